From an optimization exercise on the open Yosys and OpenROAD flow, aimed at small area, a short achievable clock period and few clock cycles per item; shortcuts taken in it are not production practice.
Where RTL was checked, it was by simulation tests only, not by an equivalence proof against the original.
Order is by start time. A run may have started before the one above it ended, and the first run may already hold edits.
Not every run is shown, and edits may drop behaviour that the tests do not exercise.
Function not checked in runs 6, 9 and 14: the RTL went through the layout flow alone.
Power is estimated from default activity; no workload was simulated.

$ cat constraint.sdc
create_clock -name core_clock -period 4.5 [get_ports {clk}]
set_input_delay 0.9000 -clock core_clock [delete_from_list [all_inputs] [get_ports {clk}]]
set_output_delay 0.9000 -clock core_clock [all_outputs]
set_load 0.01 [all_outputs]
$ cat config.mk
export PLATFORM = sky130hd
export DESIGN_NAME = proj_readout_top
export DESIGN_NICKNAME = proj_readout_top
export VERILOG_FILES = /design/flow/design.v
export SDC_FILE = /design/flow/constraint.sdc
export NUM_CORES = 4
export LEC_CHECK = 0
export CAP_MARGIN = 20
export CORE_AREA = 10 10 300 300
export DIE_AREA = 0 0 310 310
export PLACE_DENSITY = 0.6
export SLEW_MARGIN = 20
$ cat run.sh
#!/bin/bash
# synth_recipe.tcl (not shown) runs the flow's synth.tcl, then flattens the netlist and writes it again
# the make line also repeats each setting of config.mk as NAME=value (left out here)
make -C /OpenROAD-flow-scripts/flow DESIGN_CONFIG=/design/flow/config.mk WORK_HOME=/design/flow/orfs CLKGATE_MAP_FILE= SYNTH_SCRIPT=/design/flow/synth_recipe.tcl finish
$ cat design.v
module bx_sequencer (
    input  logic       clk,
    input  logic       rst,
    input  logic       event_start,        
    input  logic       all_drained_done,   
    output logic       load,               
    output logic [2:0] bx,                 
    output logic       done                
);
    logic       busy;       
    logic       started;    
    logic       accept;     
    logic [2:0] bx_next;    
    assign accept  = event_start && !busy;           
    assign bx_next = started ? bx + 1'b1 : bx;       
    always_ff @(posedge clk) begin
        if (rst) begin
            busy    <= 1'b0;
            started <= 1'b0;
            load    <= 1'b0;
            bx      <= '0;
            done    <= 1'b0;
        end else begin
            load <= accept;                          
            done <= busy && all_drained_done;        
            if (accept) begin
                busy    <= 1'b1;
                started <= 1'b1;
                bx      <= bx_next;                  
            end else if (all_drained_done) begin
                busy <= 1'b0;                        
            end
        end
    end
endmodule
module mem_reader (
    input  logic        clk,
    input  logic        rst,
    input  logic        load,          
    input  logic [5:0]  item_count,    
    output logic        mem_rd_en,     
    output logic [4:0]  mem_rd_addr,   
    input  logic [43:0] mem_data,      
    input  logic        pop,           
    output logic        stat_valid,    
    output logic        stat_is_final, 
    output logic        stat_drained,  
    output logic [43:0] buf_word       
);
    logic [5:0]  remaining;    
    logic [4:0]  addr;         
    logic        pending;      
    logic        buf_valid;    
    logic        rd_en;        
    logic [43:0] buf_q;        
    assign rd_en = !load &&
                   (remaining != '0) &&
                   !pending &&
                   (!buf_valid || pop);
    assign mem_rd_en   = rd_en;
    assign mem_rd_addr = addr;
    always_ff @(posedge clk) begin
        if (rst) begin
            remaining <= '0;
            addr      <= '0;
            pending   <= 1'b0;
            buf_valid <= 1'b0;
        end else if (load) begin
            remaining <= item_count;            
            addr      <= '0;                    
            pending   <= 1'b0;
            buf_valid <= 1'b0;
        end else begin
            pending <= rd_en;
            if (rd_en) begin
                remaining <= remaining - 1'b1;
                addr      <= addr + 1'b1;
            end
            if (pending) begin
                buf_valid <= 1'b1;              
            end else if (pop) begin
                buf_valid <= 1'b0;              
            end
        end
    end
    always_ff @(posedge clk) begin
        if (pending) begin
            buf_q <= mem_data;                  
        end
    end
    assign buf_word = buf_q;
    assign stat_valid    = buf_valid;
    assign stat_is_final = buf_valid && (remaining == '0);    
    assign stat_drained  = !buf_valid && !pending && (remaining == '0);
endmodule
module stream_merger #(
    parameter int N_MEM = 12                                
) (
    input  logic                clk,
    input  logic                rst,
    input  logic                load,              
    input  logic [2:0]          bx,                
    input  logic [N_MEM-1:0]    stat_valid,        
    input  logic [N_MEM-1:0]    stat_is_final,
    input  logic [N_MEM-1:0]    stat_drained,
    input  logic [N_MEM*44-1:0] buf_word,          
    output logic [N_MEM-1:0]    pop,               
    output logic [53:0]         out_word,          
    output logic                out_req,           
    input  logic                out_ack,           
    output logic                all_drained_done   
);
    localparam int IDX_W = (N_MEM > 1) ? $clog2(N_MEM) : 1;
    localparam logic [1:0] S_IDLE    = 2'd0;   
    localparam logic [1:0] S_SCAN    = 2'd1;   
    localparam logic [1:0] S_REQ     = 2'd2;   
    localparam logic [1:0] S_ACK_LOW = 2'd3;   
    logic [1:0]       state;
    logic [IDX_W-1:0] idx;             
    logic [2:0]       bx_q;            
    logic             last_q;          
    logic             all_drained;     
    logic             rest_drained;    
    logic             take;            
    logic [53:0]      word_next;       
    logic             next_last;
    always_comb begin
        all_drained  = 1'b1;
        rest_drained = 1'b1;
        for (int k = 0; k < N_MEM; k++) begin
            if (!stat_drained[k]) begin
                all_drained = 1'b0;
                if (k > idx) begin
                    rest_drained = 1'b0;        
                end
            end
        end
    end
    assign take = (state == S_SCAN) && !all_drained && stat_valid[idx] && !out_ack;
    always_comb begin
        for (int k = 0; k < N_MEM; k++) begin
            pop[k] = take && (idx == k);        
        end
    end
    assign next_last = stat_is_final[idx] && rest_drained;
    assign word_next = {next_last,
                        bx_q,
                        2'(idx / 4),                   
                        2'(idx % 4),                   
                        2'b00,                         
                        buf_word[idx*44 +: 44]};
    assign all_drained_done = ((state == S_SCAN) && all_drained) ||
                              ((state == S_ACK_LOW) && !out_ack && last_q);
    always_ff @(posedge clk) begin
        if (rst) begin
            state   <= S_IDLE;
            idx     <= '0;
            out_req <= 1'b0;
            last_q  <= 1'b0;
        end else if (load) begin
            state <= S_SCAN;
            idx   <= '0;                               
        end else begin
            case (state)
                S_SCAN: begin
                    if (all_drained) begin
                        state <= S_IDLE;
                    end else if (take) begin
                        out_req <= 1'b1;
                        last_q  <= next_last;
                        state   <= S_REQ;
                    end else if (stat_drained[idx]) begin
                        idx <= idx + 1'b1;             
                    end
                end
                S_REQ: begin
                    if (out_ack) begin
                        out_req <= 1'b0;
                        state   <= S_ACK_LOW;
                    end
                end
                S_ACK_LOW: begin
                    if (!out_ack) begin
                        state <= last_q ? S_IDLE : S_SCAN;
                    end
                end
                default: begin
                    state <= S_IDLE;
                end
            endcase
        end
    end
    always_ff @(posedge clk) begin
        if (load) begin
            bx_q <= bx;                                
        end
        if (take) begin
            out_word <= word_next;
        end
    end
endmodule
module proj_readout_top (
    input  logic         clk,
    input  logic         rst,
    input  logic         event_start,    
    input  logic [71:0]  item_count,     
    input  logic [527:0] mem_data,       
    input  logic         out_ack,        
    output logic [11:0]  mem_rd_en,      
    output logic [59:0]  mem_rd_addr,    
    output logic [53:0]  out_word,       
    output logic         out_req,        
    output logic         done            
);
    localparam int N_MEM = 12;                 
    logic             load;                    
    logic [2:0]       bx;                      
    logic             all_drained_done;        
    logic [N_MEM-1:0] stat_valid;              
    logic [N_MEM-1:0] stat_is_final;
    logic [N_MEM-1:0] stat_drained;
    logic [N_MEM*44-1:0] buf_word;             
    logic [N_MEM-1:0] pop;                     
    bx_sequencer u_seq (
        .clk              (clk),
        .rst              (rst),
        .event_start      (event_start),
        .all_drained_done (all_drained_done),
        .load             (load),
        .bx               (bx),
        .done             (done)
    );
    for (genvar k = 0; k < N_MEM; k++) begin : g_reader
        mem_reader u_reader (
            .clk           (clk),
            .rst           (rst),
            .load          (load),
            .item_count    (item_count[6*k +: 6]),
            .mem_rd_en     (mem_rd_en[k]),
            .mem_rd_addr   (mem_rd_addr[5*k +: 5]),
            .mem_data      (mem_data[44*k +: 44]),
            .pop           (pop[k]),
            .stat_valid    (stat_valid[k]),
            .stat_is_final (stat_is_final[k]),
            .stat_drained  (stat_drained[k]),
            .buf_word      (buf_word[44*k +: 44])
        );
    end
    stream_merger #(
        .N_MEM (N_MEM)
    ) u_merger (
        .clk              (clk),
        .rst              (rst),
        .load             (load),
        .bx               (bx),
        .stat_valid       (stat_valid),
        .stat_is_final    (stat_is_final),
        .stat_drained     (stat_drained),
        .buf_word         (buf_word),
        .pop              (pop),
        .out_word         (out_word),
        .out_req          (out_req),
        .out_ack          (out_ack),
        .all_drained_done (all_drained_done)
    );
endmodule
==> flow_summary.json, run 1 <==
{
  "outcome": "timing/DRC/antenna clean",
  "synth_edf_count": 583,
  "p_int_uw": 16710,
  "cts_max_level": 3,
  "drv_slew": 0,
  "rsz0062_at_grt": "no",
  "cts.sinks": 754,
  "place.gp.congestion": 0.8860,
  "p_leak_uw": 0.01444,
  "min_path_type": "flip-flop to flip-flop",
  "slew_headroom_pct": 25.31,
  "r2r_start": "u_merger.idx[0]$_SDFFE_PP0P_",
  "grt_use_met2_pct": 38.61,
  "grt_pass1_vias": 21700,
  "ir_drop_mv": 0.2991,
  "hold_path_depth": 0,
  "synth-seq-cells": 754,
  "hold_start": "u_merger.bx_q[2]$_DFFE_PP_",
  "drt_iter0_drc": 1879,
  "clk_latency_ns": 0.65,
  "grt-busiest-layer": "met2",
  "worstSetupStartpointType": "input pin",
  "area_delta_synth_final_pct": 38.22,
  "initial_core_util_pct": 36.34,
  "drive_gt1_share_pct": 12.47,
  "die_area_um2": 96100,
  "postPlaceCellArea_um2": 39010,
  "vias": 20810,
  "ys.warnings.count": 3,
  "skew_ns": 0.04781,
  "antenna_found_initial": 31,
  "switching_share_pct": 30.92,
  "finalCriticalPeriod_ns": 4.407,
  "drv_cap": 0,
  "root_buffer": "clkbuf_16",
  "dp_hpwl_mm": 82.25,
  "grt.overflow.total": 0,
  "die_height_um": 310,
  "grt_use_met1_pct": 28.45,
  "synth-seq-area-share_pct": 68.93,
  "ant_nets": 0,
  "cp-end-kind": "output port",
  "layout.nets": 3363,
  "drt_pre_antenna_iters": 5,
  "p_switching_uw": 7480,
  "critPathLaunch": "out_ack",
  "path_class": "input pin to output port",
  "routed_wl_mm": 114.0,
  "grt_pass1_wl_mm": 159.0,
  "cts_setup_buffers": 0,
  "synth_cells": 1967,
  "synthTopCellsByArea": "edfxtp_1 (58%), dfxtp_1 (11%), mux4_2 (8.6%)",
  "setup_viol": 0,
  "avgSynthCellArea_um2": 15.44,
  "tightest_slew_ns": 1.120,
  "pwr_density_cell_nw_per_um2": 576.4,
  "gr-usage-met3_pct": 6.783,
  "final_cell_area_um2": 41970,
  "clk_pin_slew_worst_paths_ns": 0.06,
  "fmax_mhz": 226.9,
  "critPathArrivalTime_ns": 3.51,
  "wl_per_cell_um": 29.27,
  "path_max_fanout": 6,
  "clkPwrFrac_pct": 29.6,
  "track_usage_pct": 22.89,
  "hold_viol": 0,
  "total_power_uw": 24190,
  "drc": 0,
  "final_common_cell": "clkdlybuf4s50_1",
  "final_cell_mix": "clkdlybuf4s50_1 (728), edfxtp_1 (583), nor2_1 (161), dfxtp_1 (154), nand2_1 (117)",
  "syn_area_um2": 30370,
  "core.rowCount": 106,
  "synthArstFlopShare_pct": 0,
  "numCtsBuffers": 84,
  "synthFlopType": "edfxtp_1",
  "numPortBuffers": 729,
  "fin_tns_setup_ns": 0,
  "synth.top_cell.area_share_pct": 57.65,
  "viasPerCell": 5.341,
  "required_ns": 3.60,
  "postCtsHoldBufs": 0,
  "synth_top_area_cell": "edfxtp_1",
  "core_region_area_um2": 83560,
  "cts_tree": "done",
  "combinationalPowerShare_pct": 25.4,
  "cts_buffer_depth": 3,
  "min_period_over_period_pct": 97.93,
  "worst_hold_slack_ns": 0.4219,
  "grt_max_degree": 77,
  "seqPwrFrac_pct": 45.0,
  "cts_resized": 0,
  "yosysUniqueCellTypes": 75,
  "ios": 732,
  "fp.dieW_um": 310,
  "nFillCells": 7049,
  "r2r_cells": 5
}
logic make-up (layout without fill, tap and decap cells):
kind of cell	Yosys count	count (layout)	synth area share (%)
xor gates and xnor gates	102	102	2.942
adders and majority gates	32	32	1.319
other	1	20	0.01235
AOI/OAI and AO/OA	225	225	4.870
DFF	754	754	68.93
buffers and inverters	154	984	2.143
and+or+nand+nor	486	486	7.973
muxes	213	213	11.81
final timing paths:
path         slack, ns                         endpoint
max reg2reg       1.14   u_merger.out_word[6]$_DFFE_PP_
max               0.09                     mem_rd_en[0]
min reg2reg       0.42  u_merger.out_word[52]$_DFFE_PP_
min               0.42  u_merger.out_word[52]$_DFFE_PP_
stage by stage:
step,worst slack [ns],std cells,utilization (%)
final,0.09293,3896,50.23
after global routing,0.01356,3892,50.22
after floorplan,1.029,1968,-
after detailed placement,0.1487,3721,46.69
after CTS,0.007578,3878,50.18
after global placement,0.08079,3721,46.69
cell usage after synthesis, types with 8 or more instances:
cell type    n
nor3_1      25
xor2_1      63
a211o_1     13
nor2b_1      9
edfxtp_1   583
and3_1      12
xnor2_1     39
mux4_2     116
nand2_1    118
inv_1       41
o21a_1       8
buf_1       18
nand4_1     31
nor2_1     162
dfxtp_1    171
mux2i_1     94
o21ai_0     56
a211oi_1    34
ha_1        32
clkbuf_1    65
nand2b_1    11
or3_1       13
nor4_1      19
a21oi_1     48
o22ai_1     22
nand3_1     28
nor3b_1      9
buf_2       10
buf_4       16
layout make-up:
| type | count | area (um2) | share of cell area (%) |
|---|---|---|---|
| diodes | 18 | 45.04 | 0.1073 |
| clock buffers | 106 | 2266 | 5.399 |
| inverters | 45 | 172.7 | 0.4114 |
| clock inverters | 51 | 646.9 | 1.541 |
| flip-flops and latches | 754 | 20990 | 50.00 |
| well taps | 1080 | 1351 | 3.220 |
| repair buffers | 782 | 7702 | 18.35 |
| multi-input cells | 1060 | 8801 | 20.97 |
critical path, cell delays in order:
cell and delay, ns:
clkdlybuf4s50_1 0.47, nor2_1 0.24, nand2b_4 0.07, buf_4 0.15
o41a_1 0.48, nor4_1 0.39, buf_4 0.21, clkdlybuf4s50_1 0.58
power by group through the flow:
| stage | clock [uW] | sequential, uW | combinational [uW] |
|---|---|---|---|
| finish | 7170 | 10900 | 6150 |
| global route | 7590 | 11100 | 6710 |
| CTS | 7320 | 10900 | 6200 |
| detailed placement | 0 | 11100 | 6170 |
| global placement | 0 | 10900 | 6030 |
| floorplan | 0 | 10800 | 3420 |
metal layers:
| metal | share of wire, % | wire length (um) |
|---|---|---|
| met1 | 39 | 44380 |
| met2 | 50 | 57060 |
| met3 | 8.8 | 10020 |
| met4 | 2.1 | 2440 |
| met5 | 0.12 | 134 |
sequential cells by signal, indices dropped and copies added (netlist names), named ones only:
register	cells
g_reader.u_reader.addr	60
g_reader.u_reader.pending	12
u_merger.idx	4
u_seq.busy	1
u_seq.load	1
u_seq.bx	3
g_reader.u_reader.buf_valid	12
u_merger.bx_q	3
u_seq.done	1
u_merger.out_word	52
u_merger.state	1
u_merger.out_req	1
u_merger.last_q	1
g_reader.u_reader.buf_q	528
g_reader.u_reader.remaining	72
u_seq.started	1
Testbench counts, summed over its fixed seeds: cycles 120,595, words 22,694.
==> inputs of run 2 (changes only) <==
==> design.v (replaced) <==
module proj_readout_top (
    input  logic         clk,
    input  logic         rst,
    input  logic         event_start,    
    input  logic [71:0]  item_count,     
    input  logic [527:0] mem_data,       
    input  logic         out_ack,        
    output logic [11:0]  mem_rd_en,      
    output logic [59:0]  mem_rd_addr,    
    output logic [53:0]  out_word,       
    output logic         out_req,        
    output logic         done            
);
    localparam int N_MEM = 12;
    logic             busy;       
    logic             arm;        
    logic             fin;        
    logic [2:0]       bx;         
    logic [3:0]       k;          
    logic [4:0]       a;          
    logic [5:0]       cnt;        
    logic [N_MEM-1:0] nzq;        
    logic [43:0]      data_q;     
    logic             last_q;     
    logic [N_MEM-1:0] nz;         
    logic [3:0]       k_first;    
    logic [N_MEM-1:0] above;      
    logic [3:0]       k_next;     
    logic             any_above;
    logic             end_of_mem; 
    logic             accept;     
    logic             ack_seen;   
    always_comb begin
        for (int j = 0; j < N_MEM; j++) begin
            nz[j]    = |item_count[6*j +: 6];
            above[j] = nzq[j] && (4'(j) > k);
        end
        k_first = '0;
        for (int j = N_MEM - 1; j >= 0; j--) begin
            if (nz[j]) k_first = 4'(j);
        end
        k_next = '0;
        for (int j = N_MEM - 1; j >= 0; j--) begin
            if (above[j]) k_next = 4'(j);
        end
    end
    assign any_above  = |above;
    assign end_of_mem = ({1'b0, a} + 6'd1) == cnt;
    assign accept     = event_start && !busy;
    assign ack_seen   = out_req && out_ack;
    always_ff @(posedge clk) begin
        if (rst) begin
            busy    <= 1'b0;
            arm     <= 1'b0;
            fin     <= 1'b0;
            out_req <= 1'b0;
            done    <= 1'b0;
            bx      <= 3'd7;
        end else begin
            done <= 1'b0;
            if (accept) begin
                bx   <= bx + 3'd1;
                arm  <= 1'b0;
                fin  <= 1'b0;
                a    <= '0;
                k    <= k_first;
                if (nz == '0) begin
                    done <= 1'b1;              
                end else begin
                    busy <= 1'b1;
                end
            end else if (busy) begin
                arm <= 1'b1;
                if (ack_seen) begin
                    out_req <= 1'b0;
                    if (!end_of_mem) begin
                        a <= a + 5'd1;
                    end else if (any_above) begin
                        a <= '0;
                        k <= k_next;
                    end else begin
                        fin <= 1'b1;
                    end
                end else if (!out_req && !out_ack) begin
                    if (fin) begin
                        done <= 1'b1;          
                        busy <= 1'b0;
                    end else if (arm) begin
                        out_req <= 1'b1;
                    end
                end
            end
        end
    end
    always_ff @(posedge clk) begin
        nzq    <= nz;
        cnt    <= item_count[6*k +: 6];
        data_q <= mem_data[44*k +: 44];
        last_q <= end_of_mem && !any_above;
    end
    assign mem_rd_en   = '1;
    assign mem_rd_addr = {N_MEM{a}};
    assign out_word    = {last_q, bx, k, 2'b00, data_q};
endmodule
==> run 2 against run 1 <==
Compared with the run above: sequential power fell by 93%; setup slack improved by 1.4 ns; critical path type is now input pin to flip-flop; sequential share of layout area fell by 40 points; largest cell class is now non-clock buffers; non-clock buffer count fell by 54; die area did not move; critical path depth fell by 1; still clean; final area fell by 62%; routed wire length fell by 45%; clock power fell by 88%; first-iteration DRC count fell by 71%.
==> flow_summary.json, run 2 <==
{
  "routed_wl_mm": 62.16,
  "cts_max_level": 3,
  "cts_setup_buffers": 0,
  "drc": 0,
  "dp_hpwl_mm": 54.90,
  "drv_cap": 0,
  "cts_tree": "done",
  "ios": 732,
  "synth_comb_area_leader": "multiplexers",
  "p_int_uw": 2033,
  "clk_pin_slew_worst_paths_ns": 0.08,
  "instances_no_fill": 2401,
  "wl_per_cell_um": 25.89,
  "viasPerCell": 3.637,
  "combinationalPowerShare_pct": 43.5,
  "initial_core_util_pct": 9.292,
  "place_inst": 2375,
  "grt-busiest-layer": "met2",
  "switching_share_pct": 31.30,
  "grt_pass1_wl_mm": 80.54,
  "root_buffer": "clkbuf_16",
  "fin_tns_setup_ns": 0,
  "cts_buffer_depth": 2,
  "grt_pass1_vias": 9583,
  "synth_top_cells_by_count": "mux4_2 (150), buf_4 (71), nand2_1 (71), dfxtp_1 (70), o21ai_0 (58)",
  "p_leak_uw": 0.005493,
  "muxShareOfSynthArea_pct": 49.96,
  "worst_hold_slack_ns": 0.4978,
  "path_class": "input pin to flip-flop",
  "synth_cells": 681,
  "synth_top_area_cell": "mux4_2",
  "slew_headroom_pct": 40.33,
  "tightest_slew_ns": 0.8868,
  "skew_ns": 0.01753,
  "area_delta_synth_final_pct": 106.5,
  "largest_registers": "data_q (44), nzq (11), cnt (6)",
  "clk_latency_ns": 0.38,
  "clkPwrFrac_pct": 29.1,
  "outcome": "timing/DRC/antenna clean",
  "synthArstFlopShare_pct": 0,
  "drt_pre_antenna_iters": 5,
  "largest_reg_flops": 44,
  "die_height_um": 310,
  "largest-register": "data_q",
  "synth_adder_area_share_pct": 0.6446,
  "utilization_pct": 19.19,
  "grt_use_met1_pct": 14.18,
  "setup_viol": 0,
  "place.gp.congestion": 0.9015,
  "p_switching_uw": 926.0,
  "numCtsBuffers": 9,
  "rsz0062_at_grt": "no",
  "seqPwrFrac_pct": 27.4,
  "antenna_found_initial": 27,
  "synth.top_cell.area_share_pct": 43.51,
  "synth-seq-cells": 79,
  "core_region_area_um2": 83560,
  "critPathArrivalTime_ns": 3.11,
  "core.rowCount": 106,
  "total_power_uw": 2959,
  "cts_resized": 0,
  "yosys.cell_count.top_type": "mux4_2",
  "drv_slew": 0,
  "cts.sinks": 79,
  "grt.overflow.total": 0,
  "synth-seq-area-share_pct": 21.53,
  "layout.nets": 1914,
  "avgSynthCellArea_um2": 11.40,
  "ir_drop_mv": 0.1483,
  "synth_edf_count": 9,
  "die_area_um2": 96100,
  "fmax_mhz": 334.7,
  "syn_area_um2": 7764,
  "numPortBuffers": 717,
  "postCtsHoldBufs": 0,
  "ant_nets": 0,
  "grt_max_degree": 81,
  "finalCriticalPeriod_ns": 2.987,
  "yosys.area_share.xor_xnor_pct": 1.128,
  "fp.dieW_um": 310,
  "final_common_cell": "clkdlybuf4s50_1",
  "ys.warnings.count": 1,
  "worstSetupStartpointType": "input pin",
  "yosysUniqueCellTypes": 46,
  "path_max_fanout": 4,
  "drt_iter0_drc": 546,
  "required_ns": 4.62,
  "final_cell_mix": "clkdlybuf4s50_1 (717), mux4_2 (150), nand2_1 (71), dfxtp_1 (70), o21ai_0 (58)",
  "synthTopCellsByArea": "mux4_2 (44%), dfxtp_1 (18%), buf_4 (6.9%)",
  "synthSimpleGateAreaFrac_pct": 9.041,
  "min_path_type": "flip-flop to flip-flop",
  "vias": 8732,
  "cp-end-kind": "flip-flop",
  "pwr_density_cell_nw_per_um2": 184.5,
  "min_period_over_period_pct": 66.39,
  "track_usage_pct": 12.19,
  "grt_use_met2_pct": 20.07,
  "hold_viol": 0,
  "drive_gt1_share_pct": 14.04,
  "gr-usage-met3_pct": 4.866,
  "synthFlopType": "dfxtp_1",
  "synth-compound-area-share_pct": 7.188
}
## run 2: cell types whose count changed after synthesis, sizes merged, moves of 34 or more
cell / delta
nor2: -123
inv: -34
clkbuf: -50
edfxtp: -574
buf: +67
dfxtp: -101
mux2i: -44
mux4: +34
xor2: -58
a21oi: -35
xnor2: -34
nand2: -48
## run 2: layer usage
metal,wire length [um],vias to the layer above
met1,24600,4272
met5,60,-
met3,6400,59
met4,1270,10
li1,-,3860
met2,29830,531
## run 2: path summary, 6_finish.rpt
kind	cells past startpoint	slack (ns)	to	start
max	7	1.51	k[0]$_DFFE_PP_	item_count[56]
min	2	0.50	arm$_SDFFE_PP0P_	arm$_SDFFE_PP0P_
min reg2reg	2	0.50	arm$_SDFFE_PP0P_	arm$_SDFFE_PP0P_
max reg2reg	7	1.67	k[3]$_DFFE_PP_	a[0]$_SDFFCE_PN0P_
## run 2: kinds of logic (layout without fill, tap and decap cells)
| logic type | after synthesis | after routing |
|---|---|---|
| compound gates | 97 | 97 |
| flops | 79 | 79 |
| simple gates | 155 | 155 |
| xor+xnor | 10 | 10 |
| fa+ha+maj | 4 | 4 |
| buf+inv | 134 | 752 |
| other cells | 2 | 24 |
| mux | 200 | 200 |
## run 2: per-stage QoR
| step | cell area (um2) | setup slack [ns] |
|---|---|---|
| 2_1_floorplan | 7809 | 2.025 |
| 3_3_place_gp | 15700 | 1.212 |
| 3_5_place_dp | 15700 | 1.175 |
| 4_1_cts | 16010 | 1.418 |
| 5_1_grt | 16030 | 1.356 |
| 6_report | 16030 | 1.513 |
## run 2: power by group through the flow
stage | clock network, uW | logic [uW] | registers, uW
2_1_floorplan | 0 | 449 | 837
3_3_place_gp | 0 | 1300 | 826
3_5_place_dp | 0 | 1300 | 827
4_1_cts | 920 | 1310 | 811
5_1_grt | 929 | 1360 | 817
6_report | 862 | 1290 | 810
## run 2: cell type report
type | count | area (um2)
antenna | 10 | 25.02
multi-input combinational | 480 | 5336
fill | 9208 | 67520
inverter | 8 | 32.53
clock buffer | 10 | 250.2
clock inverter | 6 | 57.56
sequential | 79 | 1672
tap | 1080 | 1351
timing repair buffer | 728 | 7310
## run 2: worst max-delay path, cell delays in order
cell and delay, ns:
clkdlybuf4s50_1 0.43, nor4_1 0.64, nand2_1 0.25, a41oi_1 0.37
o22ai_1 0.17, o31ai_1 0.21, o21ai_0 0.12
Testbench counts for the RTL of run 2, summed over its fixed seeds: cycles 92,696, words 22,694.
==> inputs of run 3 (changes only) <==
--- a/design.v
+++ b/design.v
@@ -1,3 +1,11 @@
+module aoi222 (
+    input  logic a1, a2,
+    input  logic b1, b2,
+    input  logic c1, c2,
+    output logic y
+);
+    assign y = ~((a1 & a2) | (b1 & b2) | (c1 & c2));
+endmodule
 module proj_readout_top (
     input  logic         clk,
     input  logic         rst,
@@ -12,6 +20,7 @@
     output logic         done            
 );
     localparam int N_MEM = 12;
+    localparam int SEL_W = 50;            
     logic             busy;       
     logic             arm;        
     logic             fin;        
@@ -19,32 +28,50 @@
     logic [3:0]       k;          
     logic [4:0]       a;          
     logic [5:0]       cnt;        
-    logic [N_MEM-1:0] nzq;        
+    logic [3:0]       nk;         
+    logic             any_q;      
     logic [43:0]      data_q;     
     logic             last_q;     
     logic [N_MEM-1:0] nz;         
+    logic [N_MEM-1:0] above;      
     logic [3:0]       k_first;    
-    logic [N_MEM-1:0] above;      
-    logic [3:0]       k_next;     
-    logic             any_above;
+    logic [3:0]       k_above;    
     logic             end_of_mem; 
     logic             accept;     
     logic             ack_seen;   
     always_comb begin
         for (int j = 0; j < N_MEM; j++) begin
             nz[j]    = |item_count[6*j +: 6];
-            above[j] = nzq[j] && (4'(j) > k);
+            above[j] = nz[j] && (4'(j) > k);
         end
         k_first = '0;
+        k_above = '0;
         for (int j = N_MEM - 1; j >= 0; j--) begin
-            if (nz[j]) k_first = 4'(j);
-        end
-        k_next = '0;
-        for (int j = N_MEM - 1; j >= 0; j--) begin
-            if (above[j]) k_next = 4'(j);
+            if (nz[j])    k_first = 4'(j);
+            if (above[j]) k_above = 4'(j);
         end
     end
-    assign any_above  = |above;
+    logic [N_MEM-1:0] ksel;
+    logic [SEL_W-1:0] src [N_MEM];
+    logic [SEL_W-1:0] sel_n [N_MEM/3];
+    logic [SEL_W-1:0] sel;
+    always_comb begin
+        for (int j = 0; j < N_MEM; j++) begin
+            ksel[j] = (k == 4'(j));
+            src[j]  = {item_count[6*j +: 6], mem_data[44*j +: 44]};
+        end
+    end
+    for (genvar g = 0; g < N_MEM / 3; g++) begin : g_grp
+        for (genvar i = 0; i < SEL_W; i++) begin : g_bit
+            aoi222 u_aoi (
+                .a1 (ksel[3*g]),     .a2 (src[3*g][i]),
+                .b1 (ksel[3*g + 1]), .b2 (src[3*g + 1][i]),
+                .c1 (ksel[3*g + 2]), .c2 (src[3*g + 2][i]),
+                .y  (sel_n[g][i])
+            );
+        end
+    end
+    assign sel = ~(sel_n[0] & sel_n[1] & sel_n[2] & sel_n[3]);
     assign end_of_mem = ({1'b0, a} + 6'd1) == cnt;
     assign accept     = event_start && !busy;
     assign ack_seen   = out_req && out_ack;
@@ -75,9 +102,9 @@
                     out_req <= 1'b0;
                     if (!end_of_mem) begin
                         a <= a + 5'd1;
-                    end else if (any_above) begin
+                    end else if (any_q) begin
                         a <= '0;
-                        k <= k_next;
+                        k <= nk;
                     end else begin
                         fin <= 1'b1;
                     end
@@ -93,10 +120,11 @@
         end
     end
     always_ff @(posedge clk) begin
-        nzq    <= nz;
-        cnt    <= item_count[6*k +: 6];
-        data_q <= mem_data[44*k +: 44];
-        last_q <= end_of_mem && !any_above;
+        nk     <= k_above;
+        any_q  <= |above;
+        cnt    <= sel[49:44];
+        data_q <= sel[43:0];
+        last_q <= end_of_mem && !any_q;
     end
     assign mem_rd_en   = '1;
     assign mem_rd_addr = {N_MEM{a}};
--- a/config.mk
+++ b/config.mk
@@ -10,3 +10,5 @@
 export DIE_AREA = 0 0 310 310
 export PLACE_DENSITY = 0.6
 export SLEW_MARGIN = 20
+export SYNTH_HIERARCHICAL = 1
+export SYNTH_MINIMUM_KEEP_SIZE = 0
==> run 3 against run 2 <==
Compared with the run above: die area unchanged; setup slack lost 0.27 ns; hold slack gained 0.0014 ns; first-iteration DRC count increased to 3.4 times the previous value; final cell count fell by 1.3%; count of clock-buffer cells in the layout shrank 1; critical path depth decreased by 2.
==> flow_summary.json, run 3 <==
{
  "critPathArrivalTime_ns": 3.53,
  "ys.warnings.count": 10,
  "reg2reg_slack_ns": 1.25,
  "drc": 0,
  "synth_cells": 584,
  "cts.sinks": 73,
  "largest_registers": "data_q (44), cnt (6), a (5)",
  "clk_pin_slew_worst_paths_ns": 0.07,
  "worstSetupStartpointType": "flip-flop",
  "largest-register": "data_q",
  "routed_wl_mm": 77.17,
  "p_leak_uw": 0.004634,
  "track_usage_pct": 14.96,
  "vias": 9875,
  "r2r_cells": 5,
  "place.gp.congestion": 0.9174,
  "path_class": "flip-flop to flip-flop",
  "path_max_fanout": 24,
  "initial_core_util_pct": 6.632,
  "root_buffer": "clkbuf_16",
  "grt_pass1_vias": 10070,
  "wl_per_cell_um": 32.57,
  "finalCriticalPeriod_ns": 3.254,
  "synth-seq-area-share_pct": 28.00,
  "synth-seq-cells": 73,
  "setup_viol": 0,
  "yosys.cell_count.top_type": "a222oi_1",
  "area_delta_synth_final_pct": 156.0,
  "avgSynthCellArea_um2": 9.489,
  "synth_edf_count": 9,
  "die_height_um": 310,
  "outcome": "timing/DRC/antenna clean",
  "cts_resized": 0,
  "seq_area_um2": 1551,
  "antenna_found_initial": 48,
  "die_area_um2": 96100,
  "drv_slew": 0,
  "layout.nets": 1887,
  "drt_pre_antenna_iters": 9,
  "rsz0062_at_grt": "no",
  "cts_setup_buffers": 0,
  "numCtsBuffers": 9,
  "required_ns": 4.78,
  "multi_input_area_um2": 3556,
  "r2r-end": "data_q[19]$_DFF_P_",
  "pwr_density_cell_nw_per_um2": 185.9,
  "min_path_type": "flip-flop to flip-flop",
  "largest_reg_flops": 44,
  "r2r_start": "k[0]$_DFFE_PP_",
  "synthArstFlopShare_pct": 0,
  "core.rowCount": 106,
  "ios": 732,
  "postCtsHoldBufs": 0,
  "dp_hpwl_mm": 66.41,
  "fp.dieW_um": 310,
  "tightest_slew_ns": 1.054,
  "ant_nets": 0,
  "nFillCells": 9401,
  "hold_start": "arm$_SDFFE_PP0P_",
  "synth_top_area_cell": "a222oi_1",
  "min_period_over_period_pct": 72.31,
  "cp-end-kind": "flip-flop",
  "numPortBuffers": 717,
  "drive_gt1_share_pct": 5.144,
  "total_power_uw": 2638,
  "fmax_mhz": 307.3,
  "hold_path_depth": 2,
  "final_common_cell": "clkdlybuf4s50_1",
  "synth.top_cell.area_share_pct": 36.13,
  "skew_ns": 0.01692,
  "drv_cap": 0,
  "final_cell_mix": "clkdlybuf4s50_1 (717), a222oi_1 (200), dfxtp_1 (64), nand4_1 (56), buf_4 (29)",
  "cts_tree": "done",
  "clk_latency_ns": 0.38,
  "slew_headroom_pct": 29.75,
  "synthTopCellsByArea": "a222oi_1 (36%), dfxtp_1 (23%), buf_4 (9.5%)",
  "drt_iter0_drc": 1852,
  "yosysUniqueCellTypes": 56,
  "synth_top_cells_by_count": "a222oi_1 (200), buf_4 (70), dfxtp_1 (64), nand4_1 (56), nor2_1 (27)",
  "cts_buffer_depth": 2,
  "ir_drop_mv": 0.1389,
  "fin_tns_setup_ns": 0,
  "grt_pass1_wl_mm": 96.08,
  "syn_area_um2": 5542,
  "grt.overflow.total": 0,
  "core_region_area_um2": 83560,
  "hold_viol": 0,
  "grt_max_degree": 51,
  "viasPerCell": 4.168,
  "synthFlopType": "dfxtp_1",
  "cts_max_level": 3,
  "min_to": "arm$_SDFFE_PP0P_"
}
-- run 3: cell types whose count changed after synthesis, sizes merged, moves of 9 or more --
cell    change
mux2i      -50
a222oi    +200
nand2      -46
clkbuf      -9
nand4      +55
nor2       -12
mux4      -150
nor3        +9
o21ai      -51
buf        -41
-- run 3: metal layers --
layer	vias up	global-route usage (%)	part of all wire (%)
met2	817	23.60	44
met4	50	3.377	1.9
met5	-	0	0.45
li1	4147	-	-
met1	4753	17.77	39
met3	108	7.823	14
-- run 3: Yosys stat by module, one instance, submodules excluded --
module / copies in the design / flops+latches
aoi222: 200 / 0
proj_readout_top: 1 / 73
-- run 3: layout make-up --
type | instances | share of cell area (%)
Antenna cell | 6 | 0.1058
Clock inverter | 6 | 0.2998
Timing Repair Buffer | 748 | 52.30
Multi-Input combinational cell | 440 | 25.06
Sequential cell | 73 | 10.94
Tap cell | 1080 | 9.525
Clock buffer | 9 | 1.587
Inverter | 7 | 0.1852
-- run 3: worst max-delay path: stages (launching register included) --
cell and delay, ns:
edfxtp_1 0.89, nand2_1 0.39, nor3_2 0.77, buf_4 0.48
a222oi_1 0.29, nand4_1 0.28
-- run 3: worst max path at each step --
stage | start | endpoint | slack, ns
finish | k[0]$_DFFE_PP_ | data_q[19]$_DFF_P_ | 1.25
global route | k[0]$_DFFE_PP_ | data_q[19]$_DFF_P_ | 1.10
CTS | k[2]$_DFFE_PP_ | data_q[19]$_DFF_P_ | 1.16
detailed placement | item_count[7] | busy$_SDFFE_PP0P_ | 1.10
global placement | item_count[7] | k[3]$_DFFE_PP_ | 1.05
floorplan | k[2]$_DFFE_PP_ | cnt[0]$_DFF_P_ | 0.26
-- run 3: cell families after synthesis --
family | after synthesis | synth area share (%)
adder cells (fa/ha/maj) | 4 | 0.9032
buffers and inverters | 83 | 10.36
AND/OR/NAND/NOR | 170 | 17.66
other | 2 | 0.1355
AO/OA/AOI/OAI | 242 | 41.36
flip-flops | 73 | 28.00
XOR/XNOR | 10 | 1.580
-- run 3: per-stage QoR --
step / hold WS [ns] / setup slack, ns / cell area [um2] / cells / util, %
after floorplan: 0.4486 / 0.2552 / 5605 / 596 / -
after global placement: 0.4744 / 1.051 / 13900 / 2347 / 16.64
after detailed placement: 0.4803 / 1.098 / 13900 / 2348 / 16.64
after CTS: 0.4973 / 1.159 / 14170 / 2363 / 16.96
after global routing: 0.5277 / 1.095 / 14180 / 2365 / 16.97
final: 0.4992 / 1.246 / 14190 / 2369 / 16.98
-- run 3: report_power, final --
part           switching, uW  internal [uW]
clock network            378            374
logic                    419            690
registers               48.9            729
total                    845           1790
Testbench counts for the RTL of run 3, summed over its fixed seeds: cycles 92,696, words 22,694.
==> inputs of run 4 (changes only) <==
==> flow/run.sh (new file) <==
#!/bin/bash
# Standard layout, with the smallest buffer on every input and output port.
set -uo pipefail
export BUFFER_PORTS_ARGS="-buffer_cell sky130_fd_sc_hd__buf_1"
bash standard.sh > standard.log 2>&1
==> standard.sh (new file) <==
#!/bin/bash
# synth_recipe.tcl (not shown) runs the flow's synth.tcl, then flattens the netlist and writes it again
# the make line also repeats each setting of config.mk as NAME=value (left out here)
make -C /OpenROAD-flow-scripts/flow DESIGN_CONFIG=/design/flow/config.mk WORK_HOME=/design/flow/orfs CLKGATE_MAP_FILE= SYNTH_SCRIPT=/design/flow/synth_recipe.tcl "${@:-finish}"
--- a/config.mk
+++ b/config.mk
@@ -6,9 +6,10 @@
 export NUM_CORES = 4
 export LEC_CHECK = 0
 export CAP_MARGIN = 20
-export CORE_AREA = 10 10 300 300
-export DIE_AREA = 0 0 310 310
+export CORE_AREA = 5 5 155 155
+export DIE_AREA = 0 0 160 160
 export PLACE_DENSITY = 0.6
+export SETUP_SLACK_MARGIN = 2.6
 export SLEW_MARGIN = 20
 export SYNTH_HIERARCHICAL = 1
 export SYNTH_MINIMUM_KEEP_SIZE = 0
removed: run.sh
==> run 4 against run 3 <==
Compared with the run above: the run now fails in I/O pin placement (3_2_place_iop); area after synthesis unchanged; synthesized cell count stayed put.
==> flow_summary.json, run 4 <==
{
  "outcome": "did not finish",
  "haltStage": "I/O pin placement (3_2_place_iop)",
  "error": "[ERROR PPL-0024] Number of IO pins (732) exceeds maximum number of available positions (572). Increase the die perimeter from 640.00um to 995.52um.",
  "initial_core_util_pct": 25.24,
  "syn_area_um2": 5542,
  "core.rowCount": 54,
  "synth_top_cells_by_count": "a222oi_1 (200), buf_4 (70), dfxtp_1 (64), nand4_1 (56), nor2_1 (27)",
  "die_height_um": 160,
  "synth.top_cell.area_share_pct": 36.13,
  "synthArstFlopShare_pct": 0,
  "ys.warnings.count": 10,
  "synthTopCellsByArea": "a222oi_1 (36%), dfxtp_1 (23%), buf_4 (9.5%)",
  "synth-seq-area-share_pct": 28.00,
  "synth_cells": 584,
  "synth_top_area_cell": "a222oi_1",
  "avgSynthCellArea_um2": 9.489,
  "synth-seq-cells": 73,
  "yosysUniqueCellTypes": 56,
  "fp.dieW_um": 160,
  "synth_edf_count": 9,
  "yosys.cell_count.top_type": "a222oi_1",
  "synthFlopType": "dfxtp_1"
}
## run 4: cell counts after synthesis
Identical to the previous run, type by type.
## run 4: kinds of logic after synthesis
group	share of synthesized area, %
XOR/XNOR	1.580
buffers and inverters	10.36
AO/OA/AOI/OAI	41.36
AND/OR/NAND/NOR	17.66
adder cells (fa/ha/maj)	0.9032
other	0.1355
flip-flops	28.00
## run 4: modules after synthesis, one instance, submodules excluded
module            times used  cells inside  area [um2]  flip-flops and latches
aoi222                   200             1       10.01                       0
proj_readout_top           1           384        3540                      73
==> inputs of run 5 (changes only) <==
--- a/config.mk
+++ b/config.mk
@@ -6,8 +6,8 @@
 export NUM_CORES = 4
 export LEC_CHECK = 0
 export CAP_MARGIN = 20
-export CORE_AREA = 5 5 155 155
-export DIE_AREA = 0 0 160 160
+export CORE_AREA = 5 5 245 245
+export DIE_AREA = 0 0 250 250
 export PLACE_DENSITY = 0.6
 export SETUP_SLACK_MARGIN = 2.6
 export SLEW_MARGIN = 20
==> run 5 against run 4 <==
Compared with the run above: now clean on timing, DRC and antenna; area after synthesis is the same; synthesized cell count unchanged.
==> flow_summary.json, run 5 <==
{
  "clk_latency_ns": 0.39,
  "numCtsBuffers": 9,
  "path_class": "input pin to flip-flop",
  "nFillCells": 6377,
  "avgSynthCellArea_um2": 9.489,
  "synth_top_area_cell": "a222oi_1",
  "crit_slowest_cell": "or4_4",
  "largest-register": "data_q",
  "largest_registers": "data_q (44), cnt (6), a (5)",
  "grt_pass1_vias": 10630,
  "drive_gt1_share_pct": 21.55,
  "utilization_pct": 21.36,
  "clk_pin_slew_worst_paths_ns": 0.07,
  "numPortBuffers": 717,
  "ios": 732,
  "wl_per_cell_um": 30.78,
  "cts_buffer_depth": 2,
  "ys.warnings.count": 10,
  "track_usage_pct": 19.33,
  "place.gp.congestion": 1.030,
  "synthArstFlopShare_pct": 0,
  "fin_tns_setup_ns": 0,
  "final_cell_mix": "buf_1 (661), a222oi_1 (200), buf_6 (102), buf_4 (61), dfxtp_1 (60)",
  "yosys.cell_count.top_type": "a222oi_1",
  "outcome": "timing/DRC/antenna clean",
  "critPathArrivalTime_ns": 2.60,
  "cts.sinks": 73,
  "reg2reg_slack_ns": 2.28,
  "synth-seq-cells": 73,
  "drv_slew": 0,
  "initial_core_util_pct": 9.660,
  "total_power_uw": 2389,
  "core.rowCount": 88,
  "required_ns": 4.76,
  "cp-end-kind": "flip-flop",
  "root_buffer": "clkbuf_16",
  "layout.nets": 2032,
  "final_common_cell": "buf_1",
  "syn_area_um2": 5542,
  "pwr_density_cell_nw_per_um2": 194.9,
  "grt_pass1_wl_mm": 84.28,
  "grt_max_degree": 27,
  "path_cells": "buf_6, or4_4, nor3_4, a31oi_2, or3b_4, or2_1",
  "r2r_start": "k[1]$_DFFE_PP_",
  "fmax_mhz": 428.6,
  "core_region_area_um2": 57370,
  "crit_buf_inv": 1,
  "path_max_fanout": 5,
  "drv_cap": 0,
  "cp.depth": 6,
  "min_period_over_period_pct": 51.85,
  "synth_cells": 584,
  "antenna_found_initial": 22,
  "synthFlopType": "dfxtp_1",
  "p_leak_uw": 0.004131,
  "grt.overflow.total": 0,
  "synthTopCellsByArea": "a222oi_1 (36%), dfxtp_1 (23%), buf_4 (9.5%)",
  "worstSetupStartpointType": "input pin",
  "fp.dieW_um": 250,
  "die_area_um2": 62500,
  "drc": 0,
  "cts_tree": "done",
  "min_path_type": "flip-flop to flip-flop",
  "die_height_um": 250,
  "tightest_slew_ns": 0.7706,
  "ir_drop_mv": 0.1813,
  "routed_wl_mm": 67.78,
  "synth-seq-area-share_pct": 28.00,
  "area_delta_synth_final_pct": 121.1,
  "vias": 11060,
  "hold_start": "bx[1]$_SDFFE_PP1P_",
  "finalCriticalPeriod_ns": 2.333,
  "min_to": "bx[1]$_SDFFE_PP1P_",
  "setup_viol": 0,
  "synth_edf_count": 9,
  "rsz0062_at_grt": "yes",
  "slowest_delay_ns": 0.54,
  "crit_family": "simple AND/OR/NAND/NOR gates",
  "cts_max_level": 3,
  "synth_top_cells_by_count": "a222oi_1 (200), buf_4 (70), dfxtp_1 (64), nand4_1 (56), nor2_1 (27)",
  "viasPerCell": 5.025,
  "skew_ns": 0.01895,
  "largest_reg_flops": 44,
  "slew_headroom_pct": 48.63,
  "postCtsHoldBufs": 0,
  "drt_pre_antenna_iters": 11,
  "drt_iter0_drc": 2232,
  "r2r-end": "data_q[18]$_DFF_P_",
  "yosysUniqueCellTypes": 56,
  "hold_viol": 0,
  "r2r_cells": 7,
  "dp_hpwl_mm": 45.35,
  "ant_nets": 0,
  "synth.top_cell.area_share_pct": 36.13,
  "hold_path_depth": 2
}
run 5: worst max-delay path by stage:
stage	to	slack (ns)	startpoint
6_report	any_q$_DFF_P_	2.17	item_count[56]
5_1_grt	any_q$_DFF_P_	2.19	item_count[56]
4_1_cts	any_q$_DFF_P_	2.25	item_count[59]
3_5_place_dp	data_q[37]$_DFF_P_	1.49	k[2]$_DFFE_PP_
3_3_place_gp	data_q[37]$_DFF_P_	1.53	k[2]$_DFFE_PP_
2_1_floorplan	nk[1]$_SDFF_PP0_	1.91	k[3]$_DFFE_PP_
run 5: area by class of cell:
cell class	instances	area, um2	share of cell area [%]
Antenna cell	8	20.02	0.1634
Clock buffer	10	229.0	1.868
Clock inverter	6	42.54	0.3471
Inverter	7	26.28	0.2144
Multi-Input combinational cell	440	3951	32.24
Sequential cell	73	1556	12.70
Tap cell	765	957.2	7.811
Timing Repair Buffer	893	5472	44.65
run 5: kinds of logic after synthesis:
group / share of synthesized area [%]
AOI/OAI and AO/OA: 41.36
and+or+nand+nor: 17.66
buffers and inverters: 10.36
DFF: 28.00
xor gates and xnor gates: 1.580
adders and majority gates: 0.9032
other: 0.1355
run 5: worst reg2reg max path: cells and delay by family (launching register included):
family	cells	cell delay, ns
buf+inv	4	0.62
simple gates	2	0.36
compound gates	1	0.58
flops	1	0.53
run 5: where the power goes:
| part | total (uW) | internal, uW | switching [uW] | leakage, uW |
|---|---|---|---|---|
| Combinational | 879 | 398 | 481 | 0.00338 |
| Clock | 747 | 377 | 370 | 0.000131 |
| Sequential | 763 | 729 | 33.7 | 0.000620 |
| Total | 2390 | 1500 | 885 | 0.00413 |
run 5: per-layer routing:
layer | vias up | GRT usage, % | part of all wire (%)
met5 | - | 0 | 0.12
met4 | 14 | 7.968 | 4.9
met3 | 216 | 8.660 | 14
met2 | 1132 | 32.11 | 46
met1 | 5254 | 21.60 | 35
li1 | 4448 | - | -
run 5: per-stage QoR:
stage / instances / setup WS, ns / cell area, um2 / hold WS [ns]
floorplan: 596 / 1.906 / 5841 / 0.4470
global placement: 2030 / 1.529 / 9154 / 0.4796
detailed placement: 2030 / 1.493 / 9154 / 0.4828
CTS: 2163 / 2.254 / 11500 / 0.4917
global route: 2200 / 2.186 / 12250 / 0.5273
finish: 2202 / 2.167 / 12250 / 0.4916
run 5: modules after synthesis, one instance, submodules excluded:
| module | copies in the design | flip-flops and latches | cells | cell area, um2 |
|---|---|---|---|---|
| proj_readout_top | 1 | 73 | 384 | 3540 |
| aoi222 | 200 | 0 | 1 | 10.01 |
run 5: timing repair:
item                       4_1_cts  5_1_grt
cloned                          22        6
setup buffers                   95       25
resized for setup              181      134
setup endpoints to repair      150      142
pin swaps                      128      104
==> inputs of run 6 (changes only) <==
--- a/design.v
+++ b/design.v
@@ -30,6 +30,7 @@
     logic [5:0]       cnt;        
     logic [3:0]       nk;         
     logic             any_q;      
+    logic [N_MEM-1:0] nzq;        
     logic [43:0]      data_q;     
     logic             last_q;     
     logic [N_MEM-1:0] nz;         
@@ -42,7 +43,7 @@
     always_comb begin
         for (int j = 0; j < N_MEM; j++) begin
             nz[j]    = |item_count[6*j +: 6];
-            above[j] = nz[j] && (4'(j) > k);
+            above[j] = nzq[j] && (4'(j) > k);
         end
         k_first = '0;
         k_above = '0;
@@ -120,6 +121,7 @@
         end
     end
     always_ff @(posedge clk) begin
+        nzq    <= nz;
         nk     <= k_above;
         any_q  <= |above;
         cnt    <= sel[49:44];
--- a/config.mk
+++ b/config.mk
@@ -9,7 +9,7 @@
 export CORE_AREA = 5 5 245 245
 export DIE_AREA = 0 0 250 250
 export PLACE_DENSITY = 0.6
-export SETUP_SLACK_MARGIN = 2.6
+export SETUP_SLACK_MARGIN = 2.4
 export SLEW_MARGIN = 20
 export SYNTH_HIERARCHICAL = 1
 export SYNTH_MINIMUM_KEEP_SIZE = 0
==> run 6 against run 5 <==
Compared with the run above: area after synthesis increased by 4.7%; clock skew is 0.0092 ns lower; synthesized cell count rose by 4.1%; first-iteration DRC count shrank 4.2%; sequential cell count up 11; non-clock buffer count fell by 78; routed wire length up 2.9%; still clean; hold slack worse by 0.0017 ns; largest power group is now registers; global-route usage up 0.83 points; combinational power fell by 4.7%; setup slack gained 0.053 ns.
==> flow_summary.json, run 6 <==
{
  "worstSetupStartpointType": "flip-flop",
  "crit_slowest_cell": "a222oi_1",
  "grt_max_degree": 52,
  "postCtsHoldBufs": 0,
  "final_common_cell": "buf_1",
  "largest-register": "data_q",
  "slew_headroom_pct": 39.63,
  "syn_area_um2": 5804,
  "synthFlopType": "dfxtp_1",
  "final_cell_area_um2": 10940,
  "pwr_density_cell_nw_per_um2": 226.9,
  "synth-seq-area-share_pct": 30.52,
  "numCtsBuffers": 9,
  "ys.warnings.count": 10,
  "setup_viol": 0,
  "numPortBuffers": 717,
  "synth_edf_count": 9,
  "largest_reg_flops": 44,
  "vias": 10730,
  "yosysUniqueCellTypes": 47,
  "routed_wl_mm": 69.77,
  "die_height_um": 250,
  "postPlaceCellArea_um2": 9265,
  "synthTopCellsByArea": "a222oi_1 (34%), dfxtp_1 (26%), buf_4 (9.1%)",
  "synth-seq-cells": 84,
  "hold_start": "nzq[1]$_DFF_P_",
  "place.gp.congestion": 0.9701,
  "drive_gt1_share_pct": 14.07,
  "avgSynthCellArea_um2": 9.547,
  "die_area_um2": 62500,
  "path_cells": "buf_6, nand2b_4, nor2_4, buf_6, buf_4, a222oi_1, nand4_1",
  "grt_pass1_vias": 10190,
  "p_leak_uw": 0.003431,
  "cp-end-kind": "flip-flop",
  "viasPerCell": 4.950,
  "track_usage_pct": 20.15,
  "cts_buffer_depth": 2,
  "slowest_delay_ns": 0.62,
  "fp.dieW_um": 250,
  "initial_core_util_pct": 10.12,
  "fmax_mhz": 438.6,
  "synth.top_cell.area_share_pct": 34.49,
  "ios": 732,
  "critPathArrivalTime_ns": 2.50,
  "area_delta_synth_final_pct": 88.42,
  "layout.nets": 1982,
  "tightest_slew_ns": 0.9056,
  "hold_viol": 0,
  "r2r_start": "k[3]$_DFFE_PP_",
  "min_path_type": "flip-flop to flip-flop",
  "grt.overflow.total": 0,
  "synth_cells": 608,
  "critPathLaunch": "k[3]$_DFFE_PP_",
  "synth_top_area_cell": "a222oi_1",
  "synth_top_cells_by_count": "a222oi_1 (200), dfxtp_1 (75), buf_4 (70), nand4_1 (56), nor2_1 (31)",
  "synthArstFlopShare_pct": 0,
  "core.rowCount": 88,
  "skew_ns": 0.009746,
  "cp_common_cell": "buf_6",
  "drt_iter0_drc": 2139,
  "ant_nets": 0,
  "drc": 0,
  "yosys.cell_count.top_type": "a222oi_1",
  "grt_pass1_wl_mm": 87.44,
  "path_class": "flip-flop to flip-flop",
  "ir_drop_mv": 0.1914,
  "path_max_fanout": 10,
  "core_region_area_um2": 57370,
  "root_buffer": "clkbuf_16",
  "finalCriticalPeriod_ns": 2.280,
  "clk_latency_ns": 0.38,
  "wl_per_cell_um": 32.20,
  "min_period_over_period_pct": 50.66,
  "cts.sinks": 84,
  "cts_max_level": 3,
  "drt_pre_antenna_iters": 10,
  "fin_tns_setup_ns": 0,
  "clk_pin_slew_worst_paths_ns": 0.07,
  "cts_tree": "done",
  "largest_registers": "data_q (44), nzq (11), cnt (6)",
  "outcome": "timing/DRC/antenna clean",
  "dp_hpwl_mm": 54.76,
  "drv_slew": 0,
  "required_ns": 4.72,
  "rsz0062_at_grt": "yes",
  "final_cell_mix": "buf_1 (691), a222oi_1 (200), dfxtp_1 (75), nand4_1 (56), buf_4 (56)",
  "drv_cap": 0,
  "antenna_found_initial": 47
}
==> run 6: changes by cell type in the layout (fill, tap and decap cells not counted), moves of 10 or more <==
| cell | change |
|---|---|
| buf_6 | -63 |
| buf_1 | +30 |
| buf_16 | -20 |
| buf_12 | -17 |
| dfxtp_1 | +15 |
| diode_2 | +15 |
| nor2_4 | +10 |
==> run 6: Yosys stat by module, one instance, submodules excluded <==
| module | cells inside | cell area, um2 |
|---|---|---|
| aoi222 | 1 | 10.01 |
| proj_readout_top | 408 | 3802 |
==> run 6: kinds of logic after synthesis <==
| kind of cell | share of synthesized area, % |
|---|---|
| AND/OR/NAND/NOR | 16.15 |
| flip-flops | 30.52 |
| adder cells (fa/ha/maj) | 0.8623 |
| buffers and inverters | 10.22 |
| other | 0.1294 |
| XOR/XNOR | 1.768 |
| AO/OA/AOI/OAI | 40.35 |
==> run 6: worst paths after layout <==
kind	slack, ns	to	cells past startpoint
worst min-delay path	0.49	nk[1]$_SDFF_PP0_	1
worst max-delay path	2.22	data_q[16]$_DFF_P_	7
worst min register to register	0.49	nk[1]$_SDFF_PP0_	1
worst max register to register	2.22	data_q[16]$_DFF_P_	7
==> run 6: timing repair <==
item,in CTS,in global routing
cloned,7,5
setup buffers,54,18
gates resized for setup,93,44
endpoints found under the setup margin,139,76
pin swaps,23,44
==> run 6: layout make-up <==
type	instances	area (um2)
inverter	10	40.04
antenna	23	57.56
sequential	84	1772
timing repair buffer	815	3844
clock inverter	7	50.05
fill	6524	46430
multi-input combinational	454	3991
clock buffer	9	225.2
tap	765	957.2
==> run 6: through the flow <==
stage | setup slack (ns) | power (uW) | hold WS (ns) | util (%) | instances
3_3_place_gp | 1.551 | 1587 | 0.4775 | 16.15 | 2044
4_1_cts | 2.337 | 2494 | 0.4749 | 18.17 | 2121
6_report | 2.220 | 2481 | 0.4900 | 19.07 | 2167
5_1_grt | 2.253 | 2610 | 0.5140 | 19.02 | 2157
2_1_floorplan | 2.114 | 1166 | 0.4272 | - | 620
3_5_place_dp | 1.465 | 1590 | 0.4821 | 16.15 | 2044
==> run 6: routing by layer <==
layer | vias to the layer above | routed length, um | GRT usage (%)
li1 | 4362 | - | -
met1 | 5157 | 24620 | 23.17
met2 | 995 | 30650 | 31.44
met3 | 183 | 10820 | 10.78
met4 | 30 | 3497 | 8.218
met5 | - | 179 | 0
==> run 6: critical path, delay by kind of cell, from the launching register on <==
family / cells / cell delay, ns
DFF: 1 / 0.52
AOI/OAI and AO/OA: 1 / 0.62
buffers and inverters: 3 / 0.50
and+or+nand+nor: 3 / 0.46
==> run 6: power by group <==
part	internal [uW]	leakage [uW]	switching, uW
clock	379	0.000130	405
combinational	332	0.00259	506
sequential	825	0.000710	35.4
==> inputs of run 7 (changes only) <==
--- a/design.v
+++ b/design.v
@@ -20,7 +20,6 @@
     output logic         done            
 );
     localparam int N_MEM = 12;
-    localparam int SEL_W = 50;            
     logic             busy;       
     logic             arm;        
     logic             fin;        
@@ -52,27 +51,37 @@
             if (above[j]) k_above = 4'(j);
         end
     end
-    logic [N_MEM-1:0] ksel;
-    logic [SEL_W-1:0] src [N_MEM];
-    logic [SEL_W-1:0] sel_n [N_MEM/3];
-    logic [SEL_W-1:0] sel;
+    logic [N_MEM-1:0] kdec;       
+    logic [N_MEM-1:0] ksel;       
+    logic [5:0]       cnt_n [N_MEM/3];
+    logic [43:0]      data_n [N_MEM/3];
+    logic [5:0]       cnt_sel;
+    logic [43:0]      data_sel;
     always_comb begin
         for (int j = 0; j < N_MEM; j++) begin
-            ksel[j] = (k == 4'(j));
-            src[j]  = {item_count[6*j +: 6], mem_data[44*j +: 44]};
+            kdec[j] = (k == 4'(j));
         end
     end
     for (genvar g = 0; g < N_MEM / 3; g++) begin : g_grp
-        for (genvar i = 0; i < SEL_W; i++) begin : g_bit
+        for (genvar i = 0; i < 6; i++) begin : g_cnt
             aoi222 u_aoi (
-                .a1 (ksel[3*g]),     .a2 (src[3*g][i]),
-                .b1 (ksel[3*g + 1]), .b2 (src[3*g + 1][i]),
-                .c1 (ksel[3*g + 2]), .c2 (src[3*g + 2][i]),
-                .y  (sel_n[g][i])
+                .a1 (kdec[3*g]),     .a2 (item_count[6*(3*g) + i]),
+                .b1 (kdec[3*g + 1]), .b2 (item_count[6*(3*g + 1) + i]),
+                .c1 (kdec[3*g + 2]), .c2 (item_count[6*(3*g + 2) + i]),
+                .y  (cnt_n[g][i])
+            );
+        end
+        for (genvar i = 0; i < 44; i++) begin : g_dat
+            aoi222 u_aoi (
+                .a1 (ksel[3*g]),     .a2 (mem_data[44*(3*g) + i]),
+                .b1 (ksel[3*g + 1]), .b2 (mem_data[44*(3*g + 1) + i]),
+                .c1 (ksel[3*g + 2]), .c2 (mem_data[44*(3*g + 2) + i]),
+                .y  (data_n[g][i])
             );
         end
     end
-    assign sel = ~(sel_n[0] & sel_n[1] & sel_n[2] & sel_n[3]);
+    assign cnt_sel  = ~(cnt_n[0] & cnt_n[1] & cnt_n[2] & cnt_n[3]);
+    assign data_sel = ~(data_n[0] & data_n[1] & data_n[2] & data_n[3]);
     assign end_of_mem = ({1'b0, a} + 6'd1) == cnt;
     assign accept     = event_start && !busy;
     assign ack_seen   = out_req && out_ack;
@@ -124,8 +133,9 @@
         nzq    <= nz;
         nk     <= k_above;
         any_q  <= |above;
-        cnt    <= sel[49:44];
-        data_q <= sel[43:0];
+        ksel   <= kdec;
+        cnt    <= cnt_sel;
+        data_q <= data_sel;
         last_q <= end_of_mem && !any_q;
     end
     assign mem_rd_en   = '1;
==> run 7 against run 6 <==
Compared with the run above: still clean on timing, DRC and antenna; via count is 6.2% lower; synthesized cell count grew 1.5%; clock skew up 0.0062 ns; hold slack got worse by 0.0097 ns; fmax up 6.8%; final cell count fell by 2.6%; critical endpoint is now cnt[0]$_DFF_P_; largest power group unchanged.
==> flow_summary.json, run 7 <==
{
  "yosysUniqueCellTypes": 49,
  "die_height_um": 250,
  "place.gp.congestion": 0.9731,
  "instances_no_fill": 2111,
  "final_cell_mix": "buf_1 (712), a222oi_1 (200), dfxtp_1 (75), nand4_1 (54), buf_4 (48)",
  "clk_latency_ns": 0.39,
  "fin_tns_setup_ns": 0,
  "pwr_density_cell_nw_per_um2": 248.0,
  "critPathArrivalTime_ns": 2.32,
  "ys.warnings.count": 9,
  "viasPerCell": 4.768,
  "place_inst": 2054,
  "wl_per_cell_um": 28.32,
  "grt.overflow.total": 0,
  "dpl_worst_slack_ns": 1.801,
  "setup_ws_ns": 2.366,
  "ios": 732,
  "vias": 10070,
  "initial_core_util_pct": 10.50,
  "routed_wl_mm": 59.79,
  "synth_top_cells_by_count": "a222oi_1 (200), dfxtp_1 (87), buf_4 (70), nand4_1 (54), nor2_1 (33)",
  "largest_registers": "data_q (44), ksel (12), nzq (11)",
  "grt_pass1_vias": 9578,
  "largest_reg_flops": 44,
  "core_region_area_um2": 57370,
  "root_buffer": "clkbuf_16",
  "nFillCells": 6554,
  "path_class": "flip-flop to flip-flop",
  "fmax_mhz": 468.6,
  "slowest_delay_ns": 0.70,
  "cts.sinks": 96,
  "synthTopCellsByArea": "a222oi_1 (33%), dfxtp_1 (29%), buf_4 (8.7%)",
  "ir_drop_mv": 0.1418,
  "drc": 0,
  "yosys.cell_count.top_type": "a222oi_1",
  "drive_gt1_share_pct": 8.371,
  "drt_iter0_drc": 2007,
  "drv_cap": 0,
  "area_delta_synth_final_pct": 68.27,
  "rsz0062_at_grt": "yes",
  "cp-end-kind": "flip-flop",
  "synth-seq-cells": 96,
  "cts_max_level": 3,
  "min_period_over_period_pct": 47.42,
  "drv_slew": 0,
  "slew_headroom_pct": 30.47,
  "min_path_type": "flip-flop to flip-flop",
  "synthArstFlopShare_pct": 0,
  "skew_ns": 0.01597,
  "required_ns": 4.69,
  "path_cells": "buf_4, nand2b_1, nor2_1, a222oi_1, nand4_1",
  "fp.dieW_um": 250,
  "numPortBuffers": 717,
  "worstSetupStartpointType": "flip-flop",
  "p_leak_uw": 0.003086,
  "clk_pin_slew_worst_paths_ns": 0.08,
  "synth_top_area_cell": "a222oi_1",
  "total_power_uw": 2512,
  "synth.top_cell.area_share_pct": 33.25,
  "antenna_found_initial": 25,
  "syn_area_um2": 6021,
  "synth_edf_count": 9,
  "crit_slowest_cell": "a222oi_1",
  "utilization_pct": 17.66,
  "cts_tree": "done",
  "outcome": "timing/DRC/antenna clean",
  "core.rowCount": 88,
  "synthFlopType": "dfxtp_1",
  "largest-register": "data_q",
  "final_common_cell": "buf_1",
  "cts_buffer_depth": 2,
  "hold_viol": 0,
  "track_usage_pct": 17.62,
  "layout.nets": 1941,
  "setup_viol": 0,
  "drt_pre_antenna_iters": 10,
  "path_max_fanout": 7,
  "avgSynthCellArea_um2": 9.758,
  "die_area_um2": 62500,
  "dp_hpwl_mm": 49.51,
  "tightest_slew_ns": 1.043,
  "synth_cells": 617,
  "reg2reg_slack_ns": 2.37,
  "synth-seq-area-share_pct": 33.42,
  "grt_pass1_wl_mm": 77.18,
  "ant_nets": 0,
  "grt_max_degree": 30,
  "finalCriticalPeriod_ns": 2.134,
  "numCtsBuffers": 9
}
==> run 7: changes by cell type after synthesis, sizes merged, moves of 3 or more <==
| cell | previous run | this run |
|---|---|---|
| nor4 | 14 | 11 |
| clkbuf | 8 | 11 |
| inv | 10 | 6 |
| xor2 | 5 | 2 |
| dfxtp | 75 | 87 |
| o21bai | 7 | 2 |
==> run 7: Yosys stat by module, one instance, submodules excluded <==
module / copies in the design / cells / cell area (um2)
proj_readout_top: 1 / 417 / 4019
aoi222: 200 / 1 / 10.01
==> run 7: logic make-up after synthesis <==
logic type	count (synthesis)	share of synthesized area (%)
fa+ha+maj	4	0.8313
simple gates	170	15.23
flops	96	33.42
other cells	2	0.1247
compound gates	249	38.80
buf+inv	87	9.788
xor+xnor	9	1.808
==> run 7: metrics by stage <==
step	instance area [um2]	hold WS (ns)
2_1_floorplan	6121	0.4386
3_3_place_gp	9398	0.4628
3_5_place_dp	9398	0.4680
4_1_cts	9983	0.4741
5_1_grt	10110	0.5125
6_report	10130	0.4803
==> run 7: area by class of cell <==
| type | count | area, um2 | share of cell area (%) |
|---|---|---|---|
| diodes | 8 | 20.02 | 0.1976 |
| clock buffers | 9 | 225.2 | 2.223 |
| clock inverters | 7 | 91.34 | 0.9016 |
| inverters | 6 | 22.52 | 0.2223 |
| multi-input cells | 446 | 3618 | 35.72 |
| flip-flops and latches | 96 | 2029 | 20.03 |
| well taps | 765 | 957.2 | 9.448 |
| repair buffers | 774 | 3167 | 31.26 |
==> run 7: repair_timing <==
item	in CTS	in global routing
setup buffers	27	5
pin swaps	3	10
hold buffers	0	0
gates resized for setup	9	19
setup endpoints to repair	93	73
==> run 7: per-layer routing <==
metal	track usage, %	routed length (um)
met3	7.263	7420
met5	0	126
met2	28.50	27390
met1	21.69	23270
met4	4.834	1586
==> run 7: worst paths after layout <==
kind | start | to | cells past startpoint
setup reg to reg | k[0]$_DFFE_PP_ | cnt[0]$_DFF_P_ | 5
hold / removal | fin$_SDFFE_PP0P_ | fin$_SDFFE_PP0P_ | 2
setup / recovery | k[0]$_DFFE_PP_ | cnt[0]$_DFF_P_ | 5
hold reg to reg | fin$_SDFFE_PP0P_ | fin$_SDFFE_PP0P_ | 2
==> run 7: worst max-delay path: cells and delay by family (launching register included) <==
kind	cells	cell delay, ns
flip-flops	1	0.44
buffers and inverters	1	0.17
AND/OR/NAND/NOR	3	0.61
AO/OA/AOI/OAI	1	0.70
==> run 7: where the power goes <==
| part | switching [uW] | total (uW) | internal (uW) |
|---|---|---|---|
| clock | 465 | 872 | 408 |
| combinational | 376 | 653 | 277 |
| sequential | 55.3 | 986 | 931 |
Testbench counts for the RTL of run 7, summed over its fixed seeds: cycles 92,696, words 22,694.
==> inputs of run 8 (changes only) <==
--- a/design.v
+++ b/design.v
@@ -21,33 +21,34 @@
 );
     localparam int N_MEM = 12;
     logic             busy;       
+    logic             init;       
+    logic             wait1;      
     logic             arm;        
     logic             fin;        
     logic [2:0]       bx;         
     logic [3:0]       k;          
     logic [4:0]       a;          
+    logic [N_MEM-1:0] nzq;        
     logic [5:0]       cnt;        
     logic [3:0]       nk;         
     logic             any_q;      
-    logic [N_MEM-1:0] nzq;        
+    logic             eom_q;      
     logic [43:0]      data_q;     
     logic             last_q;     
     logic [N_MEM-1:0] nz;         
     logic [N_MEM-1:0] above;      
-    logic [3:0]       k_first;    
     logic [3:0]       k_above;    
-    logic             end_of_mem; 
+    logic             end_of_mem;
     logic             accept;     
     logic             ack_seen;   
+    logic             idle_link;  
     always_comb begin
         for (int j = 0; j < N_MEM; j++) begin
             nz[j]    = |item_count[6*j +: 6];
-            above[j] = nzq[j] && (4'(j) > k);
+            above[j] = nzq[j] && (init || (4'(j) > k));
         end
-        k_first = '0;
         k_above = '0;
         for (int j = N_MEM - 1; j >= 0; j--) begin
-            if (nz[j])    k_first = 4'(j);
             if (above[j]) k_above = 4'(j);
         end
     end
@@ -85,40 +86,38 @@
     assign end_of_mem = ({1'b0, a} + 6'd1) == cnt;
     assign accept     = event_start && !busy;
     assign ack_seen   = out_req && out_ack;
+    assign idle_link  = !out_req && !out_ack;
     always_ff @(posedge clk) begin
         if (rst) begin
             busy    <= 1'b0;
+            init    <= 1'b0;
+            wait1   <= 1'b0;
             arm     <= 1'b0;
             fin     <= 1'b0;
             out_req <= 1'b0;
             done    <= 1'b0;
             bx      <= 3'd7;
         end else begin
-            done <= 1'b0;
+            done  <= 1'b0;
+            init  <= 1'b0;
+            wait1 <= init;
             if (accept) begin
-                bx   <= bx + 3'd1;
+                busy <= 1'b1;
+                init <= 1'b1;
                 arm  <= 1'b0;
                 fin  <= 1'b0;
-                a    <= '0;
-                k    <= k_first;
-                if (nz == '0) begin
-                    done <= 1'b1;              
-                end else begin
-                    busy <= 1'b1;
-                end
+                bx   <= bx + 3'd1;
             end else if (busy) begin
-                arm <= 1'b1;
-                if (ack_seen) begin
+                if (wait1) arm <= 1'b1;
+                if (init) begin
+                    if (nzq == '0) begin
+                        done <= 1'b1;          
+                        busy <= 1'b0;
+                    end
+                end else if (ack_seen) begin
                     out_req <= 1'b0;
-                    if (!end_of_mem) begin
-                        a <= a + 5'd1;
-                    end else if (any_q) begin
-                        a <= '0;
-                        k <= nk;
-                    end else begin
-                        fin <= 1'b1;
-                    end
-                end else if (!out_req && !out_ack) begin
+                    if (last_q) fin <= 1'b1;
+                end else if (idle_link) begin
                     if (fin) begin
                         done <= 1'b1;          
                         busy <= 1'b0;
@@ -130,12 +129,26 @@
         end
     end
     always_ff @(posedge clk) begin
+        if (init) begin
+            a <= '0;
+            k <= k_above;
+        end else if (ack_seen) begin
+            if (!eom_q) begin
+                a <= a + 5'd1;
+            end else if (!last_q) begin
+                a <= '0;
+                k <= nk;
+            end
+        end
+    end
+    always_ff @(posedge clk) begin
         nzq    <= nz;
         nk     <= k_above;
         any_q  <= |above;
         ksel   <= kdec;
         cnt    <= cnt_sel;
         data_q <= data_sel;
+        eom_q  <= end_of_mem;
         last_q <= end_of_mem && !any_q;
     end
     assign mem_rd_en   = '1;
--- a/config.mk
+++ b/config.mk
@@ -9,7 +9,7 @@
 export CORE_AREA = 5 5 245 245
 export DIE_AREA = 0 0 250 250
 export PLACE_DENSITY = 0.6
-export SETUP_SLACK_MARGIN = 2.4
+export SETUP_SLACK_MARGIN = 2.7
 export SLEW_MARGIN = 20
 export SYNTH_HIERARCHICAL = 1
 export SYNTH_MINIMUM_KEEP_SIZE = 0
==> run 8 against run 7 <==
Compared with the run above: sequential power up 6%; synthesized cell count up 1.1%; count of clock-buffer cells in the layout up 1; largest cell class is now non-clock buffers; largest power group unchanged; highest routed layer unchanged.
==> flow_summary.json, run 8 <==
{
  "outcome": "timing/DRC/antenna clean",
  "p_leak_uw": 0.003686,
  "drv_slew": 0,
  "grt_pass1_wl_mm": 79.34,
  "skew_ns": 0.02409,
  "track_usage_pct": 17.88,
  "ios": 732,
  "largest_registers": "data_q (44), ksel (12), nzq (12)",
  "vias": 10290,
  "cts_max_level": 3,
  "synth_top_area_cell": "a222oi_1",
  "multi_input_area_um2": 3652,
  "slowest_delay_ns": 0.54,
  "drt_pre_antenna_iters": 9,
  "required_ns": 4.73,
  "avgSynthCellArea_um2": 9.767,
  "numPortBuffers": 717,
  "seq_area_um2": 2135,
  "min_period_over_period_pct": 43.28,
  "pwr_density_cell_nw_per_um2": 248.3,
  "largest_reg_flops": 44,
  "rsz0062_at_grt": "yes",
  "ant_nets": 0,
  "drc": 0,
  "drt_iter0_drc": 2031,
  "largest-register": "data_q",
  "finalCriticalPeriod_ns": 1.948,
  "slew_headroom_pct": 44.64,
  "routed_wl_mm": 61.64,
  "synthArstFlopShare_pct": 0,
  "final_cell_mix": "buf_1 (603), a222oi_1 (200), buf_6 (74), nand4_1 (52)",
  "nFillCells": 6546,
  "top_layer_used": "met5",
  "total_power_uw": 2719,
  "initial_core_util_pct": 10.62,
  "cp-end-kind": "flip-flop",
  "wl_met1_mm": 24.44,
  "cts_buffer_depth": 2,
  "worstSetupStartpointType": "flip-flop",
  "crit_slowest_cell": "a222oi_1",
  "antenna_found_initial": 24,
  "core.rowCount": 88,
  "numCtsBuffers": 9,
  "grt_pass1_vias": 10000,
  "critPathLaunch": "k[2]$_DFFE_PP_",
  "hold_start": "any_q$_DFF_P_",
  "die_height_um": 250,
  "die_area_um2": 62500,
  "synth-seq-area-share_pct": 33.50,
  "fp.dieW_um": 250,
  "place.gp.congestion": 1.019,
  "synth_cells": 624,
  "clk_pin_slew_worst_paths_ns": 0.07,
  "layout.nets": 1955,
  "drv_cap": 0,
  "hold_viol": 0,
  "viasPerCell": 4.844,
  "critPathArrivalTime_ns": 2.18,
  "synthFlopType": "dfxtp_1",
  "setup_viol": 0,
  "grt_max_degree": 40,
  "synth.top_cell.area_share_pct": 32.85,
  "cp_common_cell": "buf_4",
  "core_region_area_um2": 57370,
  "yosys.cell_count.top_type": "a222oi_1",
  "clk_latency_ns": 0.40,
  "drive_gt1_share_pct": 20.56,
  "yosysUniqueCellTypes": 58,
  "ys.warnings.count": 9,
  "postCtsHoldBufs": 0,
  "synthTopCellsByArea": "a222oi_1 (33%), dfxtp_1 (32%), buf_4 (8.9%)",
  "synth_top_cells_by_count": "a222oi_1 (200), dfxtp_1 (96), buf_4 (72), nand4_1 (52), nor2_1 (32)",
  "ir_drop_mv": 0.1870,
  "path_class": "flip-flop to flip-flop",
  "area_delta_synth_final_pct": 79.72,
  "tightest_slew_ns": 0.8304,
  "grt.overflow.total": 0,
  "wl_per_cell_um": 29.00,
  "root_buffer": "clkbuf_16",
  "synth_edf_count": 4,
  "wl_met3_mm": 8.411,
  "r2r_start": "k[2]$_DFFE_PP_",
  "dp_hpwl_mm": 49.34,
  "synth-seq-cells": 100,
  "path_cells": "buf_4, clkinvlp_4, buf_4, nand2_8, nor2_4, a222oi_1, nand4_1",
  "min_path_type": "flip-flop to flip-flop",
  "cts.sinks": 100,
  "path_max_fanout": 7,
  "syn_area_um2": 6095,
  "final_common_cell": "buf_1",
  "fin_tns_setup_ns": 0,
  "dr_wl_met2_mm": 25.89,
  "cts_tree": "done",
  "fmax_mhz": 513.4
}
run 8: changes by cell type after synthesis, moves of 5 or more:
| cell | change |
|---|---|
| nor3b_1 | +5 |
| edfxtp_1 | -5 |
| buf_2 | +5 |
| dfxtp_1 | +9 |
| clkbuf_1 | -9 |
| nand2_1 | +8 |
| nor3_1 | -6 |
run 8: layout make-up:
cell class / count / area share [%]
Timing Repair Buffer: 781 / 35.24
Multi-Input combinational cell: 446 / 33.34
Sequential cell: 100 / 19.49
Tap cell: 765 / 8.739
Clock buffer: 10 / 2.182
Clock inverter: 6 / 0.4798
Inverter: 9 / 0.3427
Antenna cell: 8 / 0.1828
run 8: kinds of logic after synthesis:
family | after synthesis | synth area share [%]
xor gates and xnor gates | 8 | 1.150
other | 2 | 0.1232
DFF | 100 | 33.50
AOI/OAI and AO/OA | 245 | 38.37
and+or+nand+nor | 173 | 15.48
buffers and inverters | 90 | 10.20
adders and majority gates | 4 | 0.8212
muxes | 2 | 0.3490
run 8: worst paths after layout:
check,to,slack (ns),depth (start not counted)
setup / recovery,cnt[3]$_DFF_P_,2.55,7
hold / removal,last_q$_DFF_P_,0.40,1
setup reg to reg,cnt[3]$_DFF_P_,2.55,7
hold reg to reg,last_q$_DFF_P_,0.40,1
run 8: per-stage QoR:
| step | setup WS, ns | instances | util (%) | hold slack, ns | instance area (um2) |
|---|---|---|---|---|---|
| 6_report | 2.552 | 2125 | 19.09 | 0.4028 | 10950 |
| 3_3_place_gp | 2.380 | 2054 | 16.31 | 0.3852 | 9355 |
| 2_1_floorplan | 2.705 | 636 | - | 0.3674 | 6153 |
| 5_1_grt | 2.535 | 2120 | 19.07 | 0.4158 | 10940 |
| 3_5_place_dp | 2.344 | 2054 | 16.31 | 0.3953 | 9355 |
| 4_1_cts | 2.546 | 2106 | 18.56 | 0.3994 | 10650 |
run 8: worst max-delay path, delay by kind of cell, from the launching register on:
kind | cells | cell delay (ns)
compound gates | 1 | 0.54
simple gates | 3 | 0.33
buf+inv | 3 | 0.50
flops | 1 | 0.43
run 8: metal layers:
metal	GRT usage [%]	vias up
li1	-	4295
met2	26.97	947
met4	6.861	30
met5	0	-
met1	22.42	4866
met3	8.024	156
run 8: repair_timing:
action | 4_1_cts | 5_1_grt
pin swaps | 15 | 19
gates cloned | 0 | 0
setup buffers | 36 | 11
gates resized for setup | 266 | 40
setup endpoints to repair | 153 | 110
run 8: modules after synthesis (local to each module, per instance):
module / area, um2 / cells
aoi222: 10.01 / 1
proj_readout_top: 4093 / 424
run 8: power breakdown:
group	switching (uW)	internal [uW]
Clock	458	402
Sequential	71.8	980
Combinational	440	367
Testbench counts for the RTL of run 8, summed over its fixed seeds: cycles 93,176, words 22,694.
==> inputs of run 9 (changes only) <==
--- a/design.v
+++ b/design.v
@@ -21,18 +21,13 @@
 );
     localparam int N_MEM = 12;
     logic             busy;       
-    logic             init;       
     logic             wait1;      
     logic             arm;        
     logic             fin;        
     logic [2:0]       bx;         
     logic [3:0]       k;          
     logic [4:0]       a;          
-    logic [N_MEM-1:0] nzq;        
     logic [5:0]       cnt;        
-    logic [3:0]       nk;         
-    logic             any_q;      
-    logic             eom_q;      
     logic [43:0]      data_q;     
     logic             last_q;     
     logic [N_MEM-1:0] nz;         
@@ -45,7 +40,7 @@
     always_comb begin
         for (int j = 0; j < N_MEM; j++) begin
             nz[j]    = |item_count[6*j +: 6];
-            above[j] = nzq[j] && (init || (4'(j) > k));
+            above[j] = nz[j] && (accept || (4'(j) > k));
         end
         k_above = '0;
         for (int j = N_MEM - 1; j >= 0; j--) begin
@@ -90,7 +85,6 @@
     always_ff @(posedge clk) begin
         if (rst) begin
             busy    <= 1'b0;
-            init    <= 1'b0;
             wait1   <= 1'b0;
             arm     <= 1'b0;
             fin     <= 1'b0;
@@ -99,22 +93,20 @@
             bx      <= 3'd7;
         end else begin
             done  <= 1'b0;
-            init  <= 1'b0;
-            wait1 <= init;
+            wait1 <= 1'b0;
             if (accept) begin
-                busy <= 1'b1;
-                init <= 1'b1;
-                arm  <= 1'b0;
-                fin  <= 1'b0;
-                bx   <= bx + 3'd1;
+                wait1 <= 1'b1;
+                arm   <= 1'b0;
+                fin   <= 1'b0;
+                bx    <= bx + 3'd1;
+                if (nz == '0) begin
+                    done <= 1'b1;              
+                end else begin
+                    busy <= 1'b1;
+                end
             end else if (busy) begin
                 if (wait1) arm <= 1'b1;
-                if (init) begin
-                    if (nzq == '0) begin
-                        done <= 1'b1;          
-                        busy <= 1'b0;
-                    end
-                end else if (ack_seen) begin
+                if (ack_seen) begin
                     out_req <= 1'b0;
                     if (last_q) fin <= 1'b1;
                 end else if (idle_link) begin
@@ -129,27 +121,23 @@
         end
     end
     always_ff @(posedge clk) begin
-        if (init) begin
+        if (accept) begin
             a <= '0;
             k <= k_above;
         end else if (ack_seen) begin
-            if (!eom_q) begin
+            if (!end_of_mem) begin
                 a <= a + 5'd1;
             end else if (!last_q) begin
                 a <= '0;
-                k <= nk;
+                k <= k_above;
             end
         end
     end
     always_ff @(posedge clk) begin
-        nzq    <= nz;
-        nk     <= k_above;
-        any_q  <= |above;
         ksel   <= kdec;
         cnt    <= cnt_sel;
         data_q <= data_sel;
-        eom_q  <= end_of_mem;
-        last_q <= end_of_mem && !any_q;
+        last_q <= end_of_mem && !(|above);
     end
     assign mem_rd_en   = '1;
     assign mem_rd_addr = {N_MEM{a}};
--- a/config.mk
+++ b/config.mk
@@ -9,7 +9,7 @@
 export CORE_AREA = 5 5 245 245
 export DIE_AREA = 0 0 250 250
 export PLACE_DENSITY = 0.6
-export SETUP_SLACK_MARGIN = 2.7
+export SETUP_SLACK_MARGIN = 2.4
 export SLEW_MARGIN = 20
 export SYNTH_HIERARCHICAL = 1
 export SYNTH_MINIMUM_KEEP_SIZE = 0
==> run 9 against run 8 <==
Compared with the run above: count of clock-buffer cells in the layout stayed put; clock skew shrank 0.0030 ns; non-clock buffer count shrank 29; fmax down 7.3%; utilization down 2.0 points; routed wire length is 5.1% lower; sequential power fell by 11%.
==> flow_summary.json, run 9 <==
{
  "synthArstFlopShare_pct": 0,
  "min_period_over_period_pct": 46.67,
  "grt_pass1_vias": 9787,
  "path_class": "flip-flop to flip-flop",
  "synthFlopType": "dfxtp_1",
  "place_inst": 2051,
  "yosysUniqueCellTypes": 66,
  "numPortBuffers": 717,
  "drt_pre_antenna_iters": 10,
  "synth_edf_count": 4,
  "dpl_worst_slack_ns": 1.745,
  "clk_latency_ns": 0.38,
  "rsz0062_at_grt": "yes",
  "core_region_area_um2": 57370,
  "synth_top_cells_by_count": "a222oi_1 (200), dfxtp_1 (77), buf_4 (72), nand4_1 (57), nor2_1 (31)",
  "hold_viol": 0,
  "root_buffer": "clkbuf_16",
  "die_area_um2": 62500,
  "initial_core_util_pct": 10.31,
  "wl_met1_mm": 22.29,
  "final_cell_mix": "buf_1 (714), a222oi_1 (200), dfxtp_1 (60), nand4_1 (57), nor2_1 (31)",
  "min_path_type": "flip-flop to flip-flop",
  "seq_area_um2": 1698,
  "largest_registers": "data_q (44), ksel (12), cnt (6)",
  "slew_headroom_pct": 31.55,
  "pwr_density_cell_nw_per_um2": 279.2,
  "synth-seq-area-share_pct": 28.09,
  "fp.dieW_um": 250,
  "instances_no_fill": 2094,
  "p_leak_uw": 0.002887,
  "fin_tns_setup_ns": 0,
  "clkPwrFrac_pct": 31.5,
  "cts_max_level": 3,
  "grt_max_degree": 45,
  "drive_gt1_share_pct": 7.985,
  "drv_slew": 0,
  "viasPerCell": 4.755,
  "synth_cells": 619,
  "skew_ns": 0.02109,
  "grt.overflow.total": 0,
  "dr_wl_met2_mm": 26.21,
  "ir_drop_mv": 0.1559,
  "postCtsHoldBufs": 0,
  "drv_cap": 0,
  "tightest_slew_ns": 1.027,
  "synth_top_area_cell": "a222oi_1",
  "layout.nets": 1918,
  "area_delta_synth_final_pct": 65.98,
  "cts_tree": "done",
  "combinationalPowerShare_pct": 34.5,
  "place.gp.congestion": 1.004,
  "synth.top_cell.area_share_pct": 33.85,
  "avgSynthCellArea_um2": 9.555,
  "vias": 9958,
  "critPathArrivalTime_ns": 2.25,
  "setup_viol": 0,
  "largest-register": "data_q",
  "clk_pin_slew_worst_paths_ns": 0.09,
  "ys.warnings.count": 9,
  "dp_hpwl_mm": 49.19,
  "p_int_uw": 1677,
  "p_switching_uw": 1064,
  "largest_reg_flops": 44,
  "utilization_pct": 17.11,
  "ios": 732,
  "grt_pass1_wl_mm": 76.53,
  "finalCriticalPeriod_ns": 2.100,
  "path_max_fanout": 44,
  "wl_met3_mm": 7.380,
  "ant_nets": 0,
  "yosys.cell_count.top_type": "a222oi_1",
  "cts.sinks": 81,
  "core.rowCount": 88,
  "synth-seq-cells": 81,
  "nFillCells": 6641,
  "wl_per_cell_um": 27.94,
  "switching_share_pct": 38.81,
  "drt_iter0_drc": 1860,
  "top_layer_used": "met5",
  "multi_input_area_um2": 3797,
  "final_common_cell": "buf_1",
  "numCtsBuffers": 9,
  "worstSetupStartpointType": "flip-flop",
  "cp-end-kind": "flip-flop",
  "drc": 0,
  "cts_buffer_depth": 2,
  "setup_ws_ns": 2.400,
  "fmax_mhz": 476.2,
  "routed_wl_mm": 58.52,
  "die_height_um": 250,
  "required_ns": 4.65,
  "outcome": "timing/DRC/antenna clean",
  "antenna_found_initial": 34,
  "syn_area_um2": 5914,
  "synthTopCellsByArea": "a222oi_1 (34%), dfxtp_1 (26%), buf_4 (9.1%)",
  "track_usage_pct": 17.19,
  "seqPwrFrac_pct": 34.0
}
run 9: cell count changes after synthesis, moves of 3 or more:
cell,change
nor3b_1,-4
dfxtp_1,-19
a22oi_1,+3
and3_1,+3
inv_1,-3
nand4_1,+5
nor4_1,-6
nand2_1,-4
run 9: timing repair:
| item | CTS | global route |
|---|---|---|
| resized for setup | 19 | 20 |
| endpoints found under the setup margin | 60 | 41 |
| pin swaps | 2 | 9 |
| setup buffers | 8 | 5 |
run 9: path summary, 6_finish.rpt:
path                          from                  to  slack, ns  cells after the start
hold / removal    wait1$_SDFF_PP0_    arm$_SDFFE_PP0P_       0.49                      2
setup / recovery   ksel[3]$_DFF_P_  data_q[29]$_DFF_P_       2.40                      3
hold reg to reg   wait1$_SDFF_PP0_    arm$_SDFFE_PP0P_       0.49                      2
setup reg to reg   ksel[3]$_DFF_P_  data_q[29]$_DFF_P_       2.40                      3
run 9: power by group through the flow:
stage	clock network, uW	registers [uW]	logic (uW)
after detailed placement	0	951	912
after CTS	924	930	938
after global routing	942	945	1010
final	865	931	945
after floorplan	0	979	362
after global placement	0	946	922
run 9: critical path, cell delays in order, from the launching register on:
cell	delay, ns
dfxtp_2	0.31
buf_4	0.25
a222oi_1	0.81
nand4_1	0.39
run 9: area by class of cell:
type	count	area share [%]
clock buffers	10	2.549
multi-input cells	460	38.68
diodes	14	0.3569
flip-flops and latches	81	17.30
well taps	765	9.750
clock inverters	6	0.8284
inverters	6	0.2294
repair buffers	752	30.31
run 9: logic make-up after synthesis:
group                      synth area share (%)
adders and majority gates                0.8462
xor gates and xnor gates                  1.185
and+or+nand+nor                           17.18
DFF                                       28.09
AOI/OAI and AO/OA                         41.53
muxes                                    0.3808
buffers and inverters                     10.66
other                                    0.1270
run 9: Yosys stat by module (local to each module, per instance):
module	area [um2]	cells	times used
aoi222	10.01	1	200
proj_readout_top	3913	419	1
run 9: per-stage QoR:
step	hold WS, ns	cell area (um2)	power, uW
final	0.4853	9817	2741
after global routing	0.5363	9804	2897
after CTS	0.4924	9659	2792
after detailed placement	0.4749	9208	1863
after global placement	0.4684	9203	1869
after floorplan	0.4591	5989	1341
run 9: routing by layer:
metal / vias to the layer above / GRT usage (%)
li1: 4255 / -
met3: 128 / 6.867
met1: 4715 / 20.59
met5: - / 0
met4: 20 / 6.923
met2: 840 / 27.57
==> inputs of run 10 (changes only) <==
==> design.v: back to that of run 8 <==
--- a/config.mk
+++ b/config.mk
@@ -9,7 +9,7 @@
 export CORE_AREA = 5 5 245 245
 export DIE_AREA = 0 0 250 250
 export PLACE_DENSITY = 0.6
-export SETUP_SLACK_MARGIN = 2.4
+export SETUP_SLACK_MARGIN = 2.2
 export SLEW_MARGIN = 20
 export SYNTH_HIERARCHICAL = 1
 export SYNTH_MINIMUM_KEEP_SIZE = 0
==> run 10 against run 9 <==
Compared with the run above: area after synthesis grew 3.0%; sequential power grew 12%; sequential cell count grew 19; non-clock buffer count shrank 13; synthesized cell count grew 0.81%; count of clock-buffer cells in the layout shrank 1; critical path type is now flip-flop to output port.
==> flow_summary.json, run 10 <==
{
  "outcome": "timing/DRC/antenna clean",
  "crit_slowest_cell": "edfxtp_1",
  "final_common_cell": "buf_1",
  "postPlaceCellArea_um2": 9328,
  "path_cells": "buf_1",
  "synth.top_cell.area_share_pct": 32.85,
  "critPathArrivalTime_ns": 1.32,
  "cts_buffer_depth": 2,
  "tightest_slew_ns": 0.8295,
  "required_ns": 3.60,
  "rsz0062_at_grt": "no",
  "drv_slew": 0,
  "dpl_worst_slack_ns": 2.199,
  "place_inst": 2052,
  "grt_max_degree": 45,
  "clk_pin_slew_worst_paths_ns": 0.08,
  "ir_drop_mv": 0.1832,
  "cts.sinks": 100,
  "drive_gt1_share_pct": 4.885,
  "cp-end-kind": "output port",
  "antenna_found_initial": 13,
  "root_buffer": "clkbuf_16",
  "grt.overflow.total": 0,
  "grt_pass1_vias": 9774,
  "core_region_area_um2": 57370,
  "setup_ws_ns": 2.282,
  "syn_area_um2": 6095,
  "drc": 0,
  "slowest_delay_ns": 0.70,
  "ant_nets": 0,
  "synthTopCellsByArea": "a222oi_1 (33%), dfxtp_1 (32%), buf_4 (8.9%)",
  "layout.nets": 1913,
  "synth_cells": 624,
  "ios": 732,
  "ys.warnings.count": 9,
  "core.rowCount": 88,
  "total_power_uw": 2587,
  "numPortBuffers": 717,
  "clk_latency_ns": 0.40,
  "synthArstFlopShare_pct": 0,
  "p_leak_uw": 0.002869,
  "drt_pre_antenna_iters": 9,
  "synth_top_cells_by_count": "a222oi_1 (200), dfxtp_1 (96), buf_4 (72), nand4_1 (52), nor2_1 (32)",
  "fin_tns_setup_ns": 0,
  "drt_iter0_drc": 2228,
  "track_usage_pct": 16.63,
  "postCtsHoldBufs": 0,
  "crit_family": "flip-flops",
  "cts_tree": "done",
  "min_period_over_period_pct": 49.28,
  "finalCriticalPeriod_ns": 2.218,
  "path_max_fanout": 13,
  "initial_core_util_pct": 10.62,
  "drv_cap": 0,
  "worstSetupStartpointType": "flip-flop",
  "cts_max_level": 3,
  "synth_top_area_cell": "a222oi_1",
  "crit_buf_inv": 1,
  "synth-seq-area-share_pct": 33.50,
  "largest_registers": "data_q (44), ksel (12), nzq (12)",
  "area_delta_synth_final_pct": 59.13,
  "die_height_um": 250,
  "synth-seq-cells": 100,
  "pwr_density_cell_nw_per_um2": 266.8,
  "synth_edf_count": 4,
  "vias": 10040,
  "place.gp.congestion": 0.9965,
  "path_class": "flip-flop to output port",
  "setup_viol": 0,
  "grt_pass1_wl_mm": 74.57,
  "viasPerCell": 4.832,
  "wl_per_cell_um": 27.25,
  "die_area_um2": 62500,
  "routed_wl_mm": 56.63,
  "skew_ns": 0.02268,
  "yosys.cell_count.top_type": "a222oi_1",
  "numCtsBuffers": 9,
  "slew_headroom_pct": 44.70,
  "yosysUniqueCellTypes": 58,
  "synthFlopType": "dfxtp_1",
  "dp_hpwl_mm": 45.86,
  "final_cell_area_um2": 9698,
  "avgSynthCellArea_um2": 9.767,
  "largest-register": "data_q",
  "hold_viol": 0,
  "instances_no_fill": 2078,
  "fp.dieW_um": 250,
  "fmax_mhz": 450.9,
  "final_cell_mix": "buf_1 (717), a222oi_1 (200), dfxtp_1 (81), nand4_1 (52), nor2_1 (32)",
  "largest_reg_flops": 44,
  "min_path_type": "flip-flop to flip-flop"
}
## run 10: cells by family (layout without fill, tap and decap cells)
kind of cell             after synthesis  count (layout)  share of synthesized area, %
AND/OR/NAND/NOR                      173             173                         15.48
XOR/XNOR                               8               8                         1.150
AO/OA/AOI/OAI                        245             245                         38.37
buffers and inverters                 90             764                         10.20
adder cells (fa/ha/maj)                4               4                        0.8212
flip-flops                           100             100                         33.50
multiplexers                           2               2                        0.3490
other                                  2              17                        0.1232
## run 10: power by group
group | switching [uW] | leakage [uW] | internal (uW)
clock network | 464 | 0.000142 | 393
logic | 422 | 0.00189 | 271
registers | 59.7 | 0.000839 | 977
## run 10: area by class of cell
cell class | count | area (um2)
Antenna cell | 3 | 7.507
Clock buffer | 9 | 225.2
Clock inverter | 7 | 72.57
Fill cell | 6660 | 47670
Inverter | 9 | 33.78
Multi-Input combinational cell | 446 | 3485
Sequential cell | 100 | 2061
Tap cell | 765 | 957.2
Timing Repair Buffer | 739 | 2856
## run 10: worst paths after layout
kind | startpoint | endpoint | slack (ns) | cells after the start
worst max-delay path | k[0]$_DFFE_PP_ | out_word[46] | 2.28 | 1
worst min-delay path | any_q$_DFF_P_ | last_q$_DFF_P_ | 0.39 | 1
worst max register to register | k[0]$_DFFE_PP_ | k[2]$_DFFE_PP_ | 2.39 | 5
worst min register to register | any_q$_DFF_P_ | last_q$_DFF_P_ | 0.39 | 1
## run 10: what timing repair did
item | 4_1_cts | 5_1_grt
endpoints found under the setup margin | 25 | 14
pin swaps | 0 | 0
gates resized for setup | 3 | 1
setup buffers | 0 | 7
endpoints found under the hold margin | 0 | 0
## run 10: modules after synthesis, one instance, submodules excluded
module,cells,flops+latches
proj_readout_top,424,100
aoi222,1,0
## run 10: routing by layer
metal / global-route usage [%] / wire length (um) / share of wire, %
met5: 0 / 126 / 0.22
met2: 27.21 / 25860 / 46
met3: 6.815 / 7953 / 14
met1: 20.04 / 21030 / 37
met4: 5.052 / 1671 / 3.0
## run 10: through the flow
| step | hold slack (ns) | util [%] |
|---|---|---|
| floorplan | 0.3674 | - |
| global placement | 0.3723 | 16.26 |
| detailed placement | 0.3768 | 16.26 |
| CTS | 0.3884 | 16.80 |
| global route | 0.4119 | 16.90 |
| finish | 0.3865 | 16.91 |
## run 10: worst reg2reg max path: cells and delay by family, from the launching register on
family / cells / cell delay (ns)
multiplexers: 1 / 0.30
AND/OR/NAND/NOR: 2 / 0.73
flip-flops: 1 / 0.63
AO/OA/AOI/OAI: 2 / 0.22
Testbench counts for the RTL of run 10, summed over its fixed seeds: cycles 93,176, words 22,694.
==> inputs of run 11 (changes only) <==
--- a/config.mk
+++ b/config.mk
@@ -9,7 +9,7 @@
 export CORE_AREA = 5 5 245 245
 export DIE_AREA = 0 0 250 250
 export PLACE_DENSITY = 0.6
-export SETUP_SLACK_MARGIN = 2.2
+export SETUP_SLACK_MARGIN = 2.4
 export SLEW_MARGIN = 20
 export SYNTH_HIERARCHICAL = 1
 export SYNTH_MINIMUM_KEEP_SIZE = 0
==> run 11 against run 10 <==
Compared with the run above: still clean on timing, DRC and antenna; fmax is 10% higher; global-route usage hardly changed; area after synthesis stayed put; die area stayed put; clock skew hardly changed; sequential share of layout area is 0.076 points lower; hold slack worse by 0.00089 ns; largest power group unchanged; routed wire length is 0.33% higher.
==> flow_summary.json, run 11 <==
{
  "outcome": "timing/DRC/antenna clean",
  "largest_registers": "data_q (44), ksel (12), nzq (12)",
  "synth_edf_count": 4,
  "hold_viol": 0,
  "final_common_cell": "buf_1",
  "path_class": "flip-flop to flip-flop",
  "r2r_start": "ksel[2]$_DFF_P_",
  "pwr_density_cell_nw_per_um2": 264.9,
  "synth_cells": 624,
  "setup_viol": 0,
  "layout.nets": 1922,
  "syn_area_um2": 6095,
  "drc": 0,
  "vias": 10070,
  "cts_tree": "done",
  "p_leak_uw": 0.002933,
  "worstSetupStartpointType": "flip-flop",
  "core.rowCount": 88,
  "area_delta_synth_final_pct": 60.67,
  "synthArstFlopShare_pct": 0,
  "drive_gt1_share_pct": 6.141,
  "root_buffer": "clkbuf_16",
  "largest_reg_flops": 44,
  "grt_pass1_wl_mm": 74.80,
  "routed_wl_mm": 56.82,
  "hold_path_depth": 1,
  "fin_tns_setup_ns": 0,
  "synth_top_cells_by_count": "a222oi_1 (200), dfxtp_1 (96), buf_4 (72), nand4_1 (52), nor2_1 (32)",
  "final_cell_area_um2": 9792,
  "path_max_fanout": 32,
  "skew_ns": 0.02277,
  "grt_pass1_vias": 9852,
  "ios": 732,
  "yosysUniqueCellTypes": 58,
  "nFillCells": 6652,
  "final_cell_mix": "buf_1 (712), a222oi_1 (200), dfxtp_1 (79), nand4_1 (52), nor2_1 (32)",
  "numPortBuffers": 717,
  "clk_pin_slew_worst_paths_ns": 0.09,
  "clk_latency_ns": 0.40,
  "slew_headroom_pct": 45.07,
  "avgSynthCellArea_um2": 9.767,
  "reg2reg_slack_ns": 2.49,
  "yosys.cell_count.top_type": "a222oi_1",
  "grt.overflow.total": 0,
  "initial_core_util_pct": 10.62,
  "hold_start": "any_q$_DFF_P_",
  "largest-register": "data_q",
  "postPlaceCellArea_um2": 9328,
  "fmax_mhz": 497.6,
  "drt_pre_antenna_iters": 9,
  "cts_buffer_depth": 2,
  "r2r-end": "data_q[4]$_DFF_P_",
  "synth_top_area_cell": "a222oi_1",
  "synth-seq-cells": 100,
  "synthTopCellsByArea": "a222oi_1 (33%), dfxtp_1 (32%), buf_4 (8.9%)",
  "cts_max_level": 3,
  "drt_iter0_drc": 2127,
  "finalCriticalPeriod_ns": 2.010,
  "synth-seq-area-share_pct": 33.50,
  "synthFlopType": "dfxtp_1",
  "critPathArrivalTime_ns": 2.24,
  "grt_max_degree": 45,
  "drv_cap": 0,
  "die_area_um2": 62500,
  "viasPerCell": 4.821,
  "cp-end-kind": "flip-flop",
  "fp.dieW_um": 250,
  "ys.warnings.count": 9,
  "total_power_uw": 2594,
  "required_ns": 4.73,
  "die_height_um": 250,
  "drv_slew": 0,
  "seq_area_um2": 2073,
  "min_path_type": "flip-flop to flip-flop",
  "wl_per_cell_um": 27.21,
  "min_to": "last_q$_DFF_P_",
  "numCtsBuffers": 9,
  "antenna_found_initial": 12,
  "postCtsHoldBufs": 0,
  "cts.sinks": 100,
  "min_period_over_period_pct": 44.66,
  "synth.top_cell.area_share_pct": 32.85,
  "multi_input_area_um2": 3490,
  "ant_nets": 0,
  "rsz0062_at_grt": "yes",
  "r2r_cells": 3,
  "tightest_slew_ns": 0.8176,
  "dp_hpwl_mm": 45.86,
  "core_region_area_um2": 57370,
  "ir_drop_mv": 0.1826,
  "place.gp.congestion": 0.9965,
  "track_usage_pct": 16.67
}
run 11: cell counts after synthesis:
No cell type changed its count.
run 11: area by class of cell:
| class | instances | area share (%) |
|---|---|---|
| Sequential cell | 100 | 21.17 |
| Clock inverter | 7 | 0.7411 |
| Clock buffer | 9 | 2.300 |
| Antenna cell | 4 | 0.1022 |
| Multi-Input combinational cell | 446 | 35.64 |
| Tap cell | 765 | 9.775 |
| Inverter | 9 | 0.3450 |
| Timing Repair Buffer | 748 | 29.93 |
run 11: worst max-delay path by stage:
| stage | start | endpoint | slack [ns] | depth (start not counted) |
|---|---|---|---|---|
| floorplan | k[3]$_DFFE_PP_ | k[2]$_DFFE_PP_ | 2.57 | 6 |
| global placement | k[1]$_DFFE_PP_ | k[2]$_DFFE_PP_ | 2.21 | 5 |
| detailed placement | k[1]$_DFFE_PP_ | k[2]$_DFFE_PP_ | 2.20 | 5 |
| CTS | ksel[0]$_DFF_P_ | data_q[4]$_DFF_P_ | 2.41 | 3 |
| global route | ksel[2]$_DFF_P_ | data_q[4]$_DFF_P_ | 2.40 | 3 |
| finish | ksel[2]$_DFF_P_ | data_q[4]$_DFF_P_ | 2.49 | 3 |
run 11: cell families after synthesis:
logic type,after synthesis,synth area share [%]
AO/OA/AOI/OAI,245,38.37
XOR/XNOR,8,1.150
adder cells (fa/ha/maj),4,0.8212
buffers and inverters,90,10.20
flip-flops,100,33.50
multiplexers,2,0.3490
other,2,0.1232
AND/OR/NAND/NOR,173,15.48
run 11: layer usage:
layer / vias up / global-route usage [%] / wire length, um
li1: 4212 / - / -
met1: 4762 / 20.16 / 21130
met2: 947 / 27.38 / 26040
met3: 124 / 6.649 / 7954
met4: 22 / 4.959 / 1570
met5: - / 0 / 126
run 11: metrics by stage:
step	setup WS, ns	util, %	instances	hold slack, ns
after floorplan	2.571	-	636	0.3674
after global placement	2.206	16.26	2052	0.3723
after detailed placement	2.199	16.26	2052	0.3768
final	2.490	17.07	2088	0.3856
after CTS	2.405	17.03	2084	0.3884
after global routing	2.396	17.06	2085	0.4118
run 11: worst max-delay path: stages (launching register included):
cell and delay (ns):
dfxtp_2 0.52, buf_4 0.39, a222oi_1 0.76, nand4_1 0.14
run 11: what timing repair did:
item / in CTS / in global routing
pin swaps: 0 / 2
cloned: 0 / 0
gates resized for setup: 13 / 3
setup buffers: 16 / 0
setup endpoints to repair: 74 / 5
run 11: report_power, final:
part           switching (uW)  leakage [uW]  internal [uW]
Clock                     466      0.000142            393
Combinational             425       0.00195            278
Sequential               57.0      0.000841            975
run 11: modules after synthesis, one instance, submodules excluded:
module | cells inside | flops+latches | times used | area (um2)
aoi222 | 1 | 0 | 200 | 10.01
proj_readout_top | 424 | 100 | 1 | 4093
==> inputs of run 12 (changes only) <==
==> flow/run.sh (replaced) <==
#!/bin/bash
# Standard layout, with the smallest buffer on every input and output port
# and pins allowed one routing track apart.
set -uo pipefail
export BUFFER_PORTS_ARGS="-buffer_cell sky130_fd_sc_hd__buf_1"
export PLACE_PINS_ARGS="-min_distance 1 -min_distance_in_tracks"
bash standard.sh > standard.log 2>&1
--- a/config.mk
+++ b/config.mk
@@ -6,8 +6,8 @@
 export NUM_CORES = 4
 export LEC_CHECK = 0
 export CAP_MARGIN = 20
-export CORE_AREA = 5 5 245 245
-export DIE_AREA = 0 0 250 250
+export CORE_AREA = 5 5 195 195
+export DIE_AREA = 0 0 200 200
 export PLACE_DENSITY = 0.6
 export SETUP_SLACK_MARGIN = 2.4
 export SLEW_MARGIN = 20
==> run 12 against run 11 <==
Compared with the run above: still clean; clock skew is 0.0054 ns lower; sequential power hardly changed; final area is 3.7% lower; combinational power is 9.0% lower; largest power group unchanged.
==> flow_summary.json, run 12 <==
{
  "synth-seq-cells": 100,
  "critPathCapture": "mem_rd_addr[53]",
  "hold_viol": 0,
  "track_usage_pct": 21.23,
  "worstSetupStartpointType": "flip-flop",
  "postCtsHoldBufs": 0,
  "synth.top_cell.area_share_pct": 32.85,
  "antenna_found_initial": 25,
  "ant_nets": 0,
  "cts_tree": "done",
  "critPathLaunch": "a[3]$_SDFFE_PP0P_",
  "min_period_over_period_pct": 44.61,
  "numPortBuffers": 717,
  "hold_start": "any_q$_DFF_P_",
  "slew_headroom_pct": 40.64,
  "dp_hpwl_mm": 35.40,
  "drive_gt1_share_pct": 5.619,
  "slowest_delay_ns": 0.53,
  "final_cell_mix": "buf_1 (717), a222oi_1 (200), dfxtp_1 (79), nand4_1 (52), nor2_1 (32)",
  "drc": 0,
  "required_ns": 3.60,
  "path_cells": "buf_1",
  "outcome": "timing/DRC/antenna clean",
  "die_area_um2": 40000,
  "cts_max_level": 3,
  "synthFlopType": "dfxtp_1",
  "r2r_cells": 6,
  "core_region_area_um2": 35570,
  "drt_iter0_drc": 1831,
  "rsz0062_at_grt": "no",
  "cts.sinks": 100,
  "cp.depth": 1,
  "grt_pass1_wl_mm": 62.69,
  "grt_pass1_vias": 9913,
  "largest_reg_flops": 44,
  "setup_ws_ns": 2.493,
  "initial_core_util_pct": 17.13,
  "synthArstFlopShare_pct": 0,
  "yosys.cell_count.top_type": "a222oi_1",
  "avgSynthCellArea_um2": 9.767,
  "tightest_slew_ns": 0.8836,
  "min_path_type": "flip-flop to flip-flop",
  "path_max_fanout": 19,
  "final_common_cell": "buf_1",
  "pwr_density_cell_nw_per_um2": 259.7,
  "place.gp.congestion": 1.142,
  "drv_slew": 0,
  "synth_edf_count": 4,
  "drt_pre_antenna_iters": 12,
  "crit_buf_inv": 1,
  "clk_latency_ns": 0.38,
  "yosysUniqueCellTypes": 58,
  "clk_pin_slew_worst_paths_ns": 0.07,
  "layout.nets": 1920,
  "viasPerCell": 5.616,
  "synth_cells": 624,
  "nFillCells": 3990,
  "path_class": "flip-flop to output port",
  "finalCriticalPeriod_ns": 2.007,
  "wl_per_cell_um": 25.91,
  "grt.overflow.total": 0,
  "synth_top_cells_by_count": "a222oi_1 (200), dfxtp_1 (96), buf_4 (72), nand4_1 (52), nor2_1 (32)",
  "setup_viol": 0,
  "crit_slowest_cell": "dfxtp_2",
  "reg2reg_slack_ns": 2.50,
  "synth-seq-area-share_pct": 33.50,
  "syn_area_um2": 6095,
  "critPathArrivalTime_ns": 1.11,
  "skew_ns": 0.01734,
  "ys.warnings.count": 9,
  "cp-end-kind": "output port",
  "area_delta_synth_final_pct": 54.73,
  "numCtsBuffers": 9,
  "r2r-end": "cnt[4]$_DFF_P_",
  "fp.dieW_um": 200,
  "core.rowCount": 69,
  "grt_max_degree": 45,
  "routed_wl_mm": 46.72,
  "fmax_mhz": 498.1,
  "largest_registers": "data_q (44), ksel (12), nzq (12)",
  "ios": 732,
  "fin_tns_setup_ns": 0,
  "synth_top_area_cell": "a222oi_1",
  "die_height_um": 200,
  "worst_hold_slack_ns": 0.3871,
  "dpl_worst_slack_ns": 2.153,
  "crit_family": "flip-flops",
  "p_leak_uw": 0.002908,
  "ir_drop_mv": 0.1882,
  "cts_buffer_depth": 2,
  "vias": 10130,
  "largest-register": "data_q",
  "synthTopCellsByArea": "a222oi_1 (33%), dfxtp_1 (32%), buf_4 (8.9%)",
  "drv_cap": 0,
  "root_buffer": "clkbuf_16",
  "r2r_start": "k[2]$_DFFE_PP_"
}
-- run 12: cells by family after synthesis --
logic type	count (synthesis)	synth area share (%)
compound gates	245	38.37
simple gates	173	15.48
flops	100	33.50
buf+inv	90	10.20
xor+xnor	8	1.150
fa+ha+maj	4	0.8212
other cells	2	0.1232
mux	2	0.3490
-- run 12: worst min-delay path by stage --
stage	to	depth (start not counted)
finish	last_q$_DFF_P_	1
global route	last_q$_DFF_P_	1
CTS	last_q$_DFF_P_	1
detailed placement	last_q$_DFF_P_	1
global placement	last_q$_DFF_P_	1
floorplan	last_q$_DFF_P_	1
-- run 12: per-module statistics from Yosys (local to each module, per instance) --
| module | cells inside | area (um2) | times used |
|---|---|---|---|
| proj_readout_top | 424 | 4093 | 1 |
| aoi222 | 1 | 10.01 | 200 |
-- run 12: final cells by class --
class	instances	area [um2]	area share (%)
antenna	25	62.56	0.6634
clock buffer	10	239.0	2.534
clock inverter	6	46.29	0.4909
inverter	9	33.78	0.3582
multi-input combinational	446	3485	36.95
sequential	100	2066	21.91
tap	461	576.8	6.116
timing repair buffer	746	2922	30.98
-- run 12: report_power, final --
group          internal [uW]  leakage [uW]  switching (uW)  total [uW]
sequential               976      0.000840            44.3        1020
clock                    397      0.000141             392         788
combinational            276       0.00193             364         640
total                   1650       0.00291             800        2450
-- run 12: layer usage --
metal	vias to the layer above	wire length [um]	track usage [%]
met5	-	0	0.3584
met4	0	3574	15.75
met3	261	6414	7.268
met2	1035	20190	33.07
met1	4583	16540	24.05
li1	4246	-	-
-- run 12: per-stage QoR --
step,area [um2],total power (uW),utilization (%),instances
6_report,9430,2449,26.51,1803
5_1_grt,9423,2562,26.49,1800
4_1_cts,9358,2472,26.31,1777
3_5_place_dp,8932,1647,25.11,1746
3_3_place_gp,8932,1646,25.11,1746
2_1_floorplan,6140,1293,-,636
-- run 12: what timing repair did --
item                       CTS  global route
resized for setup            6             1
setup buffers               15             1
hold endpoints to repair     0             0
pin swaps                    0             1
setup endpoints to repair   70            13
==> inputs of run 13 (changes only) <==
==> flow/run.sh (replaced) <==
#!/bin/bash
# Standard layout, with the smallest buffer on every input and output port,
# pins allowed one routing track apart, and the pins of each selected bit
# (its twelve memory inputs and its output) placed side by side.
set -uo pipefail
export BUFFER_PORTS_ARGS="-buffer_cell sky130_fd_sc_hd__buf_1"
export PLACE_PINS_ARGS="-min_distance 1 -min_distance_in_tracks $(cat flow/pin_groups.txt)"
bash standard.sh > standard.log 2>&1
==> flow/pin_groups.txt (new file) <==
-group_pins {mem_data[0] mem_data[44] mem_data[88] mem_data[132] mem_data[176] mem_data[220] mem_data[264] mem_data[308] mem_data[352] mem_data[396] mem_data[440] mem_data[484] out_word[0]} -group_pins {mem_data[1] mem_data[45] mem_data[89] mem_data[133] mem_data[177] mem_data[221] mem_data[265] mem_data[309] mem_data[353] mem_data[397] mem_data[441] mem_data[485] out_word[1]} -group_pins {mem_data[2] mem_data[46] mem_data[90] mem_data[134] mem_data[178] mem_data[222] mem_data[266] mem_data[310] mem_data[354] mem_data[398] mem_data[442] mem_data[486] out_word[2]} -group_pins {mem_data[3] mem_data[47] mem_data[91] mem_data[135] mem_data[179] mem_data[223] mem_data[267] mem_data[311] mem_data[355] mem_data[399] mem_data[443] mem_data[487] out_word[3]} -group_pins {mem_data[4] mem_data[48] mem_data[92] mem_data[136] mem_data[180] mem_data[224] mem_data[268] mem_data[312] mem_data[356] mem_data[400] mem_data[444] mem_data[488] out_word[4]} -group_pins {mem_data[5] mem_data[49] mem_data[93] mem_data[137] mem_data[181] mem_data[225] mem_data[269] mem_data[313] mem_data[357] mem_data[401] mem_data[445] mem_data[489] out_word[5]} -group_pins {mem_data[6] mem_data[50] mem_data[94] mem_data[138] mem_data[182] mem_data[226] mem_data[270] mem_data[314] mem_data[358] mem_data[402] mem_data[446] mem_data[490] out_word[6]} -group_pins {mem_data[7] mem_data[51] mem_data[95] mem_data[139] mem_data[183] mem_data[227] mem_data[271] mem_data[315] mem_data[359] mem_data[403] mem_data[447] mem_data[491] out_word[7]} -group_pins {mem_data[8] mem_data[52] mem_data[96] mem_data[140] mem_data[184] mem_data[228] mem_data[272] mem_data[316] mem_data[360] mem_data[404] mem_data[448] mem_data[492] out_word[8]} -group_pins {mem_data[9] mem_data[53] mem_data[97] mem_data[141] mem_data[185] mem_data[229] mem_data[273] mem_data[317] mem_data[361] mem_data[405] mem_data[449] mem_data[493] out_word[9]} -group_pins {mem_data[10] mem_data[54] mem_data[98] mem_data[142] mem_data[186] mem_data[230] mem_data[274] mem_data[318] mem_data[362] mem_data[406] mem_data[450] mem_data[494] out_word[10]} -group_pins {mem_data[11] mem_data[55] mem_data[99] mem_data[143] mem_data[187] mem_data[231] mem_data[275] mem_data[319] mem_data[363] mem_data[407] mem_data[451] mem_data[495] out_word[11]} -group_pins {mem_data[12] mem_data[56] mem_data[100] mem_data[144] mem_data[188] mem_data[232] mem_data[276] mem_data[320] mem_data[364] mem_data[408] mem_data[452] mem_data[496] out_word[12]} -group_pins {mem_data[13] mem_data[57] mem_data[101] mem_data[145] mem_data[189] mem_data[233] mem_data[277] mem_data[321] mem_data[365] mem_data[409] mem_data[453] mem_data[497] out_word[13]} -group_pins {mem_data[14] mem_data[58] mem_data[102] mem_data[146] mem_data[190] mem_data[234] mem_data[278] mem_data[322] mem_data[366] mem_data[410] mem_data[454] mem_data[498] out_word[14]} -group_pins {mem_data[15] mem_data[59] mem_data[103] mem_data[147] mem_data[191] mem_data[235] mem_data[279] mem_data[323] mem_data[367] mem_data[411] mem_data[455] mem_data[499] out_word[15]} -group_pins {mem_data[16] mem_data[60] mem_data[104] mem_data[148] mem_data[192] mem_data[236] mem_data[280] mem_data[324] mem_data[368] mem_data[412] mem_data[456] mem_data[500] out_word[16]} -group_pins {mem_data[17] mem_data[61] mem_data[105] mem_data[149] mem_data[193] mem_data[237] mem_data[281] mem_data[325] mem_data[369] mem_data[413] mem_data[457] mem_data[501] out_word[17]} -group_pins {mem_data[18] mem_data[62] mem_data[106] mem_data[150] mem_data[194] mem_data[238] mem_data[282] mem_data[326] mem_data[370] mem_data[414] mem_data[458] mem_data[502] out_word[18]} -group_pins {mem_data[19] mem_data[63] mem_data[107] mem_data[151] mem_data[195] mem_data[239] mem_data[283] mem_data[327] mem_data[371] mem_data[415] mem_data[459] mem_data[503] out_word[19]} -group_pins {mem_data[20] mem_data[64] mem_data[108] mem_data[152] mem_data[196] mem_data[240] mem_data[284] mem_data[328] mem_data[372] mem_data[416] mem_data[460] mem_data[504] out_word[20]} -group_pins {mem_data[21] mem_data[65] mem_data[109] mem_data[153] mem_data[197] mem_data[241] mem_data[285] mem_data[329] mem_data[373] mem_data[417] mem_data[461] mem_data[505] out_word[21]} -group_pins {mem_data[22] mem_data[66] mem_data[110] mem_data[154] mem_data[198] mem_data[242] mem_data[286] mem_data[330] mem_data[374] mem_data[418] mem_data[462] mem_data[506] out_word[22]} -group_pins {mem_data[23] mem_data[67] mem_data[111] mem_data[155] mem_data[199] mem_data[243] mem_data[287] mem_data[331] mem_data[375] mem_data[419] mem_data[463] mem_data[507] out_word[23]} -group_pins {mem_data[24] mem_data[68] mem_data[112] mem_data[156] mem_data[200] mem_data[244] mem_data[288] mem_data[332] mem_data[376] mem_data[420] mem_data[464] mem_data[508] out_word[24]} -group_pins {mem_data[25] mem_data[69] mem_data[113] mem_data[157] mem_data[201] mem_data[245] mem_data[289] mem_data[333] mem_data[377] mem_data[421] mem_data[465] mem_data[509] out_word[25]} -group_pins {mem_data[26] mem_data[70] mem_data[114] mem_data[158] mem_data[202] mem_data[246] mem_data[290] mem_data[334] mem_data[378] mem_data[422] mem_data[466] mem_data[510] out_word[26]} -group_pins {mem_data[27] mem_data[71] mem_data[115] mem_data[159] mem_data[203] mem_data[247] mem_data[291] mem_data[335] mem_data[379] mem_data[423] mem_data[467] mem_data[511] out_word[27]} -group_pins {mem_data[28] mem_data[72] mem_data[116] mem_data[160] mem_data[204] mem_data[248] mem_data[292] mem_data[336] mem_data[380] mem_data[424] mem_data[468] mem_data[512] out_word[28]} -group_pins {mem_data[29] mem_data[73] mem_data[117] mem_data[161] mem_data[205] mem_data[249] mem_data[293] mem_data[337] mem_data[381] mem_data[425] mem_data[469] mem_data[513] out_word[29]} -group_pins {mem_data[30] mem_data[74] mem_data[118] mem_data[162] mem_data[206] mem_data[250] mem_data[294] mem_data[338] mem_data[382] mem_data[426] mem_data[470] mem_data[514] out_word[30]} -group_pins {mem_data[31] mem_data[75] mem_data[119] mem_data[163] mem_data[207] mem_data[251] mem_data[295] mem_data[339] mem_data[383] mem_data[427] mem_data[471] mem_data[515] out_word[31]} -group_pins {mem_data[32] mem_data[76] mem_data[120] mem_data[164] mem_data[208] mem_data[252] mem_data[296] mem_data[340] mem_data[384] mem_data[428] mem_data[472] mem_data[516] out_word[32]} -group_pins {mem_data[33] mem_data[77] mem_data[121] mem_data[165] mem_data[209] mem_data[253] mem_data[297] mem_data[341] mem_data[385] mem_data[429] mem_data[473] mem_data[517] out_word[33]} -group_pins {mem_data[34] mem_data[78] mem_data[122] mem_data[166] mem_data[210] mem_data[254] mem_data[298] mem_data[342] mem_data[386] mem_data[430] mem_data[474] mem_data[518] out_word[34]} -group_pins {mem_data[35] mem_data[79] mem_data[123] mem_data[167] mem_data[211] mem_data[255] mem_data[299] mem_data[343] mem_data[387] mem_data[431] mem_data[475] mem_data[519] out_word[35]} -group_pins {mem_data[36] mem_data[80] mem_data[124] mem_data[168] mem_data[212] mem_data[256] mem_data[300] mem_data[344] mem_data[388] mem_data[432] mem_data[476] mem_data[520] out_word[36]} -group_pins {mem_data[37] mem_data[81] mem_data[125] mem_data[169] mem_data[213] mem_data[257] mem_data[301] mem_data[345] mem_data[389] mem_data[433] mem_data[477] mem_data[521] out_word[37]} -group_pins {mem_data[38] mem_data[82] mem_data[126] mem_data[170] mem_data[214] mem_data[258] mem_data[302] mem_data[346] mem_data[390] mem_data[434] mem_data[478] mem_data[522] out_word[38]} -group_pins {mem_data[39] mem_data[83] mem_data[127] mem_data[171] mem_data[215] mem_data[259] mem_data[303] mem_data[347] mem_data[391] mem_data[435] mem_data[479] mem_data[523] out_word[39]} -group_pins {mem_data[40] mem_data[84] mem_data[128] mem_data[172] mem_data[216] mem_data[260] mem_data[304] mem_data[348] mem_data[392] mem_data[436] mem_data[480] mem_data[524] out_word[40]} -group_pins {mem_data[41] mem_data[85] mem_data[129] mem_data[173] mem_data[217] mem_data[261] mem_data[305] mem_data[349] mem_data[393] mem_data[437] mem_data[481] mem_data[525] out_word[41]} -group_pins {mem_data[42] mem_data[86] mem_data[130] mem_data[174] mem_data[218] mem_data[262] mem_data[306] mem_data[350] mem_data[394] mem_data[438] mem_data[482] mem_data[526] out_word[42]} -group_pins {mem_data[43] mem_data[87] mem_data[131] mem_data[175] mem_data[219] mem_data[263] mem_data[307] mem_data[351] mem_data[395] mem_data[439] mem_data[483] mem_data[527] out_word[43]} -group_pins {mem_rd_addr[0] mem_rd_addr[5] mem_rd_addr[10] mem_rd_addr[15] mem_rd_addr[20] mem_rd_addr[25] mem_rd_addr[30] mem_rd_addr[35] mem_rd_addr[40] mem_rd_addr[45] mem_rd_addr[50] mem_rd_addr[55]} -group_pins {mem_rd_addr[1] mem_rd_addr[6] mem_rd_addr[11] mem_rd_addr[16] mem_rd_addr[21] mem_rd_addr[26] mem_rd_addr[31] mem_rd_addr[36] mem_rd_addr[41] mem_rd_addr[46] mem_rd_addr[51] mem_rd_addr[56]} -group_pins {mem_rd_addr[2] mem_rd_addr[7] mem_rd_addr[12] mem_rd_addr[17] mem_rd_addr[22] mem_rd_addr[27] mem_rd_addr[32] mem_rd_addr[37] mem_rd_addr[42] mem_rd_addr[47] mem_rd_addr[52] mem_rd_addr[57]} -group_pins {mem_rd_addr[3] mem_rd_addr[8] mem_rd_addr[13] mem_rd_addr[18] mem_rd_addr[23] mem_rd_addr[28] mem_rd_addr[33] mem_rd_addr[38] mem_rd_addr[43] mem_rd_addr[48] mem_rd_addr[53] mem_rd_addr[58]} -group_pins {mem_rd_addr[4] mem_rd_addr[9] mem_rd_addr[14] mem_rd_addr[19] mem_rd_addr[24] mem_rd_addr[29] mem_rd_addr[34] mem_rd_addr[39] mem_rd_addr[44] mem_rd_addr[49] mem_rd_addr[54] mem_rd_addr[59]} -group_pins {item_count[0] item_count[6] item_count[12] item_count[18] item_count[24] item_count[30] item_count[36] item_count[42] item_count[48] item_count[54] item_count[60] item_count[66]} -group_pins {item_count[1] item_count[7] item_count[13] item_count[19] item_count[25] item_count[31] item_count[37] item_count[43] item_count[49] item_count[55] item_count[61] item_count[67]} -group_pins {item_count[2] item_count[8] item_count[14] item_count[20] item_count[26] item_count[32] item_count[38] item_count[44] item_count[50] item_count[56] item_count[62] item_count[68]} -group_pins {item_count[3] item_count[9] item_count[15] item_count[21] item_count[27] item_count[33] item_count[39] item_count[45] item_count[51] item_count[57] item_count[63] item_count[69]} -group_pins {item_count[4] item_count[10] item_count[16] item_count[22] item_count[28] item_count[34] item_count[40] item_count[46] item_count[52] item_count[58] item_count[64] item_count[70]} -group_pins {item_count[5] item_count[11] item_count[17] item_count[23] item_count[29] item_count[35] item_count[41] item_count[47] item_count[53] item_count[59] item_count[65] item_count[71]}
--- a/config.mk
+++ b/config.mk
@@ -6,8 +6,8 @@
 export NUM_CORES = 4
 export LEC_CHECK = 0
 export CAP_MARGIN = 20
-export CORE_AREA = 5 5 195 195
-export DIE_AREA = 0 0 200 200
+export CORE_AREA = 5 5 245 245
+export DIE_AREA = 0 0 250 250
 export PLACE_DENSITY = 0.6
 export SETUP_SLACK_MARGIN = 2.4
 export SLEW_MARGIN = 20
==> run 13 against run 12 <==
Compared with the run above: sequential cell count stayed put; final area is 3.4% higher; count of clock-buffer cells in the layout is 1 lower; total power is 2.7% higher; area after synthesis stayed put; register-to-register slack worse by 0.12 ns; highest routed layer unchanged; first-iteration DRC count is 9.9% higher.
==> flow_summary.json, run 13 <==
{
  "yosysUniqueCellTypes": 58,
  "min_path_type": "flip-flop to flip-flop",
  "place.gp.congestion": 0.9812,
  "die_height_um": 250,
  "final_cell_mix": "buf_1 (717), a222oi_1 (200), dfxtp_1 (78), nand4_1 (52), nor2_1 (32)",
  "wl_per_cell_um": 17.68,
  "synthFlopType": "dfxtp_1",
  "ios": 732,
  "synth.top_cell.area_share_pct": 32.85,
  "crit_buf_inv": 1,
  "path_class": "flip-flop to flip-flop",
  "slew_headroom_pct": 28.17,
  "r2r_start": "k[3]$_DFFE_PP_",
  "hold_start": "any_q$_DFF_P_",
  "routed_wl_mm": 36.71,
  "total_power_uw": 2514,
  "synth-seq-cells": 100,
  "pwr_density_cell_nw_per_um2": 258.0,
  "largest_reg_flops": 44,
  "tightest_slew_ns": 1.069,
  "synthArstFlopShare_pct": 0,
  "synthTopCellsByArea": "a222oi_1 (33%), dfxtp_1 (32%), buf_4 (8.9%)",
  "synth_edf_count": 4,
  "skew_ns": 0.01160,
  "numCtsBuffers": 9,
  "fp.dieW_um": 250,
  "min_to": "last_q$_DFF_P_",
  "cts_buffer_depth": 2,
  "track_usage_pct": 10.40,
  "nFillCells": 6476,
  "outcome": "timing/DRC/antenna clean",
  "cts_tree": "done",
  "instances_no_fill": 2076,
  "root_buffer": "clkbuf_16",
  "dp_hpwl_mm": 27.60,
  "final_common_cell": "buf_1",
  "grt_max_degree": 45,
  "cts_max_level": 3,
  "grt_pass1_vias": 9500,
  "numPortBuffers": 717,
  "drt_pre_antenna_iters": 20,
  "reg2reg_slack_ns": 2.38,
  "hold_viol": 0,
  "critPathArrivalTime_ns": 2.43,
  "antenna_found_initial": 0,
  "die_area_um2": 62500,
  "postCtsHoldBufs": 0,
  "finalCriticalPeriod_ns": 2.116,
  "clk_latency_ns": 0.39,
  "ant_nets": 0,
  "initial_core_util_pct": 10.62,
  "yosys.cell_count.top_type": "a222oi_1",
  "rsz0062_at_grt": "yes",
  "grt_pass1_wl_mm": 51.49,
  "drv_cap": 0,
  "min_period_over_period_pct": 47.02,
  "utilization_pct": 16.99,
  "synth_top_cells_by_count": "a222oi_1 (200), dfxtp_1 (96), buf_4 (72), nand4_1 (52), nor2_1 (32)",
  "drv_slew": 0,
  "required_ns": 4.82,
  "crit_family": "simple AND/OR/NAND/NOR gates",
  "avgSynthCellArea_um2": 9.767,
  "cp-end-kind": "flip-flop",
  "r2r_cells": 5,
  "slowest_delay_ns": 0.84,
  "fin_tns_setup_ns": 0,
  "ir_drop_mv": 0.1864,
  "path_max_fanout": 8,
  "clk_pin_slew_worst_paths_ns": 0.08,
  "crit_slowest_cell": "nor3_1",
  "r2r-end": "cnt[3]$_DFF_P_",
  "drc": 0,
  "setup_viol": 0,
  "core_region_area_um2": 57370,
  "drt_iter0_drc": 2013,
  "fmax_mhz": 472.6,
  "vias": 9689,
  "grt.overflow.total": 0,
  "syn_area_um2": 6095,
  "p_leak_uw": 0.002893,
  "synth-seq-area-share_pct": 33.50,
  "drive_gt1_share_pct": 5.339,
  "antenna_cells": 0,
  "path_cells": "buf_4, nand2b_1, nor3_1, a222oi_1, nand4_1",
  "synth_cells": 624,
  "ys.warnings.count": 9,
  "largest_registers": "data_q (44), ksel (12), nzq (12)",
  "core.rowCount": 88,
  "hold_path_depth": 1,
  "largest-register": "data_q",
  "place_inst": 2048,
  "layout.nets": 1914,
  "cts.sinks": 100,
  "viasPerCell": 4.667,
  "area_delta_synth_final_pct": 59.93,
  "synth_top_area_cell": "a222oi_1",
  "worstSetupStartpointType": "flip-flop"
}
-- run 13: cell counts after synthesis --
No cell type changed its count.
-- run 13: final cells by class --
| class | instances | area (um2) | share of cell area [%] |
|---|---|---|---|
| clock buffers | 9 | 225.2 | 2.311 |
| multi-input cells | 446 | 3490 | 35.80 |
| inverters | 9 | 33.78 | 0.3466 |
| repair buffers | 740 | 2864 | 29.38 |
| clock inverters | 7 | 100.1 | 1.027 |
| flip-flops and latches | 100 | 2077 | 21.31 |
| well taps | 765 | 957.2 | 9.820 |
-- run 13: modules after synthesis, one instance, submodules excluded --
module,times used,flops+latches,area (um2)
proj_readout_top,1,100,4093
aoi222,200,0,10.01
-- run 13: metal layers --
layer | vias up | wire length (um) | track usage (%)
met5 | - | 0 | 0
met4 | 0 | 2546 | 7.578
met3 | 220 | 4980 | 3.366
met2 | 1008 | 15920 | 16.36
met1 | 4269 | 13270 | 11.83
li1 | 4192 | - | -
-- run 13: worst max path at each step --
stage	cells after the start	slack, ns	start	end
after global placement	5	2.17	k[1]$_DFFE_PP_	k[2]$_DFFE_PP_
final	5	2.38	k[3]$_DFFE_PP_	cnt[3]$_DFF_P_
after floorplan	6	2.57	k[3]$_DFFE_PP_	k[2]$_DFFE_PP_
after global routing	5	2.37	k[3]$_DFFE_PP_	cnt[2]$_DFF_P_
after detailed placement	5	2.15	k[1]$_DFFE_PP_	k[2]$_DFFE_PP_
after CTS	6	2.43	k[2]$_DFFE_PP_	cnt[0]$_DFF_P_
-- run 13: cells by family after synthesis --
group,count (synthesis),share of synthesized area (%)
and+or+nand+nor,173,15.48
other,2,0.1232
DFF,100,33.50
muxes,2,0.3490
adders and majority gates,4,0.8212
xor gates and xnor gates,8,1.150
buffers and inverters,90,10.20
AOI/OAI and AO/OA,245,38.37
-- run 13: power by group --
part           total (uW)  switching [uW]  leakage [uW]  internal, uW
Sequential           1030            57.4      0.000842           974
Clock                 896             446      0.000158           451
Combinational         586             314       0.00189           272
-- run 13: worst register-to-register path: cells and delay by family, from the launching register on --
kind / cells / cell delay, ns
AND/OR/NAND/NOR: 3 / 1.15
flip-flops: 1 / 0.47
AO/OA/AOI/OAI: 1 / 0.23
buffers and inverters: 1 / 0.20
-- run 13: repair_timing --
item / 4_1_cts / 5_1_grt
pin swaps: 0 / 1
setup buffers: 11 / 1
setup endpoints to repair: 68 / 22
resized for setup: 6 / 5
-- run 13: stage by stage --
stage	setup WS [ns]	hold slack (ns)	instance area [um2]
CTS	2.433	0.3853	9721
global route	2.366	0.4222	9747
finish	2.384	0.3839	9747
detailed placement	2.148	0.3732	9298
global placement	2.165	0.3713	9298
floorplan	2.571	0.3674	6140
==> inputs of run 14 (changes only) <==
--- a/design.v
+++ b/design.v
@@ -27,6 +27,7 @@
     logic             fin;        
     logic [2:0]       bx;         
     logic [3:0]       k;          
+    logic [N_MEM-1:0] khot;       
     logic [4:0]       a;          
     logic [N_MEM-1:0] nzq;        
     logic [5:0]       cnt;        
@@ -38,6 +39,10 @@
     logic [N_MEM-1:0] nz;         
     logic [N_MEM-1:0] above;      
     logic [3:0]       k_above;    
+    logic [N_MEM-1:0] nkh;        
+    logic [N_MEM-1:0] h_above;    
+    logic [3:0]       k_first;    
+    logic [N_MEM-1:0] h_first;    
     logic             end_of_mem;
     logic             accept;     
     logic             ack_seen;   
@@ -45,30 +50,30 @@
     always_comb begin
         for (int j = 0; j < N_MEM; j++) begin
             nz[j]    = |item_count[6*j +: 6];
-            above[j] = nzq[j] && (init || (4'(j) > k));
+            above[j] = nzq[j] && (4'(j) > k);
         end
         k_above = '0;
+        k_first = '0;
         for (int j = N_MEM - 1; j >= 0; j--) begin
             if (above[j]) k_above = 4'(j);
+            if (nzq[j])   k_first = 4'(j);
+        end
+        for (int j = 0; j < N_MEM; j++) begin
+            h_above[j] = (k_above == 4'(j)) && (above != '0);
+            h_first[j] = (k_first == 4'(j)) && (nzq != '0);
         end
     end
-    logic [N_MEM-1:0] kdec;       
     logic [N_MEM-1:0] ksel;       
     logic [5:0]       cnt_n [N_MEM/3];
     logic [43:0]      data_n [N_MEM/3];
     logic [5:0]       cnt_sel;
     logic [43:0]      data_sel;
-    always_comb begin
-        for (int j = 0; j < N_MEM; j++) begin
-            kdec[j] = (k == 4'(j));
-        end
-    end
     for (genvar g = 0; g < N_MEM / 3; g++) begin : g_grp
         for (genvar i = 0; i < 6; i++) begin : g_cnt
             aoi222 u_aoi (
-                .a1 (kdec[3*g]),     .a2 (item_count[6*(3*g) + i]),
-                .b1 (kdec[3*g + 1]), .b2 (item_count[6*(3*g + 1) + i]),
-                .c1 (kdec[3*g + 2]), .c2 (item_count[6*(3*g + 2) + i]),
+                .a1 (khot[3*g]),     .a2 (item_count[6*(3*g) + i]),
+                .b1 (khot[3*g + 1]), .b2 (item_count[6*(3*g + 1) + i]),
+                .c1 (khot[3*g + 2]), .c2 (item_count[6*(3*g + 2) + i]),
                 .y  (cnt_n[g][i])
             );
         end
@@ -130,22 +135,25 @@
     end
     always_ff @(posedge clk) begin
         if (init) begin
-            a <= '0;
-            k <= k_above;
+            a    <= '0;
+            k    <= k_first;
+            khot <= h_first;
         end else if (ack_seen) begin
             if (!eom_q) begin
                 a <= a + 5'd1;
             end else if (!last_q) begin
-                a <= '0;
-                k <= nk;
+                a    <= '0;
+                k    <= nk;
+                khot <= nkh;
             end
         end
     end
     always_ff @(posedge clk) begin
         nzq    <= nz;
         nk     <= k_above;
+        nkh    <= h_above;
         any_q  <= |above;
-        ksel   <= kdec;
+        ksel   <= khot;
         cnt    <= cnt_sel;
         data_q <= data_sel;
         eom_q  <= end_of_mem;
==> flow/run.sh (replaced) <==
#!/bin/bash
# Standard layout, with the smallest buffer on every input and output port.
set -uo pipefail
export BUFFER_PORTS_ARGS="-buffer_cell sky130_fd_sc_hd__buf_1"
bash standard.sh > standard.log 2>&1
removed: flow/pin_groups.txt
==> run 14 against run 13 <==
Compared with the run above: register-to-register slack worse by 0.18 ns; still clean; area after synthesis up 13%; utilization up 2.3 points; sequential power up 17%; largest power group is now the clock network; sequential share of layout area up 3.0 points; non-clock buffer count up 12.
==> flow_summary.json, run 14 <==
{
  "synth_top_area_cell": "dfxtp_1",
  "crit_family": "compound AO/OA/AOI/OAI gates",
  "avgSynthCellArea_um2": 10.04,
  "cts_max_level": 4,
  "path_cells": "buf_1, a222oi_1, nand4_1",
  "viasPerCell": 4.773,
  "postPlaceCellArea_um2": 10240,
  "cts.sinks": 124,
  "largest_reg_flops": 44,
  "synthFlopType": "dfxtp_1",
  "tightest_slew_ns": 1.156,
  "ys.warnings.count": 9,
  "clk_latency_ns": 0.48,
  "hold_viol": 0,
  "crit_slowest_cell": "a222oi_1",
  "grt_pass1_wl_mm": 83.53,
  "skew_ns": 0.04044,
  "yosysUniqueCellTypes": 53,
  "drt_pre_antenna_iters": 9,
  "wl_per_cell_um": 29.42,
  "largest-register": "data_q",
  "fp.dieW_um": 250,
  "initial_core_util_pct": 12.01,
  "synth_top_cells_by_count": "a222oi_1 (200), dfxtp_1 (108), buf_4 (70), nand4_1 (52), nor2_1 (42)",
  "final_common_cell": "buf_1",
  "path_class": "input pin to flip-flop",
  "synth_edf_count": 16,
  "top_layer_used": "met5",
  "final_cell_mix": "buf_1 (699), a222oi_1 (200), dfxtp_1 (90), nand4_1 (52), nor2_1 (42)",
  "place.gp.congestion": 0.9823,
  "final_cell_area_um2": 11050,
  "reg2reg_slack_ns": 2.20,
  "routed_wl_mm": 64.17,
  "worstSetupStartpointType": "input pin",
  "dr_wl_met2_mm": 30.89,
  "fmax_mhz": 425.3,
  "min_path_type": "flip-flop to flip-flop",
  "setup_ws_ns": 2.149,
  "p_leak_uw": 0.003427,
  "synth_cells": 686,
  "root_buffer": "clkbuf_16",
  "numPortBuffers": 717,
  "slowest_delay_ns": 0.96,
  "fin_tns_setup_ns": 0,
  "required_ns": 4.67,
  "die_height_um": 250,
  "crit_buf_inv": 1,
  "wl_met1_mm": 21.31,
  "ios": 732,
  "area_delta_synth_final_pct": 60.38,
  "cp-end-kind": "flip-flop",
  "grt.overflow.total": 0,
  "core.rowCount": 88,
  "critPathArrivalTime_ns": 2.52,
  "worst_hold_slack_ns": 0.3943,
  "min_period_over_period_pct": 52.25,
  "finalCriticalPeriod_ns": 2.351,
  "grt_max_degree": 45,
  "die_area_um2": 62500,
  "drc": 0,
  "pwr_density_cell_nw_per_um2": 301.5,
  "drive_gt1_share_pct": 7.977,
  "cts_buffer_depth": 2,
  "synthArstFlopShare_pct": 0,
  "ir_drop_mv": 0.2807,
  "numCtsBuffers": 17,
  "syn_area_um2": 6888,
  "path_max_fanout": 1,
  "vias": 10410,
  "clk_pin_slew_worst_paths_ns": 0.07,
  "drt_iter0_drc": 2242,
  "outcome": "timing/DRC/antenna clean",
  "setup_viol": 0,
  "postCtsHoldBufs": 0,
  "rsz0062_at_grt": "yes",
  "drv_cap": 0,
  "antenna_found_initial": 38,
  "synth.top_cell.area_share_pct": 31.39,
  "yosys.cell_count.top_type": "a222oi_1",
  "wl_met3_mm": 9.807,
  "track_usage_pct": 19.31,
  "slew_headroom_pct": 22.96,
  "drv_slew": 0,
  "dp_hpwl_mm": 54.19,
  "core_region_area_um2": 57370,
  "grt_pass1_vias": 10050,
  "nFillCells": 6625,
  "utilization_pct": 19.26,
  "synth-seq-area-share_pct": 38.37,
  "cts_tree": "done",
  "layout.nets": 1999,
  "synthTopCellsByArea": "dfxtp_1 (31%), a222oi_1 (29%), buf_4 (7.6%)",
  "synth-seq-cells": 124,
  "dpl_worst_slack_ns": 1.764,
  "ant_nets": 0
}
## run 14: changes by cell type after synthesis, moves of 6 or more
cell,change
edfxtp_1,+12
nor2_1,+10
o2bb2ai_1,+6
dfxtp_1,+12
o21ai_0,+6
inv_1,+8
nor2b_1,+7
## run 14: worst register-to-register path: cells and delay by family (launching register included)
kind / cells / cell delay, ns
AND/OR/NAND/NOR: 1 / 0.57
buffers and inverters: 1 / 0.15
AO/OA/AOI/OAI: 1 / 0.93
flip-flops: 1 / 0.35
## run 14: Yosys stat by module, one instance, submodules excluded
module,flip-flops and latches,cell area [um2],copies in the design
aoi222,0,10.01,200
proj_readout_top,124,4886,1
## run 14: metal layers
metal | global-route usage, % | up-vias
met5 | 0 | -
met4 | 5.816 | 30
met3 | 11.10 | 120
met2 | 32.89 | 839
met1 | 20.32 | 4937
li1 | - | 4484
## run 14: path summary, 6_finish.rpt
| kind | from | to | cells past startpoint |
|---|---|---|---|
| max | mem_data[412] | data_q[16]$_DFF_P_ | 3 |
| min | any_q$_DFF_P_ | last_q$_DFF_P_ | 1 |
| max reg2reg | ksel[10]$_DFF_P_ | data_q[16]$_DFF_P_ | 3 |
| min reg2reg | any_q$_DFF_P_ | last_q$_DFF_P_ | 1 |
## run 14: cells by family (layout without fill, tap and decap cells)
kind of cell / Yosys count / count (layout) / share of synthesized area (%)
flip-flops: 124 / 124 / 38.37
AO/OA/AOI/OAI: 261 / 261 / 35.35
AND/OR/NAND/NOR: 184 / 184 / 14.30
other: 2 / 27 / 0.1090
multiplexers: 4 / 4 / 0.6358
buffers and inverters: 96 / 801 / 9.119
adder cells (fa/ha/maj): 4 / 4 / 0.7266
XOR/XNOR: 11 / 11 / 1.399
## run 14: layout make-up
cell class              instances  area [um2]  share of cell area (%)
multi-input cells             479        3666                   33.19
inverters                      17       63.81                  0.5776
flip-flops and latches        124        2680                   24.26
clock buffers                  19       464.2                   4.202
well taps                     765       957.2                   8.665
clock inverters                13       142.6                   1.291
repair buffers                752        3043                   27.55
diodes                         12       30.03                  0.2718
## run 14: through the flow
stage               power [uW]  std cells
floorplan                 1468        699
global placement          1889       2127
detailed placement        1891       2130
CTS                       3401       2166
global route              3492       2175
finish                    3330       2181
## run 14: timing repair
item	4_1_cts	5_1_grt
endpoints found under the setup margin	87	27
pin swaps	6	4
gates resized for setup	44	3
setup buffers	4	3
## run 14: where the power goes
group	switching, uW	total, uW	internal [uW]
Sequential	45.3	1210	1160
Combinational	384	663	280
Clock	629	1460	829
==> inputs of run 15 (changes only) <==
==> design.v: back to that of run 8 <==
--- a/config.mk
+++ b/config.mk
@@ -8,7 +8,7 @@
 export CAP_MARGIN = 20
 export CORE_AREA = 5 5 245 245
 export DIE_AREA = 0 0 250 250
-export PLACE_DENSITY = 0.6
+export PLACE_DENSITY = 0.85
 export SETUP_SLACK_MARGIN = 2.4
 export SLEW_MARGIN = 20
 export SYNTH_HIERARCHICAL = 1
==> run 15 against run 14 <==
Compared with the run above: non-clock buffer count down 12; routed wire length down 5.4%; largest power group is now registers; largest cell class unchanged; first-iteration DRC count up 13%; combinational power up 7.7%; sequential share of layout area down 3.0 points; total power down 21%; still clean; area after synthesis down 12%; critical path depth up 3; final cell count down 4.2%; setup slack better by 0.27 ns; synthesized cell count down 9.0%.
==> flow_summary.json, run 15 <==
{
  "critPathLaunch": "k[2]$_DFFE_PP_",
  "grt.overflow.total": 0,
  "min_path_type": "flip-flop to flip-flop",
  "syn_area_um2": 6095,
  "yosys.cell_count.top_type": "a222oi_1",
  "synthTopCellsByArea": "a222oi_1 (33%), dfxtp_1 (32%), buf_4 (8.9%)",
  "viasPerCell": 4.918,
  "p_leak_uw": 0.002917,
  "routed_wl_mm": 60.73,
  "cts_max_level": 3,
  "vias": 10280,
  "drv_cap": 0,
  "cts_buffer_depth": 2,
  "min_period_over_period_pct": 46.21,
  "finalCriticalPeriod_ns": 2.079,
  "die_area_um2": 62500,
  "clk_pin_slew_worst_paths_ns": 0.08,
  "ys.warnings.count": 9,
  "antenna_found_initial": 42,
  "synth_edf_count": 4,
  "critPathArrivalTime_ns": 2.22,
  "synthFlopType": "dfxtp_1",
  "ant_nets": 0,
  "wl_per_cell_um": 29.06,
  "final_common_cell": "buf_1",
  "synth-seq-cells": 100,
  "track_usage_pct": 17.90,
  "place.gp.congestion": 1.061,
  "fp.dieW_um": 250,
  "die_height_um": 250,
  "drive_gt1_share_pct": 5.950,
  "setup_viol": 0,
  "drt_iter0_drc": 2540,
  "critPathCapture": "k[2]$_DFFE_PP_",
  "tightest_slew_ns": 1.043,
  "area_delta_synth_final_pct": 60.34,
  "r2r_start": "k[2]$_DFFE_PP_",
  "largest_registers": "data_q (44), ksel (12), nzq (12)",
  "outcome": "timing/DRC/antenna clean",
  "rsz0062_at_grt": "yes",
  "ir_drop_mv": 0.1830,
  "r2r-end": "k[2]$_DFFE_PP_",
  "cts.sinks": 100,
  "yosysUniqueCellTypes": 58,
  "required_ns": 4.64,
  "reg2reg_slack_ns": 2.42,
  "slew_headroom_pct": 30.47,
  "ios": 732,
  "fmax_mhz": 480.9,
  "largest_reg_flops": 44,
  "seq_area_um2": 2073,
  "hold_viol": 0,
  "pwr_density_cell_nw_per_um2": 269.5,
  "synthArstFlopShare_pct": 0,
  "synth_cells": 624,
  "dp_hpwl_mm": 50.56,
  "grt_pass1_vias": 9979,
  "layout.nets": 1914,
  "synth_top_area_cell": "a222oi_1",
  "final_cell_mix": "buf_1 (706), a222oi_1 (200), dfxtp_1 (79), nand4_1 (52), nor2_1 (32)",
  "largest-register": "data_q",
  "numPortBuffers": 717,
  "initial_core_util_pct": 10.62,
  "hold_start": "any_q$_DFF_P_",
  "drt_pre_antenna_iters": 13,
  "multi_input_area_um2": 3485,
  "grt_max_degree": 45,
  "nFillCells": 6588,
  "root_buffer": "clkbuf_16",
  "path_class": "flip-flop to flip-flop",
  "total_power_uw": 2633,
  "clk_latency_ns": 0.40,
  "synth.top_cell.area_share_pct": 32.85,
  "avgSynthCellArea_um2": 9.767,
  "cts_tree": "done",
  "cp-end-kind": "flip-flop",
  "drv_slew": 0,
  "numCtsBuffers": 9,
  "synth-seq-area-share_pct": 33.50,
  "core.rowCount": 88,
  "grt_pass1_wl_mm": 78.80,
  "path_max_fanout": 9,
  "core_region_area_um2": 57370,
  "drc": 0,
  "fin_tns_setup_ns": 0,
  "worstSetupStartpointType": "flip-flop",
  "skew_ns": 0.01997,
  "r2r_cells": 6,
  "worst_hold_slack_ns": 0.3849,
  "synth_top_cells_by_count": "a222oi_1 (200), dfxtp_1 (96), buf_4 (72), nand4_1 (52), nor2_1 (32)"
}
## run 15: cell count changes in the layout (fill, tap and decap cells not counted), sizes merged, moves of 4 or more
cell	previous run	this run
nor3	5	9
clkbuf	20	9
o2bb2ai	6	0
nor2b	12	5
nor2	42	32
o32ai	4	0
dfxtp	108	96
edfxtp	16	4
inv	25	12
o21bai	5	1
nand2b	13	9
buf	751	740
## run 15: critical path, cell delays in order, from the launching register on
cell and delay [ns]:
edfxtp_1 0.41, buf_4 0.20, nor4_4 0.57, o21ai_2 0.14
nand4_1 0.14, a41oi_1 0.08, mux2_2 0.30
## run 15: area by class of cell
type                            instances  share of cell area, %
Clock inverter                          7                 0.7426
Antenna cell                           14                 0.3585
Tap cell                              765                  9.795
Inverter                                9                 0.3457
Timing Repair Buffer                  740                  29.58
Clock buffer                            9                  2.305
Sequential cell                       100                  21.22
Multi-Input combinational cell        446                  35.66
## run 15: where the power goes
| part | internal [uW] | switching, uW |
|---|---|---|
| clock network | 394 | 481 |
| registers | 975 | 70.1 |
| logic | 277 | 436 |
## run 15: metal layers
metal  vias to the layer above  global-route usage [%]  wire [um]
li1                       4208                       -          -
met5                         -                       0        324
met1                      4787                   21.35      22790
met4                        48                   6.877       2380
met2                      1042                   27.62      26180
met3                       193                   9.004       9063
## run 15: what timing repair did
item / 4_1_cts / 5_1_grt
pin swaps: 0 / 1
setup buffers: 10 / 0
gates cloned: 0 / 0
resized for setup: 17 / 4
hold buffers: 0 / 0
endpoints found under the setup margin: 79 / 39
## run 15: kinds of logic after synthesis
family | count (synthesis) | synth area share (%)
AO/OA/AOI/OAI | 245 | 38.37
other | 2 | 0.1232
AND/OR/NAND/NOR | 173 | 15.48
XOR/XNOR | 8 | 1.150
flip-flops | 100 | 33.50
adder cells (fa/ha/maj) | 4 | 0.8212
buffers and inverters | 90 | 10.20
multiplexers | 2 | 0.3490
## run 15: modules after synthesis, one instance, submodules excluded
module	area, um2	flip-flops and latches	copies in the design	cells
aoi222	10.01	0	200	1
proj_readout_top	4093	100	1	424
## run 15: how the worst min path moves through the flow
stage	endpoint	slack [ns]	cells after the start
after floorplan	last_q$_DFF_P_	0.37	1
after global placement	last_q$_DFF_P_	0.37	1
after detailed placement	last_q$_DFF_P_	0.38	1
after CTS	last_q$_DFF_P_	0.39	1
after global routing	last_q$_DFF_P_	0.39	1
final	last_q$_DFF_P_	0.38	1
## run 15: stage by stage
step | utilization (%) | cells | setup WS [ns] | cell area (um2)
global placement | 16.23 | 2050 | 2.173 | 9313
finish | 17.03 | 2090 | 2.421 | 9772
floorplan | - | 636 | 2.571 | 6140
detailed placement | 16.23 | 2050 | 2.109 | 9313
global route | 17.00 | 2081 | 2.364 | 9749
CTS | 16.96 | 2076 | 2.416 | 9727
Testbench counts for the RTL of run 15, summed over its fixed seeds: cycles 93,176, words 22,694.
==> inputs of run 16 (changes only) <==
--- a/config.mk
+++ b/config.mk
@@ -5,11 +5,12 @@
 export SDC_FILE = /design/flow/constraint.sdc
 export NUM_CORES = 4
 export LEC_CHECK = 0
-export CAP_MARGIN = 20
+export CAP_MARGIN = 5
 export CORE_AREA = 5 5 245 245
 export DIE_AREA = 0 0 250 250
-export PLACE_DENSITY = 0.85
+export GPL_ROUTABILITY_DRIVEN = 0
+export PLACE_DENSITY = 0.6
 export SETUP_SLACK_MARGIN = 2.4
-export SLEW_MARGIN = 20
+export SLEW_MARGIN = 5
 export SYNTH_HIERARCHICAL = 1
 export SYNTH_MINIMUM_KEEP_SIZE = 0
==> run 16 against run 15 <==
Compared with the run above: still clean; first-iteration DRC count shrank 12%; via count shrank 2.1%; non-clock buffer count grew 6; highest routed layer unchanged.
==> flow_summary.json, run 16 <==
{
  "crit_family": "compound AO/OA/AOI/OAI gates",
  "pwr_density_cell_nw_per_um2": 264.2,
  "slew_headroom_pct": 45.53,
  "drive_gt1_share_pct": 6.302,
  "place_inst": 2050,
  "dp_hpwl_mm": 46.27,
  "clk_pin_slew_worst_paths_ns": 0.08,
  "final_cell_mix": "buf_1 (711), a222oi_1 (200), dfxtp_1 (78), nand4_1 (52), nor2_1 (32)",
  "grt_use_met1_pct": 19.25,
  "p_leak_uw": 0.002929,
  "combinationalPowerShare_pct": 26.8,
  "p_switching_uw": 940.6,
  "crit_slowest_cell": "a222oi_1",
  "synth_cells": 624,
  "vias": 10060,
  "reg2reg_slack_ns": 2.40,
  "setup_viol": 0,
  "seqPwrFrac_pct": 40.4,
  "drv_slew": 0,
  "worstSetupStartpointType": "flip-flop",
  "largest-register": "data_q",
  "gr-usage-met3_pct": 8.712,
  "core_region_area_um2": 57370,
  "grt_pass1_vias": 9975,
  "final_common_cell": "buf_1",
  "fmax_mhz": 476.2,
  "fp.dieW_um": 250,
  "synth.top_cell.area_share_pct": 32.85,
  "clkPwrFrac_pct": 32.8,
  "synth-seq-area-share_pct": 33.50,
  "ir_drop_mv": 0.1851,
  "grt_pass1_wl_mm": 74.94,
  "fin_tns_setup_ns": 0,
  "rsz0062_at_grt": "no",
  "hold_start": "any_q$_DFF_P_",
  "initial_core_util_pct": 10.62,
  "area_delta_synth_final_pct": 60.62,
  "nFillCells": 6661,
  "ys.warnings.count": 9,
  "yosysUniqueCellTypes": 58,
  "switching_share_pct": 36.37,
  "min_path_type": "flip-flop to flip-flop",
  "ios": 732,
  "skew_ns": 0.01697,
  "grt.overflow.total": 0,
  "synth_edf_count": 4,
  "cts.sinks": 100,
  "die_area_um2": 62500,
  "synth_top_cells_by_count": "a222oi_1 (200), dfxtp_1 (96), buf_4 (72), nand4_1 (52), nor2_1 (32)",
  "drc": 0,
  "numPortBuffers": 717,
  "root_buffer": "clkbuf_16",
  "routed_wl_mm": 56.31,
  "numCtsBuffers": 9,
  "p_int_uw": 1645,
  "cp-end-kind": "flip-flop",
  "tightest_slew_ns": 0.8170,
  "path_cells": "buf_4, a222oi_1, nand4_1",
  "drt_pre_antenna_iters": 14,
  "synth-seq-cells": 100,
  "synth_top_area_cell": "a222oi_1",
  "core.rowCount": 88,
  "cts_max_level": 3,
  "r2r-end": "data_q[7]$_DFF_P_",
  "clk_latency_ns": 0.40,
  "cts_tree": "done",
  "antenna_found_initial": 20,
  "min_period_over_period_pct": 46.66,
  "ant_nets": 0,
  "syn_area_um2": 6095,
  "viasPerCell": 4.819,
  "required_ns": 4.72,
  "synthTopCellsByArea": "a222oi_1 (33%), dfxtp_1 (32%), buf_4 (8.9%)",
  "seq_area_um2": 2072,
  "avgSynthCellArea_um2": 9.767,
  "r2r_start": "ksel[0]$_DFF_P_",
  "instances_no_fill": 2087,
  "slowest_delay_ns": 0.76,
  "yosys.cell_count.top_type": "a222oi_1",
  "synthFlopType": "dfxtp_1",
  "hold_viol": 0,
  "hold_path_depth": 1,
  "min_to": "last_q$_DFF_P_",
  "die_height_um": 250,
  "cts_buffer_depth": 2,
  "grt-busiest-layer": "met2",
  "layout.nets": 1920,
  "track_usage_pct": 16.66,
  "multi_input_area_um2": 3500,
  "path_class": "flip-flop to flip-flop",
  "grt_use_met2_pct": 26.93,
  "wl_per_cell_um": 26.98,
  "path_max_fanout": 29,
  "critPathArrivalTime_ns": 2.32,
  "largest_reg_flops": 44,
  "drt_iter0_drc": 2240,
  "crit_buf_inv": 1,
  "drv_cap": 0,
  "grt_max_degree": 45,
  "largest_registers": "data_q (44), ksel (12), nzq (12)",
  "synthArstFlopShare_pct": 0,
  "r2r_cells": 3,
  "outcome": "timing/DRC/antenna clean",
  "finalCriticalPeriod_ns": 2.100
}
## run 16: worst max path at each step
stage / from / to / slack, ns / cells after the start
after floorplan: k[3]$_DFFE_PP_ / k[2]$_DFFE_PP_ / 2.57 / 6
after global placement: k[1]$_DFFE_PP_ / k[2]$_DFFE_PP_ / 2.24 / 5
after detailed placement: k[1]$_DFFE_PP_ / k[2]$_DFFE_PP_ / 2.21 / 5
after CTS: data_q[5]$_DFF_P_ / out_word[5] / 2.41 / 1
after global routing: a[4]$_SDFFE_PP0P_ / mem_rd_addr[19] / 2.43 / 1
final: ksel[0]$_DFF_P_ / data_q[7]$_DFF_P_ / 2.40 / 3
## run 16: cell families after synthesis
logic type / count (synthesis) / share of synthesized area (%)
xor gates and xnor gates: 8 / 1.150
muxes: 2 / 0.3490
buffers and inverters: 90 / 10.20
adders and majority gates: 4 / 0.8212
DFF: 100 / 33.50
AOI/OAI and AO/OA: 245 / 38.37
and+or+nand+nor: 173 / 15.48
other: 2 / 0.1232
## run 16: worst register-to-register path: cells and delay by family (launching register included)
family | cells | cell delay [ns]
buffers and inverters | 1 | 0.39
AND/OR/NAND/NOR | 1 | 0.22
flip-flops | 1 | 0.55
AO/OA/AOI/OAI | 1 | 0.78
## run 16: area by class of cell
type / instances / area share (%)
Sequential cell: 100 / 21.17
Antenna cell: 5 / 0.1278
Tap cell: 765 / 9.778
Timing Repair Buffer: 746 / 29.79
Clock inverter: 7 / 0.7413
Multi-Input combinational cell: 446 / 35.75
Clock buffer: 9 / 2.301
Inverter: 9 / 0.3451
## run 16: modules after synthesis (local to each module, per instance)
module | area [um2] | flops+latches | times used
proj_readout_top | 4093 | 100 | 1
aoi222 | 10.01 | 0 | 200
## run 16: per-layer routing
metal  vias to the layer above  share of wire (%)
met5                         -               0.31
met4                        28                2.8
met3                       112                 16
met2                       969                 45
met1                      4735                 35
li1                       4214                  -
## run 16: through the flow
step	worst slack, ns	cell area [um2]	total power (uW)	hold slack [ns]	util (%)
floorplan	2.571	6140	1293	0.3674	-
finish	2.400	9789	2586	0.3838	17.07
global placement	2.241	9313	1741	0.3753	16.23
detailed placement	2.212	9313	1742	0.3763	16.23
global route	2.425	9782	2732	0.3982	17.05
CTS	2.412	9749	2644	0.3882	17.00
## run 16: power by group through the flow
stage               logic, uW  registers, uW  clock network (uW)
floorplan                 210           1080                   0
detailed placement        671           1070                   0
CTS                       695           1040                 905
global placement          673           1070                   0
global route              747           1050                 932
finish                    693           1040                 848
## run 16: what timing repair did
item	CTS	global route
gates cloned	0	0
resized for setup	13	6
setup buffers	15	1
hold buffers	0	0
pin swaps	0	1
endpoints found under the setup margin	76	17
==> inputs of run 17 (changes only) <==
==> config.mk (replaced) <==
export PLATFORM = sky130hd
export DESIGN_NAME = proj_readout_top
export DESIGN_NICKNAME = proj_readout_top
export VERILOG_FILES = /design/flow/design.v
export SDC_FILE = /design/flow/constraint.sdc
export NUM_CORES = 4
export LEC_CHECK = 0
export CAP_MARGIN = 20
export CORE_AREA = 5 5 245 245
export DIE_AREA = 0 0 250 250
export PLACE_DENSITY = 0.6
export SETUP_SLACK_MARGIN = 2.5
export SLEW_MARGIN = 20
export SYNTH_HIERARCHICAL = 1
export SYNTH_MINIMUM_KEEP_SIZE = 0
==> run 17 against run 16 <==
Compared with the run above: critical path type unchanged; global-route usage about the same; sequential cell count unchanged; critical path depth unchanged; utilization up 0.087 points; register-to-register slack better by 0.097 ns.
==> flow_summary.json, run 17 <==
{
  "reg2reg_slack_ns": 2.50,
  "cts.sinks": 100,
  "p_leak_uw": 0.002975,
  "path_class": "flip-flop to flip-flop",
  "r2r-end": "data_q[43]$_DFF_P_",
  "hold_start": "any_q$_DFF_P_",
  "cts_tree": "done",
  "ant_nets": 0,
  "grt.overflow.total": 0,
  "core.rowCount": 88,
  "layout.nets": 1922,
  "yosys.cell_count.top_type": "a222oi_1",
  "antenna_found_initial": 13,
  "viasPerCell": 4.831,
  "numPortBuffers": 717,
  "drv_cap": 0,
  "synthArstFlopShare_pct": 0,
  "dp_hpwl_mm": 45.86,
  "r2r_start": "ksel[3]$_DFF_P_",
  "critPathArrivalTime_ns": 2.23,
  "synth_edf_count": 4,
  "outcome": "timing/DRC/antenna clean",
  "area_delta_synth_final_pct": 61.45,
  "grt_max_degree": 45,
  "routed_wl_mm": 56.77,
  "rsz0062_at_grt": "yes",
  "vias": 10090,
  "worst_hold_slack_ns": 0.3857,
  "numCtsBuffers": 9,
  "synth_top_area_cell": "a222oi_1",
  "final_cell_mix": "buf_1 (703), a222oi_1 (200), dfxtp_1 (79), nand4_1 (52), nor2_1 (32)",
  "min_path_type": "flip-flop to flip-flop",
  "r2r_cells": 3,
  "worstSetupStartpointType": "flip-flop",
  "synth_cells": 624,
  "drt_pre_antenna_iters": 13,
  "synth-seq-area-share_pct": 33.50,
  "drt_iter0_drc": 2237,
  "yosysUniqueCellTypes": 58,
  "track_usage_pct": 16.66,
  "clk_latency_ns": 0.40,
  "nFillCells": 6655,
  "slew_headroom_pct": 45.84,
  "die_height_um": 250,
  "root_buffer": "clkbuf_16",
  "path_max_fanout": 24,
  "fp.dieW_um": 250,
  "drv_slew": 0,
  "cp-end-kind": "flip-flop",
  "required_ns": 4.73,
  "finalCriticalPeriod_ns": 2.003,
  "largest_registers": "data_q (44), ksel (12), nzq (12)",
  "hold_viol": 0,
  "die_area_um2": 62500,
  "initial_core_util_pct": 10.62,
  "synthFlopType": "dfxtp_1",
  "ir_drop_mv": 0.1846,
  "hold_path_depth": 1,
  "synth-seq-cells": 100,
  "cts_buffer_depth": 2,
  "min_to": "last_q$_DFF_P_",
  "clk_pin_slew_worst_paths_ns": 0.08,
  "fmax_mhz": 499.2,
  "ys.warnings.count": 9,
  "setup_viol": 0,
  "drc": 0,
  "cts_max_level": 3,
  "core_region_area_um2": 57370,
  "synthTopCellsByArea": "a222oi_1 (33%), dfxtp_1 (32%), buf_4 (8.9%)",
  "synth_top_cells_by_count": "a222oi_1 (200), dfxtp_1 (96), buf_4 (72), nand4_1 (52), nor2_1 (32)",
  "min_period_over_period_pct": 44.51,
  "grt_pass1_vias": 9872,
  "grt_pass1_wl_mm": 74.71,
  "ios": 732,
  "drive_gt1_share_pct": 6.975,
  "syn_area_um2": 6095,
  "skew_ns": 0.02124,
  "pwr_density_cell_nw_per_um2": 263.5,
  "wl_per_cell_um": 27.19,
  "place.gp.congestion": 0.9965,
  "tightest_slew_ns": 0.8123,
  "largest_reg_flops": 44,
  "fin_tns_setup_ns": 0,
  "synth.top_cell.area_share_pct": 32.85,
  "postCtsHoldBufs": 0,
  "avgSynthCellArea_um2": 9.767,
  "largest-register": "data_q",
  "final_common_cell": "buf_1"
}
-- run 17: cell counts after synthesis --
Identical to the previous run, type by type.
-- run 17: cell families (layout without fill, tap and decap cells) --
kind of cell,Yosys count,after routing,synth area share [%]
compound gates,245,245,38.37
xor+xnor,8,8,1.150
fa+ha+maj,4,4,0.8212
buf+inv,90,773,10.20
flops,100,100,33.50
mux,2,2,0.3490
other cells,2,18,0.1232
simple gates,173,173,15.48
-- run 17: per-layer routing --
layer | track usage (%) | vias to the layer above | routed length, um
met5 | 0 | - | 112
met4 | 5.193 | 20 | 1855
met3 | 6.544 | 131 | 7876
met2 | 27.28 | 957 | 25750
met1 | 20.19 | 4763 | 21170
li1 | - | 4216 | -
-- run 17: layout make-up --
class / instances / area [um2] / share of cell area, %
antenna: 4 / 10.01 / 0.1017
inverter: 9 / 33.78 / 0.3433
tap: 765 / 957.2 / 9.728
multi-input combinational: 446 / 3498 / 35.55
sequential: 100 / 2081 / 21.15
clock buffer: 9 / 225.2 / 2.289
clock inverter: 7 / 72.57 / 0.7375
timing repair buffer: 748 / 2962 / 30.10
-- run 17: how the worst max path moves through the flow --
stage / from / to / slack [ns] / cells after the start
floorplan: k[3]$_DFFE_PP_ / k[2]$_DFFE_PP_ / 2.57 / 6
global placement: k[1]$_DFFE_PP_ / k[2]$_DFFE_PP_ / 2.21 / 5
detailed placement: k[1]$_DFFE_PP_ / k[2]$_DFFE_PP_ / 2.20 / 5
CTS: data_q[3]$_DFF_P_ / out_word[3] / 2.51 / 1
global route: k[2]$_DFFE_PP_ / cnt[5]$_DFF_P_ / 2.48 / 5
finish: ksel[3]$_DFF_P_ / data_q[43]$_DFF_P_ / 2.50 / 3
-- run 17: power by group --
part | total (uW) | switching [uW] | leakage (uW) | internal, uW
Clock | 855 | 463 | 0.000142 | 393
Combinational | 709 | 428 | 0.00199 | 281
Sequential | 1030 | 55.8 | 0.000842 | 973
-- run 17: worst max-delay path: stages, from the launching register on --
cell and delay [ns]:
dfxtp_2 0.54, buf_4 0.37, a222oi_1 0.74, nand4_1 0.17
-- run 17: through the flow --
stage	total power, uW	setup WS, ns	cell area [um2]	cells	util [%]
floorplan	1293	2.571	6140	636	-
global placement	1748	2.206	9328	2052	16.26
detailed placement	1746	2.199	9328	2052	16.26
CTS	2666	2.507	9801	2083	17.08
global route	2741	2.477	9834	2086	17.14
finish	2593	2.497	9839	2088	17.15
-- run 17: repair_timing --
| item | CTS | global route |
|---|---|---|
| gates resized for setup | 26 | 6 |
| setup buffers | 15 | 1 |
| pin swaps | 2 | 1 |
| setup endpoints to repair | 89 | 11 |
-- run 17: per-module statistics from Yosys, one instance, submodules excluded --
module            flops+latches  cell area, um2  cells  copies in the design
proj_readout_top            100            4093    424                     1
aoi222                        0           10.01      1                   200
==> inputs of run 18 (changes only) <==
--- a/config.mk
+++ b/config.mk
@@ -5,11 +5,12 @@
 export SDC_FILE = /design/flow/constraint.sdc
 export NUM_CORES = 4
 export LEC_CHECK = 0
+export ABC_AREA = 1
 export CAP_MARGIN = 20
 export CORE_AREA = 5 5 245 245
 export DIE_AREA = 0 0 250 250
 export PLACE_DENSITY = 0.6
-export SETUP_SLACK_MARGIN = 2.5
+export SETUP_SLACK_MARGIN = 2.4
 export SLEW_MARGIN = 20
 export SYNTH_HIERARCHICAL = 1
 export SYNTH_MINIMUM_KEEP_SIZE = 0
==> run 18 against run 17 <==
Compared with the run above: still clean; global-route usage down 0.51 points; final cell count rose by 48%; routed wire length decreased by 4.8%; synthesized cell count increased to 2.6 times the previous value; final area up 28%; critical path depth down 2; clock power down 1%; combinational power is 2% higher; area after synthesis is 47% higher; via count increased by 23%.
==> flow_summary.json, run 18 <==
{
  "outcome": "timing/DRC/antenna clean",
  "cts_max_level": 3,
  "gr-usage-met3_pct": 3.804,
  "finalCriticalPeriod_ns": 2.040,
  "antenna_cells": 0,
  "tightest_slew_ns": 0.9462,
  "largest_registers": "data_q (44), ksel (12), nzq (12)",
  "skew_ns": 0.01504,
  "area_delta_synth_final_pct": 39.79,
  "slew_headroom_pct": 36.92,
  "final_common_cell": "nand2_1",
  "fp.dieW_um": 250,
  "path_max_fanout": 6,
  "drc": 0,
  "path_class": "flip-flop to output port",
  "layout.nets": 2925,
  "switching_share_pct": 36.79,
  "vias": 12420,
  "synthTopCellsByArea": "nand2_1 (36%), dfxtp_1 (21%), nor2_2 (14%)",
  "cts.sinks": 100,
  "final_cell_mix": "nand2_1 (869), buf_1 (716), inv_1 (217), nor2_2 (204), dfxtp_1 (78)",
  "fin_tns_setup_ns": 0,
  "crit_buf_inv": 1,
  "p_switching_uw": 975.2,
  "fmax_mhz": 490.2,
  "synth.top_cell.area_share_pct": 36.34,
  "dp_hpwl_mm": 43.81,
  "grt_pass1_wl_mm": 75.39,
  "routed_wl_mm": 54.02,
  "root_buffer": "clkbuf_16",
  "synthArstFlopShare_pct": 0,
  "synth_cells": 1635,
  "ios": 732,
  "required_ns": 3.60,
  "numPortBuffers": 717,
  "worstSetupStartpointType": "flip-flop",
  "utilization_pct": 21.87,
  "clkPwrFrac_pct": 31.8,
  "cts_buffer_depth": 2,
  "largest_reg_flops": 44,
  "drt_pre_antenna_iters": 5,
  "grt_use_met2_pct": 27.22,
  "p_int_uw": 1676,
  "avgSynthCellArea_um2": 5.489,
  "syn_area_um2": 8975,
  "min_period_over_period_pct": 45.34,
  "track_usage_pct": 16.15,
  "largest-register": "data_q",
  "core_region_area_um2": 57370,
  "synth-seq-area-share_pct": 22.75,
  "yosysUniqueCellTypes": 36,
  "drt_iter0_drc": 794,
  "cp-end-kind": "output port",
  "clk_latency_ns": 0.39,
  "drive_gt1_share_pct": 11.71,
  "path_cells": "clkbuf_2",
  "yosys.cell_count.top_type": "nand2_1",
  "critPathArrivalTime_ns": 1.14,
  "drv_cap": 0,
  "pwr_density_cell_nw_per_um2": 211.3,
  "synth-seq-cells": 100,
  "setup_viol": 0,
  "rsz0062_at_grt": "yes",
  "die_height_um": 250,
  "ant_nets": 0,
  "grt_use_met1_pct": 20.09,
  "cts_tree": "done",
  "ys.warnings.count": 9,
  "core.rowCount": 88,
  "ir_drop_mv": 0.1844,
  "grt_pass1_vias": 12000,
  "min_path_type": "flip-flop to flip-flop",
  "synth_edf_count": 4,
  "crit_slowest_cell": "edfxtp_1",
  "wl_per_cell_um": 17.50,
  "clk_pin_slew_worst_paths_ns": 0.08,
  "seqPwrFrac_pct": 40.9,
  "crit_family": "flip-flops",
  "combinationalPowerShare_pct": 27.3,
  "slowest_delay_ns": 0.53,
  "p_leak_uw": 0.006711,
  "postCtsHoldBufs": 0,
  "grt_max_degree": 45,
  "synthFlopType": "dfxtp_1",
  "synth_top_area_cell": "nand2_1",
  "nFillCells": 6848,
  "numCtsBuffers": 9,
  "viasPerCell": 4.023,
  "initial_core_util_pct": 15.65,
  "grt-busiest-layer": "met2",
  "grt.overflow.total": 0,
  "hold_viol": 0,
  "place.gp.congestion": 0.9641,
  "antenna_found_initial": 3,
  "worst_hold_slack_ns": 0.3931,
  "drv_slew": 0,
  "synth_top_cells_by_count": "nand2_1 (869), inv_1 (217), nor2_2 (205), dfxtp_1 (96), buf_4 (71)",
  "die_area_um2": 62500
}
run 18: cell types whose count changed after synthesis, sizes merged, moves of 3 or more:
cell    before  now
a31oi        4    1
nand2       32  874
nand3        4   10
nor2b        5    0
buf         79   73
a222oi     200    0
nand2b       9    0
nor2        32  240
inv          9  220
and2         3    0
nor3b        5    0
o21ai        9   12
nor3         9    4
run 18: stage by stage:
stage	power, uW	worst slack [ns]	instance area, um2	std cells
final	2651	2.460	12550	3087
after global routing	2834	2.397	12550	3087
after CTS	2717	2.389	12530	3087
after detailed placement	1828	2.320	12220	3068
after global placement	1831	2.303	12220	3068
after floorplan	1393	2.615	9020	1647
run 18: metal layers:
layer | wire [um] | up-vias
li1 | - | 6178
met4 | 1784 | 4
met3 | 4720 | 94
met2 | 25310 | 670
met5 | 27 | -
met1 | 22180 | 5473
run 18: timing repair:
action                                  CTS  global route
endpoints found under the setup margin   63             4
pin swaps                                 0             0
setup buffers                             3             0
gates resized for setup                   6             4
run 18: final cells by class:
type	instances	area, um2	share of cell area [%]
well taps	765	957.2	7.629
repair buffers	732	2805	22.36
flip-flops and latches	100	2069	16.50
clock buffers	11	242.7	1.935
multi-input cells	1253	5597	44.61
clock inverters	5	43.79	0.3491
inverters	221	830.8	6.622
run 18: Yosys stat by module, one instance, submodules excluded:
module	cell area (um2)	flip-flops and latches	copies in the design	cells
aoi222	25.02	0	200	6
proj_readout_top	3970	100	1	435
run 18: kinds of logic after synthesis:
group / share of synthesized area [%]
AO/OA/AOI/OAI: 2.147
XOR/XNOR: 0.5856
adder cells (fa/ha/maj): 0.5577
buffers and inverters: 15.45
flip-flops: 22.75
other: 0.08368
AND/OR/NAND/NOR: 58.43
run 18: power by group through the flow:
stage	clock network, uW	logic [uW]	registers, uW
CTS	902	729	1090
finish	843	724	1080
floorplan	0	286	1110
global route	930	809	1090
detailed placement	0	723	1110
global placement	0	724	1110
run 18: final timing paths:
path	to	cells after the start	from	slack [ns]
worst min-delay path	last_q$_DFF_P_	1	any_q$_DFF_P_	0.39
worst max-delay path	out_word[47]	1	k[1]$_DFFE_PP_	2.46
worst min register to register	last_q$_DFF_P_	1	any_q$_DFF_P_	0.39
worst max register to register	k[3]$_DFFE_PP_	13	k[3]$_DFFE_PP_	2.61
==> inputs of run 19 (changes only) <==
--- a/design.v
+++ b/design.v
@@ -45,7 +45,7 @@
     always_comb begin
         for (int j = 0; j < N_MEM; j++) begin
             nz[j]    = |item_count[6*j +: 6];
-            above[j] = nzq[j] && (init || (4'(j) > k));
+            above[j] = nzq[j] && (4'(j) > k);
         end
         k_above = '0;
         for (int j = N_MEM - 1; j >= 0; j--) begin
@@ -100,7 +100,7 @@
         end else begin
             done  <= 1'b0;
             init  <= 1'b0;
-            wait1 <= init;
+            wait1 <= init && !nzq[0];
             if (accept) begin
                 busy <= 1'b1;
                 init <= 1'b1;
@@ -108,7 +108,7 @@
                 fin  <= 1'b0;
                 bx   <= bx + 3'd1;
             end else if (busy) begin
-                if (wait1) arm <= 1'b1;
+                if (wait1 || (init && nzq[0])) arm <= 1'b1;
                 if (init) begin
                     if (nzq == '0) begin
                         done <= 1'b1;          
@@ -129,9 +129,11 @@
         end
     end
     always_ff @(posedge clk) begin
-        if (init) begin
+        if (accept) begin
             a <= '0;
-            k <= k_above;
+            k <= '0;
+        end else if (init) begin
+            if (!nzq[0]) k <= k_above;
         end else if (ack_seen) begin
             if (!eom_q) begin
                 a <= a + 5'd1;
--- a/config.mk
+++ b/config.mk
@@ -5,7 +5,6 @@
 export SDC_FILE = /design/flow/constraint.sdc
 export NUM_CORES = 4
 export LEC_CHECK = 0
-export ABC_AREA = 1
 export CAP_MARGIN = 20
 export CORE_AREA = 5 5 245 245
 export DIE_AREA = 0 0 250 250
==> run 19 against run 18 <==
Compared with the run above: register-to-register slack lost 0.13 ns; clock power is 5.1% higher; die area did not move; critical path depth did not move; critical path type unchanged; critical endpoint is now out_word[9]; largest cell class unchanged; highest routed layer unchanged.
==> flow_summary.json, run 19 <==
{
  "synth_top_area_cell": "a222oi_1",
  "tightest_slew_ns": 1.090,
  "drv_cap": 0,
  "drc": 0,
  "hold_path_depth": 1,
  "dpl_worst_slack_ns": 2.155,
  "cts_tree": "done",
  "fp.dieW_um": 250,
  "skew_ns": 0.01739,
  "initial_core_util_pct": 10.66,
  "synthFlopType": "dfxtp_1",
  "largest-register": "data_q",
  "core_region_area_um2": 57370,
  "cts_setup_buffers": 0,
  "grt.overflow.total": 0,
  "reg2reg_slack_ns": 2.48,
  "r2r-end": "data_q[6]$_DFF_P_",
  "numCtsBuffers": 9,
  "synthArstFlopShare_pct": 0,
  "grt_pass1_vias": 9978,
  "fmax_mhz": 485.2,
  "seq_area_um2": 2052,
  "layout.nets": 1924,
  "top_layer_used": "met5",
  "hold_start": "any_q$_DFF_P_",
  "setup_ws_ns": 2.439,
  "routed_wl_mm": 59.10,
  "synth_top_cells_by_count": "a222oi_1 (200), dfxtp_1 (100), buf_4 (73), nand4_1 (52), nor2_1 (37)",
  "crit_family": "buffers and inverters",
  "area_delta_synth_final_pct": 59.23,
  "outcome": "timing/DRC/antenna clean",
  "crit_buf_inv": 1,
  "viasPerCell": 4.905,
  "crit_slowest_cell": "buf_1",
  "slowest_delay_ns": 0.43,
  "yosysUniqueCellTypes": 57,
  "ir_drop_mv": 0.1876,
  "drt_iter0_drc": 1977,
  "synth_edf_count": 0,
  "p_leak_uw": 0.002827,
  "finalCriticalPeriod_ns": 2.061,
  "ios": 732,
  "setup_viol": 0,
  "min_path_type": "flip-flop to flip-flop",
  "wl_met3_mm": 9.093,
  "synth-seq-area-share_pct": 32.73,
  "pwr_density_cell_nw_per_um2": 243.1,
  "worstSetupStartpointType": "flip-flop",
  "grt_pass1_wl_mm": 77.53,
  "cp-end-kind": "output port",
  "track_usage_pct": 17.46,
  "critPathLaunch": "data_q[9]$_DFF_P_",
  "synth.top_cell.area_share_pct": 32.73,
  "required_ns": 3.60,
  "dr_wl_met2_mm": 24.91,
  "r2r_cells": 4,
  "min_period_over_period_pct": 45.80,
  "wl_met1_mm": 22.99,
  "wl_per_cell_um": 28.26,
  "path_cells": "buf_1",
  "path_max_fanout": 1,
  "core.rowCount": 88,
  "dp_hpwl_mm": 48.80,
  "clk_pin_slew_worst_paths_ns": 0.09,
  "ys.warnings.count": 9,
  "largest_registers": "data_q (44), ksel (12), nzq (12)",
  "min_to": "last_q$_DFF_P_",
  "synth_cells": 640,
  "final_cell_mix": "buf_1 (709), a222oi_1 (200), dfxtp_1 (78), nand4_1 (52), nor2_1 (37)",
  "drv_slew": 0,
  "hold_viol": 0,
  "antenna_found_initial": 25,
  "grt_max_degree": 44,
  "fin_tns_setup_ns": 0,
  "die_height_um": 250,
  "rsz0062_at_grt": "no",
  "numPortBuffers": 717,
  "postCtsHoldBufs": 0,
  "multi_input_area_um2": 3560,
  "slew_headroom_pct": 27.20,
  "r2r_start": "ksel[2]$_DFF_P_",
  "vias": 10260,
  "nFillCells": 6664,
  "final_common_cell": "buf_1",
  "drive_gt1_share_pct": 5.450,
  "cts_max_level": 3,
  "die_area_um2": 62500,
  "avgSynthCellArea_um2": 9.556,
  "root_buffer": "clkbuf_16",
  "largest_reg_flops": 44,
  "drt_pre_antenna_iters": 12,
  "path_class": "flip-flop to output port",
  "place.gp.congestion": 0.9806,
  "ant_nets": 0,
  "critPathArrivalTime_ns": 1.16,
  "cts_buffer_depth": 2,
  "synthTopCellsByArea": "a222oi_1 (33%), dfxtp_1 (33%), buf_4 (9.0%)",
  "clk_latency_ns": 0.39,
  "yosys.cell_count.top_type": "a222oi_1",
  "synth-seq-cells": 100,
  "cts.sinks": 100,
  "syn_area_um2": 6116
}
## run 19: repair_timing
action,CTS,global route
endpoints found under the setup margin,83,13
gates resized for setup,27,2
hold endpoints to repair,0,0
## run 19: per-module statistics from Yosys, one instance, submodules excluded
module	cells inside	times used
proj_readout_top	440	1
aoi222	1	200
## run 19: worst reg2reg max path, cell delays in order (launching register included)
cell and delay, ns:
dfxtp_2 0.36, buf_4 0.26, buf_4 0.30, a222oi_1 0.81, nand4_1 0.15
## run 19: area by class of cell
type / instances / share of cell area, %
well taps: 765 / 9.829
multi-input cells: 464 / 36.55
inverters: 6 / 0.2313
repair buffers: 735 / 29.13
flip-flops and latches: 100 / 21.07
clock buffers: 9 / 2.313
diodes: 5 / 0.1285
clock inverters: 7 / 0.7452
## run 19: metal layers
metal	vias up	GRT usage, %
met5	-	0
met4	40	6.128
met3	150	7.899
met2	980	26.05
met1	4835	22.32
li1	4252	-
## run 19: how the worst max path moves through the flow
stage                   endpoint  cells past startpoint  slack [ns]
6_report             out_word[9]                      1        2.44
5_1_grt             out_word[48]                      1        2.41
4_1_cts           mem_rd_addr[7]                      1        2.41
3_5_place_dp      cnt[0]$_DFF_P_                      4        2.16
3_3_place_gp      cnt[0]$_DFF_P_                      4        2.14
2_1_floorplan  k[1]$_SDFFE_PP0P_                      6        2.61
## run 19: kinds of logic (layout without fill, tap and decap cells)
group,count (synthesis),count (layout),share of synthesized area [%]
buffers and inverters,88,757,10.05
AOI/OAI and AO/OA,256,256,39.10
adders and majority gates,4,4,0.8184
other,2,19,0.1228
and+or+nand+nor,184,184,16.31
muxes,1,1,0.1637
xor gates and xnor gates,5,5,0.7162
DFF,100,100,32.73
## run 19: power by group
part	internal, uW	leakage [uW]	total, uW	switching (uW)
sequential	927	0.000839	979	51.4
combinational	211	0.00184	503	292
clock	393	0.000146	886	493
total	1530	0.00283	2370	836
## run 19: metrics by stage
stage	hold WS (ns)	instances	instance area (um2)	power, uW	util [%]
6_report	0.4164	2091	9738	2368	16.98
5_1_grt	0.4349	2089	9733	2493	16.97
4_1_cts	0.4400	2086	9722	2427	16.95
3_5_place_dp	0.4084	2070	9368	1499	16.33
3_3_place_gp	0.3975	2070	9368	1498	16.33
2_1_floorplan	0.3674	652	6161	1196	-
Testbench counts for the RTL of run 19, summed over its fixed seeds: cycles 92,895, words 22,694.
==> inputs of run 20 (changes only) <==
--- a/config.mk
+++ b/config.mk
@@ -9,7 +9,7 @@
 export CORE_AREA = 5 5 245 245
 export DIE_AREA = 0 0 250 250
 export PLACE_DENSITY = 0.6
-export SETUP_SLACK_MARGIN = 2.4
+export SETUP_SLACK_MARGIN = 2.5
 export SLEW_MARGIN = 20
 export SYNTH_HIERARCHICAL = 1
 export SYNTH_MINIMUM_KEEP_SIZE = 0
==> run 20 against run 19 <==
Compared with the run above: register-to-register slack got worse by 0.02 ns; largest cell class unchanged; final area rose by 2.5%; largest power group unchanged; utilization rose by 0.42 points; area after synthesis did not move.
==> flow_summary.json, run 20 <==
{
  "min_path_type": "flip-flop to flip-flop",
  "hold_path_depth": 1,
  "synthFlopType": "dfxtp_1",
  "rsz0062_at_grt": "yes",
  "fmax_mhz": 491.4,
  "synthSimpleGateAreaFrac_pct": 16.31,
  "area_delta_synth_final_pct": 63.13,
  "root_buffer": "clkbuf_16",
  "outcome": "timing/DRC/antenna clean",
  "syn_area_um2": 6116,
  "synth_cells": 640,
  "core.rowCount": 88,
  "die_area_um2": 62500,
  "min_to": "last_q$_DFF_P_",
  "nFillCells": 6667,
  "core_region_area_um2": 57370,
  "postPlaceCellArea_um2": 9368,
  "cts.sinks": 100,
  "dr_wl_met2_mm": 25.29,
  "worstSetupStartpointType": "flip-flop",
  "layout.nets": 1943,
  "finalCriticalPeriod_ns": 2.035,
  "largest_reg_flops": 44,
  "ant_nets": 0,
  "fp.dieW_um": 250,
  "cts_buffer_depth": 2,
  "ir_drop_mv": 0.1876,
  "ios": 732,
  "yosysUniqueCellTypes": 57,
  "viasPerCell": 4.898,
  "synth.top_cell.area_share_pct": 32.73,
  "dp_hpwl_mm": 48.80,
  "r2r_cells": 4,
  "routed_wl_mm": 59.51,
  "ys.warnings.count": 9,
  "numPortBuffers": 717,
  "grt_pass1_vias": 10070,
  "yosys.area_share.xor_xnor_pct": 0.7160,
  "initial_core_util_pct": 10.66,
  "r2r-end": "data_q[6]$_DFF_P_",
  "clk_pin_slew_worst_paths_ns": 0.10,
  "wl_met1_mm": 23.36,
  "path_class": "flip-flop to flip-flop",
  "synth-seq-area-share_pct": 32.73,
  "synthArstFlopShare_pct": 0,
  "cts_tree": "done",
  "numCtsBuffers": 9,
  "hold_start": "any_q$_DFF_P_",
  "cp-end-kind": "flip-flop",
  "seq_area_um2": 2054,
  "final_cell_mix": "buf_1 (689), a222oi_1 (200), dfxtp_1 (78), nand4_1 (52), nor2_1 (36)",
  "slew_headroom_pct": 28.62,
  "synth_edf_count": 0,
  "grt_pass1_wl_mm": 78.09,
  "grt.overflow.total": 0,
  "final_common_cell": "buf_1",
  "wl_per_cell_um": 28.23,
  "hold_viol": 0,
  "required_ns": 4.74,
  "worst_hold_slack_ns": 0.4250,
  "largest-register": "data_q",
  "path_max_fanout": 22,
  "largest_registers": "data_q (44), ksel (12), nzq (12)",
  "synth-seq-cells": 100,
  "cts_max_level": 3,
  "final_cell_area_um2": 9977,
  "synth_adder_area_share_pct": 0.8183,
  "wl_met3_mm": 8.776,
  "synth_top_cells_by_count": "a222oi_1 (200), dfxtp_1 (100), buf_4 (73), nand4_1 (52), nor2_1 (37)",
  "drv_slew": 0,
  "synthTopCellsByArea": "a222oi_1 (33%), dfxtp_1 (33%), buf_4 (9.0%)",
  "drc": 0,
  "place.gp.congestion": 0.9806,
  "critPathArrivalTime_ns": 2.28,
  "track_usage_pct": 17.58,
  "multi_input_area_um2": 3580,
  "clk_latency_ns": 0.40,
  "drt_iter0_drc": 2188,
  "p_leak_uw": 0.003013,
  "setup_viol": 0,
  "vias": 10320,
  "die_height_um": 250,
  "tightest_slew_ns": 1.068,
  "muxShareOfSynthArea_pct": 0.1637,
  "min_period_over_period_pct": 45.22,
  "antenna_found_initial": 25,
  "top_layer_used": "met5",
  "drive_gt1_share_pct": 8.582,
  "reg2reg_slack_ns": 2.46,
  "synth-compound-area-share_pct": 39.10,
  "skew_ns": 0.01817,
  "avgSynthCellArea_um2": 9.556,
  "drt_pre_antenna_iters": 10,
  "synth_comb_area_leader": "compound AO/OA/AOI/OAI gates",
  "pwr_density_cell_nw_per_um2": 241.3,
  "synth_top_area_cell": "a222oi_1",
  "r2r_start": "ksel[2]$_DFF_P_",
  "drv_cap": 0,
  "yosys.cell_count.top_type": "a222oi_1",
  "fin_tns_setup_ns": 0,
  "grt_max_degree": 44
}
[run 20: cell count changes in the layout (fill, tap and decap cells not counted), sizes merged]
cell	previous run	this run
buf	734	747
clkbuf	10	16
diode	5	3
[run 20: layout make-up]
cell class / count / area share, %
tap: 765 / 9.594
multi-input combinational: 464 / 35.88
timing repair buffer: 754 / 30.65
antenna: 3 / 0.07524
inverter: 6 / 0.2257
sequential: 100 / 20.59
clock buffer: 9 / 2.257
clock inverter: 7 / 0.7274
[run 20: per-layer routing]
metal  vias to the layer above  global-route usage, %
li1                       4294                      -
met1                      4921                  22.47
met2                       929                  26.27
met3                       140                  7.962
met4                        40                  6.081
met5                         -                      0
[run 20: worst max-delay path by stage]
stage | start | to | cells after the start | slack (ns)
finish | ksel[2]$_DFF_P_ | data_q[6]$_DFF_P_ | 4 | 2.46
detailed placement | k[0]$_SDFFE_PP0P_ | cnt[0]$_DFF_P_ | 4 | 2.16
global route | a[0]$_SDFFE_PP0P_ | mem_rd_addr[15] | 1 | 2.49
global placement | k[0]$_SDFFE_PP0P_ | cnt[0]$_DFF_P_ | 4 | 2.14
floorplan | out_ack | k[1]$_SDFFE_PP0P_ | 6 | 2.61
CTS | data_q[7]$_DFF_P_ | out_word[7] | 1 | 2.50
[run 20: worst max-delay path, cell delays in order, from the launching register on]
cell and delay, ns:
dfxtp_2 0.37, buf_4 0.25, buf_4 0.29, a222oi_1 0.78, nand4_1 0.15
[run 20: timing repair]
| action | CTS | global route |
|---|---|---|
| gates resized for setup | 47 | 12 |
| endpoints found under the setup margin | 97 | 23 |
| cloned | 0 | 0 |
| hold endpoints to repair | 0 | 0 |
| hold buffers | 0 | 0 |
| pin swaps | 0 | 1 |
| setup buffers | 16 | 3 |
[run 20: kinds of logic after synthesis]
group | Yosys count
AO/OA/AOI/OAI | 256
AND/OR/NAND/NOR | 184
flip-flops | 100
buffers and inverters | 88
XOR/XNOR | 5
adder cells (fa/ha/maj) | 4
other | 2
multiplexers | 1
[run 20: stage by stage]
step           total power, uW  utilization (%)  cells  setup slack [ns]
2_1_floorplan             1196                -    652             2.612
3_3_place_gp              1498            16.33   2070             2.136
3_5_place_dp              1499            16.33   2070             2.155
4_1_cts                   2463            17.28   2102             2.500
5_1_grt                   2535            17.39   2108             2.490
6_report                  2408            17.39   2108             2.465
[run 20: power breakdown]
part / internal [uW] / switching, uW
Combinational: 245 / 316
Clock: 393 / 492
Sequential: 927 / 34.5
[run 20: per-module statistics from Yosys, one instance, submodules excluded]
module,area [um2],times used,cells
aoi222,10.01,200,1
proj_readout_top,4114,1,440
==> inputs of run 21 (changes only) <==
--- a/design.v
+++ b/design.v
@@ -30,8 +30,6 @@
     logic [4:0]       a;          
     logic [N_MEM-1:0] nzq;        
     logic [5:0]       cnt;        
-    logic [3:0]       nk;         
-    logic             any_q;      
     logic             eom_q;      
     logic [43:0]      data_q;     
     logic             last_q;     
@@ -41,6 +39,7 @@
     logic             end_of_mem;
     logic             accept;     
     logic             ack_seen;   
+    logic             k_ok;       
     logic             idle_link;  
     always_comb begin
         for (int j = 0; j < N_MEM; j++) begin
@@ -87,6 +86,7 @@
     assign accept     = event_start && !busy;
     assign ack_seen   = out_req && out_ack;
     assign idle_link  = !out_req && !out_ack;
+    assign k_ok       = k[0] ? nzq[1] : nzq[0];
     always_ff @(posedge clk) begin
         if (rst) begin
             busy    <= 1'b0;
@@ -100,7 +100,7 @@
         end else begin
             done  <= 1'b0;
             init  <= 1'b0;
-            wait1 <= init && !nzq[0];
+            wait1 <= init && !k_ok;
             if (accept) begin
                 busy <= 1'b1;
                 init <= 1'b1;
@@ -108,7 +108,7 @@
                 fin  <= 1'b0;
                 bx   <= bx + 3'd1;
             end else if (busy) begin
-                if (wait1 || (init && nzq[0])) arm <= 1'b1;
+                if (wait1 || (init && k_ok)) arm <= 1'b1;
                 if (init) begin
                     if (nzq == '0) begin
                         done <= 1'b1;          
@@ -131,27 +131,25 @@
     always_ff @(posedge clk) begin
         if (accept) begin
             a <= '0;
-            k <= '0;
+            k <= {3'b000, !nz[0]};
         end else if (init) begin
-            if (!nzq[0]) k <= k_above;
+            if (!k_ok) k <= k_above;
         end else if (ack_seen) begin
             if (!eom_q) begin
                 a <= a + 5'd1;
             end else if (!last_q) begin
                 a <= '0;
-                k <= nk;
+                k <= k_above;
             end
         end
     end
     always_ff @(posedge clk) begin
         nzq    <= nz;
-        nk     <= k_above;
-        any_q  <= |above;
         ksel   <= kdec;
         cnt    <= cnt_sel;
         data_q <= data_sel;
         eom_q  <= end_of_mem;
-        last_q <= end_of_mem && !any_q;
+        last_q <= end_of_mem && !(|above);
     end
     assign mem_rd_en   = '1;
     assign mem_rd_addr = {N_MEM{a}};
==> run 21 against run 20 <==
Compared with the run above: still clean on timing, DRC and antenna; clock power up 0.8%; routed wire length down 1.5%; global-route usage down 0.26 points; critical path type unchanged; critical endpoint is now data_q[34]$_DFF_P_; highest routed layer unchanged.
==> flow_summary.json, run 21 <==
{
  "die_height_um": 250,
  "synth_edf_count": 1,
  "largest-register": "data_q",
  "core.rowCount": 88,
  "cts_buffer_depth": 2,
  "cp-end-kind": "flip-flop",
  "utilization_pct": 16.82,
  "dp_hpwl_mm": 48.94,
  "p_leak_uw": 0.002936,
  "drv_cap": 0,
  "drive_gt1_share_pct": 7.521,
  "clk_pin_slew_worst_paths_ns": 0.09,
  "min_path_type": "flip-flop to flip-flop",
  "fin_tns_setup_ns": 0,
  "min_period_over_period_pct": 43.90,
  "antenna_found_initial": 21,
  "postCtsHoldBufs": 0,
  "grt_pass1_vias": 9684,
  "grt_pass1_wl_mm": 77.31,
  "setup_ws_ns": 2.525,
  "outcome": "timing/DRC/antenna clean",
  "skew_ns": 0.01635,
  "largest_reg_flops": 44,
  "fmax_mhz": 506.2,
  "initial_core_util_pct": 10.28,
  "ir_drop_mv": 0.1791,
  "path_cells": "buf_4, a222oi_1, nand4_1",
  "wl_per_cell_um": 28.26,
  "crit_slowest_cell": "dfxtp_2",
  "vias": 10060,
  "largest_registers": "data_q (44), ksel (12), nzq (12)",
  "crit_family": "flip-flops",
  "grt_max_degree": 45,
  "ios": 732,
  "synth-seq-cells": 95,
  "syn_area_um2": 5898,
  "cts_tree": "done",
  "path_class": "flip-flop to flip-flop",
  "avgSynthCellArea_um2": 9.606,
  "drt_pre_antenna_iters": 13,
  "final_cell_mix": "buf_1 (692), a222oi_1 (200), dfxtp_1 (73), nand4_1 (50), nor2_1 (33)",
  "drt_iter0_drc": 2286,
  "synthArstFlopShare_pct": 0,
  "synth-seq-area-share_pct": 32.41,
  "yosys.cell_count.top_type": "a222oi_1",
  "required_ns": 4.72,
  "setup_viol": 0,
  "critPathArrivalTime_ns": 2.20,
  "numCtsBuffers": 9,
  "routed_wl_mm": 58.65,
  "synth_cells": 614,
  "synthFlopType": "dfxtp_1",
  "drv_slew": 0,
  "numPortBuffers": 717,
  "area_delta_synth_final_pct": 63.58,
  "crit_buf_inv": 1,
  "place.gp.congestion": 0.9690,
  "track_usage_pct": 17.32,
  "yosysUniqueCellTypes": 49,
  "worstSetupStartpointType": "flip-flop",
  "path_max_fanout": 26,
  "fp.dieW_um": 250,
  "grt.overflow.total": 0,
  "synth.top_cell.area_share_pct": 33.94,
  "cts.sinks": 95,
  "final_common_cell": "buf_1",
  "finalCriticalPeriod_ns": 1.975,
  "root_buffer": "clkbuf_16",
  "rsz0062_at_grt": "yes",
  "layout.nets": 1906,
  "synth_top_area_cell": "a222oi_1",
  "pwr_density_cell_nw_per_um2": 254.6,
  "tightest_slew_ns": 0.9365,
  "die_area_um2": 62500,
  "viasPerCell": 4.849,
  "core_region_area_um2": 57370,
  "cts_max_level": 3,
  "dpl_worst_slack_ns": 2.238,
  "clk_latency_ns": 0.39,
  "slew_headroom_pct": 37.57,
  "drc": 0,
  "synth_top_cells_by_count": "a222oi_1 (200), dfxtp_1 (94), buf_4 (71), nand4_1 (50), nor2_1 (33)",
  "hold_viol": 0,
  "synthTopCellsByArea": "a222oi_1 (34%), dfxtp_1 (32%), buf_4 (9.0%)",
  "ys.warnings.count": 9,
  "slowest_delay_ns": 0.60,
  "ant_nets": 0
}
[run 21: cell types whose count changed after synthesis, sizes merged, moves of 3 or more]
| cell | before | now |
|---|---|---|
| o21ai | 10 | 3 |
| xnor2 | 2 | 5 |
| dfxtp | 100 | 94 |
| o32ai | 3 | 0 |
| nor2b | 9 | 5 |
| nand2b | 10 | 7 |
| a21oi | 16 | 12 |
| nor2 | 38 | 33 |
[run 21: kinds of logic (layout without fill, tap and decap cells)]
family | Yosys count | in the layout | share of synthesized area (%)
AO/OA/AOI/OAI | 240 | 240 | 38.82
adder cells (fa/ha/maj) | 4 | 4 | 0.8486
XOR/XNOR | 10 | 10 | 1.485
AND/OR/NAND/NOR | 173 | 173 | 15.61
multiplexers | 2 | 2 | 0.5091
buffers and inverters | 88 | 765 | 10.18
other | 2 | 21 | 0.1273
flip-flops | 95 | 95 | 32.41
[run 21: timing repair]
action,CTS,global route
setup buffers,3,8
pin swaps,0,2
setup endpoints to repair,94,51
resized for setup,37,10
[run 21: power by group]
part	internal (uW)	switching [uW]
clock network	462	430
registers	902	38.8
logic	247	377
total	1610	846
[run 21: metrics by stage]
step / cell area (um2) / hold WS [ns] / total power (uW) / std cells
after floorplan: 5956 / 0.4603 / 1214 / 626
after global placement: 9150 / 0.4860 / 1577 / 2041
after detailed placement: 9150 / 0.4881 / 1577 / 2041
after CTS: 9549 / 0.4984 / 2521 / 2060
after global routing: 9638 / 0.5188 / 2601 / 2071
final: 9648 / 0.4981 / 2457 / 2075
[run 21: final timing paths]
kind / startpoint / endpoint / slack [ns] / depth (start not counted)
worst max-delay path: ksel[2]$_DFF_P_ / data_q[34]$_DFF_P_ / 2.52 / 3
worst min-delay path: bx[1]$_SDFFE_PP1P_ / bx[1]$_SDFFE_PP1P_ / 0.50 / 2
worst max register to register: ksel[2]$_DFF_P_ / data_q[34]$_DFF_P_ / 2.52 / 3
worst min register to register: bx[1]$_SDFFE_PP1P_ / bx[1]$_SDFFE_PP1P_ / 0.50 / 2
[run 21: routing by layer]
layer	share of wire, %	up-vias	global-route usage, %
li1	-	4177	-
met1	39	4799	21.84
met2	45	959	27.30
met3	13	112	7.420
met4	2.5	14	4.522
met5	0.15	-	0
[run 21: cell type report]
type,instances,area [um2]
Clock inverter,6,78.83
Sequential cell,95,1961
Multi-Input combinational cell,443,3455
Fill cell,6618,47720
Timing Repair Buffer,742,2914
Inverter,7,26.28
Tap cell,765,957.2
Antenna cell,7,17.52
Clock buffer,10,239.0
[run 21: worst min-delay path: stages (launching register included)]
cell and delay [ns]:
dfxtp_1 0.33, nand2_1 0.06, nand3b_1 0.06
[run 21: modules after synthesis, one instance, submodules excluded]
module	copies in the design	flops+latches	area, um2	cells inside
proj_readout_top	1	95	3896	414
aoi222	200	0	10.01	1
Testbench counts for the RTL of run 21, summed over its fixed seeds: cycles 92,778, words 22,694.
==> inputs of run 22 (changes only) <==
--- a/config.mk
+++ b/config.mk
@@ -9,7 +9,7 @@
 export CORE_AREA = 5 5 245 245
 export DIE_AREA = 0 0 250 250
 export PLACE_DENSITY = 0.6
-export SETUP_SLACK_MARGIN = 2.5
+export SETUP_SLACK_MARGIN = 2.4
 export SLEW_MARGIN = 20
 export SYNTH_HIERARCHICAL = 1
 export SYNTH_MINIMUM_KEEP_SIZE = 0
==> run 22 against run 21 <==
Compared with the run above: still clean on timing, DRC and antenna; utilization down 0.17 points; via count down 1.3%; sequential cell count unchanged; clock skew down 0.0035 ns; largest cell class unchanged; largest power group unchanged; highest routed layer unchanged.
==> flow_summary.json, run 22 <==
{
  "outcome": "timing/DRC/antenna clean",
  "hold_viol": 0,
  "drt_iter0_drc": 2140,
  "grt_pass1_wl_mm": 76.22,
  "viasPerCell": 4.805,
  "skew_ns": 0.01287,
  "largest-register": "data_q",
  "clk_pin_slew_worst_paths_ns": 0.09,
  "utilization_pct": 16.65,
  "track_usage_pct": 17.12,
  "drt_pre_antenna_iters": 10,
  "critPathArrivalTime_ns": 2.35,
  "setup_viol": 0,
  "fin_tns_setup_ns": 0,
  "vias": 9927,
  "clk_latency_ns": 0.39,
  "cts_max_level": 3,
  "cp-end-kind": "flip-flop",
  "ys.warnings.count": 9,
  "p_leak_uw": 0.002820,
  "drv_slew": 0,
  "cts.sinks": 95,
  "synthTopCellsByArea": "a222oi_1 (34%), dfxtp_1 (32%), buf_4 (9.0%)",
  "synth_top_area_cell": "a222oi_1",
  "path_max_fanout": 9,
  "routed_wl_mm": 57.79,
  "rsz0062_at_grt": "yes",
  "largest_registers": "data_q (44), ksel (12), nzq (12)",
  "crit_slowest_cell": "nor3_1",
  "yosysUniqueCellTypes": 49,
  "ir_drop_mv": 0.1856,
  "drv_cap": 0,
  "initial_core_util_pct": 10.28,
  "ant_nets": 0,
  "instances_no_fill": 2066,
  "synth_top_cells_by_count": "a222oi_1 (200), dfxtp_1 (94), buf_4 (71), nand4_1 (50), nor2_1 (33)",
  "avgSynthCellArea_um2": 9.606,
  "syn_area_um2": 5898,
  "antenna_found_initial": 28,
  "grt.overflow.total": 0,
  "die_height_um": 250,
  "synth-seq-area-share_pct": 32.41,
  "ios": 732,
  "fp.dieW_um": 250,
  "cp_common_cell": "buf_4",
  "path_class": "flip-flop to flip-flop",
  "finalCriticalPeriod_ns": 2.033,
  "largest_reg_flops": 44,
  "core.rowCount": 88,
  "final_common_cell": "buf_1",
  "layout.nets": 1899,
  "synthArstFlopShare_pct": 0,
  "min_period_over_period_pct": 45.18,
  "drc": 0,
  "path_cells": "buf_4, buf_4, nor3_1, a222oi_1, nand4_1",
  "drive_gt1_share_pct": 5.093,
  "final_cell_area_um2": 9549,
  "yosys.cell_count.top_type": "a222oi_1",
  "synth_cells": 614,
  "numPortBuffers": 717,
  "tightest_slew_ns": 0.9559,
  "grt_max_degree": 33,
  "slowest_delay_ns": 0.76,
  "place.gp.congestion": 0.9647,
  "worstSetupStartpointType": "flip-flop",
  "synth-seq-cells": 95,
  "synth_edf_count": 1,
  "dp_hpwl_mm": 48.06,
  "cts_buffer_depth": 2,
  "pwr_density_cell_nw_per_um2": 252.0,
  "synth.top_cell.area_share_pct": 33.94,
  "numCtsBuffers": 9,
  "final_cell_mix": "buf_1 (716), a222oi_1 (200), dfxtp_1 (74), nand4_1 (50), nor2_1 (33)",
  "postPlaceCellArea_um2": 9158,
  "die_area_um2": 62500,
  "required_ns": 4.81,
  "min_path_type": "flip-flop to flip-flop",
  "core_region_area_um2": 57370,
  "synthFlopType": "dfxtp_1",
  "cts_tree": "done",
  "fmax_mhz": 491.9,
  "slew_headroom_pct": 35.79,
  "place_inst": 2042,
  "area_delta_synth_final_pct": 61.90,
  "root_buffer": "clkbuf_16",
  "wl_per_cell_um": 27.97,
  "grt_pass1_vias": 9675,
  "nFillCells": 6643
}
[run 22: logic make-up (layout without fill, tap and decap cells)]
kind of cell / after synthesis / in the layout / share of synthesized area, %
XOR/XNOR: 10 / 10 / 1.485
adder cells (fa/ha/maj): 4 / 4 / 0.8486
AND/OR/NAND/NOR: 173 / 173 / 15.61
flip-flops: 95 / 95 / 32.41
other: 2 / 19 / 0.1273
AO/OA/AOI/OAI: 240 / 240 / 38.82
multiplexers: 2 / 2 / 0.5091
buffers and inverters: 88 / 758 / 10.18
[run 22: power breakdown]
group | leakage [uW] | internal [uW] | total [uW] | switching (uW)
logic | 0.00187 | 236 | 574 | 338
registers | 0.000800 | 904 | 975 | 70.9
clock network | 0.000151 | 399 | 858 | 459
total | 0.00282 | 1540 | 2410 | 867
[run 22: cell type report]
cell class	count	area [um2]	share of cell area, %
diodes	5	12.51	0.1310
clock buffers	9	225.2	2.358
clock inverters	7	83.83	0.8779
inverters	7	26.28	0.2752
multi-input cells	443	3455	36.18
flip-flops and latches	95	1954	20.47
well taps	765	957.2	10.02
repair buffers	735	2835	29.69
[run 22: critical path, delay by kind of cell (launching register included)]
family / cells / cell delay, ns
buf+inv: 2 / 0.34
compound gates: 1 / 0.26
flops: 1 / 0.43
simple gates: 2 / 0.94
[run 22: final timing paths]
check / cells after the start / slack (ns) / endpoint / start
min reg2reg: 2 / 0.50 / out_req$_SDFFE_PP0P_ / arm$_SDFFE_PP0P_
max reg2reg: 5 / 2.47 / cnt[4]$_DFF_P_ / k[0]$_DFFE_PP_
min: 2 / 0.50 / out_req$_SDFFE_PP0P_ / arm$_SDFFE_PP0P_
max: 5 / 2.47 / cnt[4]$_DFF_P_ / k[0]$_DFFE_PP_
[run 22: metrics by stage]
stage                     hold WS (ns)  power [uW]  setup slack, ns
after global routing            0.5177        2549            2.397
after detailed placement        0.4874        1559            2.155
after floorplan                 0.4603        1214            2.429
after global placement          0.4814        1558            1.762
after CTS                       0.5058        2476            2.323
final                           0.4980        2406            2.467
[run 22: what timing repair did]
item | in CTS | in global routing
pin swaps | 1 | 1
setup endpoints to repair | 74 | 21
hold buffers | 0 | 0
setup buffers | 3 | 0
gates resized for setup | 14 | 6
[run 22: Yosys stat by module (local to each module, per instance)]
module | flops+latches | cell area, um2
proj_readout_top | 95 | 3896
aoi222 | 0 | 10.01
[run 22: routing by layer]
| layer | routed length [um] | track usage, % |
|---|---|---|
| met4 | 2082 | 6.440 |
| met1 | 23260 | 22.08 |
| met3 | 7409 | 6.690 |
| met2 | 24880 | 25.86 |
| met5 | 158 | 0 |

what the ideal ports hide:
The results above use ideal ports. As a check the final layouts listed here were re-extracted and re-timed, cells and wires unchanged.
Step 1, drivers: a clkbuf_16 drives clk and a buf_2 each remaining input, both assumed.
Step 2 times the ports against the registers' clock, not the clock port: input delays grow and output delays shrink by t, the midpoint of the rising clock arrivals with the driver on.
a / b / c = ideal ports / drivers / drivers and shift; a / b = the first two.
run	t, ns	slack for setup (ns)	worst setup path after step 2	worst slew at a driven data input, ns	pins driven straight from the clock port
run 1	0.685	0.093 / 0.033 / 0.033	input to output	0.19	1
run 2	0.435	1.513 / 1.452 / 1.107	input to register	0.25	1
run 3	0.436	1.246 / 1.246 / 1.086	input to register	0.31	1
run 5	0.433	2.167 / 2.161 / 1.728	input to register	0.17	1
run 6	0.436	2.220 / 2.220 / 1.992	input to register	0.25	1
run 7	0.428	2.366 / 2.341 / 1.946	input to register	0.31	1
run 8	0.434	2.552 / 2.543 / 2.345	input to register	0.26	1
run 9	0.411	2.400 / 2.387 / 1.979	input to register	0.22	1
run 10	0.429	2.282 / 2.241 / 2.262	input to register	0.22	1
run 11	0.428	2.490 / 2.472 / 2.230	input to register	0.22	1
run 12	0.407	2.493 / 2.455 / 2.260	input to register	0.19	1
run 13	0.430	2.384 / 2.384 / 2.301	input to register	0.07	1
run 14	0.515	2.149 / 2.179 / 1.664	input to register	0.25	1
run 15	0.433	2.421 / 2.385 / 2.183	input to register	0.22	1
run 16	0.430	2.400 / 2.400 / 2.228	input to register	0.18	1
run 17	0.429	2.497 / 2.497 / 2.217	input to register	0.22	1
run 18	0.433	2.460 / 2.411 / 2.232	input to register	0.10	1
run 19	0.430	2.439 / 2.395 / 2.207	input to register	0.15	1
run 20	0.433	2.465 / 2.465 / 2.220	input to register	0.15	1
run 21	0.429	2.525 / 2.514 / 2.236	input to register	0.26	1
run 22	0.429	2.467 / 2.428 / 2.108	input to register	0.27	1
After both steps every run listed still meets setup and hold. For run 14, which loses most, drivers alone change the setup slack by +0.030 ns; drivers and shift together by -0.485 ns.
